Context: an optimization exercise on an open-source flow, tuned for small area. The choices shown serve that exercise and are no tape-out recipe. At most, simulation tests tie the RTL to the original design; equivalence was not proved. Runs are listed by start time; runs that overlapped did not see each other's results, and the first one shown may already differ from the original design. The series may have gaps, and a smaller design here may also do less where the tests do not look. Only the layout flow was run in runs 3 and 4; the RTL was not checked for function there.

==> flow/design.v <==
module pst_brain_core #(
  parameter logic [7:0] THRESHOLD    = 8'd200,
  parameter logic [7:0] PHASE_TOL    = 8'd20,
  parameter logic [7:0] ETA_LTP      = 8'd4,
  parameter logic [7:0] ETA_LTD      = 8'd2,
  parameter logic [2:0] W_SHIFT      = 3'd3,
  parameter logic [7:0] DECAY_PERIOD = 8'd2,
  parameter logic [7:0] ERR_WIN      = 8'd3,
  parameter logic [7:0] ERR_THR      = 8'd5,
  parameter logic [7:0] SLOT_A_INIT  = 8'd0,
  parameter logic [7:0] SLOT_B_INIT  = 8'd213
) (
  input  logic       clk,
  input  logic       rst,
  input  logic [7:0] cur0,
  input  logic [7:0] cur1,
  input  logic [7:0] cur2,
  input  logic [7:0] cur3,
  output logic [7:0] phase0,
  output logic [7:0] phase1,
  output logic [7:0] phase2,
  output logic [7:0] phase3,
  output logic [2:0] winner,
  output logic [7:0] winner_score,
  output logic [7:0] winner_rel,
  output logic [7:0] w_ab,
  output logic [7:0] w_ac,
  output logic [7:0] w_ad,
  output logic [7:0] w_bc,
  output logic [7:0] w_bd,
  output logic [7:0] w_cd,
  output logic [7:0] seq_slot_A,
  output logic [7:0] seq_slot_B,
  output logic       seq_force_valid,
  output logic [7:0] seq_force_pred,
  output logic [7:0] pred_out,
  output logic [7:0] pred_err,
  output logic       reward_out,
  output logic [2:0] gamma_cnt,
  output logic [2:0] theta_cnt,
  output logic       theta_tick,
  output logic       episode_last,
  output logic [2:0] ep_winner,
  output logic [3:0] ep_strength,
  output logic       ep_valid,
  output logic       exploit_mode,
  output logic       explore_mode,
  output logic [1:0] confidence_level,
  output logic       err_explore,
  output logic       delta_tick,
  output logic [2:0] topic_winner,
  output logic [2:0] topic_strength,
  output logic       topic_valid
);
  localparam logic [7:0] PERIOD = (DECAY_PERIOD == 8'd0) ? 8'd1 : DECAY_PERIOD;
  logic [7:0]  r_cnt;
  logic [15:0] r_acc    [4];
  logic [3:0]  r_spiked;
  logic [7:0]  r_ph_cur [4];
  logic [7:0]  r_phase  [4];
  logic [7:0]  r_w      [6];
  logic [2:0]  r_winner;
  logic [7:0]  r_win_score, r_win_rel, r_slot_a, r_slot_b, r_pred, r_pred_err;
  logic        r_reward, r_err_explore;
  logic [1:0]  r_rew_run, r_force_left, r_conf;
  logic [7:0]  r_err_run, r_dcnt;
  logic [2:0]  r_gamma_cnt, r_theta_cnt;
  logic [3:0]  r_win_cnt [6];
  logic [2:0]  r_ep_cnt  [6];
  logic        r_theta_tick, r_delta_tick, r_ep_valid, r_topic_valid;
  logic [2:0]  r_ep_winner, r_topic_winner, r_topic_strength;
  logic [3:0]  r_ep_strength;
  logic [7:0]  w_cur [4];
  logic [15:0] w_acc_sum [4];
  logic [3:0]  w_spiked_eff, w_fire;
  logic [7:0]  w_ph_fin [4];
  logic        w_gamma_end, w_explore;
  assign w_cur[0]    = cur0;
  assign w_cur[1]    = cur1;
  assign w_cur[2]    = cur2;
  assign w_cur[3]    = cur3;
  assign w_gamma_end = (r_cnt == 8'd255);
  assign w_explore   = (r_conf <= 2'd1) | r_err_explore;
  always_comb begin
    for (int c = 0; c < 4; c++) begin
      w_spiked_eff[c] = (r_cnt != 8'd0) && r_spiked[c];
      w_acc_sum[c]    = ((r_cnt == 8'd0) ? 16'd0 : r_acc[c]) + {8'd0, w_cur[c]};
      w_fire[c]       = !w_spiked_eff[c] && (w_acc_sum[c] >= {8'd0, THRESHOLD});
      if (w_spiked_eff[c])  w_ph_fin[c] = r_ph_cur[c];
      else if (w_fire[c])   w_ph_fin[c] = r_cnt;
      else                  w_ph_fin[c] = 8'd255;
    end
  end
  function automatic logic [1:0] pair_a(input int p);
    case (p)
      0, 1, 2: pair_a = 2'd0;
      3, 4:    pair_a = 2'd1;
      default: pair_a = 2'd2;
    endcase
  endfunction
  function automatic logic [1:0] pair_b(input int p);
    case (p)
      0:       pair_b = 2'd1;
      1, 3:    pair_b = 2'd2;
      default: pair_b = 2'd3;
    endcase
  endfunction
  logic [7:0] w_rel [6];
  logic [7:0] w_score [6];
  logic [5:0] w_coh;
  logic [7:0] v_a, v_b, v_diff;
  logic [2:0] v_bias;
  logic [9:0] v_sum;
  logic       v_valid;
  always_comb begin
    v_a = '0; v_b = '0; v_diff = '0; v_bias = '0; v_sum = '0; v_valid = 1'b0;
    w_coh = '0;
    for (int p = 0; p < 6; p++) begin
      v_a      = w_ph_fin[pair_a(p)];
      v_b      = w_ph_fin[pair_b(p)];
      v_diff   = (v_a > v_b) ? (v_a - v_b) : (v_b - v_a);
      v_valid  = (v_a != 8'd255) && (v_b != 8'd255);
      w_rel[p] = v_valid ? (8'd255 - v_diff) : 8'd0;
      w_coh[p] = v_valid && (v_diff <= PHASE_TOL);
      v_bias   = ((!w_explore && r_ep_valid && r_ep_winner == 3'(p)) ? 3'd4 : 3'd0) +
                 ((!w_explore && r_topic_valid && r_topic_winner == 3'(p)) ? 3'd2 : 3'd0);
      v_sum    = 10'(w_rel[p] >> 1) + 10'(r_w[p] >> W_SHIFT) + 10'(v_bias);
      w_score[p] = (v_sum > 10'd255) ? 8'd255 : v_sum[7:0];
    end
  end
  logic [2:0] w_winner;
  logic [7:0] w_best, w_best_rel;
  always_comb begin
    w_winner   = 3'd0;
    w_best     = w_score[0];
    w_best_rel = w_rel[0];
    for (int p = 1; p < 6; p++) begin
      if (w_score[p] > w_best) begin
        w_winner   = 3'(p);
        w_best     = w_score[p];
        w_best_rel = w_rel[p];
      end
    end
  end
  logic [7:0] w_pred, w_err, w_err_run;
  logic       w_reward, w_hi_err, w_decay_now;
  logic [1:0] w_rew_run;
  always_comb begin
    if (r_winner == 3'd0)      w_pred = r_slot_a;
    else if (r_winner == 3'd5) w_pred = r_slot_b;
    else                       w_pred = r_win_score;
    w_err       = (w_best > w_pred) ? (w_best - w_pred) : (w_pred - w_best);
    w_reward    = (w_err < ERR_THR);
    w_hi_err    = (w_err > ERR_THR);
    w_rew_run   = !w_reward ? 2'd0 : ((r_rew_run == 2'd2) ? 2'd2 : r_rew_run + 2'd1);
    w_err_run   = !w_hi_err ? 8'd0 : ((r_err_run == 8'd255) ? 8'd255 : r_err_run + 8'd1);
    w_decay_now = (r_dcnt >= PERIOD - 8'd1);
  end
  logic [7:0] w_w_next [6];
  logic [8:0] v_inc;
  always_comb begin
    v_inc = '0;
    for (int p = 0; p < 6; p++) begin
      w_w_next[p] = r_w[p];
      v_inc       = {1'b0, r_w[p]} + {1'b0, ETA_LTP};
      if (w_winner == 3'(p)) begin
        if (w_coh[p]) w_w_next[p] = (v_inc > 9'd240) ? 8'd240 : v_inc[7:0];
      end else if (w_decay_now) begin
        w_w_next[p] = (r_w[p] > ETA_LTD) ? (r_w[p] - ETA_LTD) : 8'd0;
      end
    end
  end
  logic [3:0] w_win_cnt_new [6];
  logic [2:0] w_ep_cnt_new  [6];
  logic [2:0] w_ep_win, w_topic_win, w_topic_str;
  logic [3:0] w_ep_str;
  logic [1:0] w_conf_new;
  always_comb begin
    for (int p = 0; p < 6; p++)
      w_win_cnt_new[p] = r_win_cnt[p] + ((w_winner == 3'(p)) ? 4'd1 : 4'd0);
    w_ep_win = 3'd0;
    w_ep_str = w_win_cnt_new[0];
    for (int p = 1; p < 6; p++)
      if (w_win_cnt_new[p] > w_ep_str) begin
        w_ep_win = 3'(p);
        w_ep_str = w_win_cnt_new[p];
      end
    for (int p = 0; p < 6; p++)
      w_ep_cnt_new[p] = r_ep_cnt[p] + ((w_ep_win == 3'(p)) ? 3'd1 : 3'd0);
    w_topic_win = 3'd0;
    w_topic_str = w_ep_cnt_new[0];
    for (int p = 1; p < 6; p++)
      if (w_ep_cnt_new[p] > w_topic_str) begin
        w_topic_win = 3'(p);
        w_topic_str = w_ep_cnt_new[p];
      end
    w_conf_new = r_conf;
    if (w_ep_str >= 4'd7)      w_conf_new = (r_conf == 2'd3) ? 2'd3 : r_conf + 2'd1;
    else if (w_ep_str <= 4'd5) w_conf_new = (r_conf == 2'd0) ? 2'd0 : r_conf - 2'd1;
  end
  always_ff @(posedge clk or posedge rst) begin
    if (rst) begin
      r_cnt <= '0; r_spiked <= '0;
      for (int c = 0; c < 4; c++) begin
        r_acc[c] <= '0; r_ph_cur[c] <= '0; r_phase[c] <= 8'd255;
      end
      for (int p = 0; p < 6; p++) begin
        r_w[p] <= 8'd128; r_win_cnt[p] <= '0; r_ep_cnt[p] <= '0;
      end
      r_winner <= '0; r_win_score <= '0; r_win_rel <= '0;
      r_slot_a <= SLOT_A_INIT; r_slot_b <= SLOT_B_INIT;
      r_pred <= '0; r_pred_err <= '0; r_reward <= 1'b0;
      r_rew_run <= '0; r_force_left <= '0; r_err_run <= '0; r_err_explore <= 1'b0;
      r_dcnt <= '0; r_gamma_cnt <= '0; r_theta_cnt <= '0; r_conf <= 2'd2;
      r_theta_tick <= 1'b0; r_delta_tick <= 1'b0; r_ep_valid <= 1'b0; r_topic_valid <= 1'b0;
      r_ep_winner <= '0; r_ep_strength <= '0; r_topic_winner <= '0; r_topic_strength <= '0;
    end else begin
      r_cnt        <= r_cnt + 8'd1;
      r_theta_tick <= 1'b0;
      r_delta_tick <= 1'b0;
      for (int c = 0; c < 4; c++) begin
        r_acc[c]    <= w_acc_sum[c];
        r_spiked[c] <= w_spiked_eff[c] | w_fire[c];
        if (w_fire[c]) r_ph_cur[c] <= r_cnt;
      end
      if (w_gamma_end) begin
        for (int c = 0; c < 4; c++) r_phase[c] <= w_ph_fin[c];
        for (int p = 0; p < 6; p++) r_w[p] <= w_w_next[p];
        r_winner    <= w_winner;
        r_win_score <= w_best;
        r_win_rel   <= w_best_rel;
        r_slot_a    <= w_score[0];
        r_slot_b    <= w_score[5];
        r_pred      <= w_pred;
        r_pred_err  <= w_err;
        r_reward    <= w_reward;
        r_rew_run   <= w_rew_run;
        if (w_rew_run == 2'd2)         r_force_left <= 2'd2;
        else if (r_force_left != 2'd0) r_force_left <= r_force_left - 2'd1;
        r_err_run <= w_err_run;
        if (w_reward)                    r_err_explore <= 1'b0;
        else if (w_err_run >= ERR_WIN)   r_err_explore <= 1'b1;
        r_dcnt      <= w_decay_now ? 8'd0 : r_dcnt + 8'd1;
        r_gamma_cnt <= r_gamma_cnt + 3'd1;
        if (r_gamma_cnt == 3'd7) begin
          for (int p = 0; p < 6; p++) r_win_cnt[p] <= '0;
          r_ep_winner   <= w_ep_win;
          r_ep_strength <= w_ep_str;
          r_ep_valid    <= 1'b1;
          r_conf        <= w_conf_new;
          r_theta_tick  <= 1'b1;
          if (r_theta_cnt == 3'd4) begin
            r_theta_cnt <= '0;
            for (int p = 0; p < 6; p++) r_ep_cnt[p] <= '0;
            r_topic_winner   <= w_topic_win;
            r_topic_strength <= w_topic_str;
            r_topic_valid    <= 1'b1;
            r_delta_tick     <= 1'b1;
          end else begin
            r_theta_cnt <= r_theta_cnt + 3'd1;
            for (int p = 0; p < 6; p++) r_ep_cnt[p] <= w_ep_cnt_new[p];
          end
        end else begin
          for (int p = 0; p < 6; p++) r_win_cnt[p] <= w_win_cnt_new[p];
        end
      end
    end
  end
  assign phase0 = r_phase[0];
  assign phase1 = r_phase[1];
  assign phase2 = r_phase[2];
  assign phase3 = r_phase[3];
  assign winner = r_winner;
  assign winner_score = r_win_score;
  assign winner_rel   = r_win_rel;
  assign w_ab = r_w[0];
  assign w_ac = r_w[1];
  assign w_ad = r_w[2];
  assign w_bc = r_w[3];
  assign w_bd = r_w[4];
  assign w_cd = r_w[5];
  assign seq_slot_A      = r_slot_a;
  assign seq_slot_B      = r_slot_b;
  assign seq_force_valid = (r_force_left != 2'd0);
  assign seq_force_pred  = seq_force_valid ? r_pred : 8'd0;
  assign pred_out        = r_pred;
  assign pred_err        = r_pred_err;
  assign reward_out      = r_reward;
  assign gamma_cnt       = r_gamma_cnt;
  assign theta_cnt       = r_theta_cnt;
  assign theta_tick      = r_theta_tick;
  assign episode_last    = (r_gamma_cnt == 3'd7);
  assign ep_winner       = r_ep_winner;
  assign ep_strength     = r_ep_strength;
  assign ep_valid        = r_ep_valid;
  assign exploit_mode    = (r_conf == 2'd3);
  assign explore_mode    = w_explore;
  assign confidence_level = r_conf;
  assign err_explore     = r_err_explore;
  assign delta_tick      = r_delta_tick;
  assign topic_winner    = r_topic_winner;
  assign topic_strength  = r_topic_strength;
  assign topic_valid     = r_topic_valid;
endmodule
==> flow/run.sh <==
#!/bin/bash
# synth_recipe.tcl (not shown) runs the flow's synth.tcl, then flattens the netlist and writes it again
# the make line also repeats each setting of config.mk as NAME=value (left out here)
make -C /OpenROAD-flow-scripts/flow DESIGN_CONFIG=/design/flow/config.mk WORK_HOME=/design/flow/orfs CLKGATE_MAP_FILE= SYNTH_SCRIPT=/design/flow/synth_recipe.tcl finish
==> flow/config.mk <==
export PLATFORM = sky130hd
export DESIGN_NAME = pst_brain_core
export DESIGN_NICKNAME = pst_brain_core
export VERILOG_FILES = /design/flow/design.v
export SDC_FILE = /design/flow/constraint.sdc
export NUM_CORES = 4
export LEC_CHECK = 0
export CAP_MARGIN = 20
export CORE_MARGIN = 2
export CORE_UTILIZATION = 40
export SLEW_MARGIN = 20
==> flow/constraint.sdc <==
create_clock -name core_clock -period 50.0 [get_ports {clk}]
set_input_delay 10.0000 -clock core_clock [delete_from_list [all_inputs] [get_ports {clk}]]
set_output_delay 10.0000 -clock core_clock [all_outputs]
set_load 0.01 [all_outputs]
==> impl_metrics.toml, run 1 <==
[run_status]
outcome = "complete, no violations"

[grt]
grt_pass1_wl_mm = 142.0
grt_util_all_layers_pct = 23.97
first_global_vias = 24951
global_route.overflow_total = 0
antenna_found_initial = 1
largest_net_degree_at_the_start_of_global_routing = 113

[layout]
flow.area_growth_from_synthesis_pct = 14.85
final_layout_size_suffix_gt1_share_pct = 7.705
number_of_nets_at_the_end_of_the_flow = 3942
stdcell_area_mm2 = 0.03283
num_antenna_cells = 0

[cts]
cts_hold_buf = 0
tritoncts.num_buffers = 41
buffer_depth_of_the_longest_clock_path = 3
clock_tree_from_tritoncts = "done"
cts_max_level = 2
post-cts-setup-buffers = 0
cts_num_sinks = 322
cts.reportedPaths.clkPinSlew_ns = 0.06
clockRootBuffer = "clkbuf_16"
clk_latency_ns = 0.57
cts_resized = 0

[die]
core.rowCount = 98
floorplan.die.height_um = 271.3
area_of_the_die_mm2 = 0.07361
ioPinCount = 204
initial_utilization_pct = 40.19
floorplan.core_area_mm2 = 0.07112
die-width_um = 271.3

[critical_path]
worst_ep_arrival_time_ns = 42.82
critical-path-top-delay-family = "compound AO/OA/AOI/OAI gates"
crit_path_top_delay_cell = "o31ai_1"
timing.critical_path.required_ns = 50.48
cp.buffers_inverters = 16
worst-setup-path-type = "input pin to register"
crit_fanout = 27
rr_endpoint = "r_topic_winner[1]"
regToRegSetupSlack_ns = 15.02
type_of_origin_of_the_critical_path = "input pin"
worstReg2RegStart = "r_cnt[1]"
crit_path_max_incr_delay_ns = 0.77
ff2ff_path_depth = 160
worstSetupEndpointType = "register"

[placed_design]
gp_routability_congestion = 0.9687
dpl.hpwl_mm = 68.37
placement.io_buffers = 197
dpl-instance-area_mm2 = 0.03150

[detailed_routing]
drt_iter0_markers = 2285
first_pass_iters = 6
routed_wire_length_per_instance_um = 19.70
finalWirelength_mm = 89.56
routed-via-count = 25871
post_drt_via_cell_ratio = 5.692
route.antenna.remaining_nets = 0
remaining_drc_errors = 0

[yosys]
synth_sequential_area_ratio_pct = 28.39
netlist_area_mm2 = 0.02858
postSynth.topFlopCell = "dfrtp_1"
ys.warnings.count = 15
ys_types = 105
synthCells = 3431
asyncSetResetFlopFracSynth_pct = 100.0
synth_enable_flop_cells = 0
ys_ff_latch = 322
avgSynthCellArea_um2 = 8.330

[timing]
shortest_period_the_worst_path_allows_ns = 42.33
slew_viol_final = 0
max-slew-margin-rel_pct = 29.64
final_min_period_over_clock_period_pct = 84.66
setup_viol_count_final = 0
timing.fmax_mhz = 23.62
worstMarginPinSlew_ns = 1.046
fin_skew_ns = 0.02119
unrepaired_setup_endpoints_after_global_routing = "no"
tns_ns = 0
hold_viol = 0

[job]
drv.max_cap_violation_count = 0

[worst_hold_path]
timing.hold.worst.class = "register to register"
min-delay-start = "r_slot_b[2]"
timing.hold.worst_endpoint = "r_slot_b[2]"
hold_depth = 2
## logic make-up (layout without fill, tap and decap cells)
group                      count (synthesis)  after routing  synth area share, %
adders and majority gates                348            348                15.97
and+or+nand+nor                         1098           1098                18.43
buffers and inverters                    389            548                5.253
AOI/OAI and AO/OA                       1004           1004                22.93
DFF                                      322            322                28.39
xor gates and xnor gates                 155            155                4.750
other                                      1              6              0.01312
muxes                                    114            114                4.277
## cell usage after synthesis (37+ instances only)
| library cell | instances | area (µm²) |
|---|---|---|
| a21oi_1 | 222 | 1111 |
| o31ai_1 | 54 | 405.4 |
| mux2_2 | 57 | 641.9 |
| o22ai_1 | 39 | 244.0 |
| xnor2_1 | 96 | 840.8 |
| nand2b_1 | 37 | 231.5 |
| dfrtp_1 | 278 | 6957 |
| a21o_1 | 53 | 397.9 |
| nor2b_1 | 53 | 331.6 |
| nor3_1 | 50 | 250.2 |
| o21ai_0 | 283 | 1416 |
| nand3_1 | 102 | 510.5 |
| and2_1 | 63 | 394.1 |
| mux2i_1 | 55 | 550.5 |
| clkbuf_1 | 124 | 465.5 |
| inv_1 | 235 | 882.1 |
| nand2_1 | 351 | 1318 |
| dfstp_2 | 44 | 1156 |
| nor2_1 | 264 | 991.0 |
| ha_1 | 312 | 3904 |
| xor2_1 | 59 | 516.8 |
## cells in the final DEF (no fill, tap or decap), types with 20 or more instances in the layout
| cell type | Yosys | routed |
|---|---|---|
| nand3_1 | 102 | 102 |
| nand2b_1 | 37 | 37 |
| dfrtp_1 | 278 | 278 |
| nor3_1 | 50 | 50 |
| a21oi_1 | 222 | 222 |
| o22ai_1 | 39 | 39 |
| nor4_1 | 22 | 22 |
| nor2b_1 | 53 | 53 |
| nor2_1 | 264 | 264 |
| o31ai_1 | 54 | 54 |
| and2_1 | 63 | 62 |
| o21a_1 | 25 | 25 |
| clkdlybuf4s50_1 | 0 | 197 |
| xnor2_1 | 96 | 96 |
| buf_4 | 7 | 38 |
| xor2_1 | 59 | 59 |
| and3_1 | 35 | 35 |
| o211ai_1 | 23 | 23 |
| a31oi_1 | 36 | 36 |
| inv_1 | 235 | 234 |
| a211oi_1 | 21 | 21 |
| dfstp_2 | 44 | 44 |
| nand4_1 | 31 | 31 |
| or2_2 | 20 | 20 |
| nand2_1 | 351 | 350 |
| mux2_2 | 57 | 57 |
| fa_1 | 30 | 30 |
| a21o_1 | 53 | 53 |
| o21ai_0 | 283 | 282 |
| ha_1 | 312 | 312 |
| clkbuf_16 | 0 | 42 |
| mux2i_1 | 55 | 55 |
## tightest hold or removal path: stages, from the launching register on
cell     delay [ns]
dfstp_2        0.37
nand2_1        0.05
nand2_1        0.05
## layer usage
| metal | routed length (µm) | global-route usage [%] | share of wire, % |
|---|---|---|---|
| met4 | 2263 | 6.261 | 2.5 |
| met5 | 13 | 0 | 0.015 |
| met1 | 43660 | 35.28 | 49 |
| met3 | 4992 | 3.131 | 5.6 |
| met2 | 38630 | 36.86 | 43 |
## layout make-up
cell class                      count  area (µm²)
Clock buffer                       59        1215
Clock inverter                     13       110.1
Fill cell                        7074       38290
Inverter                          240       908.4
Multi-Input combinational cell   2725       19010
Sequential cell                   322        8113
Tap cell                          950        1189
Timing Repair Buffer              236        2277
## worst max path at each step
| stage | from | endpoint | cells past startpoint |
|---|---|---|---|
| final | cur1[4] | r_topic_winner[1] | 155 |
| after global routing | cur1[4] | r_topic_winner[1] | 155 |
| after CTS | cur1[0] | r_topic_winner[1] | 156 |
| after detailed placement | cur1[0] | r_topic_winner[1] | 156 |
| after global placement | cur1[0] | r_topic_winner[1] | 156 |
| after floorplan | cur1[0] | r_topic_winner[1] | 156 |
## state kept, by name, summed over array words and instances, names as in the netlist, 3 cells and up
| name | cells |
|---|---|
| r_ep_cnt | 18 |
| r_theta_cnt | 3 |
| r_topic_winner | 3 |
| r_err_run | 8 |
| r_pred | 8 |
| r_cnt | 8 |
| r_slot_b | 8 |
| r_acc | 64 |
| r_win_cnt | 24 |
| r_ep_winner | 3 |
| r_ph_cur | 32 |
| r_win_score | 8 |
| r_slot_a | 8 |
| r_ep_strength | 4 |
| r_winner | 3 |
| r_topic_strength | 3 |
| r_phase | 32 |
| r_w | 42 |
| r_win_rel | 8 |
| r_dcnt | 8 |
| r_gamma_cnt | 3 |
| r_spiked | 4 |
| r_pred_err | 8 |
## metrics by stage
stage | cells | util (%) | setup slack (ns) | hold WS, ns
floorplan | 3436 | - | 9.998 | 0.4453
global placement | 4473 | 44.29 | 7.884 | 0.4617
detailed placement | 4473 | 44.29 | 7.254 | 0.4624
CTS | 4545 | 46.15 | 7.781 | 0.4720
global route | 4545 | 46.16 | 4.511 | 0.4950
finish | 4545 | 46.16 | 7.669 | 0.4710
Power of run 1 is left out: the tool's default activity adds up to more than one toggle a clock period on the data nets, which glitch-free logic cannot reach.
==> run 2, diff against run 1 <==
==> flow/design.v (replaced) <==
module pst_brain_core (
  input  logic       clk,
  input  logic       rst,
  input  logic [7:0] cur0,
  input  logic [7:0] cur1,
  input  logic [7:0] cur2,
  input  logic [7:0] cur3,
  output logic [7:0] phase0,
  output logic [7:0] phase1,
  output logic [7:0] phase2,
  output logic [7:0] phase3,
  output logic [2:0] winner,
  output logic [7:0] winner_score,
  output logic [7:0] winner_rel,
  output logic [7:0] w_ab,
  output logic [7:0] w_ac,
  output logic [7:0] w_ad,
  output logic [7:0] w_bc,
  output logic [7:0] w_bd,
  output logic [7:0] w_cd,
  output logic [7:0] seq_slot_A,
  output logic [7:0] seq_slot_B,
  output logic       seq_force_valid,
  output logic [7:0] seq_force_pred,
  output logic [7:0] pred_out,
  output logic [7:0] pred_err,
  output logic       reward_out,
  output logic [2:0] gamma_cnt,
  output logic [2:0] theta_cnt,
  output logic       theta_tick,
  output logic       episode_last,
  output logic [2:0] ep_winner,
  output logic [3:0] ep_strength,
  output logic       ep_valid,
  output logic       exploit_mode,
  output logic       explore_mode,
  output logic [1:0] confidence_level,
  output logic       err_explore,
  output logic       delta_tick,
  output logic [2:0] topic_winner,
  output logic [2:0] topic_strength,
  output logic       topic_valid
);
  logic [7:0] r_cnt;
  logic [7:0] r_val [4];
  logic [3:0] r_spk;
  logic [7:0] r_phase [4];
  logic [6:0] r_wh [6];           
  logic [2:0] r_winner;
  logic [7:0] r_win_score, r_win_rel, r_slot_a, r_slot_b, r_pred, r_pred_err;
  logic       r_reward, r_err_explore;
  logic [1:0] r_rew_run, r_force_left, r_conf, r_err_run;
  logic [2:0] r_gamma_cnt, r_theta_cnt;
  logic [2:0] r_win_cnt [6];
  logic [2:0] r_ep_cnt  [6];
  logic [2:0] r_ep_winner, r_topic_winner, r_topic_strength;
  logic [3:0] r_ep_strength;
  logic [7:0] w_cur [4];
  assign w_cur[0] = cur0;
  assign w_cur[1] = cur1;
  assign w_cur[2] = cur2;
  assign w_cur[3] = cur3;
  logic w_first, w_gamma_end, w_explore, w_ep_valid, w_topic_valid;
  assign w_first       = (r_cnt == 8'd0);
  assign w_gamma_end   = (r_cnt == 8'd255);
  assign w_ep_valid    = (r_ep_strength != 4'd0);
  assign w_topic_valid = (r_topic_strength != 3'd0);
  assign w_explore     = !r_conf[1] | r_err_explore;
  logic [8:0] w_sum [4];
  logic [3:0] w_spk_eff, w_fire;
  always_comb begin
    for (int c = 0; c < 4; c++) begin
      w_spk_eff[c] = !w_first && r_spk[c];
      w_sum[c]     = {1'b0, (w_first ? 8'd0 : r_val[c])} + {1'b0, w_cur[c]};
      w_fire[c]    = !w_spk_eff[c] && (w_sum[c] >= 9'd200);
    end
  end
  always_ff @(posedge clk) begin
    for (int c = 0; c < 4; c++) begin
      r_spk[c] <= w_spk_eff[c] | w_fire[c];
      if (w_fire[c])           r_val[c] <= r_cnt;
      else if (!w_spk_eff[c])  r_val[c] <= w_sum[c][7:0];
    end
  end
  function automatic logic [1:0] pair_a(input int p);
    case (p)
      0, 1, 2: pair_a = 2'd0;
      3, 4:    pair_a = 2'd1;
      default: pair_a = 2'd2;
    endcase
  endfunction
  function automatic logic [1:0] pair_b(input int p);
    case (p)
      0:       pair_b = 2'd1;
      1, 3:    pair_b = 2'd2;
      default: pair_b = 2'd3;
    endcase
  endfunction
  logic [7:0] w_rel [6];
  logic [7:0] w_score [6];
  logic [5:0] w_coh;
  logic [7:0] v_a, v_b, v_diff;
  logic       v_valid;
  always_comb begin
    v_a = '0; v_b = '0; v_diff = '0; v_valid = 1'b0;
    for (int p = 0; p < 6; p++) begin
      v_a      = r_val[pair_a(p)];
      v_b      = r_val[pair_b(p)];
      v_valid  = r_spk[pair_a(p)] && r_spk[pair_b(p)];
      v_diff   = (v_a > v_b) ? (v_a - v_b) : (v_b - v_a);
      w_rel[p] = v_valid ? ~v_diff : 8'd0;
      w_coh[p] = v_valid && (v_diff <= 8'd20);
      w_score[p] = {1'b0, w_rel[p][7:1]} + {3'd0, r_wh[p][6:2]} +
                   {5'd0, !w_explore && w_ep_valid && r_ep_winner == 3'(p),
                          !w_explore && w_topic_valid && r_topic_winner == 3'(p), 1'b0};
    end
  end
  logic [2:0] w_winner;
  logic [7:0] w_best, w_best_rel;
  always_comb begin
    w_winner   = 3'd0;
    w_best     = w_score[0];
    w_best_rel = w_rel[0];
    for (int p = 1; p < 6; p++) begin
      if (w_score[p] > w_best) begin
        w_winner   = 3'(p);
        w_best     = w_score[p];
        w_best_rel = w_rel[p];
      end
    end
  end
  logic [7:0] w_pred, w_err;
  logic       w_reward, w_hi_err;
  logic [1:0] w_rew_run, w_err_run;
  always_comb begin
    if (r_winner == 3'd0)      w_pred = r_slot_a;
    else if (r_winner == 3'd5) w_pred = r_slot_b;
    else                       w_pred = r_win_score;
    w_err     = (w_best > w_pred) ? (w_best - w_pred) : (w_pred - w_best);
    w_reward  = (w_err < 8'd5);
    w_hi_err  = (w_err > 8'd5);
    w_rew_run = !w_reward ? 2'd0 : ((r_rew_run == 2'd2) ? 2'd2 : r_rew_run + 2'd1);
    w_err_run = !w_hi_err ? 2'd0 : ((r_err_run == 2'd3) ? 2'd3 : r_err_run + 2'd1);
  end
  logic [6:0] w_wh_next [6];
  always_comb begin
    for (int p = 0; p < 6; p++) begin
      w_wh_next[p] = r_wh[p];
      if (w_winner == 3'(p)) begin
        if (w_coh[p]) w_wh_next[p] = (r_wh[p] >= 7'd118) ? 7'd120 : r_wh[p] + 7'd2;
      end else if (r_gamma_cnt[0]) begin
        w_wh_next[p] = (r_wh[p] != 7'd0) ? r_wh[p] - 7'd1 : 7'd0;
      end
    end
  end
  logic [3:0] w_win_cnt_new [6];
  logic [2:0] w_ep_cnt_new  [6];
  logic [2:0] w_ep_win, w_topic_win, w_topic_str;
  logic [3:0] w_ep_str;
  logic [1:0] w_conf_new;
  always_comb begin
    for (int p = 0; p < 6; p++)
      w_win_cnt_new[p] = {1'b0, r_win_cnt[p]} + ((w_winner == 3'(p)) ? 4'd1 : 4'd0);
    w_ep_win = 3'd0;
    w_ep_str = w_win_cnt_new[0];
    for (int p = 1; p < 6; p++)
      if (w_win_cnt_new[p] > w_ep_str) begin
        w_ep_win = 3'(p);
        w_ep_str = w_win_cnt_new[p];
      end
    for (int p = 0; p < 6; p++)
      w_ep_cnt_new[p] = r_ep_cnt[p] + ((w_ep_win == 3'(p)) ? 3'd1 : 3'd0);
    w_topic_win = 3'd0;
    w_topic_str = w_ep_cnt_new[0];
    for (int p = 1; p < 6; p++)
      if (w_ep_cnt_new[p] > w_topic_str) begin
        w_topic_win = 3'(p);
        w_topic_str = w_ep_cnt_new[p];
      end
    w_conf_new = r_conf;
    if (w_ep_str >= 4'd7)      w_conf_new = (r_conf == 2'd3) ? 2'd3 : r_conf + 2'd1;
    else if (w_ep_str <= 4'd5) w_conf_new = (r_conf == 2'd0) ? 2'd0 : r_conf - 2'd1;
  end
  always_ff @(posedge clk or posedge rst) begin
    if (rst) begin
      r_cnt <= '0;
      for (int c = 0; c < 4; c++) r_phase[c] <= 8'd255;
      for (int p = 0; p < 6; p++) begin
        r_wh[p] <= 7'd64; r_win_cnt[p] <= '0; r_ep_cnt[p] <= '0;
      end
      r_winner <= '0; r_win_score <= '0; r_win_rel <= '0;
      r_slot_a <= 8'd0; r_slot_b <= 8'd213;
      r_pred <= '0; r_pred_err <= '0; r_reward <= 1'b0;
      r_rew_run <= '0; r_force_left <= '0; r_err_run <= '0; r_err_explore <= 1'b0;
      r_gamma_cnt <= '0; r_theta_cnt <= '0; r_conf <= 2'd2;
      r_ep_winner <= '0; r_ep_strength <= '0; r_topic_winner <= '0; r_topic_strength <= '0;
    end else begin
      r_cnt <= r_cnt + 8'd1;
      if (w_gamma_end) begin
        for (int c = 0; c < 4; c++) r_phase[c] <= r_spk[c] ? r_val[c] : 8'd255;
        for (int p = 0; p < 6; p++) r_wh[p] <= w_wh_next[p];
        r_winner    <= w_winner;
        r_win_score <= w_best;
        r_win_rel   <= w_best_rel;
        r_slot_a    <= w_score[0];
        r_slot_b    <= w_score[5];
        r_pred      <= w_pred;
        r_pred_err  <= w_err;
        r_reward    <= w_reward;
        r_rew_run   <= w_rew_run;
        if (w_rew_run == 2'd2)         r_force_left <= 2'd2;
        else if (r_force_left != 2'd0) r_force_left <= r_force_left - 2'd1;
        r_err_run <= w_err_run;
        if (w_reward)                r_err_explore <= 1'b0;
        else if (w_err_run == 2'd3)  r_err_explore <= 1'b1;
        r_gamma_cnt <= r_gamma_cnt + 3'd1;
        if (r_gamma_cnt == 3'd7) begin
          for (int p = 0; p < 6; p++) r_win_cnt[p] <= '0;
          r_ep_winner   <= w_ep_win;
          r_ep_strength <= w_ep_str;
          r_conf        <= w_conf_new;
          if (r_theta_cnt == 3'd4) begin
            r_theta_cnt <= '0;
            for (int p = 0; p < 6; p++) r_ep_cnt[p] <= '0;
            r_topic_winner   <= w_topic_win;
            r_topic_strength <= w_topic_str;
          end else begin
            r_theta_cnt <= r_theta_cnt + 3'd1;
            for (int p = 0; p < 6; p++) r_ep_cnt[p] <= w_ep_cnt_new[p];
          end
        end else begin
          for (int p = 0; p < 6; p++) r_win_cnt[p] <= w_win_cnt_new[p][2:0];
        end
      end
    end
  end
  logic w_tick;
  assign w_tick = w_first && (r_gamma_cnt == 3'd0);
  assign phase0 = r_phase[0];
  assign phase1 = r_phase[1];
  assign phase2 = r_phase[2];
  assign phase3 = r_phase[3];
  assign winner = r_winner;
  assign winner_score = r_win_score;
  assign winner_rel   = r_win_rel;
  assign w_ab = {r_wh[0], 1'b0};
  assign w_ac = {r_wh[1], 1'b0};
  assign w_ad = {r_wh[2], 1'b0};
  assign w_bc = {r_wh[3], 1'b0};
  assign w_bd = {r_wh[4], 1'b0};
  assign w_cd = {r_wh[5], 1'b0};
  assign seq_slot_A      = r_slot_a;
  assign seq_slot_B      = r_slot_b;
  assign seq_force_valid = (r_force_left != 2'd0);
  assign seq_force_pred  = seq_force_valid ? r_pred : 8'd0;
  assign pred_out        = r_pred;
  assign pred_err        = r_pred_err;
  assign reward_out      = r_reward;
  assign gamma_cnt       = r_gamma_cnt;
  assign theta_cnt       = r_theta_cnt;
  assign theta_tick      = w_tick && w_ep_valid;
  assign episode_last    = (r_gamma_cnt == 3'd7);
  assign ep_winner       = r_ep_winner;
  assign ep_strength     = r_ep_strength;
  assign ep_valid        = w_ep_valid;
  assign exploit_mode    = (r_conf == 2'd3);
  assign explore_mode    = w_explore;
  assign confidence_level = r_conf;
  assign err_explore     = r_err_explore;
  assign delta_tick      = w_tick && (r_theta_cnt == 3'd0) && w_topic_valid;
  assign topic_winner    = r_topic_winner;
  assign topic_strength  = r_topic_strength;
  assign topic_valid     = w_topic_valid;
endmodule
--- a/flow/config.mk
+++ b/flow/config.mk
@@ -5,7 +5,8 @@
 export SDC_FILE = /design/flow/constraint.sdc
 export NUM_CORES = 4
 export LEC_CHECK = 0
+export ABC_AREA = 1
 export CAP_MARGIN = 20
 export CORE_MARGIN = 2
-export CORE_UTILIZATION = 40
+export CORE_UTILIZATION = 60
 export SLEW_MARGIN = 20
==> impl_metrics.toml, run 2 <==
[die]
floorplan.die.height_um = 198.8
area_of_the_die_mm2 = 0.03951
core.rowCount = 71
floorplan.core_area_mm2 = 0.03749
ioPinCount = 204
initial_utilization_pct = 60.72
die-width_um = 198.8

[detailed_routing]
first_pass_iters = 6
finalWirelength_mm = 71.38
drt_iter0_markers = 1809
routed_wire_length_per_instance_um = 18.72
routed-via-count = 22249
remaining_drc_errors = 0
post_drt_via_cell_ratio = 5.835
route.antenna.remaining_nets = 0

[timing]
slew_viol_final = 0
shortest_period_the_worst_path_allows_ns = 25.07
tns_ns = 0
hold_viol = 0
final_min_period_over_clock_period_pct = 50.14
timing.fmax_mhz = 39.89
fin_skew_ns = 0.01540
unrepaired_setup_endpoints_after_global_routing = "no"
max-slew-margin-rel_pct = 39.08
worstMarginPinSlew_ns = 0.9138
setup_viol_count_final = 0

[layout]
number_of_nets_at_the_end_of_the_flow = 3659
flow.area_growth_from_synthesis_pct = 14.93
reg.largest.list = "r_wh (42), r_phase (32), r_val (32)"
largest-register = "r_wh"
largest_register_ffs = 42
layout.filler_cells = 3155
num_antenna_cells = 0
final_layout_size_suffix_gt1_share_pct = 5.300
mostFrequentLayoutCell = "nand2_1"
layout_common_cells = "751 x nand2_1, 399 x inv_1, 309 x ha_1"

[yosys]
synth_enable_flop_cells = 32
synth_most_common_cell = "nand2_1"
synth_top_area_share_pct = 16.98
synthCells = 3115
postSynth.topFlopCell = "dfrtp_1"
ys.warnings.count = 13
avgSynthCellArea_um2 = 7.308
synth.top_cells.by_count = "751 x nand2_1, 401 x inv_1, 309 x ha_1, 270 x o21ai_0, 219 x nor2_1"
yosysTopAreaCell = "ha_1"
synth_area_leaders = "ha_1 17%, dfrtp_1 17%, nand2_1 12%"
ys_types = 60
synth_sequential_area_ratio_pct = 26.58
asyncSetResetFlopFracSynth_pct = 84.62
netlist_area_mm2 = 0.02276
ys_ff_latch = 234

[placed_design]
placement.io_buffers = 197
gp_routability_congestion = 1.000
dpl.hpwl_mm = 56.13

[cts]
cts_resized = 0
post-cts-setup-buffers = 0
tritoncts.num_buffers = 28
clock_tree_from_tritoncts = "done"
cts_num_sinks = 234
cts.reportedPaths.clkPinSlew_ns = 0.07
buffer_depth_of_the_longest_clock_path = 3
clockRootBuffer = "clkbuf_16"
cts_max_level = 1
clk_latency_ns = 0.58
cts_hold_buf = 0

[grt]
global_route.overflow_total = 0
grt_util_all_layers_pct = 35.92
grt_pass1_wl_mm = 111.9
largest_net_degree_at_the_start_of_global_routing = 103
antenna_found_initial = 0
first_global_vias = 21069

[critical_path]
worstSetupEndpointType = "register"
timing.critical_path.required_ns = 50.49
worst_ep_arrival_time_ns = 25.56
crit_fanout = 28
crit_top_cell = "nand2_1"
cp.buffers_inverters = 25
regToRegSetupSlack_ns = 24.93
type_of_origin_of_the_critical_path = "register"
crit_path_max_incr_delay_ns = 0.57
crit_path_top_delay_cell = "edfxtp_1"
critical-path-top-delay-family = "simple AND/OR/NAND/NOR gates"
worst-setup-path-type = "register to register"

[job]
drv.max_cap_violation_count = 0

[worst_hold_path]
timing.hold.worst.class = "register to register"

[run_status]
outcome = "complete, no violations"
## run 2: changes by cell type after synthesis, sizes merged, moves of 53 or more
| cell | before | now |
|---|---|---|
| and2 | 65 | 1 |
| clkbuf | 124 | 57 |
| dfrtp | 278 | 154 |
| inv | 237 | 408 |
| mux2 | 59 | 0 |
| nand2 | 351 | 770 |
| nand3 | 102 | 189 |
| nor2b | 53 | 0 |
## run 2: metal layers
| metal | track usage (%) | vias to the layer above | wire, µm |
|---|---|---|---|
| li1 | - | 10640 | - |
| met4 | 17.27 | 0 | 3799 |
| met3 | 4.256 | 209 | 4831 |
| met2 | 58.88 | 973 | 32530 |
| met5 | 0 | - | 0 |
| met1 | 47.29 | 10427 | 30220 |
## run 2: area by class of cell
cell class / count / area, µm² / area share [%]
clock inverter: 19 / 247.7 / 0.9469
sequential: 234 / 6051 / 23.13
tap: 511 / 639.4 / 2.444
inverter: 412 / 1555 / 5.945
timing repair buffer: 209 / 2062 / 7.881
multi-input combinational: 2395 / 14840 / 56.71
clock buffer: 33 / 770.7 / 2.946
## run 2: worst paths after layout
check,cells after the start,startpoint,to
worst min register to register,2,r_pred_err[5],r_pred_err[5]
worst max register to register,144,r_val[0][1],r_topic_winner[1]
worst max-delay path,144,r_val[0][1],r_topic_winner[1]
worst min-delay path,2,r_pred_err[5],r_pred_err[5]
max in group asynchronous,4,rst,r_wh[1][5]
min in group asynchronous,2,rst,r_ep_winner[0]
## run 2: tightest hold or removal path: stages (launching register included)
cell	delay (ns)
dfrtp_1	0.34
nand2_1	0.06
nand2_1	0.05
## run 2: metrics by stage
step	hold slack, ns	utilization (%)	instance area [µm²]	cells	setup WS, ns
2_1_floorplan	0.4556	-	22780	3120	29.34
3_3_place_gp	0.4703	67.07	25140	3761	26.77
3_5_place_dp	0.4688	67.07	25140	3761	25.65
4_1_cts	0.4850	69.79	26160	3813	25.53
5_1_grt	0.5165	69.79	26160	3813	22.53
6_report	0.4838	69.79	26160	3813	24.93
## run 2: logic make-up (layout without fill, tap and decap cells)
family / count (synthesis) / in the layout / share of synthesized area, %
compound gates: 618 / 618 / 15.24
xor+xnor: 138 / 138 / 5.310
fa+ha+maj: 345 / 345 / 20.15
buf+inv: 491 / 673 / 8.404
flops: 234 / 234 / 26.58
mux: 15 / 15 / 0.6596
other cells: 1 / 6 / 0.01647
simple gates: 1273 / 1273 / 23.64
Power of run 2 is not shown: the default activity estimate is doubtful for this run.
==> run 3, diff against run 2 <==
--- a/flow/design.v
+++ b/flow/design.v
@@ -48,8 +48,8 @@
   logic [6:0] r_wh [6];           
   logic [2:0] r_winner;
   logic [7:0] r_win_score, r_win_rel, r_slot_a, r_slot_b, r_pred, r_pred_err;
-  logic       r_reward, r_err_explore;
-  logic [1:0] r_rew_run, r_force_left, r_conf, r_err_run;
+  logic       r_reward, r_rw1, r_rw2, r_hi1, r_hi2, r_err_explore;
+  logic [1:0] r_conf;
   logic [2:0] r_gamma_cnt, r_theta_cnt;
   logic [2:0] r_win_cnt [6];
   logic [2:0] r_ep_cnt  [6];
@@ -71,15 +71,14 @@
   always_comb begin
     for (int c = 0; c < 4; c++) begin
       w_spk_eff[c] = !w_first && r_spk[c];
-      w_sum[c]     = {1'b0, (w_first ? 8'd0 : r_val[c])} + {1'b0, w_cur[c]};
+      w_sum[c]     = {1'b0, (w_first ? 8'd0 : r_val[c])} + {1'b0, (w_spk_eff[c] ? 8'd1 : w_cur[c])};
       w_fire[c]    = !w_spk_eff[c] && (w_sum[c] >= 9'd200);
     end
   end
   always_ff @(posedge clk) begin
     for (int c = 0; c < 4; c++) begin
       r_spk[c] <= w_spk_eff[c] | w_fire[c];
-      if (w_fire[c])           r_val[c] <= r_cnt;
-      else if (!w_spk_eff[c])  r_val[c] <= w_sum[c][7:0];
+      r_val[c] <= w_fire[c] ? 8'd1 : w_sum[c][7:0];
     end
   end
   function automatic logic [1:0] pair_a(input int p);
@@ -129,18 +128,12 @@
       end
     end
   end
-  logic [7:0] w_pred, w_err;
+  logic [7:0] w_err;
   logic       w_reward, w_hi_err;
-  logic [1:0] w_rew_run, w_err_run;
-  always_comb begin
-    if (r_winner == 3'd0)      w_pred = r_slot_a;
-    else if (r_winner == 3'd5) w_pred = r_slot_b;
-    else                       w_pred = r_win_score;
-    w_err     = (w_best > w_pred) ? (w_best - w_pred) : (w_pred - w_best);
-    w_reward  = (w_err < 8'd5);
-    w_hi_err  = (w_err > 8'd5);
-    w_rew_run = !w_reward ? 2'd0 : ((r_rew_run == 2'd2) ? 2'd2 : r_rew_run + 2'd1);
-    w_err_run = !w_hi_err ? 2'd0 : ((r_err_run == 2'd3) ? 2'd3 : r_err_run + 2'd1);
+  always_comb begin
+    w_err    = (w_best > r_win_score) ? (w_best - r_win_score) : (r_win_score - w_best);
+    w_reward = (w_err < 8'd5);
+    w_hi_err = (w_err > 8'd5);
   end
   logic [6:0] w_wh_next [6];
   always_comb begin
@@ -190,29 +183,30 @@
       end
       r_winner <= '0; r_win_score <= '0; r_win_rel <= '0;
       r_slot_a <= 8'd0; r_slot_b <= 8'd213;
-      r_pred <= '0; r_pred_err <= '0; r_reward <= 1'b0;
-      r_rew_run <= '0; r_force_left <= '0; r_err_run <= '0; r_err_explore <= 1'b0;
+      r_pred <= '0; r_pred_err <= '0;
+      r_reward <= 1'b0; r_rw1 <= 1'b0; r_rw2 <= 1'b0;
+      r_hi1 <= 1'b0; r_hi2 <= 1'b0; r_err_explore <= 1'b0;
       r_gamma_cnt <= '0; r_theta_cnt <= '0; r_conf <= 2'd2;
       r_ep_winner <= '0; r_ep_strength <= '0; r_topic_winner <= '0; r_topic_strength <= '0;
     end else begin
       r_cnt <= r_cnt + 8'd1;
       if (w_gamma_end) begin
-        for (int c = 0; c < 4; c++) r_phase[c] <= r_spk[c] ? r_val[c] : 8'd255;
+        for (int c = 0; c < 4; c++) r_phase[c] <= r_spk[c] ? ~r_val[c] : 8'd255;
         for (int p = 0; p < 6; p++) r_wh[p] <= w_wh_next[p];
         r_winner    <= w_winner;
         r_win_score <= w_best;
         r_win_rel   <= w_best_rel;
         r_slot_a    <= w_score[0];
         r_slot_b    <= w_score[5];
-        r_pred      <= w_pred;
+        r_pred      <= r_win_score;
         r_pred_err  <= w_err;
         r_reward    <= w_reward;
-        r_rew_run   <= w_rew_run;
-        if (w_rew_run == 2'd2)         r_force_left <= 2'd2;
-        else if (r_force_left != 2'd0) r_force_left <= r_force_left - 2'd1;
-        r_err_run <= w_err_run;
-        if (w_reward)                r_err_explore <= 1'b0;
-        else if (w_err_run == 2'd3)  r_err_explore <= 1'b1;
+        r_rw1       <= r_reward;
+        r_rw2       <= r_rw1;
+        r_hi1       <= w_hi_err;
+        r_hi2       <= r_hi1;
+        if (w_reward)                          r_err_explore <= 1'b0;
+        else if (w_hi_err && r_hi1 && r_hi2)   r_err_explore <= 1'b1;
         r_gamma_cnt <= r_gamma_cnt + 3'd1;
         if (r_gamma_cnt == 3'd7) begin
           for (int p = 0; p < 6; p++) r_win_cnt[p] <= '0;
@@ -234,8 +228,9 @@
       end
     end
   end
-  logic w_tick;
-  assign w_tick = w_first && (r_gamma_cnt == 3'd0);
+  logic w_tick, w_force_valid;
+  assign w_tick        = w_first && (r_gamma_cnt == 3'd0);
+  assign w_force_valid = r_rw1 && (r_reward || r_rw2);
   assign phase0 = r_phase[0];
   assign phase1 = r_phase[1];
   assign phase2 = r_phase[2];
@@ -251,8 +246,8 @@
   assign w_cd = {r_wh[5], 1'b0};
   assign seq_slot_A      = r_slot_a;
   assign seq_slot_B      = r_slot_b;
-  assign seq_force_valid = (r_force_left != 2'd0);
-  assign seq_force_pred  = seq_force_valid ? r_pred : 8'd0;
+  assign seq_force_valid = w_force_valid;
+  assign seq_force_pred  = w_force_valid ? r_pred : 8'd0;
   assign pred_out        = r_pred;
   assign pred_err        = r_pred_err;
   assign reward_out      = r_reward;
==> flow/flow/run.sh (new file) <==
#!/bin/bash
# Own layout flow: the standard ORFS layout, with an area-oriented synthesis (ripple
# adders left to ABC, no half/full-adder cell extraction, an area ABC script) and minimum-size
# port buffers. Each tool's output goes to its own log file in this folder.
set -euo pipefail
W=$(pwd)
# Synthesis script: the standard flow's own, with the ABC mapping script replaced by flow/area.abc.
{
  head -n 1 synth_recipe.tcl
  cat <<EOT
proc abc {args} {
  set i [lsearch -exact \$args -script]
  if { \$i >= 0 } { set args [lreplace \$args \$i [expr {\$i + 1}] -script $W/flow/area.abc] }
  yosys abc {*}\$args
}
EOT
  tail -n +2 synth_recipe.tcl
} > my_synth.tcl
bash standard.sh synth SYNTH_SCRIPT=$W/my_synth.tcl ADDER_MAP_FILE= SYNTH_OPERATIONS_ARGS=-noshare \
  > synth.log 2>&1
bash standard.sh finish SYNTH_SCRIPT=$W/my_synth.tcl ADDER_MAP_FILE= SYNTH_OPERATIONS_ARGS=-noshare \
  "BUFFER_PORTS_ARGS=-buffer_cell sky130_fd_sc_hd__buf_1" > layout.log 2>&1
==> flow/flow/area.abc (new file) <==
strash; dc2; drw; drf; dc2; strash; dch -f; amap; strash; dc2; drw; drf; dc2; strash; dch -f; amap
==> flow/standard.sh (new file) <==
#!/bin/bash
# synth_recipe.tcl (not shown) runs the flow's synth.tcl, then flattens the netlist and writes it again
# the make line also repeats each setting of config.mk as NAME=value (left out here)
make -C /OpenROAD-flow-scripts/flow DESIGN_CONFIG=/design/flow/config.mk WORK_HOME=/design/flow/orfs CLKGATE_MAP_FILE= SYNTH_SCRIPT=/design/flow/synth_recipe.tcl "${@:-finish}"
--- a/flow/config.mk
+++ b/flow/config.mk
@@ -5,7 +5,6 @@
 export SDC_FILE = /design/flow/constraint.sdc
 export NUM_CORES = 4
 export LEC_CHECK = 0
-export ABC_AREA = 1
 export CAP_MARGIN = 20
 export CORE_MARGIN = 2
 export CORE_UTILIZATION = 60
removed: flow/run.sh
==> impl_metrics.toml, run 3 <==
[yosys]
ys_ff_latch = 232
avgSynthCellArea_um2 = 6.807
synth_most_common_cell = "nor2_1"
synth.top_cells.by_count = "564 x nor2_1, 301 x clkinv_1, 262 x nand2_1, 238 x o21ai_0, 233 x o22ai_1"
synth_area_leaders = "dfrtp_1 23%, nor2_1 13%, o22ai_1 8.8%"
synthCells = 2437
ys.warnings.count = 13
yosysTopAreaCell = "dfrtp_1"
synth_top_area_share_pct = 22.93
synth_enable_flop_cells = 0
synth_sequential_area_ratio_pct = 34.24
ys_types = 48
netlist_area_mm2 = 0.01659
asyncSetResetFlopFracSynth_pct = 84.48
postSynth.topFlopCell = "dfrtp_1"

[cts]
cts_resized = 0
buffer_depth_of_the_longest_clock_path = 3
cts.reportedPaths.clkPinSlew_ns = 0.07
cts_num_sinks = 232
clockRootBuffer = "clkbuf_16"
tritoncts.num_buffers = 25
post-cts-setup-buffers = 0
cts_hold_buf = 0
cts_max_level = 1
clock_tree_from_tritoncts = "done"
clk_latency_ns = 0.55

[grt]
antenna_found_initial = 0
global_route.overflow_total = 0
grt_pass1_wl_mm = 89.19
largest_net_degree_at_the_start_of_global_routing = 120
first_global_vias = 17497
grt_util_all_layers_pct = 38.47

[timing]
worstMarginPinSlew_ns = 1.084
shortest_period_the_worst_path_allows_ns = 28.99
unrepaired_setup_endpoints_after_global_routing = "no"
setup_viol_count_final = 0
final_min_period_over_clock_period_pct = 57.99
hold_viol = 0
fin_skew_ns = 0.01253
max-slew-margin-rel_pct = 25.88
tns_ns = 0
slew_viol_final = 0
timing.fmax_mhz = 34.49

[layout]
combined_area_of_the_multi_input_logic_cells_mm2 = 0.009794
layout.filler_cells = 2350
layout.area.seq_mm2 = 0.005680
mostFrequentLayoutCell = "nor2_1"
flow.area_growth_from_synthesis_pct = 12.74
largest-register = "r_wh"
largest_register_ffs = 42
layout_common_cells = "564 x nor2_1, 299 x clkinv_1, 261 x nand2_1"
number_of_nets_at_the_end_of_the_flow = 2706
reg.largest.list = "r_wh (42), r_phase (32), r_val (32)"
final_layout_size_suffix_gt1_share_pct = 4.013

[critical_path]
ff2ff_path_depth = 135
crit_top_cell = "clkinv_1"
rr_endpoint = "r_topic_strength[0]"
type_of_origin_of_the_critical_path = "register"
timing.critical_path.required_ns = 50.44
crit_path_top_delay_cell = "nor3_1"
crit_fanout = 22
worst_ep_arrival_time_ns = 29.43
crit_path_max_incr_delay_ns = 0.90
worstSetupEndpointType = "register"
worstReg2RegStart = "r_val[1][1]"
regToRegSetupSlack_ns = 21.01
worst-setup-path-type = "register to register"

[detailed_routing]
route.antenna.remaining_nets = 0
routed_wire_length_per_instance_um = 18.93
first_pass_iters = 9
post_drt_via_cell_ratio = 6.414
remaining_drc_errors = 0
finalWirelength_mm = 57.42
drt_iter0_markers = 2421
routed-via-count = 19455

[die]
die-width_um = 170.3
floorplan.core_area_mm2 = 0.02703
floorplan.die.height_um = 170.3
core.rowCount = 60
initial_utilization_pct = 61.38
ioPinCount = 204
area_of_the_die_mm2 = 0.02899

[job]
drv.max_cap_violation_count = 0

[run_status]
outcome = "complete, no violations"

[worst_hold_path]
hold_depth = 2
timing.hold.worst.class = "register to register"
timing.hold.worst_endpoint = "r_slot_a[6]"
min-delay-start = "r_slot_a[6]"

[placed_design]
placement.io_buffers = 197
dpl.hpwl_mm = 43.93
gp_routability_congestion = 1.027
run 3: changes by cell type in the layout (fill, tap and decap cells not counted), moves of 46 or more:
cell	previous run	this run
xor2_1	87	0
clkdlybuf4s50_1	197	0
ha_1	309	0
o22a_1	0	46
buf_1	0	197
nand2_1	751	261
nor2b_1	0	51
o22ai_1	12	233
nor2_1	219	564
nand3_1	184	17
clkinv_1	4	299
inv_1	399	0
xnor2_1	51	0
run 3: area by class of cell:
| class | instances | area share, % |
|---|---|---|
| Timing Repair Buffer | 209 | 4.436 |
| Multi-Input combinational cell | 1903 | 52.37 |
| Sequential cell | 232 | 30.37 |
| Inverter | 301 | 6.088 |
| Clock buffer | 34 | 3.907 |
| Antenna cell | 1 | 0.01338 |
| Clock inverter | 12 | 0.5285 |
| Tap cell | 341 | 2.281 |
run 3: per-layer routing:
layer	vias up	GRT usage (%)	share of wire (%)
li1	9214	-	-
met1	8930	53.21	41
met2	1127	60.75	44
met3	184	5.930	11
met4	0	15.05	4.1
met5	-	0	0
run 3: worst max-delay path by stage:
stage | from | to | slack (ns)
after floorplan | r_val[1][1] | r_topic_strength[0] | 25.75
after global placement | r_val[1][1] | r_topic_strength[0] | 23.05
after detailed placement | r_val[1][1] | r_topic_strength[1] | 21.91
after CTS | r_val[1][1] | r_topic_strength[1] | 21.69
after global routing | r_val[1][1] | r_topic_strength[0] | 18.13
final | r_val[1][1] | r_topic_strength[0] | 21.01
run 3: worst max-delay path: cells and delay by family (launching register included):
kind                   cells  cell delay, ns
buffers and inverters     23            5.82
AOI/OAI and AO/OA         78           15.46
and+or+nand+nor           34            7.03
DFF                        1            0.54
run 3: logic make-up after synthesis:
logic type	share of synthesized area, %
AO/OA/AOI/OAI	33.57
AND/OR/NAND/NOR	25.08
buffers and inverters	7.082
other	0.02261
flip-flops	34.24
run 3: stage by stage:
stage | instance area, µm² | setup WS (ns) | hold WS [ns] | instances | utilization (%)
after floorplan | 16610 | 25.75 | 0.4447 | 2442 | -
after detailed placement | 17840 | 21.91 | 0.4680 | 2986 | 66.00
after CTS | 18670 | 21.69 | 0.4831 | 3032 | 69.06
after global placement | 17840 | 23.05 | 0.4601 | 2986 | 66.00
final | 18700 | 21.01 | 0.4786 | 3033 | 69.20
after global routing | 18700 | 18.13 | 0.5009 | 3032 | 69.19
Power of run 3 is left out: the tool's default activity adds up to more than one toggle a clock period on the data nets, which glitch-free logic cannot reach.
==> run 4, diff against run 3 <==
--- a/flow/design.v
+++ b/flow/design.v
@@ -52,7 +52,7 @@
   logic [1:0] r_conf;
   logic [2:0] r_gamma_cnt, r_theta_cnt;
   logic [2:0] r_win_cnt [6];
-  logic [2:0] r_ep_cnt  [6];
+  logic [2:0] r_eph [3];           
   logic [2:0] r_ep_winner, r_topic_winner, r_topic_strength;
   logic [3:0] r_ep_strength;
   logic [7:0] w_cur [4];
@@ -97,7 +97,6 @@
   endfunction
   logic [7:0] w_rel [6];
   logic [7:0] w_score [6];
-  logic [5:0] w_coh;
   logic [7:0] v_a, v_b, v_diff;
   logic       v_valid;
   always_comb begin
@@ -108,7 +107,6 @@
       v_valid  = r_spk[pair_a(p)] && r_spk[pair_b(p)];
       v_diff   = (v_a > v_b) ? (v_a - v_b) : (v_b - v_a);
       w_rel[p] = v_valid ? ~v_diff : 8'd0;
-      w_coh[p] = v_valid && (v_diff <= 8'd20);
       w_score[p] = {1'b0, w_rel[p][7:1]} + {3'd0, r_wh[p][6:2]} +
                    {5'd0, !w_explore && w_ep_valid && r_ep_winner == 3'(p),
                           !w_explore && w_topic_valid && r_topic_winner == 3'(p), 1'b0};
@@ -116,16 +114,25 @@
   end
   logic [2:0] w_winner;
   logic [7:0] w_best, w_best_rel;
-  always_comb begin
+  logic       w_coh;
+  assign w_coh = (w_best_rel >= 8'd235);
+  logic [5:0] v_alive, w_win_oh;
+  always_comb begin
+    v_alive = 6'b111111;
+    for (int k = 7; k >= 0; k--) begin
+      w_best[k] = 1'b0;
+      for (int p = 0; p < 6; p++) w_best[k] = w_best[k] | (v_alive[p] & w_score[p][k]);
+      for (int p = 0; p < 6; p++) v_alive[p] = v_alive[p] & (w_score[p][k] | ~w_best[k]);
+    end
+    for (int p = 0; p < 6; p++) begin
+      w_win_oh[p] = v_alive[p];
+      for (int q = 0; q < p; q++) w_win_oh[p] = w_win_oh[p] & ~v_alive[q];
+    end
     w_winner   = 3'd0;
-    w_best     = w_score[0];
-    w_best_rel = w_rel[0];
-    for (int p = 1; p < 6; p++) begin
-      if (w_score[p] > w_best) begin
-        w_winner   = 3'(p);
-        w_best     = w_score[p];
-        w_best_rel = w_rel[p];
-      end
+    w_best_rel = 8'd0;
+    for (int p = 0; p < 6; p++) begin
+      if (w_win_oh[p]) w_winner = w_winner | 3'(p);
+      w_best_rel = w_best_rel | (w_rel[p] & {8{w_win_oh[p]}});
     end
   end
   logic [7:0] w_err;
@@ -135,15 +142,23 @@
     w_reward = (w_err < 8'd5);
     w_hi_err = (w_err > 8'd5);
   end
-  logic [6:0] w_wh_next [6];
-  always_comb begin
-    for (int p = 0; p < 6; p++) begin
-      w_wh_next[p] = r_wh[p];
-      if (w_winner == 3'(p)) begin
-        if (w_coh[p]) w_wh_next[p] = (r_wh[p] >= 7'd118) ? 7'd120 : r_wh[p] + 7'd2;
-      end else if (r_gamma_cnt[0]) begin
-        w_wh_next[p] = (r_wh[p] != 7'd0) ? r_wh[p] - 7'd1 : 7'd0;
+  logic [6:0] w_wh_tog [6];
+  logic       v_inc, v_dec;
+  logic [6:0] v_ones, v_zero;
+  always_comb begin
+    v_inc = 1'b0; v_dec = 1'b0; v_ones = '0; v_zero = '0;
+    for (int p = 0; p < 6; p++) begin
+      v_inc = (w_winner == 3'(p)) && w_coh;
+      v_dec = (w_winner != 3'(p)) && r_gamma_cnt[0];
+      v_ones[0] = 1'b1;
+      v_zero[0] = 1'b1;
+      for (int i = 1; i < 7; i++) begin
+        v_ones[i] = v_ones[i-1] && (i == 1 || r_wh[p][i-1]);
+        v_zero[i] = v_zero[i-1] && !r_wh[p][i-1];
       end
+      for (int i = 0; i < 7; i++)
+        w_wh_tog[p][i] = (v_inc && i >= 1 && v_ones[i]) || (v_dec && v_zero[i] && (r_wh[p] != 7'd0));
+      if (v_inc && r_wh[p] >= 7'd119) w_wh_tog[p] = r_wh[p] ^ 7'd120;
     end
   end
   logic [3:0] w_win_cnt_new [6];
@@ -151,25 +166,38 @@
   logic [2:0] w_ep_win, w_topic_win, w_topic_str;
   logic [3:0] w_ep_str;
   logic [1:0] w_conf_new;
+  logic [5:0] v_alw, v_ale;
+  logic       v_oh;
   always_comb begin
     for (int p = 0; p < 6; p++)
       w_win_cnt_new[p] = {1'b0, r_win_cnt[p]} + ((w_winner == 3'(p)) ? 4'd1 : 4'd0);
+    v_alw = 6'b111111;
+    for (int k = 3; k >= 0; k--) begin
+      w_ep_str[k] = 1'b0;
+      for (int p = 0; p < 6; p++) w_ep_str[k] = w_ep_str[k] | (v_alw[p] & w_win_cnt_new[p][k]);
+      for (int p = 0; p < 6; p++) v_alw[p] = v_alw[p] & (w_win_cnt_new[p][k] | ~w_ep_str[k]);
+    end
     w_ep_win = 3'd0;
-    w_ep_str = w_win_cnt_new[0];
-    for (int p = 1; p < 6; p++)
-      if (w_win_cnt_new[p] > w_ep_str) begin
-        w_ep_win = 3'(p);
-        w_ep_str = w_win_cnt_new[p];
-      end
+    for (int p = 0; p < 6; p++) begin
+      v_oh = v_alw[p];
+      for (int q = 0; q < p; q++) v_oh = v_oh & ~v_alw[q];
+      if (v_oh) w_ep_win = w_ep_win | 3'(p);
+    end
     for (int p = 0; p < 6; p++)
-      w_ep_cnt_new[p] = r_ep_cnt[p] + ((w_ep_win == 3'(p)) ? 3'd1 : 3'd0);
+      w_ep_cnt_new[p] = 3'(w_ep_win == 3'(p)) + 3'(r_ep_winner == 3'(p)) + 3'(r_eph[0] == 3'(p)) +
+                        3'(r_eph[1] == 3'(p)) + 3'(r_eph[2] == 3'(p));
+    v_ale = 6'b111111;
+    for (int k = 2; k >= 0; k--) begin
+      w_topic_str[k] = 1'b0;
+      for (int p = 0; p < 6; p++) w_topic_str[k] = w_topic_str[k] | (v_ale[p] & w_ep_cnt_new[p][k]);
+      for (int p = 0; p < 6; p++) v_ale[p] = v_ale[p] & (w_ep_cnt_new[p][k] | ~w_topic_str[k]);
+    end
     w_topic_win = 3'd0;
-    w_topic_str = w_ep_cnt_new[0];
-    for (int p = 1; p < 6; p++)
-      if (w_ep_cnt_new[p] > w_topic_str) begin
-        w_topic_win = 3'(p);
-        w_topic_str = w_ep_cnt_new[p];
-      end
+    for (int p = 0; p < 6; p++) begin
+      v_oh = v_ale[p];
+      for (int q = 0; q < p; q++) v_oh = v_oh & ~v_ale[q];
+      if (v_oh) w_topic_win = w_topic_win | 3'(p);
+    end
     w_conf_new = r_conf;
     if (w_ep_str >= 4'd7)      w_conf_new = (r_conf == 2'd3) ? 2'd3 : r_conf + 2'd1;
     else if (w_ep_str <= 4'd5) w_conf_new = (r_conf == 2'd0) ? 2'd0 : r_conf - 2'd1;
@@ -179,7 +207,7 @@
       r_cnt <= '0;
       for (int c = 0; c < 4; c++) r_phase[c] <= 8'd255;
       for (int p = 0; p < 6; p++) begin
-        r_wh[p] <= 7'd64; r_win_cnt[p] <= '0; r_ep_cnt[p] <= '0;
+        r_wh[p] <= 7'd64; r_win_cnt[p] <= '0;
       end
       r_winner <= '0; r_win_score <= '0; r_win_rel <= '0;
       r_slot_a <= 8'd0; r_slot_b <= 8'd213;
@@ -192,7 +220,7 @@
       r_cnt <= r_cnt + 8'd1;
       if (w_gamma_end) begin
         for (int c = 0; c < 4; c++) r_phase[c] <= r_spk[c] ? ~r_val[c] : 8'd255;
-        for (int p = 0; p < 6; p++) r_wh[p] <= w_wh_next[p];
+        for (int p = 0; p < 6; p++) r_wh[p] <= r_wh[p] ^ w_wh_tog[p];
         r_winner    <= w_winner;
         r_win_score <= w_best;
         r_win_rel   <= w_best_rel;
@@ -215,12 +243,10 @@
           r_conf        <= w_conf_new;
           if (r_theta_cnt == 3'd4) begin
             r_theta_cnt <= '0;
-            for (int p = 0; p < 6; p++) r_ep_cnt[p] <= '0;
             r_topic_winner   <= w_topic_win;
             r_topic_strength <= w_topic_str;
           end else begin
             r_theta_cnt <= r_theta_cnt + 3'd1;
-            for (int p = 0; p < 6; p++) r_ep_cnt[p] <= w_ep_cnt_new[p];
           end
         end else begin
           for (int p = 0; p < 6; p++) r_win_cnt[p] <= w_win_cnt_new[p][2:0];
@@ -228,6 +254,12 @@
       end
     end
   end
+  always_ff @(posedge clk)
+    if (w_gamma_end && r_gamma_cnt == 3'd7) begin
+      r_eph[0] <= r_ep_winner;
+      r_eph[1] <= r_eph[0];
+      r_eph[2] <= r_eph[1];
+    end
   logic w_tick, w_force_valid;
   assign w_tick        = w_first && (r_gamma_cnt == 3'd0);
   assign w_force_valid = r_rw1 && (r_reward || r_rw2);
--- a/flow/flow/run.sh
+++ b/flow/flow/run.sh
@@ -19,4 +19,6 @@
 bash standard.sh synth SYNTH_SCRIPT=$W/my_synth.tcl ADDER_MAP_FILE= SYNTH_OPERATIONS_ARGS=-noshare \
   > synth.log 2>&1
 bash standard.sh finish SYNTH_SCRIPT=$W/my_synth.tcl ADDER_MAP_FILE= SYNTH_OPERATIONS_ARGS=-noshare \
-  "BUFFER_PORTS_ARGS=-buffer_cell sky130_fd_sc_hd__buf_1" > layout.log 2>&1
+  "BUFFER_PORTS_ARGS=-buffer_cell sky130_fd_sc_hd__buf_1" \
+  "CTS_ARGS=-sink_clustering_enable -repair_clock_nets -dont_use_dummy_load -buf_list sky130_fd_sc_hd__clkbuf_8 -sink_clustering_size 18 -sink_clustering_max_diameter 50" \
+  > layout.log 2>&1
==> impl_metrics.toml, run 4 <==
[run_status]
outcome = "complete, no violations"

[layout]
largest-register = "r_wh"
mostFrequentLayoutCell = "nor2_1"
num_antenna_cells = 0
final_layout_size_suffix_gt1_share_pct = 3.452
number_of_nets_at_the_end_of_the_flow = 2498
stdcell_area_mm2 = 0.01710
flow.area_growth_from_synthesis_pct = 10.25
reg.largest.list = "r_wh (42), r_phase (32), r_val (32)"
layout_common_cells = "547 x nor2_1, 237 x nand2_1, 222 x o21ai_0"
largest_register_ffs = 42
finish.utilization_pct = 67.72

[critical_path]
crit_top_cell = "nor2_1"
type_of_origin_of_the_critical_path = "register"
timing.critical_path.required_ns = 50.47
worst-setup-path-type = "register to register"
worstSetupEndpointType = "register"
crit_path_max_incr_delay_ns = 0.68
crit_fanout = 8
crit_path_top_delay_cell = "a2111oi_1"
worst_ep_arrival_time_ns = 24.26

[cts]
post-cts-setup-buffers = 0
cts_num_sinks = 223
cts_max_level = 1
tritoncts.num_buffers = 26
clock_tree_from_tritoncts = "done"
buffer_depth_of_the_longest_clock_path = 3
cts.reportedPaths.clkPinSlew_ns = 0.08
clockRootBuffer = "clkbuf_8"
clk_latency_ns = 0.61
cts_resized = 0
cts_hold_buf = 0

[placed_design]
dpl-instance-area_mm2 = 0.01674
placement.io_buffers = 197
place_worst_setup_slack_ns = 27.02
dpl.hpwl_mm = 43.07
gp_routability_congestion = 1.079

[detailed_routing]
post_drt_via_cell_ratio = 6.438
remaining_drc_errors = 0
route.antenna.remaining_nets = 0
first_pass_iters = 6
finalWirelength_mm = 55.01
drt_iter0_markers = 2021
routed-via-count = 17976
routed_wire_length_per_instance_um = 19.70

[grt]
grt_pass1_wl_mm = 84.86
first_global_vias = 16260
antenna_found_initial = 0
global_route.overflow_total = 0
grt_util_all_layers_pct = 39.75
largest_net_degree_at_the_start_of_global_routing = 104

[timing]
setup_viol_count_final = 0
tns_ns = 0
max-slew-margin-rel_pct = 22.05
worst_slack_ns = 26.21
timing.fmax_mhz = 42.04
hold_viol = 0
fin_skew_ns = 0.06918
worstMarginPinSlew_ns = 1.140
shortest_period_the_worst_path_allows_ns = 23.79
slew_viol_final = 0
unrepaired_setup_endpoints_after_global_routing = "no"
final_min_period_over_clock_period_pct = 47.58

[yosys]
ys_types = 56
yosys.area_share.simple_pct = 27.57
avgSynthCellArea_um2 = 6.956
ys.warnings.count = 13
postSynth.topFlopCell = "dfrtp_1"
post_synth_xor_area_fraction_pct = 0
synth_most_common_cell = "nor2_1"
asyncSetResetFlopFracSynth_pct = 79.82
post_synth_mux_area_share_pct = 0
ys_ff_latch = 223
synth_area_leaders = "dfrtp_1 22%, nor2_1 13%, dfstp_2 7.5%"
synth_top_area_share_pct = 21.62
yosys.area_share.adder_pct = 0
synth_enable_flop_cells = 9
synth_sequential_area_ratio_pct = 35.46
synth-compound-area-share_pct = 31.26
synthCells = 2230
largest_family_of_logic_cells_by_synthesized_area = "compound AO/OA/AOI/OAI gates"
yosysTopAreaCell = "dfrtp_1"
synth.top_cells.by_count = "547 x nor2_1, 238 x nand2_1, 223 x clkinv_1, 223 x o21ai_0, 157 x o22ai_1"
netlist_area_mm2 = 0.01551

[worst_hold_path]
timing.hold.worst.class = "register to register"

[job]
drv.max_cap_violation_count = 0

[die]
floorplan.core_area_mm2 = 0.02525
die-width_um = 164.8
floorplan.die.height_um = 164.8
initial_utilization_pct = 61.42
ioPinCount = 204
core.rowCount = 58
area_of_the_die_mm2 = 0.02716
## run 4: changes by cell type in the layout (fill, tap and decap cells not counted), moves of 15 or more
cell,before,now
o221ai_1,6,21
nor2_1,564,547
clkbuf_8,5,26
nor3_1,37,61
a211oi_1,19,38
o32ai_1,31,9
nand2_1,261,237
a21oi_1,168,124
clkinv_1,299,221
o22ai_1,233,157
clkbuf_16,26,0
dfrtp_1,152,134
## run 4: critical path: cells and delay by family (launching register included)
| kind | cells | cell delay [ns] |
|---|---|---|
| and+or+nand+nor | 47 | 8.61 |
| AOI/OAI and AO/OA | 47 | 10.35 |
| DFF | 1 | 0.54 |
| buffers and inverters | 16 | 4.19 |
## run 4: kinds of logic after synthesis
group,Yosys count
flops,223
simple gates,1012
compound gates,765
other cells,1
buf+inv,229
## run 4: cell type report
type                       instances  area (µm²)
clock buffer                      26       357.8
fill                            2233        8152
inverter                         223       843.3
multi-input combinational       1783        9174
sequential                       223        5500
tap                              330       412.9
timing repair buffer             207       814.5
## run 4: path summary, 6_finish.rpt
kind | end | cells past startpoint | startpoint | slack, ns
max | r_topic_winner[2] | 110 | r_val[2][2] | 26.21
min | r_slot_b[4] | 2 | r_slot_b[4] | 0.49
max reg2reg | r_topic_winner[2] | 110 | r_val[2][2] | 26.21
min reg2reg | r_slot_b[4] | 2 | r_slot_b[4] | 0.49
max in group asynchronous | r_wh[0][2] | 3 | rst | 38.79
min in group asynchronous | r_rw1 | 2 | rst | 9.59
## run 4: routing by layer
metal,up-vias,GRT usage (%),share of wire [%]
met5,-,0,0
met4,0,20.99,6.0
met3,214,5.927,8.5
met2,1021,67.08,47
met1,8267,49.29,39
li1,8474,-,-
## run 4: through the flow
step	instances	hold WS (ns)
floorplan	2235	0.4447
global placement	2766	0.4582
detailed placement	2766	0.4666
CTS	2792	0.4860
global route	2792	0.4955
finish	2792	0.4887
Power of run 4 is left out for the same reason.
==> run 5, diff against run 4 <==
--- a/flow/design.v
+++ b/flow/design.v
@@ -71,7 +71,9 @@
   always_comb begin
     for (int c = 0; c < 4; c++) begin
       w_spk_eff[c] = !w_first && r_spk[c];
-      w_sum[c]     = {1'b0, (w_first ? 8'd0 : r_val[c])} + {1'b0, (w_spk_eff[c] ? 8'd1 : w_cur[c])};
+      w_sum[c]     = {1'b0, (w_first ? 8'd0 : r_val[c])} +
+                     {1'b0, (w_gamma_end ? ~r_val[(c + 1) % 4] : (w_spk_eff[c] ? 8'd1 : w_cur[c]))} +
+                     {8'd0, w_gamma_end};
       w_fire[c]    = !w_spk_eff[c] && (w_sum[c] >= 9'd200);
     end
   end
@@ -99,13 +101,21 @@
   logic [7:0] w_score [6];
   logic [7:0] v_a, v_b, v_diff;
   logic       v_valid;
+  logic [8:0] v_t;
   always_comb begin
-    v_a = '0; v_b = '0; v_diff = '0; v_valid = 1'b0;
+    v_a = '0; v_b = '0; v_diff = '0; v_t = '0; v_valid = 1'b0;
     for (int p = 0; p < 6; p++) begin
       v_a      = r_val[pair_a(p)];
       v_b      = r_val[pair_b(p)];
       v_valid  = r_spk[pair_a(p)] && r_spk[pair_b(p)];
-      v_diff   = (v_a > v_b) ? (v_a - v_b) : (v_b - v_a);
+      case (p)
+        0:       v_t = w_sum[0];
+        3:       v_t = w_sum[1];
+        5:       v_t = w_sum[2];
+        2:       v_t = w_sum[3];
+        default: v_t = {1'b0, v_a} + {1'b0, ~v_b} + 9'd1;
+      endcase
+      v_diff   = v_t[8] ? v_t[7:0] : (8'd0 - v_t[7:0]);
       w_rel[p] = v_valid ? ~v_diff : 8'd0;
       w_score[p] = {1'b0, w_rel[p][7:1]} + {3'd0, r_wh[p][6:2]} +
                    {5'd0, !w_explore && w_ep_valid && r_ep_winner == 3'(p),
==> flow/flow/area.abc (replaced) <==
strash; dc2; drw; drf; dc2; strash; &get -n; &deepsyn -T 120; &put; dch -f; amap; mfs -a; strash; dch -f; amap
==> impl_metrics.toml, run 5 <==
[placed_design]
dpl.hpwl_mm = 41.40
placement.io_buffers = 197
gp_routability_congestion = 1.041

[run_status]
outcome = "complete, no violations"

[yosys]
synthCells = 2123
synth.top_cells.by_count = "487 x nor2_1, 257 x clkinv_1, 252 x o21ai_0, 195 x nand2_1, 180 x a21oi_1"
synth_top_area_share_pct = 22.71
ys_ff_latch = 223
netlist_area_mm2 = 0.01476
synth_sequential_area_ratio_pct = 37.25
synth_area_leaders = "dfrtp_1 23%, nor2_1 12%, o21ai_0 8.5%"
yosysTopAreaCell = "dfrtp_1"
ys_types = 53
avgSynthCellArea_um2 = 6.954
synth_most_common_cell = "nor2_1"
ys.warnings.count = 13
synth_enable_flop_cells = 9
postSynth.topFlopCell = "dfrtp_1"
asyncSetResetFlopFracSynth_pct = 79.82

[timing]
setup_viol_count_final = 0
unrepaired_setup_endpoints_after_global_routing = "no"
timing.fmax_mhz = 30.06
worstMarginPinSlew_ns = 1.218
shortest_period_the_worst_path_allows_ns = 33.27
slew_viol_final = 0
hold_viol = 0
tns_ns = 0
max-slew-margin-rel_pct = 16.68
final_min_period_over_clock_period_pct = 66.53
fin_skew_ns = 0.06980

[cts]
clockRootBuffer = "clkbuf_8"
cts_num_sinks = 223
post-cts-setup-buffers = 0
buffer_depth_of_the_longest_clock_path = 3
cts_resized = 0
tritoncts.num_buffers = 27
clk_latency_ns = 0.61
cts_hold_buf = 0
cts_max_level = 1
clock_tree_from_tritoncts = "done"
cts.reportedPaths.clkPinSlew_ns = 0.08

[layout]
largest_register_ffs = 42
flow.area_growth_from_synthesis_pct = 11.08
mostFrequentLayoutCell = "nor2_1"
final_layout_size_suffix_gt1_share_pct = 3.771
reg.largest.list = "r_wh (42), r_phase (32), r_val (32)"
layout_common_cells = "487 x nor2_1, 255 x clkinv_1, 251 x o21ai_0"
largest-register = "r_wh"
num_antenna_cells = 0
layout.filler_cells = 2146
number_of_nets_at_the_end_of_the_flow = 2396

[detailed_routing]
remaining_drc_errors = 0
routed_wire_length_per_instance_um = 19.68
first_pass_iters = 7
drt_iter0_markers = 2109
finalWirelength_mm = 52.82
routed-via-count = 16983
post_drt_via_cell_ratio = 6.327
route.antenna.remaining_nets = 0

[job]
drv.max_cap_violation_count = 0

[die]
initial_utilization_pct = 60.89
floorplan.core_area_mm2 = 0.02425
core.rowCount = 57
die-width_um = 160.9
area_of_the_die_mm2 = 0.02588
floorplan.die.height_um = 160.9
ioPinCount = 204

[grt]
grt_pass1_wl_mm = 82.30
first_global_vias = 15363
antenna_found_initial = 0
grt_util_all_layers_pct = 39.96
global_route.overflow_total = 0
largest_net_degree_at_the_start_of_global_routing = 103

[critical_path]
crit_path_max_incr_delay_ns = 0.72
timing.critical_path.required_ns = 50.52
crit_path_top_delay_cell = "o21ai_0"
crit_fanout = 9
type_of_origin_of_the_critical_path = "input pin"
ff2ff_path_depth = 115
crit_top_cell = "nor2_1"
timing.critical_path.from = "cur3[0]"
worst-setup-path-type = "input pin to register"
worstReg2RegStart = "r_cnt[7]"
worst_ep_arrival_time_ns = 33.78
worstSetupEndpointType = "register"

[worst_hold_path]
hold_depth = 2
timing.hold.worst.class = "register to register"
min-delay-start = "r_slot_b[6]"
run 5: cell types whose count changed after synthesis, moves of 19 or more:
| cell | previous run | this run |
|---|---|---|
| o21a_1 | 54 | 33 |
| a211oi_1 | 38 | 19 |
| a21oi_1 | 124 | 180 |
| o22ai_1 | 157 | 94 |
| clkinv_1 | 223 | 257 |
| nor2_1 | 547 | 487 |
| o21ai_0 | 223 | 252 |
| nand2_1 | 238 | 195 |
run 5: final cells by class:
class                   count  area, µm²  share of cell area (%)
multi-input cells        1642       8287                   50.53
flip-flops and latches    223       5500                   33.54
inverters                 257      970.9                   5.920
repair buffers            211      864.6                   5.272
well taps                 324      405.4                   2.472
clock buffers              27      371.6                   2.266
run 5: stage by stage:
step / cells / instance area, µm² / utilization [%] / worst slack, ns / hold WS [ns]
2_1_floorplan: 2128 / 14780 / - / 21.54 / 0.4447
5_1_grt: 2684 / 16400 / 67.63 / 13.79 / 0.5138
4_1_cts: 2683 / 16370 / 67.52 / 17.41 / 0.4859
3_3_place_gp: 2656 / 16000 / 65.99 / 18.17 / 0.4590
6_report: 2684 / 16400 / 67.63 / 16.74 / 0.4850
3_5_place_dp: 2656 / 16000 / 65.99 / 16.84 / 0.4727
run 5: path summary, 6_finish.rpt:
path | endpoint | slack, ns
min | r_slot_b[6] | 0.49
min reg2reg | r_slot_b[6] | 0.49
max | r_topic_winner[0] | 16.74
min in group asynchronous | r_wh[2][3] | 9.62
max reg2reg | r_topic_winner[0] | 24.08
max in group asynchronous | r_phase[0][0] | 39.10
run 5: cells by family (layout without fill, tap and decap cells):
group,count (synthesis),in the layout,share of synthesized area [%]
simple gates,910,910,26.24
compound gates,725,725,29.58
buf+inv,263,495,6.839
flops,223,223,37.25
other cells,1,6,0.02540
xor+xnor,1,1,0.05933
run 5: metal layers:
layer,global-route usage [%],part of all wire (%)
met5,0,0
met3,8.187,12
met2,64.12,44
met1,53.88,39
met4,14.37,4.1
run 5: worst max-delay path, delay by kind of cell:
family	cells	cell delay [ns]
AO/OA/AOI/OAI	43	10.02
buffers and inverters	12	2.88
AND/OR/NAND/NOR	57	10.88
Power of run 5 is left out for the same reason.
==> run 6, diff against run 5 <==
--- a/flow/flow/run.sh
+++ b/flow/flow/run.sh
@@ -20,5 +20,5 @@
   > synth.log 2>&1
 bash standard.sh finish SYNTH_SCRIPT=$W/my_synth.tcl ADDER_MAP_FILE= SYNTH_OPERATIONS_ARGS=-noshare \
   "BUFFER_PORTS_ARGS=-buffer_cell sky130_fd_sc_hd__buf_1" \
-  "CTS_ARGS=-sink_clustering_enable -repair_clock_nets -dont_use_dummy_load -buf_list sky130_fd_sc_hd__clkbuf_8 -sink_clustering_size 18 -sink_clustering_max_diameter 50" \
+  "CTS_ARGS=-sink_clustering_enable -repair_clock_nets -dont_use_dummy_load -buf_list {sky130_fd_sc_hd__clkbuf_8 sky130_fd_sc_hd__clkbuf_16} -sink_clustering_size 30 -sink_clustering_max_diameter 60" \
   > layout.log 2>&1
==> flow/flow/area.abc (replaced) <==
strash; dc2; drw; drf; dc2; strash; dch -f; amap; strash; dc2; drw; drf; dc2; strash; dch -f; amap
--- a/flow/config.mk
+++ b/flow/config.mk
@@ -7,5 +7,5 @@
 export LEC_CHECK = 0
 export CAP_MARGIN = 20
 export CORE_MARGIN = 2
-export CORE_UTILIZATION = 60
+export CORE_UTILIZATION = 70
 export SLEW_MARGIN = 20
==> impl_metrics.toml, run 6 <==
[timing]
unrepaired_setup_endpoints_after_global_routing = "no"
final_min_period_over_clock_period_pct = 63.87
worst_slack_ns = 18.07
shortest_period_the_worst_path_allows_ns = 31.93
worstMarginPinSlew_ns = 1.023
hold_viol = 0
fin_skew_ns = 0.04535
setup_viol_count_final = 0
timing.fmax_mhz = 31.31
final.hold.worst_slack_ns = 0.4840
tns_ns = 0
max-slew-margin-rel_pct = 31.18
slew_viol_final = 0

[yosys]
synth_area_leaders = "dfrtp_1 23%, nor2_1 11%, o21ai_0 8.2%"
synth_enable_flop_cells = 9
ys_ff_latch = 223
synth_top_area_share_pct = 22.52
ys_types = 54
synth.top_cells.by_count = "450 x nor2_1, 300 x nand2_1, 245 x o21ai_0, 234 x clkinv_1, 174 x a21oi_1"
synthCells = 2138
yosysTopAreaCell = "dfrtp_1"
netlist_area_mm2 = 0.01489
synth_sequential_area_ratio_pct = 36.94
postSynth.topFlopCell = "dfrtp_1"
avgSynthCellArea_um2 = 6.964
synth_most_common_cell = "nor2_1"
asyncSetResetFlopFracSynth_pct = 79.82
ys.warnings.count = 13

[grt]
largest_net_degree_at_the_start_of_global_routing = 99
antenna_found_initial = 0
global_route.overflow_total = 0
first_global_vias = 15729
grt_util_all_layers_pct = 44.18
grt_pass1_wl_mm = 79.36

[critical_path]
worstReg2RegStart = "r_cnt[0]"
rr_endpoint = "r_topic_winner[0]"
crit_fanout = 9
crit_path_top_delay_cell = "nor4_1"
type_of_origin_of_the_critical_path = "input pin"
ff2ff_path_depth = 124
crit_path_max_incr_delay_ns = 0.84
timing.critical_path.required_ns = 50.37
worstSetupEndpointType = "register"
regToRegSetupSlack_ns = 25.00
crit_top_cell = "nand2_1"
worst_ep_arrival_time_ns = 32.30
worst-setup-path-type = "input pin to register"

[cts]
tritoncts.num_buffers = 18
cts_num_sinks = 223
cts_resized = 0
cts_hold_buf = 0
cts_max_level = 1
clock_tree_from_tritoncts = "done"
post-cts-setup-buffers = 0
clk_latency_ns = 0.52
cts.reportedPaths.clkPinSlew_ns = 0.08
clockRootBuffer = "clkbuf_16"
buffer_depth_of_the_longest_clock_path = 3

[die]
die-width_um = 149.8
floorplan.die.height_um = 149.8
core.rowCount = 53
initial_utilization_pct = 71.05
ioPinCount = 204
floorplan.core_area_mm2 = 0.02096
area_of_the_die_mm2 = 0.02245

[placed_design]
placement.io_buffers = 197
gp_routability_congestion = 1.087
dpl.hpwl_mm = 38.43
place_worst_setup_slack_ns = 18.18

[layout]
layout_common_cells = "450 x nor2_1, 299 x nand2_1, 244 x o21ai_0"
reg.largest.list = "r_wh (42), r_phase (32), r_val (32)"
mostFrequentLayoutCell = "nor2_1"
flow.area_growth_from_synthesis_pct = 10.92
num_antenna_cells = 0
number_of_nets_at_the_end_of_the_flow = 2399
largest-register = "r_wh"
largest_register_ffs = 42
final_layout_size_suffix_gt1_share_pct = 3.301

[run_status]
outcome = "complete, no violations"

[detailed_routing]
first_pass_iters = 8
route.antenna.remaining_nets = 0
routed-via-count = 17286
finalWirelength_mm = 50.36
post_drt_via_cell_ratio = 6.553
routed_wire_length_per_instance_um = 19.09
remaining_drc_errors = 0
drt_iter0_markers = 1941

[worst_hold_path]
timing.hold.worst_endpoint = "r_slot_b[4]"
min-delay-start = "r_slot_b[4]"
timing.hold.worst.class = "register to register"
hold_depth = 2

[job]
drv.max_cap_violation_count = 0
==> run 6: cell types whose count changed after synthesis, moves of 10 or more <==
cell      previous run  this run
a31o_1               3        13
nor2_1             487       450
nand2_1            195       300
o21a_1              33        66
nor2b_1             29        10
and2_0              19         8
o221ai_1             9        21
clkinv_1           257       234
o22ai_1             94        83
nor3_1              75        51
==> run 6: logic make-up after synthesis <==
logic type,share of synthesized area (%)
AOI/OAI and AO/OA,31.76
buffers and inverters,6.202
DFF,36.94
other,0.02519
and+or+nand+nor,25.07
==> run 6: per-layer routing <==
layer  track usage [%]  up-vias  routed length [µm]
met3             10.85      174                7054
li1                  -     8045                   -
met5                 0        -                   0
met2             68.81     1234               22110
met1             59.64     7833               19270
met4             17.03        0                1924
==> run 6: worst max-delay path: cells and delay by family <==
| kind | cells | cell delay (ns) |
|---|---|---|
| AND/OR/NAND/NOR | 61 | 9.62 |
| buffers and inverters | 15 | 2.79 |
| AO/OA/AOI/OAI | 43 | 9.86 |
==> run 6: how the worst max path moves through the flow <==
stage / from / to / slack [ns] / cells past startpoint
after CTS: cur0[0] / r_topic_winner[0] / 18.48 / 119
after global placement: cur1[0] / r_topic_winner[0] / 19.39 / 118
after global routing: cur1[0] / r_topic_winner[0] / 15.81 / 118
after detailed placement: cur0[0] / r_topic_winner[0] / 18.18 / 119
after floorplan: cur1[0] / r_topic_winner[0] / 20.71 / 112
final: cur0[0] / r_topic_winner[0] / 18.07 / 119
==> run 6: final cells by class <==
class / instances / area (µm²)
clock buffer: 18 / 450.4
sequential: 223 / 5500
inverter: 234 / 885.9
tap: 275 / 344.1
timing repair buffer: 208 / 825.8
multi-input combinational: 1680 / 8507
fill: 1534 / 4442
==> run 6: stage by stage <==
stage / instances / util (%) / area (µm²)
after global placement: 2620 / 76.61 / 16050
after CTS: 2638 / 78.76 / 16500
after global routing: 2638 / 78.80 / 16510
after detailed placement: 2620 / 76.61 / 16050
final: 2638 / 78.80 / 16510
after floorplan: 2143 / - / 14910
Power of run 6 is left out for the same reason.
==> run 7, diff against run 6 <==
--- a/flow/flow/run.sh
+++ b/flow/flow/run.sh
@@ -20,5 +20,5 @@
   > synth.log 2>&1
 bash standard.sh finish SYNTH_SCRIPT=$W/my_synth.tcl ADDER_MAP_FILE= SYNTH_OPERATIONS_ARGS=-noshare \
   "BUFFER_PORTS_ARGS=-buffer_cell sky130_fd_sc_hd__buf_1" \
-  "CTS_ARGS=-sink_clustering_enable -repair_clock_nets -dont_use_dummy_load -buf_list {sky130_fd_sc_hd__clkbuf_8 sky130_fd_sc_hd__clkbuf_16} -sink_clustering_size 30 -sink_clustering_max_diameter 60" \
+  "CTS_ARGS=-sink_clustering_enable -repair_clock_nets -dont_use_dummy_load -buf_list sky130_fd_sc_hd__clkbuf_4 -sink_clustering_size 8 -sink_clustering_max_diameter 35" \
   > layout.log 2>&1
--- a/flow/config.mk
+++ b/flow/config.mk
@@ -8,4 +8,5 @@
 export CAP_MARGIN = 20
 export CORE_MARGIN = 2
 export CORE_UTILIZATION = 70
+export GPL_TIMING_DRIVEN = 0
 export SLEW_MARGIN = 20
==> impl_metrics.toml, run 7 <==
[cts]
post-cts-setup-buffers = 0
cts_hold_buf = 0
cts_resized = 0
cts_num_sinks = 223
tritoncts.num_buffers = 43
clockRootBuffer = "clkbuf_4"
cts_max_level = 2
buffer_depth_of_the_longest_clock_path = 3
clk_latency_ns = 0.68
clock_tree_from_tritoncts = "done"
cts.reportedPaths.clkPinSlew_ns = 0.08

[yosys]
synth_enable_flop_cells = 9
synth.top_cells.by_count = "450 x nor2_1, 300 x nand2_1, 245 x o21ai_0, 234 x clkinv_1, 174 x a21oi_1"
yosysTopAreaCell = "dfrtp_1"
synthCells = 2138
ys_types = 54
synth_sequential_area_ratio_pct = 36.94
asyncSetResetFlopFracSynth_pct = 79.82
synth_area_leaders = "dfrtp_1 23%, nor2_1 11%, o21ai_0 8.2%"
ys.warnings.count = 13
netlist_area_mm2 = 0.01489
avgSynthCellArea_um2 = 6.964
synth_most_common_cell = "nor2_1"
synth_top_area_share_pct = 22.52
ys_ff_latch = 223
postSynth.topFlopCell = "dfrtp_1"

[placed_design]
dpl-instance-area_mm2 = 0.01622
gp_routability_congestion = 1.009
placement.io_buffers = 197
place_inst = 2628
dpl.hpwl_mm = 39.60

[worst_hold_path]
timing.hold.worst.class = "register to register"
hold_depth = 1
timing.hold.worst_endpoint = "r_phase[1][0]"
min-delay-start = "r_spk[1]"

[layout]
largest_register_ffs = 42
instances_no_fill = 2672
stdcell_area_mm2 = 0.01656
layout_common_cells = "450 x nor2_1, 299 x nand2_1, 242 x o21ai_0"
final_layout_size_suffix_gt1_share_pct = 4.841
largest-register = "r_wh"
flow.area_growth_from_synthesis_pct = 11.25
mostFrequentLayoutCell = "nor2_1"
number_of_nets_at_the_end_of_the_flow = 2432
reg.largest.list = "r_wh (42), r_phase (32), r_val (32)"

[critical_path]
regToRegSetupSlack_ns = 23.66
worst_ep_arrival_time_ns = 33.83
rr_endpoint = "r_topic_winner[0]"
ff2ff_path_depth = 123
worstSetupEndpointType = "register"
worst-setup-path-type = "input pin to register"
crit_fanout = 9
worstReg2RegStart = "r_cnt[7]"
crit_path_top_delay_cell = "nor3_1"
critical-path-top-delay-family = "simple AND/OR/NAND/NOR gates"
timing.critical_path.required_ns = 50.55
crit_path_max_incr_delay_ns = 0.88
crit_top_cell = "nand2_1"
cp.buffers_inverters = 14
type_of_origin_of_the_critical_path = "input pin"

[grt]
largest_net_degree_at_the_start_of_global_routing = 83
grt_util_all_layers_pct = 44.85
grtUsageMet3_pct = 10.24
grt_pass1_wl_mm = 79.78
global_route_met2_utilization_pct = 70.55
antenna_found_initial = 1
first_global_vias = 16027
busiest_layer = "met2"
global_route.overflow_total = 0
groute.layer.met1.usage_pct = 59.51

[timing]
worstMarginPinSlew_ns = 1.103
slew_viol_final = 0
tns_ns = 0
fin_skew_ns = 0.08485
final_min_period_over_clock_period_pct = 66.56
shortest_period_the_worst_path_allows_ns = 33.28
max-slew-margin-rel_pct = 26.30
final.hold.worst_slack_ns = 0.4561
setup_viol_count_final = 0
hold_viol = 0
timing.fmax_mhz = 30.05
unrepaired_setup_endpoints_after_global_routing = "no"

[detailed_routing]
route.antenna.remaining_nets = 0
finalWirelength_mm = 51.44
routed-via-count = 17771
routed_wire_length_per_instance_um = 19.25
drt_iter0_markers = 1988
first_pass_iters = 9
remaining_drc_errors = 0
post_drt_via_cell_ratio = 6.651

[run_status]
outcome = "complete, no violations"

[job]
drv.max_cap_violation_count = 0

[die]
floorplan.die.height_um = 149.8
die-width_um = 149.8
floorplan.core_area_mm2 = 0.02096
area_of_the_die_mm2 = 0.02245
initial_utilization_pct = 71.05
ioPinCount = 204
core.rowCount = 53
==> run 7: layer usage <==
metal	part of all wire, %	routed length, µm	vias up
li1	-	-	8101
met1	37	19160	8080
met5	0	0	-
met3	14	6991	264
met2	44	22880	1326
met4	4.7	2405	0
==> run 7: cell families (layout without fill, tap and decap cells) <==
| family | count (synthesis) | count (layout) | share of synthesized area (%) |
|---|---|---|---|
| compound gates | 764 | 764 | 31.76 |
| other cells | 1 | 7 | 0.02519 |
| buf+inv | 240 | 493 | 6.202 |
| simple gates | 910 | 910 | 25.07 |
| flops | 223 | 223 | 36.94 |
==> run 7: worst max path at each step <==
stage / from / to / slack, ns / depth (start not counted)
2_1_floorplan: cur1[0] / r_topic_winner[0] / 20.71 / 112
3_3_place_gp: cur3[0] / r_topic_winner[0] / 13.53 / 112
5_1_grt: cur0[0] / r_topic_winner[0] / 14.65 / 118
6_report: cur0[0] / r_topic_winner[0] / 16.72 / 117
3_5_place_dp: cur0[0] / r_topic_winner[0] / 16.12 / 117
4_1_cts: cur0[0] / r_topic_winner[0] / 16.71 / 117
==> run 7: layout make-up <==
class / instances / area (µm²)
fill: 1484 / 4392
buffer: 6 / 45.04
timing repair buffer: 210 / 928.4
tap: 275 / 344.1
clock buffer: 43 / 322.8
multi-input combinational: 1680 / 8532
inverter: 234 / 888.4
sequential: 223 / 5500
antenna: 1 / 2.502
==> run 7: through the flow <==
step	setup slack, ns	utilization, %
finish	16.72	79.04
global route	14.65	79.04
CTS	16.71	78.95
detailed placement	16.12	77.41
global placement	13.53	76.31
floorplan	20.71	-
Power of run 7 is left out for the same reason.
==> run 8, diff against run 7 <==
--- a/flow/design.v
+++ b/flow/design.v
@@ -61,8 +61,8 @@
   assign w_cur[2] = cur2;
   assign w_cur[3] = cur3;
   logic w_first, w_gamma_end, w_explore, w_ep_valid, w_topic_valid;
-  assign w_first       = (r_cnt == 8'd0);
-  assign w_gamma_end   = (r_cnt == 8'd255);
+  assign w_first       = (r_cnt == 8'h00);
+  assign w_gamma_end   = (r_cnt == 8'h80);
   assign w_ep_valid    = (r_ep_strength != 4'd0);
   assign w_topic_valid = (r_topic_strength != 3'd0);
   assign w_explore     = !r_conf[1] | r_err_explore;
@@ -227,7 +227,7 @@
       r_gamma_cnt <= '0; r_theta_cnt <= '0; r_conf <= 2'd2;
       r_ep_winner <= '0; r_ep_strength <= '0; r_topic_winner <= '0; r_topic_strength <= '0;
     end else begin
-      r_cnt <= r_cnt + 8'd1;
+      r_cnt <= {r_cnt[6:0], r_cnt[7] ^ r_cnt[5] ^ r_cnt[4] ^ r_cnt[3] ^ (r_cnt[6:0] == 7'd0)};
       if (w_gamma_end) begin
         for (int c = 0; c < 4; c++) r_phase[c] <= r_spk[c] ? ~r_val[c] : 8'd255;
         for (int p = 0; p < 6; p++) r_wh[p] <= r_wh[p] ^ w_wh_tog[p];
--- a/flow/flow/run.sh
+++ b/flow/flow/run.sh
@@ -20,5 +20,5 @@
   > synth.log 2>&1
 bash standard.sh finish SYNTH_SCRIPT=$W/my_synth.tcl ADDER_MAP_FILE= SYNTH_OPERATIONS_ARGS=-noshare \
   "BUFFER_PORTS_ARGS=-buffer_cell sky130_fd_sc_hd__buf_1" \
-  "CTS_ARGS=-sink_clustering_enable -repair_clock_nets -dont_use_dummy_load -buf_list sky130_fd_sc_hd__clkbuf_4 -sink_clustering_size 8 -sink_clustering_max_diameter 35" \
+  "CTS_ARGS=-sink_clustering_enable -repair_clock_nets -dont_use_dummy_load -buf_list sky130_fd_sc_hd__clkbuf_8 -sink_clustering_size 16 -sink_clustering_max_diameter 45" \
   > layout.log 2>&1
==> flow/flow/area.abc (replaced) <==
strash; dc2; drw; drf; dc2; strash; &get -n; &deepsyn -T 120; &put; dch -f; amap; mfs -a; strash; dch -f; amap
--- a/flow/config.mk
+++ b/flow/config.mk
@@ -5,8 +5,8 @@
 export SDC_FILE = /design/flow/constraint.sdc
 export NUM_CORES = 4
 export LEC_CHECK = 0
-export CAP_MARGIN = 20
+export CAP_MARGIN = 0
 export CORE_MARGIN = 2
 export CORE_UTILIZATION = 70
 export GPL_TIMING_DRIVEN = 0
-export SLEW_MARGIN = 20
+export SLEW_MARGIN = 0
==> impl_metrics.toml, run 8 <==
[run_status]
outcome = "complete, no violations"

[cts]
cts.reportedPaths.clkPinSlew_ns = 0.11
cts_num_sinks = 223
tritoncts.num_buffers = 26
cts_resized = 0
clock_tree_from_tritoncts = "done"
clk_latency_ns = 0.60
cts_hold_buf = 0
buffer_depth_of_the_longest_clock_path = 3
post-cts-setup-buffers = 0
cts_max_level = 1
clockRootBuffer = "clkbuf_8"

[layout]
largest_register_ffs = 42
layout.filler_cells = 1454
layout_common_cells = "388 x nor2_1, 261 x o21ai_0, 260 x nand2_1"
combined_area_of_the_multi_input_logic_cells_mm2 = 0.008232
reg.largest.list = "r_wh (42), r_phase (32), r_val (32)"
layout.area.seq_mm2 = 0.005500
final_layout_size_suffix_gt1_share_pct = 3.707
flow.area_growth_from_synthesis_pct = 10.74
instances_no_fill = 2563
number_of_nets_at_the_end_of_the_flow = 2329
mostFrequentLayoutCell = "nor2_1"
num_antenna_cells = 0
largest-register = "r_wh"
finish.utilization_pct = 79.49

[yosys]
yosysTopAreaCell = "dfrtp_1"
postSynth.topFlopCell = "dfrtp_1"
synthCells = 2061
ys.warnings.count = 13
synth.top_cells.by_count = "388 x nor2_1, 261 x nand2_1, 261 x o21ai_0, 233 x clkinv_1, 160 x a21oi_1"
avgSynthCellArea_um2 = 7.092
ys_ff_latch = 223
synth_area_leaders = "dfrtp_1 23%, nor2_1 10%, o21ai_0 8.9%"
netlist_area_mm2 = 0.01462
synth_top_area_share_pct = 22.94
ys_types = 52
synth_most_common_cell = "nor2_1"
synth_sequential_area_ratio_pct = 37.63
synth_enable_flop_cells = 9
asyncSetResetFlopFracSynth_pct = 79.82

[worst_hold_path]
hold_depth = 0
timing.hold.worst.class = "register to register"

[detailed_routing]
drt_iter0_markers = 2179
routed-via-count = 17105
top_layer_reached_by_signal_wires = "met4"
routed_wire_length_per_instance_um = 19.41
route.antenna.remaining_nets = 0
finalWirelength_mm = 49.75
remaining_drc_errors = 0
post_drt_via_cell_ratio = 6.674
wl_met1_mm = 18.52
wl_met2_mm = 22.17
first_pass_iters = 13
routed-wl-met3_mm = 6.809

[critical_path]
type_of_origin_of_the_critical_path = "input pin"
worstSetupEndpointType = "register"
ff2ff_path_depth = 124
timing.critical_path.required_ns = 50.45
crit_path_top_delay_cell = "nor2_1"
worst_ep_arrival_time_ns = 35.26
crit_path_max_incr_delay_ns = 0.73
crit_top_cell = "o21ai_0"
crit_fanout = 9
worst-setup-path-type = "input pin to register"

[grt]
grt_util_all_layers_pct = 44.49
first_global_vias = 15592
largest_net_degree_at_the_start_of_global_routing = 129
antenna_found_initial = 0
global_route.overflow_total = 0
grt_pass1_wl_mm = 78.18

[timing]
hold_viol = 0
timing.fmax_mhz = 28.73
setup_viol_count_final = 0
unrepaired_setup_endpoints_after_global_routing = "no"
worstMarginPinSlew_ns = 1.330
max-slew-margin-rel_pct = 9.068
fin_skew_ns = 0.06357
slew_viol_final = 0
shortest_period_the_worst_path_allows_ns = 34.81
worst_slack_ns = 15.19
final_min_period_over_clock_period_pct = 69.62
tns_ns = 0

[die]
core.rowCount = 52
floorplan.core_area_mm2 = 0.02036
area_of_the_die_mm2 = 0.02205
die-width_um = 148.5
floorplan.die.height_um = 148.5
initial_utilization_pct = 71.77
ioPinCount = 204

[placed_design]
place_worst_setup_slack_ns = 15.95
placement.io_buffers = 197
place_inst = 2537
dpl.hpwl_mm = 38.12
gp_routability_congestion = 1.000

[job]
drv.max_cap_violation_count = 0
## run 8: cell count changes after synthesis, moves of 14 or more
cell,before,now
nor3_1,51,68
nand2_1,300,261
a21oi_1,174,160
o21a_1,66,49
nor2_1,450,388
o21ai_0,245,261
## run 8: final cells by class
class | instances | area share [%]
Buffer | 6 | 0.2783
Clock buffer | 26 | 2.211
Inverter | 233 | 5.465
Multi-Input combinational cell | 1604 | 50.85
Sequential cell | 223 | 33.98
Tap cell | 270 | 2.087
Timing Repair Buffer | 201 | 5.125
## run 8: routing by layer
| metal | vias up | track usage (%) |
|---|---|---|
| li1 | 7845 | - |
| met1 | 7740 | 59.32 |
| met2 | 1281 | 71.11 |
| met3 | 239 | 9.755 |
| met4 | 0 | 17.86 |
| met5 | - | 0 |
## run 8: per-stage QoR
step | hold slack [ns] | area [µm²]
after CTS | 0.3441 | 16180
after global placement | 0.3552 | 15710
final | 0.3377 | 16190
after floorplan | 0.3476 | 14640
after detailed placement | 0.3619 | 15820
after global routing | 0.3539 | 16190
## run 8: critical path: cells and delay by family
family / cells / cell delay (ns)
AOI/OAI and AO/OA: 59 / 13.84
buffers and inverters: 12 / 2.93
and+or+nand+nor: 50 / 8.42
## run 8: cell families (layout without fill, tap and decap cells)
family                 count (synthesis)  after routing  share of synthesized area (%)
AO/OA/AOI/OAI                        757            757                          31.91
XOR/XNOR                               1              1                        0.05993
buffers and inverters                239            466                          6.292
flip-flops                           223            223                          37.63
other                                  1              6                        0.02566
AND/OR/NAND/NOR                      840            840                          24.08
## run 8: path summary, 6_finish.rpt
kind / start / endpoint / slack [ns]
max reg2reg: r_cnt[3] / r_topic_winner[2] / 21.70
min: r_cnt[1] / r_cnt[2] / 0.34
max in group asynchronous: rst / r_wh[2][5] / 39.48
max: cur0[0] / r_topic_winner[2] / 15.19
min in group asynchronous: rst / r_pred_err[1] / 9.55
min reg2reg: r_cnt[1] / r_cnt[2] / 0.34
Power of run 8 is left out for the same reason.
==> run 9, diff against run 8 <==
==> flow/flow/area.abc (replaced) <==
strash; dc2; drw; drf; dc2; strash; dch -f; amap; strash; dc2; drw; drf; dc2; strash; dch -f; amap
--- a/flow/config.mk
+++ b/flow/config.mk
@@ -7,6 +7,6 @@
 export LEC_CHECK = 0
 export CAP_MARGIN = 0
 export CORE_MARGIN = 2
-export CORE_UTILIZATION = 70
+export CORE_UTILIZATION = 80
 export GPL_TIMING_DRIVEN = 0
 export SLEW_MARGIN = 0
==> impl_metrics.toml, run 9 <==
[yosys]
netlist_area_mm2 = 0.01487
avgSynthCellArea_um2 = 6.963
synth_enable_flop_cells = 9
yosysTopAreaCell = "dfrtp_1"
synth_top_area_share_pct = 22.56
ys.warnings.count = 13
asyncSetResetFlopFracSynth_pct = 79.82
synth_area_leaders = "dfrtp_1 23%, nor2_1 11%, o21ai_0 8.4%"
synth_most_common_cell = "nor2_1"
postSynth.topFlopCell = "dfrtp_1"
synthCells = 2135
synth.top_cells.by_count = "438 x nor2_1, 284 x nand2_1, 250 x o21ai_0, 246 x clkinv_1, 178 x a21oi_1"
ys_types = 54
synth_sequential_area_ratio_pct = 37.00
ys_ff_latch = 223

[die]
core.rowCount = 49
ioPinCount = 204
floorplan.die.height_um = 140.3
die-width_um = 140.3
initial_utilization_pct = 82.19

[run_status]
outcome.stop_stage = "global placement"
outcome = "aborted with a tool error"
toolErrorMsg = "[ERROR GPL-0301] Utilization 101.758 % exceeds 100%."

[placed_design]
placement.io_buffers = 197
run 9: cell types whose count changed after synthesis, moves of 11 or more:
cell / before / now
a211oi_1: 16 / 33
o21a_1: 49 / 66
nor2_1: 388 / 438
a21oi_1: 160 / 178
clkinv_1: 233 / 246
nand2_1: 261 / 284
o21ai_0: 261 / 250
run 9: kinds of logic after synthesis:
kind of cell	count (synthesis)	share of synthesized area [%]
xor+xnor	1	0.05893
flops	223	37.00
buf+inv	252	6.515
compound gates	759	31.35
other cells	1	0.02523
simple gates	899	25.05
==> run 10, diff against run 9 <==
--- a/flow/flow/run.sh
+++ b/flow/flow/run.sh
@@ -20,5 +20,5 @@
   > synth.log 2>&1
 bash standard.sh finish SYNTH_SCRIPT=$W/my_synth.tcl ADDER_MAP_FILE= SYNTH_OPERATIONS_ARGS=-noshare \
   "BUFFER_PORTS_ARGS=-buffer_cell sky130_fd_sc_hd__buf_1" \
-  "CTS_ARGS=-sink_clustering_enable -repair_clock_nets -dont_use_dummy_load -buf_list sky130_fd_sc_hd__clkbuf_8 -sink_clustering_size 16 -sink_clustering_max_diameter 45" \
+  "CTS_ARGS=-sink_clustering_enable -repair_clock_nets -dont_use_dummy_load -buf_list sky130_fd_sc_hd__clkbuf_16 -sink_clustering_size 24 -sink_clustering_max_diameter 70" \
   > layout.log 2>&1
--- a/flow/config.mk
+++ b/flow/config.mk
@@ -7,6 +7,6 @@
 export LEC_CHECK = 0
 export CAP_MARGIN = 0
 export CORE_MARGIN = 2
-export CORE_UTILIZATION = 80
+export CORE_UTILIZATION = 70
 export GPL_TIMING_DRIVEN = 0
 export SLEW_MARGIN = 0
==> impl_metrics.toml, run 10 <==
[layout]
reg.largest.list = "r_wh (42), r_phase (32), r_val (32)"
layout_common_cells = "437 x nor2_1, 283 x nand2_1, 250 x o21ai_0"
layout.filler_cells = 1554
mostFrequentLayoutCell = "nor2_1"
final_layout_size_suffix_gt1_share_pct = 3.057
stdcell_area_mm2 = 0.01645
largest-register = "r_wh"
largest_register_ffs = 42
number_of_nets_at_the_end_of_the_flow = 2391
flow.area_growth_from_synthesis_pct = 10.68

[cts]
cts_max_level = 1
cts_resized = 0
cts_num_sinks = 223
clock_tree_from_tritoncts = "done"
clk_latency_ns = 0.51
cts_hold_buf = 0
cts.reportedPaths.clkPinSlew_ns = 0.09
buffer_depth_of_the_longest_clock_path = 3
clockRootBuffer = "clkbuf_16"
tritoncts.num_buffers = 15
post-cts-setup-buffers = 0

[die]
initial_utilization_pct = 70.94
area_of_the_die_mm2 = 0.02242
core.rowCount = 53
die-width_um = 149.7
ioPinCount = 204
floorplan.core_area_mm2 = 0.02096
floorplan.die.height_um = 149.7

[critical_path]
worst-setup-path-type = "input pin to register"
type_of_origin_of_the_critical_path = "input pin"
crit_fanout = 9
crit_top_cell = "nand2_1"
crit_path_top_delay_cell = "nor4_1"
worstSetupEndpointType = "register"
crit_path_max_incr_delay_ns = 0.82
worst_ep_arrival_time_ns = 33.47
timing.critical_path.required_ns = 50.43

[yosys]
synth_top_area_share_pct = 22.56
postSynth.topFlopCell = "dfrtp_1"
synth.top_cells.by_count = "438 x nor2_1, 284 x nand2_1, 250 x o21ai_0, 246 x clkinv_1, 178 x a21oi_1"
ys_ff_latch = 223
synth_area_leaders = "dfrtp_1 23%, nor2_1 11%, o21ai_0 8.4%"
synth_sequential_area_ratio_pct = 37.00
ys_types = 54
synthCells = 2135
synth_most_common_cell = "nor2_1"
synth_enable_flop_cells = 9
avgSynthCellArea_um2 = 6.963
ys.warnings.count = 13
asyncSetResetFlopFracSynth_pct = 79.82
netlist_area_mm2 = 0.01487
yosysTopAreaCell = "dfrtp_1"

[timing]
tns_ns = 0
max-slew-margin-rel_pct = 23.25
setup_viol_count_final = 0
shortest_period_the_worst_path_allows_ns = 33.03
final_min_period_over_clock_period_pct = 66.07
fin_skew_ns = 0.04457
worst_slack_ns = 16.97
timing.fmax_mhz = 30.27
worstMarginPinSlew_ns = 1.139
hold_viol = 0
unrepaired_setup_endpoints_after_global_routing = "no"
slew_viol_final = 0

[grt]
first_global_vias = 15304
antenna_found_initial = 2
grt_util_all_layers_pct = 42.31
grt_pass1_wl_mm = 75.76
global_route.overflow_total = 0
largest_net_degree_at_the_start_of_global_routing = 121

[detailed_routing]
drt_iter0_markers = 1722
first_pass_iters = 12
post_drt_via_cell_ratio = 6.469
finalWirelength_mm = 48.34
routed-via-count = 17020
routed_wire_length_per_instance_um = 18.37
remaining_drc_errors = 0
route.antenna.remaining_nets = 0

[placed_design]
dpl-instance-area_mm2 = 0.01608
dpl.hpwl_mm = 37.24
place_worst_setup_slack_ns = 17.74
gp_routability_congestion = 1.017
placement.io_buffers = 197

[run_status]
outcome = "complete, no violations"

[worst_hold_path]
timing.hold.worst.class = "register to register"

[job]
drv.max_cap_violation_count = 0
## run 10: cell counts after synthesis
No cell type changed its count.
## run 10: cell type report
cell class,instances,area (µm²),area share (%)
buffer,6,45.04,0.2738
multi-input combinational,1665,8431,51.24
tap,275,344.1,2.091
timing repair buffer,200,822.0,4.996
inverter,246,933.4,5.673
sequential,223,5500,33.43
clock buffer,15,375.4,2.281
antenna,1,2.502,0.01521
## run 10: worst paths after layout
path | start | end | slack [ns] | cells past startpoint
min | r_cnt[2] | r_cnt[3] | 0.38 | 0
max reg2reg | r_cnt[5] | r_topic_winner[0] | 23.79 | 129
min reg2reg | r_cnt[2] | r_cnt[3] | 0.38 | 0
min in group asynchronous | rst | r_win_rel[5] | 9.63 | 2
max in group asynchronous | rst | r_theta_cnt[0] | 39.40 | 3
max | cur3[0] | r_topic_winner[0] | 16.97 | 121
## run 10: metrics by stage
stage | hold slack [ns] | std cells | utilization, %
final | 0.3786 | 2631 | 78.52
after global routing | 0.3924 | 2630 | 78.50
after CTS | 0.3804 | 2630 | 78.50
after detailed placement | 0.3602 | 2615 | 76.71
after global placement | 0.3574 | 2612 | 76.20
after floorplan | 0.3548 | 2140 | -
## run 10: critical path, delay by kind of cell
kind / cells / cell delay, ns
AND/OR/NAND/NOR: 67 / 11.03
AO/OA/AOI/OAI: 42 / 9.15
buffers and inverters: 12 / 3.25
## run 10: logic make-up after synthesis
logic type	count (synthesis)	share of synthesized area [%]
simple gates	899	25.05
flops	223	37.00
compound gates	759	31.35
other cells	1	0.02523
xor+xnor	1	0.05893
buf+inv	252	6.515
## run 10: layer usage
metal	track usage, %	vias up	part of all wire, %
li1	-	8014	-
met1	54.20	7728	37
met2	69.79	1055	46
met3	8.354	221	12
met4	18.73	2	5.1
met5	0	-	0.023
Power of run 10 is left out for the same reason.
==> run 11, diff against run 10 <==
--- a/flow/flow/run.sh
+++ b/flow/flow/run.sh
@@ -20,5 +20,5 @@
   > synth.log 2>&1
 bash standard.sh finish SYNTH_SCRIPT=$W/my_synth.tcl ADDER_MAP_FILE= SYNTH_OPERATIONS_ARGS=-noshare \
   "BUFFER_PORTS_ARGS=-buffer_cell sky130_fd_sc_hd__buf_1" \
-  "CTS_ARGS=-sink_clustering_enable -repair_clock_nets -dont_use_dummy_load -buf_list sky130_fd_sc_hd__clkbuf_16 -sink_clustering_size 24 -sink_clustering_max_diameter 70" \
+  "CTS_ARGS=-sink_clustering_enable -repair_clock_nets -dont_use_dummy_load -buf_list sky130_fd_sc_hd__clkbuf_8 -sink_clustering_size 14 -sink_clustering_max_diameter 60" \
   > layout.log 2>&1
==> impl_metrics.toml, run 11 <==
[timing]
hold_viol = 0
timing.fmax_mhz = 30.47
setup_viol_count_final = 0
tns_ns = 0
slew_viol_final = 0
final_min_period_over_clock_period_pct = 65.64
worstMarginPinSlew_ns = 1.140
max-slew-margin-rel_pct = 23.22
shortest_period_the_worst_path_allows_ns = 32.82
fin_skew_ns = 0.04842
unrepaired_setup_endpoints_after_global_routing = "no"

[yosys]
yosys.area_share.adder_pct = 0
post_synth_xor_area_fraction_pct = 0.05892
avgSynthCellArea_um2 = 6.963
synth-compound-area-share_pct = 31.35
largest_family_of_logic_cells_by_synthesized_area = "compound AO/OA/AOI/OAI gates"
asyncSetResetFlopFracSynth_pct = 79.82
postSynth.topFlopCell = "dfrtp_1"
yosys.area_share.simple_pct = 25.05
ys_ff_latch = 223
synthCells = 2135
synth_sequential_area_ratio_pct = 37.00
synth_enable_flop_cells = 9
synth_most_common_cell = "nor2_1"
ys_types = 54
synth_top_area_share_pct = 22.56
yosysTopAreaCell = "dfrtp_1"
ys.warnings.count = 13
netlist_area_mm2 = 0.01487
post_synth_mux_area_share_pct = 0
synth_area_leaders = "dfrtp_1 23%, nor2_1 11%, o21ai_0 8.4%"
synth.top_cells.by_count = "438 x nor2_1, 284 x nand2_1, 250 x o21ai_0, 246 x clkinv_1, 178 x a21oi_1"

[cts]
cts_resized = 0
buffer_depth_of_the_longest_clock_path = 3
cts_hold_buf = 0
cts_max_level = 1
cts_num_sinks = 223
clk_latency_ns = 0.56
post-cts-setup-buffers = 0
clock_tree_from_tritoncts = "done"
tritoncts.num_buffers = 22
cts.reportedPaths.clkPinSlew_ns = 0.08
clockRootBuffer = "clkbuf_8"

[critical_path]
timing.critical_path.from = "cur3[0]"
type_of_origin_of_the_critical_path = "input pin"
crit_path_max_incr_delay_ns = 0.83
timing.critical_path.required_ns = 50.46
worstSetupEndpointType = "register"
worstReg2RegStart = "r_cnt[4]"
worst_ep_arrival_time_ns = 33.28
crit_path_top_delay_cell = "nor4_1"
worst-setup-path-type = "input pin to register"
ff2ff_path_depth = 129
crit_top_cell = "nand2_1"
crit_fanout = 9

[worst_hold_path]
timing.hold.worst.class = "register to register"
min-delay-start = "r_cnt[2]"
hold_depth = 0

[detailed_routing]
routed-via-count = 16979
route.antenna.remaining_nets = 0
post_drt_via_cell_ratio = 6.439
routed_wire_length_per_instance_um = 18.37
remaining_drc_errors = 0
finalWirelength_mm = 48.44
drt_iter0_markers = 1690
first_pass_iters = 7

[layout]
stdcell_area_mm2 = 0.01638
layout.filler_cells = 1576
layout_common_cells = "437 x nor2_1, 283 x nand2_1, 250 x o21ai_0"
number_of_nets_at_the_end_of_the_flow = 2398
final_layout_size_suffix_gt1_share_pct = 3.345
flow.area_growth_from_synthesis_pct = 10.18
num_antenna_cells = 0
reg.largest.list = "r_wh (42), r_phase (32), r_val (32)"
largest_register_ffs = 42
largest-register = "r_wh"
mostFrequentLayoutCell = "nor2_1"

[die]
floorplan.die.height_um = 149.7
core.rowCount = 53
floorplan.core_area_mm2 = 0.02096
die-width_um = 149.7
initial_utilization_pct = 70.94
ioPinCount = 204
area_of_the_die_mm2 = 0.02242

[placed_design]
dpl-instance-area_mm2 = 0.01608
dpl.hpwl_mm = 37.24
gp_routability_congestion = 1.017
placement.io_buffers = 197

[grt]
antenna_found_initial = 0
first_global_vias = 15375
global_route.overflow_total = 0
grt_pass1_wl_mm = 75.92
largest_net_degree_at_the_start_of_global_routing = 121
grt_util_all_layers_pct = 42.50

[job]
drv.max_cap_violation_count = 0

[run_status]
outcome = "complete, no violations"
run 11: final timing paths:
kind	endpoint	slack, ns
worst max-delay path	r_topic_winner[0]	17.18
min in group asynchronous	r_slot_a[6]	9.55
max in group asynchronous	r_theta_cnt[0]	39.47
worst min-delay path	r_cnt[3]	0.38
worst min register to register	r_cnt[3]	0.38
worst max register to register	r_topic_winner[0]	23.94
run 11: final cells by class:
type                            count  area (µm²)  share of cell area, %
Clock buffer                       22       302.8                  1.849
Timing Repair Buffer              200       822.0                  5.019
Sequential cell                   223        5500                  33.58
Buffer                              6       45.04                 0.2750
Tap cell                          275       344.1                  2.101
Inverter                          246       933.4                  5.699
Multi-Input combinational cell   1665        8431                  51.47
run 11: cells by family (layout without fill, tap and decap cells):
group	after synthesis	after routing
compound gates	759	759
buf+inv	252	474
xor+xnor	1	1
other cells	1	6
simple gates	899	899
flops	223	223
run 11: worst max-delay path: cells and delay by family:
kind	cells	cell delay, ns
buffers and inverters	12	3.21
AND/OR/NAND/NOR	67	10.97
AO/OA/AOI/OAI	42	9.08
run 11: through the flow:
stage	hold WS [ns]	cells	worst slack (ns)	utilization [%]
after floorplan	0.3548	2140	22.95	-
after global placement	0.3574	2612	17.86	76.20
after detailed placement	0.3602	2615	17.74	76.71
after CTS	0.3800	2637	18.22	78.16
after global routing	0.3926	2637	14.82	78.16
final	0.3791	2637	17.18	78.16
run 11: layer usage:
layer	track usage [%]	vias to the layer above	routed length, µm
met1	55.00	7694	18370
met2	69.82	1032	22130
met3	8.171	210	5527
met4	18.44	0	2409
li1	-	8043	-
met5	0	-	0
Power of run 11 is left out for the same reason.
==> run 12, diff against run 11 <==
==> flow/flow/run.sh (replaced) <==
#!/bin/bash
# Own layout flow: the standard ORFS layout with an area-oriented synthesis and a lighter
# clock tree and port buffering.
#  - synthesis: the standard flow's own script, but the combinational mapping (ABC) is run with each of the
#    area scripts flow/abc*.script and the smallest result is kept; no Kogge-Stone carry
#    lookahead and no half/full-adder cell extraction (ABC maps the adders);
#  - port buffers are buf_1;
#  - clock tree: clkbuf_8 only, small sink clusters, no dummy loads.
# Each tool's output goes to its own log file in this folder.
set -euo pipefail
W=$(pwd)
{
  head -n 1 synth_recipe.tcl
  cat <<EOT
proc abc {args} {
  set lib ""
  set i [lsearch -exact \$args -liberty]
  if { \$i >= 0 } { set lib [lindex \$args [expr {\$i + 1}]] }
  set s [lsearch -exact \$args -script]
  design -save abc_in
  set best 1e18
  foreach scr [lsort [glob $W/flow/abc*.script]] {
    design -load abc_in
    yosys abc {*}[lreplace \$args \$s [expr {\$s + 1}] -script \$scr]
    set rep [tee -q -s result.string stat -liberty \$lib]
    regexp {Chip area for module[^:]*: ([0-9.]+)} \$rep -> area
    puts "ABC script \$scr: area \$area"
    if { \$area < \$best } { set best \$area; design -save abc_best }
  }
  design -load abc_best
  puts "ABC kept area \$best"
}
EOT
  tail -n +2 synth_recipe.tcl
} > my_synth.tcl
ARGS=(SYNTH_SCRIPT=$W/my_synth.tcl ADDER_MAP_FILE= SYNTH_OPERATIONS_ARGS=-noshare)
bash standard.sh synth "${ARGS[@]}" > synth.log 2>&1
bash standard.sh finish "${ARGS[@]}" \
  "BUFFER_PORTS_ARGS=-buffer_cell sky130_fd_sc_hd__buf_1" \
  "CTS_ARGS=-sink_clustering_enable -repair_clock_nets -dont_use_dummy_load -buf_list sky130_fd_sc_hd__clkbuf_8 -sink_clustering_size 14 -sink_clustering_max_diameter 60" \
  > layout.log 2>&1
==> flow/flow/abc1.script (new file) <==
strash; dc2; drw; drf; dc2; strash; dch -f; amap; strash; dc2; drw; drf; dc2; strash; dch -f; amap
==> flow/flow/abc2.script (new file) <==
strash; dc2; drw; drf; dc2; strash; dch -f; amap; mfs -a; strash; dch -f; amap
==> flow/flow/abc3.script (new file) <==
strash; dc2; drw; drf; dc2; strash; &get -n; &deepsyn -T 60 -S 1; &put; dch -f; amap; mfs -a; strash; dch -f; amap
==> flow/flow/abc4.script (new file) <==
strash; dc2; drw; drf; dc2; strash; &get -n; &deepsyn -T 60 -S 2; &put; dch -f; amap; mfs -a; strash; dch -f; amap
==> flow/flow/abc5.script (new file) <==
strash; dc2; drw; drf; dc2; strash; &get -n; &deepsyn -T 60 -S 3; &put; dch -f; amap; mfs -a; strash; dch -f; amap
removed: flow/flow/area.abc
==> impl_metrics.toml, run 12 <==
[cts]
post-cts-setup-buffers = 0
buffer_depth_of_the_longest_clock_path = 3
clockRootBuffer = "clkbuf_8"
cts_resized = 0
cts.reportedPaths.clkPinSlew_ns = 0.09
cts_num_sinks = 223
cts_hold_buf = 0
clock_tree_from_tritoncts = "done"
cts_max_level = 1
clk_latency_ns = 0.57
tritoncts.num_buffers = 20

[yosys]
synthCells = 2087
synth_area_leaders = "dfrtp_1 23%, nor2_1 12%, o21ai_0 8.2%"
postSynth.topFlopCell = "dfrtp_1"
yosysTopAreaCell = "dfrtp_1"
yosys.area_share.adder_pct = 0
largest_family_of_logic_cells_by_synthesized_area = "compound AO/OA/AOI/OAI gates"
synth_top_area_share_pct = 22.98
yosys.area_share.simple_pct = 24.82
netlist_area_mm2 = 0.01459
synth.top_cells.by_count = "467 x nor2_1, 245 x clkinv_1, 240 x o21ai_0, 213 x nand2_1, 202 x a21oi_1"
asyncSetResetFlopFracSynth_pct = 79.82
ys.warnings.count = 13
ys_ff_latch = 223
synth_sequential_area_ratio_pct = 37.70
post_synth_xor_area_fraction_pct = 0
synth_enable_flop_cells = 9
synth_most_common_cell = "nor2_1"
avgSynthCellArea_um2 = 6.992
synth-compound-area-share_pct = 30.84
post_synth_mux_area_share_pct = 0
ys_types = 51

[critical_path]
crit_top_cell = "nor2_1"
crit_fanout = 8
timing.critical_path.required_ns = 50.42
crit_path_top_delay_cell = "o21ai_0"
critical-path-top-delay-family = "compound AO/OA/AOI/OAI gates"
worst-setup-path-type = "input pin to register"
worstReg2RegStart = "r_cnt[3]"
crit_path_max_incr_delay_ns = 0.81
cp.buffers_inverters = 15
timing.critical_path.from = "cur1[0]"
worstSetupEndpointType = "register"
type_of_origin_of_the_critical_path = "input pin"
worst_ep_arrival_time_ns = 38.13

[layout]
num_antenna_cells = 0
layout_common_cells = "465 x nor2_1, 243 x clkinv_1, 240 x o21ai_0"
flow.area_growth_from_synthesis_pct = 9.852
final_layout_size_suffix_gt1_share_pct = 3.332
reg.largest.list = "r_wh (42), r_phase (32), r_val (32)"
number_of_nets_at_the_end_of_the_flow = 2347
largest-register = "r_wh"
mostFrequentLayoutCell = "nor2_1"
largest_register_ffs = 42

[timing]
final_min_period_over_clock_period_pct = 75.42
max-slew-margin-rel_pct = 25.70
shortest_period_the_worst_path_allows_ns = 37.71
unrepaired_setup_endpoints_after_global_routing = "no"
slew_viol_final = 0
worstMarginPinSlew_ns = 1.103
timing.fmax_mhz = 26.52
hold_viol = 0
fin_skew_ns = 0.02937
tns_ns = 0
setup_viol_count_final = 0

[grt]
grt_pass1_wl_mm = 77.28
antenna_found_initial = 1
global_route.overflow_total = 0
largest_net_degree_at_the_start_of_global_routing = 118
first_global_vias = 15378
grt_util_all_layers_pct = 43.90

[detailed_routing]
routed-via-count = 17113
post_drt_via_cell_ratio = 6.630
drt_iter0_markers = 1872
routed_wire_length_per_instance_um = 19.22
first_pass_iters = 10
finalWirelength_mm = 49.61
route.antenna.remaining_nets = 0
remaining_drc_errors = 0

[die]
floorplan.core_area_mm2 = 0.02036
die-width_um = 148.4
floorplan.die.height_um = 148.4
initial_utilization_pct = 71.65
area_of_the_die_mm2 = 0.02202
core.rowCount = 52
ioPinCount = 204

[run_status]
outcome = "complete, no violations"

[placed_design]
gp_routability_congestion = 1.060
dpl.hpwl_mm = 37.94
placement.io_buffers = 197

[job]
drv.max_cap_violation_count = 0

[worst_hold_path]
timing.hold.worst.class = "register to register"
min-delay-start = "r_cnt[6]"
-- run 12: logic make-up after synthesis --
kind of cell           count (synthesis)
other                                  1
and+or+nand+nor                      866
DFF                                  223
AOI/OAI and AO/OA                    746
buffers and inverters                251
-- run 12: area by class of cell --
class | instances | area (µm²)
Tap cell | 270 | 337.8
Timing Repair Buffer | 199 | 782.0
Fill cell | 1473 | 4335
Clock buffer | 20 | 275.3
Sequential cell | 223 | 5500
Buffer | 6 | 45.04
Multi-Input combinational cell | 1618 | 8159
Inverter | 245 | 929.6
-- run 12: per-layer routing --
layer / global-route usage (%) / vias up / wire length, µm
li1: - / 7841 / -
met1: 58.43 / 7895 / 18800
met2: 70.65 / 1151 / 22120
met3: 9.877 / 226 / 6456
met4: 16.52 / 0 / 2230
met5: 0 / - / 0
-- run 12: final timing paths --
path / to / slack, ns / cells after the start
worst max-delay path: r_topic_winner[0] / 12.29 / 129
worst min-delay path: r_cnt[7] / 0.38 / 0
worst max register to register: r_topic_winner[0] / 18.04 / 131
worst min register to register: r_cnt[7] / 0.38 / 0
max in group asynchronous: r_phase[1][7] / 39.47 / 3
min in group asynchronous: r_wh[0][4] / 9.54 / 2
-- run 12: stage by stage --
| step | hold slack [ns] | cells | instance area [µm²] | setup slack [ns] | util, % |
|---|---|---|---|---|---|
| final | 0.3849 | 2581 | 16030 | 12.29 | 78.71 |
| after global placement | 0.3589 | 2559 | 15690 | 14.36 | 77.03 |
| after global routing | 0.3922 | 2581 | 16030 | 9.463 | 78.71 |
| after detailed placement | 0.3570 | 2561 | 15750 | 13.46 | 77.35 |
| after CTS | 0.3854 | 2581 | 16030 | 13.80 | 78.70 |
| after floorplan | 0.3476 | 2092 | 14610 | 20.06 | - |
Power of run 12 is left out for the same reason.
==> run 13, diff against run 12 <==
--- a/flow/config.mk
+++ b/flow/config.mk
@@ -7,6 +7,6 @@
 export LEC_CHECK = 0
 export CAP_MARGIN = 0
 export CORE_MARGIN = 2
-export CORE_UTILIZATION = 70
+export CORE_UTILIZATION = 75
 export GPL_TIMING_DRIVEN = 0
 export SLEW_MARGIN = 0
==> impl_metrics.toml, run 13 <==
[placed_design]
place_inst = 2556
dpl-instance-area_mm2 = 0.01576
dpl.hpwl_mm = 37.34
gp_routability_congestion = 1.100
placement.io_buffers = 197

[die]
floorplan.die.height_um = 143.5
die-width_um = 143.5
core.rowCount = 51
ioPinCount = 204
initial_utilization_pct = 75.72
floorplan.core_area_mm2 = 0.01927
area_of_the_die_mm2 = 0.02059

[yosys]
ys_ff_latch = 223
synth_enable_flop_cells = 9
asyncSetResetFlopFracSynth_pct = 79.82
ys_types = 51
synth.top_cells.by_count = "467 x nor2_1, 245 x clkinv_1, 240 x o21ai_0, 213 x nand2_1, 202 x a21oi_1"
synth_most_common_cell = "nor2_1"
avgSynthCellArea_um2 = 6.992
synth_area_leaders = "dfrtp_1 23%, nor2_1 12%, o21ai_0 8.2%"
ys.warnings.count = 13
postSynth.topFlopCell = "dfrtp_1"
yosysTopAreaCell = "dfrtp_1"
synth_sequential_area_ratio_pct = 37.70
synthCells = 2087
synth_top_area_share_pct = 22.98
netlist_area_mm2 = 0.01459

[critical_path]
timing.critical_path.required_ns = 50.41
worst-setup-path-type = "input pin to register"
worstSetupEndpointType = "register"
crit_path_top_delay_cell = "o21ai_0"
crit_top_cell = "nor2_1"
worst_ep_arrival_time_ns = 37.77
type_of_origin_of_the_critical_path = "input pin"
crit_path_max_incr_delay_ns = 0.83
ff2ff_path_depth = 120
regToRegSetupSlack_ns = 18.34
crit_fanout = 8

[layout]
instances_no_fill = 2577
mostFrequentLayoutCell = "nor2_1"
reg.largest.list = "r_wh (42), r_phase (32), r_val (32)"
layout_common_cells = "465 x nor2_1, 243 x clkinv_1, 240 x o21ai_0"
largest_register_ffs = 42
largest-register = "r_wh"
num_antenna_cells = 0
number_of_nets_at_the_end_of_the_flow = 2348
stdcell_area_mm2 = 0.01605
layout.filler_cells = 1302
finish.utilization_pct = 83.28
flow.area_growth_from_synthesis_pct = 9.989
final_layout_size_suffix_gt1_share_pct = 3.374

[cts]
post-cts-setup-buffers = 0
clock_tree_from_tritoncts = "done"
tritoncts.num_buffers = 21
clk_latency_ns = 0.56
buffer_depth_of_the_longest_clock_path = 3
cts_num_sinks = 223
clockRootBuffer = "clkbuf_8"
cts.reportedPaths.clkPinSlew_ns = 0.09
cts_resized = 0
cts_max_level = 1
cts_hold_buf = 0

[job]
drv.max_cap_violation_count = 0

[timing]
final_min_period_over_clock_period_pct = 74.73
tns_ns = 0
fin_skew_ns = 0.02356
slew_viol_final = 0
shortest_period_the_worst_path_allows_ns = 37.37
max-slew-margin-rel_pct = 25.59
unrepaired_setup_endpoints_after_global_routing = "no"
worstMarginPinSlew_ns = 1.088
hold_viol = 0
setup_viol_count_final = 0
timing.fmax_mhz = 26.76

[grt]
grt_pass1_wl_mm = 76.28
grt_util_all_layers_pct = 46.68
largest_net_degree_at_the_start_of_global_routing = 118
first_global_vias = 15669
antenna_found_initial = 0
global_route.overflow_total = 0

[detailed_routing]
remaining_drc_errors = 0
drt_iter0_markers = 2144
first_pass_iters = 9
finalWirelength_mm = 49.04
routed-via-count = 17292
post_drt_via_cell_ratio = 6.710
route.antenna.remaining_nets = 0
routed_wire_length_per_instance_um = 19.03

[run_status]
outcome = "complete, no violations"

[worst_hold_path]
timing.hold.worst.class = "register to register"
hold_depth = 0
run 13: cell counts after synthesis:
No cell type changed its count.
run 13: cells by family after synthesis:
kind of cell / Yosys count / synth area share [%]
and+or+nand+nor: 866 / 24.82
AOI/OAI and AO/OA: 746 / 30.84
other: 1 / 0.02570
buffers and inverters: 251 / 6.611
DFF: 223 / 37.70
run 13: per-layer routing:
| metal | global-route usage (%) | vias to the layer above | wire [µm] | part of all wire (%) |
|---|---|---|---|---|
| li1 | - | 7844 | - | - |
| met1 | 59.27 | 7841 | 17510 | 36 |
| met2 | 73.68 | 1342 | 21670 | 44 |
| met3 | 11.56 | 265 | 6890 | 14 |
| met4 | 25.13 | 0 | 2966 | 6.0 |
| met5 | 0 | - | 0 | 0 |
run 13: worst paths after layout:
check,from,to
hold / removal,r_cnt[4],r_cnt[5]
hold reg to reg,r_cnt[4],r_cnt[5]
min in group asynchronous,rst,r_wh[0][5]
setup / recovery,cur1[0],r_topic_winner[0]
setup reg to reg,r_cnt[6],r_topic_winner[0]
max in group asynchronous,rst,r_phase[3][0]
run 13: final cells by class:
| type | count | area (µm²) | share of cell area, % |
|---|---|---|---|
| plain buffers | 6 | 45.04 | 0.2807 |
| clock buffers | 21 | 289.0 | 1.801 |
| inverters | 245 | 929.6 | 5.792 |
| multi-input cells | 1618 | 8159 | 50.84 |
| flip-flops and latches | 223 | 5500 | 34.27 |
| well taps | 265 | 331.6 | 2.066 |
| repair buffers | 199 | 794.5 | 4.951 |
run 13: per-stage QoR:
stage | setup slack [ns] | hold WS, ns
after floorplan | 20.06 | 0.3476
after global placement | 14.70 | 0.3529
after detailed placement | 13.74 | 0.3660
after CTS | 14.14 | 0.3854
after global routing | 10.07 | 0.3979
final | 12.63 | 0.3876
run 13: critical path: cells and delay by family:
kind	cells	cell delay, ns
and+or+nand+nor	55	9.21
AOI/OAI and AO/OA	58	15.37
buffers and inverters	14	3.07
Power of run 13 is left out for the same reason.
==> run 14, diff against run 13 <==
==> flow/flow/run.sh (replaced) <==
#!/bin/bash
# Own layout flow: the standard ORFS layout, with an area-oriented synthesis (ripple
# adders left to ABC, no half/full-adder cell extraction, an area ABC script) and minimum-size
# port buffers. Each tool's output goes to its own log file in this folder.
set -euo pipefail
W=$(pwd)
# Synthesis script: the standard flow's own, with the ABC mapping script replaced by flow/area.abc.
{
  head -n 1 synth_recipe.tcl
  cat <<EOT
proc abc {args} {
  set i [lsearch -exact \$args -script]
  if { \$i >= 0 } { set args [lreplace \$args \$i [expr {\$i + 1}] -script $W/flow/area.abc] }
  yosys abc {*}\$args
}
EOT
  tail -n +2 synth_recipe.tcl
} > my_synth.tcl
bash standard.sh synth SYNTH_SCRIPT=$W/my_synth.tcl ADDER_MAP_FILE= SYNTH_OPERATIONS_ARGS=-noshare \
  > synth.log 2>&1
bash standard.sh finish SYNTH_SCRIPT=$W/my_synth.tcl ADDER_MAP_FILE= SYNTH_OPERATIONS_ARGS=-noshare \
  "BUFFER_PORTS_ARGS=-buffer_cell sky130_fd_sc_hd__buf_1" \
  "CTS_ARGS=-sink_clustering_enable -repair_clock_nets -dont_use_dummy_load -buf_list sky130_fd_sc_hd__clkbuf_2 -sink_clustering_size 6 -sink_clustering_max_diameter 30" \
  > layout.log 2>&1
==> flow/flow/area.abc (new file) <==
strash; dc2; drw; drf; dc2; strash; dch -f; amap; strash; dc2; drw; drf; dc2; strash; dch -f; amap
--- a/flow/config.mk
+++ b/flow/config.mk
@@ -7,6 +7,6 @@
 export LEC_CHECK = 0
 export CAP_MARGIN = 0
 export CORE_MARGIN = 2
-export CORE_UTILIZATION = 75
+export CORE_UTILIZATION = 70
 export GPL_TIMING_DRIVEN = 0
 export SLEW_MARGIN = 0
removed: flow/flow/abc1.script
removed: flow/flow/abc2.script
removed: flow/flow/abc3.script
removed: flow/flow/abc4.script
removed: flow/flow/abc5.script
==> impl_metrics.toml, run 14 <==
[critical_path]
worst_ep_arrival_time_ns = 33.39
worst-setup-path-type = "input pin to register"
ff2ff_path_depth = 126
worstSetupEndpointType = "register"
crit_top_cell = "nand2_1"
crit_fanout = 9
timing.critical_path.required_ns = 50.71
crit_path_max_incr_delay_ns = 0.81
type_of_origin_of_the_critical_path = "input pin"
crit_path_top_delay_cell = "nor4_1"

[yosys]
yosys.area_share.simple_pct = 25.05
ys.warnings.count = 13
post_synth_xor_area_fraction_pct = 0.05892
asyncSetResetFlopFracSynth_pct = 79.82
synth_sequential_area_ratio_pct = 37.00
ys_ff_latch = 223
post_synth_mux_area_share_pct = 0
yosys.area_share.adder_pct = 0
synth.top_cells.by_count = "438 x nor2_1, 284 x nand2_1, 250 x o21ai_0, 246 x clkinv_1, 178 x a21oi_1"
avgSynthCellArea_um2 = 6.963
ys_types = 54
synth_enable_flop_cells = 9
netlist_area_mm2 = 0.01487
synth_most_common_cell = "nor2_1"
largest_family_of_logic_cells_by_synthesized_area = "compound AO/OA/AOI/OAI gates"
postSynth.topFlopCell = "dfrtp_1"
synth_area_leaders = "dfrtp_1 23%, nor2_1 11%, o21ai_0 8.4%"
synth_top_area_share_pct = 22.56
yosysTopAreaCell = "dfrtp_1"
synthCells = 2135
synth-compound-area-share_pct = 31.35

[timing]
slew_viol_final = 0
shortest_period_the_worst_path_allows_ns = 32.68
tns_ns = 0
max-slew-margin-rel_pct = 17.63
final_min_period_over_clock_period_pct = 65.37
worst_slack_ns = 17.32
worstMarginPinSlew_ns = 1.223
timing.fmax_mhz = 30.60
hold_viol = 0
unrepaired_setup_endpoints_after_global_routing = "no"
fin_skew_ns = 0.1347
setup_viol_count_final = 0

[die]
die-width_um = 149.7
initial_utilization_pct = 70.94
core.rowCount = 53
floorplan.die.height_um = 149.7
ioPinCount = 204
floorplan.core_area_mm2 = 0.02096
area_of_the_die_mm2 = 0.02242

[detailed_routing]
remaining_drc_errors = 0
route.antenna.remaining_nets = 0
routed-via-count = 17167
finalWirelength_mm = 48.87
post_drt_via_cell_ratio = 6.427
routed_wire_length_per_instance_um = 18.30
drt_iter0_markers = 1964
first_pass_iters = 12

[grt]
global_route.overflow_total = 0
busiest_layer = "met2"
groute.layer.met1.usage_pct = 53.92
grt_pass1_wl_mm = 76.68
largest_net_degree_at_the_start_of_global_routing = 121
first_global_vias = 15709
grtUsageMet3_pct = 10.12
antenna_found_initial = 3
global_route_met2_utilization_pct = 70.48
grt_util_all_layers_pct = 42.89

[cts]
cts_resized = 0
clk_latency_ns = 0.90
buffer_depth_of_the_longest_clock_path = 3
cts_num_sinks = 223
clockRootBuffer = "clkbuf_2"
cts_max_level = 2
clock_tree_from_tritoncts = "done"
tritoncts.num_buffers = 55
cts.reportedPaths.clkPinSlew_ns = 0.10
cts_hold_buf = 0
post-cts-setup-buffers = 0

[run_status]
outcome = "complete, no violations"

[placed_design]
gp_routability_congestion = 1.017
place_inst = 2615
place_worst_setup_slack_ns = 17.74
placement.io_buffers = 197
dpl.hpwl_mm = 37.24

[layout]
reg.largest.list = "r_wh (42), r_phase (32), r_val (32)"
instances_no_fill = 2671
layout.filler_cells = 1602
number_of_nets_at_the_end_of_the_flow = 2431
mostFrequentLayoutCell = "nor2_1"
largest-register = "r_wh"
flow.area_growth_from_synthesis_pct = 10.01
final_layout_size_suffix_gt1_share_pct = 4.676
largest_register_ffs = 42
layout_common_cells = "437 x nor2_1, 283 x nand2_1, 250 x o21ai_0"

[worst_hold_path]
hold_depth = 0
timing.hold.worst.class = "register to register"

[job]
drv.max_cap_violation_count = 0
[run 14: cell type report]
class	count	area [µm²]	share of cell area (%)
repair buffers	200	822.0	5.027
plain buffers	6	45.04	0.2754
flip-flops and latches	223	5500	33.63
well taps	275	344.1	2.104
multi-input cells	1665	8431	51.55
clock buffers	55	275.3	1.683
diodes	1	2.502	0.01530
inverters	246	933.4	5.708
[run 14: logic make-up after synthesis]
family | Yosys count
buffers and inverters | 252
other | 1
and+or+nand+nor | 899
xor gates and xnor gates | 1
AOI/OAI and AO/OA | 759
DFF | 223
[run 14: per-stage QoR]
step | util (%) | area [µm²] | hold slack [ns]
5_1_grt | 78.04 | 16350 | 0.3977
6_report | 78.04 | 16350 | 0.3819
3_3_place_gp | 76.20 | 15970 | 0.3574
2_1_floorplan | - | 14880 | 0.3548
3_5_place_dp | 76.71 | 16080 | 0.3602
4_1_cts | 78.03 | 16350 | 0.3841
[run 14: per-layer routing]
metal	wire, µm	vias up
li1	-	8115
met1	18200	7749
met2	22570	1093
met3	5851	206
met4	2219	4
met5	23	-
[run 14: worst paths after layout]
check	to	from	slack, ns
max	r_topic_winner[2]	cur3[0]	17.32
min	r_cnt[3]	r_cnt[2]	0.38
max reg2reg	r_topic_winner[2]	r_cnt[5]	23.75
min reg2reg	r_cnt[3]	r_cnt[2]	0.38
max in group asynchronous	r_wh[2][6]	rst	39.75
min in group asynchronous	r_slot_a[6]	rst	9.26
[run 14: worst max-delay path, delay by kind of cell]
kind / cells / cell delay, ns
and+or+nand+nor: 66 / 11.14
AOI/OAI and AO/OA: 40 / 8.98
buffers and inverters: 12 / 3.23
Power of run 14 is left out for the same reason.
==> run 15, diff against run 14 <==
==> flow/flow/run.sh (replaced) <==
#!/bin/bash
# Own layout flow: the standard ORFS layout with an area-oriented synthesis and a lighter
# clock tree and port buffering.
#  - synthesis: the standard flow's own script, but the combinational mapping (ABC) is run with each of the
#    area scripts flow/abc*.script and the smallest result is kept; no Kogge-Stone carry
#    lookahead and no half/full-adder cell extraction (ABC maps the adders);
#  - port buffers are buf_1;
#  - clock tree: clkbuf_8 only, small sink clusters, no dummy loads.
# Each tool's output goes to its own log file in this folder.
set -euo pipefail
W=$(pwd)
{
  head -n 1 synth_recipe.tcl
  cat <<EOT
proc abc {args} {
  set lib ""
  set i [lsearch -exact \$args -liberty]
  if { \$i >= 0 } { set lib [lindex \$args [expr {\$i + 1}]] }
  set s [lsearch -exact \$args -script]
  design -save abc_in
  set best 1e18
  foreach scr [lsort [glob $W/flow/abc*.script]] {
    design -load abc_in
    yosys abc {*}[lreplace \$args \$s [expr {\$s + 1}] -script \$scr]
    set rep [tee -q -s result.string stat -liberty \$lib]
    regexp {Chip area for module[^:]*: ([0-9.]+)} \$rep -> area
    puts "ABC script \$scr: area \$area"
    if { \$area < \$best } { set best \$area; design -save abc_best }
  }
  design -load abc_best
  puts "ABC kept area \$best"
}
EOT
  tail -n +2 synth_recipe.tcl
} > my_synth.tcl
ARGS=(SYNTH_SCRIPT=$W/my_synth.tcl ADDER_MAP_FILE= SYNTH_OPERATIONS_ARGS=-noshare)
bash standard.sh synth "${ARGS[@]}" > synth.log 2>&1
bash standard.sh finish "${ARGS[@]}" \
  "BUFFER_PORTS_ARGS=-buffer_cell sky130_fd_sc_hd__buf_1" \
  "CTS_ARGS=-sink_clustering_enable -repair_clock_nets -dont_use_dummy_load -buf_list sky130_fd_sc_hd__clkbuf_8 -sink_clustering_size 14 -sink_clustering_max_diameter 60" \
  > layout.log 2>&1
==> flow/flow/abc1.script (new file) <==
strash; dc2; drw; drf; dc2; strash; dch -f; amap; strash; dc2; drw; drf; dc2; strash; dch -f; amap
==> flow/flow/abc2.script (new file) <==
strash; dc2; drw; drf; dc2; strash; dch -f; amap; mfs -a; strash; dch -f; amap
==> flow/flow/abc3.script (new file) <==
strash; dc2; drw; drf; dc2; strash; &get -n; &deepsyn -T 60 -S 1; &put; dch -f; amap; mfs -a; strash; dch -f; amap
==> flow/flow/abc4.script (new file) <==
strash; dc2; drw; drf; dc2; strash; &get -n; &deepsyn -T 60 -S 2; &put; dch -f; amap; mfs -a; strash; dch -f; amap
==> flow/flow/abc5.script (new file) <==
strash; dc2; drw; drf; dc2; strash; &get -n; &deepsyn -T 60 -S 3; &put; dch -f; amap; mfs -a; strash; dch -f; amap
==> flow/flow/abc6.script (new file) <==
strash; dc2; drw; drf; dc2; strash; &get -n; &deepsyn -T 60 -S 4; &put; dch -f; amap; mfs -a; strash; dch -f; amap
==> flow/flow/abc7.script (new file) <==
strash; dc2; drw; drf; dc2; strash; &get -n; &deepsyn -T 60 -S 5; &put; dch -f; amap; mfs -a; strash; dch -f; amap
==> flow/flow/abc8.script (new file) <==
strash; dc2; drw; drf; dc2; strash; &get -n; &deepsyn -T 60 -S 6; &put; dch -f; amap; mfs -a; strash; dch -f; amap
--- a/flow/config.mk
+++ b/flow/config.mk
@@ -5,8 +5,8 @@
 export SDC_FILE = /design/flow/constraint.sdc
 export NUM_CORES = 4
 export LEC_CHECK = 0
-export CAP_MARGIN = 0
+export CAP_MARGIN = 10
 export CORE_MARGIN = 2
 export CORE_UTILIZATION = 70
 export GPL_TIMING_DRIVEN = 0
-export SLEW_MARGIN = 0
+export SLEW_MARGIN = 10
removed: flow/flow/area.abc
==> impl_metrics.toml, run 15 <==
[timing]
worstMarginPinSlew_ns = 1.107
final.hold.worst_slack_ns = 0.3757
tns_ns = 0
final_min_period_over_clock_period_pct = 66.29
unrepaired_setup_endpoints_after_global_routing = "no"
timing.fmax_mhz = 30.17
max-slew-margin-rel_pct = 25.53
hold_viol = 0
shortest_period_the_worst_path_allows_ns = 33.14
setup_viol_count_final = 0
slew_viol_final = 0
fin_skew_ns = 0.07243

[cts]
tritoncts.num_buffers = 23
cts_max_level = 1
post-cts-setup-buffers = 0
buffer_depth_of_the_longest_clock_path = 3
clock_tree_from_tritoncts = "done"
cts_resized = 0
cts.reportedPaths.clkPinSlew_ns = 0.09
cts_hold_buf = 0
clockRootBuffer = "clkbuf_8"
cts_num_sinks = 223
clk_latency_ns = 0.58

[yosys]
ys.warnings.count = 13
synthCells = 2085
ys_types = 54
synth_area_leaders = "dfrtp_1 23%, nor2_1 12%, o21ai_0 8.3%"
postSynth.topFlopCell = "dfrtp_1"
avgSynthCellArea_um2 = 6.991
netlist_area_mm2 = 0.01458
synth.top_cells.by_count = "471 x nor2_1, 243 x o21ai_0, 237 x clkinv_1, 217 x nand2_1, 196 x a21oi_1"
yosysTopAreaCell = "dfrtp_1"
ys_ff_latch = 223
synth_sequential_area_ratio_pct = 37.74
synth_most_common_cell = "nor2_1"
synth_top_area_share_pct = 23.01
synth_enable_flop_cells = 9
asyncSetResetFlopFracSynth_pct = 79.82

[detailed_routing]
post_drt_via_cell_ratio = 6.507
first_pass_iters = 7
routed_wire_length_per_instance_um = 18.66
drt_iter0_markers = 1990
route.antenna.remaining_nets = 0
finalWirelength_mm = 48.26
remaining_drc_errors = 0
routed-via-count = 16826

[layout]
largest_register_ffs = 42
final_layout_size_suffix_gt1_share_pct = 3.500
reg.largest.list = "r_wh (42), r_phase (32), r_val (32)"
mostFrequentLayoutCell = "nor2_1"
layout_common_cells = "470 x nor2_1, 243 x o21ai_0, 235 x clkinv_1"
largest-register = "r_wh"
flow.area_growth_from_synthesis_pct = 10.42
number_of_nets_at_the_end_of_the_flow = 2350
stdcell_area_mm2 = 0.01609

[critical_path]
rr_endpoint = "r_topic_winner[0]"
crit_path_top_delay_cell = "clkinv_1"
worst-setup-path-type = "input pin to register"
worstSetupEndpointType = "register"
crit_top_cell = "nor2_1"
timing.critical_path.required_ns = 50.46
ff2ff_path_depth = 127
crit_path_max_incr_delay_ns = 0.53
worstReg2RegStart = "r_cnt[6]"
type_of_origin_of_the_critical_path = "input pin"
worst_ep_arrival_time_ns = 33.60
crit_fanout = 10
regToRegSetupSlack_ns = 22.23

[job]
drv.max_cap_violation_count = 0

[die]
ioPinCount = 204
die-width_um = 148.3
core.rowCount = 52
area_of_the_die_mm2 = 0.02199
initial_utilization_pct = 71.57
floorplan.core_area_mm2 = 0.02036
floorplan.die.height_um = 148.3

[grt]
grt_pass1_wl_mm = 75.76
largest_net_degree_at_the_start_of_global_routing = 105
global_route.overflow_total = 0
antenna_found_initial = 0
grt_util_all_layers_pct = 43.12
first_global_vias = 15029

[run_status]
outcome = "complete, no violations"

[worst_hold_path]
timing.hold.worst.class = "register to register"
hold_depth = 0
min-delay-start = "r_cnt[1]"
timing.hold.worst_endpoint = "r_cnt[2]"

[placed_design]
dpl-instance-area_mm2 = 0.01577
dpl.hpwl_mm = 37.08
placement.io_buffers = 197
gp_routability_congestion = 0.9927
## run 15: cell types whose count changed after synthesis, moves of 9 or more
cell      change
a211oi_1      -9
a21oi_1      +18
clkinv_1      -9
nand2_1      -67
nor2_1       +33
nor2b_1      +10
nor3_1       +18
o21a_1       -38
o221ai_1      -9
o22a_1       +10
o22ai_1       +9
## run 15: critical path, delay by kind of cell
kind            cells  cell delay (ns)
buf+inv            14             2.77
compound gates     51            11.83
simple gates       60             8.97
## run 15: worst max path at each step
stage	from	slack, ns	end
after floorplan	cur0[0]	22.44	r_topic_winner[0]
after global placement	cur0[0]	18.26	r_topic_winner[0]
after detailed placement	cur0[0]	17.68	r_topic_winner[0]
after CTS	cur0[0]	18.01	r_topic_winner[0]
after global routing	cur0[0]	14.64	r_topic_winner[0]
final	cur0[0]	16.86	r_topic_winner[0]
## run 15: cell families (layout without fill, tap and decap cells)
family                 count (synthesis)  in the layout  share of synthesized area, %
DFF                                  223            223                         37.74
other                                  1              8                       0.02573
and+or+nand+nor                      881            881                         25.21
AOI/OAI and AO/OA                    737            737                         30.61
buffers and inverters                243            467                         6.413
## run 15: metal layers
| metal | routed length (µm) | vias to the layer above | part of all wire, % | global-route usage (%) |
|---|---|---|---|---|
| li1 | - | 7844 | - | - |
| met5 | 0 | - | 0 | 0 |
| met2 | 20890 | 1191 | 43 | 67.25 |
| met3 | 7055 | 216 | 15 | 10.34 |
| met1 | 18040 | 7575 | 37 | 57.99 |
| met4 | 2270 | 0 | 4.7 | 18.24 |
## run 15: metrics by stage
step | worst slack [ns] | util [%] | instances
floorplan | 22.44 | - | 2090
global placement | 18.26 | 76.95 | 2557
detailed placement | 17.68 | 77.42 | 2561
CTS | 18.01 | 78.98 | 2584
global route | 14.64 | 79.01 | 2584
finish | 16.86 | 79.03 | 2586
## run 15: final cells by class
type / count / area [µm²]
flip-flops and latches: 223 / 5500
clock buffers: 23 / 316.6
plain buffers: 6 / 45.04
multi-input cells: 1624 / 8177
inverters: 237 / 899.6
well taps: 270 / 337.8
fillers: 1470 / 4270
diodes: 2 / 5.005
repair buffers: 201 / 813.3
Power of run 15 is left out for the same reason.

[port drivers added, routing unchanged]
The flow's constraints put no driver on any port. The routed layouts listed below were extracted and timed again, unchanged, in two steps.
Step 1 sets driving cells, clkbuf_16 on the clock port and buf_2 on the other inputs (assumed; they add their load-dependent delay and slew).
Step 2 times the ports against the registers' clock, not the clock port: input delays grow and output delays shrink by t, the midpoint of the rising clock arrivals with the driver on.
Slacks: ideal / step 1 / step 2; pairs: ideal / step 1.
run | t (ns) | setup WS [ns] | worst setup path at the end
run 1 | 0.629 | 7.669 / 7.712 / 7.083 | input to register
run 2 | 0.625 | 24.929 / 24.929 / 24.929 | register to register
run 3 | 0.599 | 21.007 / 21.007 / 21.007 | register to register
run 4 | 0.629 | 26.211 / 26.211 / 26.211 | register to register
run 5 | 0.626 | 16.735 / 16.760 / 16.134 | input to register
run 6 | 0.544 | 18.066 / 18.087 / 17.543 | input to register
run 7 | 0.687 | 16.720 / 16.740 / 16.053 | input to register
run 8 | 0.620 | 15.191 / 15.212 / 14.592 | input to register
run 10 | 0.537 | 16.967 / 16.995 / 16.458 | input to register
run 11 | 0.587 | 17.179 / 17.202 / 16.615 | input to register
run 12 | 0.599 | 12.292 / 12.316 / 11.716 | input to register
run 13 | 0.597 | 12.635 / 12.656 / 12.059 | input to register
run 14 | 0.877 | 17.317 / 17.341 / 16.464 | input to register
run 15 | 0.584 | 16.857 / 16.878 / 16.294 | input to register
After both steps every run listed still meets setup and hold. For run 14, which loses most, drivers alone change the setup slack by +0.024 ns; drivers and shift together by -0.853 ns.
